Source: an optimization exercise on an open RTL-to-GDS flow (aim: small area, a short achievable clock period and few clock cycles). Production flows keep margins and buffers that such runs may drop. At most, simulation tests tie the RTL to the original design; equivalence was not proved. Runs are listed by start time; runs that overlapped did not see each other's results, and the first one shown may already differ from the original design. Some runs may be left out. An edit can pass the tests and still lose a function that they never use. No functional check of the RTL was part of runs 2, 3 and 9 to 11. The flow treats the clock pin as an ideal source, which a real chip does not have. Power is estimated from default activity; no workload was simulated.

## design/flow/run.sh

```bash
#!/bin/bash
# synth_recipe.tcl (not shown) runs the flow's synth.tcl, then flattens the netlist and writes it again
# the make line also repeats each setting of config.mk as NAME=value (left out here)
make -C /OpenROAD-flow-scripts/flow DESIGN_CONFIG=/design/flow/config.mk WORK_HOME=/design/flow/orfs CLKGATE_MAP_FILE= SYNTH_SCRIPT=/design/flow/synth_recipe.tcl finish
```

## design/flow/config.mk

```make
export PLATFORM = sky130hd
export DESIGN_NAME = multicycle_core
export DESIGN_NICKNAME = multicycle_core
export VERILOG_FILES = /design/flow/design.v
export SDC_FILE = /design/flow/constraint.sdc
export NUM_CORES = 8
export LEC_CHECK = 0
export CAP_MARGIN = 20
export CORE_MARGIN = 2
export CORE_UTILIZATION = 40
export SLEW_MARGIN = 20
```

## design/flow/constraint.sdc

```tcl
create_clock -name core_clock -period 15.0 [get_ports {clk}]
set_input_delay 3.0000 -clock core_clock [delete_from_list [all_inputs] [get_ports {clk}]]
set_output_delay 3.0000 -clock core_clock [all_outputs]
set_load 0.01 [all_outputs]
```

## design/flow/design.v

```verilog
package mc_pkg;
  localparam logic [5:0] OpRtype = 6'h00;
  localparam logic [5:0] OpJ     = 6'h02;
  localparam logic [5:0] OpBeq   = 6'h04;
  localparam logic [5:0] OpBne   = 6'h05;
  localparam logic [5:0] OpAddi  = 6'h08;
  localparam logic [5:0] OpLw    = 6'h23;
  localparam logic [5:0] OpSw    = 6'h2B;
  localparam logic [5:0] FnAdd = 6'h20;
  localparam logic [5:0] FnSub = 6'h22;
  localparam logic [5:0] FnAnd = 6'h24;
  localparam logic [5:0] FnOr  = 6'h25;
  localparam logic [5:0] FnSlt = 6'h2A;
  typedef enum logic [3:0] {
    StFetch   = 4'd0,
    StDecode  = 4'd1,
    StMemAddr = 4'd2,
    StMemRd   = 4'd3,
    StMemWb   = 4'd4,
    StMemWr   = 4'd5,
    StExecR   = 4'd6,
    StRWb     = 4'd7,
    StExecI   = 4'd8,
    StIWb     = 4'd9,
    StBranch  = 4'd10,
    StJump    = 4'd11,
    StHalt    = 4'd12
  } state_e;
  typedef enum logic [2:0] {
    AluAdd = 3'd0,
    AluSub = 3'd1,
    AluAnd = 3'd2,
    AluOr  = 3'd3,
    AluSlt = 3'd4
  } alu_ctl_e;
  function automatic logic [31:0] sext16(input logic [15:0] imm);
    sext16 = {{16{imm[15]}}, imm};
  endfunction
  function automatic logic is_final(input state_e s);
    is_final = (s == StMemWb) || (s == StMemWr) || (s == StRWb) || (s == StIWb) ||
               (s == StBranch) || (s == StJump);
  endfunction
endpackage
module mc_alu (
  input  logic [31:0] a_i,
  input  logic [31:0] b_i,
  input  mc_pkg::alu_ctl_e ctl_i,
  output logic [31:0] y_o,
  output logic        zero_o
);
  logic        sub;
  logic [31:0] sum;
  logic        lt;
  assign sub = (ctl_i == mc_pkg::AluSub) || (ctl_i == mc_pkg::AluSlt);
  assign sum = a_i + (sub ? ~b_i : b_i) + {31'd0, sub};
  assign lt  = (a_i[31] ^ b_i[31]) ? a_i[31] : sum[31];
  always_comb begin
    unique case (ctl_i)
      mc_pkg::AluAnd: y_o = a_i & b_i;
      mc_pkg::AluOr:  y_o = a_i | b_i;
      mc_pkg::AluSlt: y_o = {31'd0, lt};
      default:        y_o = sum;
    endcase
    zero_o = (y_o == 32'd0);
  end
endmodule
module multicycle_core #(
  parameter int unsigned MEM_WORDS = 64,
  parameter logic [31:0] RESET_PC  = 32'h0,
  parameter int unsigned NREG      = 32
) (
  input  logic                         clk,
  input  logic                         reset,
  input  logic                         run,
  input  logic                         prog_we,
  input  logic [$clog2(MEM_WORDS)-1:0] prog_addr,
  input  logic [31:0]                  prog_wdata,
  input  logic [4:0]                   dbg_raddr,
  output logic [31:0]                  dbg_rdata,
  output logic [31:0]                  pc,
  output logic                         instr_done,
  output logic                         halted
);
  localparam int unsigned AW = $clog2(MEM_WORDS);
  logic [31:0] pc_q;
  logic        halted_q;
  logic        done_q;
  logic [31:0] mem_q [MEM_WORDS];
  logic [31:0] rf_q [1:31];
  logic [31:1] rv_q;
  logic        ex;
  logic [31:0] ir;
  logic [5:0]  opcode, funct;
  logic [4:0]  rs, rt, rd;
  logic [31:0] simm;
  logic [31:0] ra, rb;
  assign ex     = run && !halted_q;
  assign ir     = mem_q[pc_q[AW+1:2]];
  assign opcode = ir[31:26];
  assign funct  = ir[5:0];
  assign rs     = ir[25:21];
  assign rt     = ir[20:16];
  assign rd     = ir[15:11];
  assign simm   = {{16{ir[15]}}, ir[15:0]};
  assign ra = (rs != 5'd0 && rv_q[rs]) ? rf_q[rs] : 32'd0;
  assign rb = (rt != 5'd0 && rv_q[rt]) ? rf_q[rt] : 32'd0;
  logic is_r, is_addi, is_lw, is_sw, is_beq, is_bne, is_j, legal;
  mc_pkg::alu_ctl_e r_ctl, alu_ctl;
  logic funct_ok;
  always_comb begin
    funct_ok = 1'b1;
    r_ctl    = mc_pkg::AluAdd;
    unique case (funct)
      mc_pkg::FnAdd: r_ctl = mc_pkg::AluAdd;
      mc_pkg::FnSub: r_ctl = mc_pkg::AluSub;
      mc_pkg::FnAnd: r_ctl = mc_pkg::AluAnd;
      mc_pkg::FnOr:  r_ctl = mc_pkg::AluOr;
      mc_pkg::FnSlt: r_ctl = mc_pkg::AluSlt;
      default:       funct_ok = 1'b0;
    endcase
  end
  assign is_r    = (opcode == mc_pkg::OpRtype) && funct_ok;
  assign is_addi = (opcode == mc_pkg::OpAddi);
  assign is_lw   = (opcode == mc_pkg::OpLw);
  assign is_sw   = (opcode == mc_pkg::OpSw);
  assign is_beq  = (opcode == mc_pkg::OpBeq);
  assign is_bne  = (opcode == mc_pkg::OpBne);
  assign is_j    = (opcode == mc_pkg::OpJ);
  assign legal   = is_r || is_addi || is_lw || is_sw || is_beq || is_bne || is_j;
  assign alu_ctl = is_r ? r_ctl : mc_pkg::AluAdd;
  logic [31:0] alu_y;
  logic        alu_zero;
  mc_alu u_alu (
    .a_i    (ra),
    .b_i    (is_r ? rb : simm),
    .ctl_i  (alu_ctl),
    .y_o    (alu_y),
    .zero_o (alu_zero)
  );
  logic [7:0]    ea;
  logic [AW-1:0] dword;
  logic [31:0]   ld;
  assign ea    = ra[7:0] + ir[7:0];
  assign dword = ea[AW+1:2];
  assign ld    = mem_q[dword];
  logic [31:0] pc4, br_tgt, npc;
  logic        take;
  assign pc4    = pc_q + 32'd4;
  assign br_tgt = pc4 + {simm[29:0], 2'b00};
  assign take   = (is_beq && (ra == rb)) || (is_bne && (ra != rb));
  assign npc    = is_j ? {pc4[31:28], ir[25:0], 2'b00} : (take ? br_tgt : pc4);
  logic          rf_we;
  logic [4:0]    rf_waddr;
  logic [31:0]   rf_wdata;
  assign rf_we    = ex && (is_r || is_addi || is_lw);
  assign rf_waddr = is_r ? rd : rt;
  assign rf_wdata = is_lw ? ld : alu_y;
  always_ff @(posedge clk or posedge reset) begin
    if (reset) begin
      pc_q     <= RESET_PC;
      halted_q <= 1'b0;
      done_q   <= 1'b0;
      rv_q     <= '0;
    end else begin
      done_q <= ex && legal;
      if (ex) begin
        pc_q <= legal ? npc : pc4;
        if (!legal) halted_q <= 1'b1;
      end
      if (rf_we && rf_waddr != 5'd0) rv_q[rf_waddr] <= 1'b1;
    end
  end
  always_ff @(posedge clk) begin
    if (rf_we && rf_waddr != 5'd0) rf_q[rf_waddr] <= rf_wdata;
  end
  logic          mem_we;
  logic [AW-1:0] mem_waddr;
  logic [31:0]   mem_wdata;
  assign mem_we    = run ? (ex && is_sw) : prog_we;
  assign mem_waddr = run ? dword : prog_addr;
  assign mem_wdata = run ? rb : prog_wdata;
  always_ff @(posedge clk) begin
    if (mem_we) mem_q[mem_waddr] <= mem_wdata;
  end
  assign dbg_rdata  = (dbg_raddr != 5'd0 && rv_q[dbg_raddr]) ? rf_q[dbg_raddr] : 32'd0;
  assign pc         = pc_q;
  assign instr_done = done_q;
  assign halted     = halted_q;
endmodule
```

==> results.toml, run 1 <==
[route]
drtIter0Drc = 21302
viasPerCell = 7.07
detail_route.wirelength.met1_mm = 225
avgRoutedWirePerCell_um = 38.1
wl_met3_mm = 97.6
route.detailed.drc = 0
number_of_routed_nets_with_antenna_violations = 0
wirelength_mm = 666
dr_wl_met2_mm = 290
highest_layer = "met5"
via_total_after_detailed_routing = 123420
detailed_routing_iteration_count_for_the_pre_antenna_repair_pass = 13

[yosys]
yosys.cell_types.count = 114
yosys.area.top_type = "sky130_fd_sc_hd__edfxtp_1"
ys_top_cells_by_area = "sky130_fd_sc_hd__edfxtp_1 (56%), sky130_fd_sc_hd__mux4_2 (15%), sky130_fd_sc_hd__nand2_1 (4.5%)"
yosys_warnings = 2
synth.most_common_cell = "sky130_fd_sc_hd__edfxtp_1"
syn_inst = 11887
post-synth-top-area-fraction = 0.562
sequential_cell_area_fraction_in_the_yosys_report = 0.572
synth.cell_area_um2 = 162000
synth-edff-count = 3040
synth.avg_cell_area_um2 = 13.7
register_bit_total_from_synthesis = 3103
postSynth.topFlopCell = "sky130_fd_sc_hd__edfxtp_1"
synth_commonest_cells = "sky130_fd_sc_hd__edfxtp_1 (3040), sky130_fd_sc_hd__nand2_1 (1929), sky130_fd_sc_hd__mux4_2 (1098), sky130_fd_sc_hd__nand3_1 (705), sky130_fd_sc_hd__clkbuf_1 (553)"
async_reset_ff_frac = 0.0203

[clocking]
worst_skew_pair.late_latency_ps = 1030
cts_setup_buffers = 0
clk_pin_slew_worst_paths_ps = 60
numCtsBuffers = 334
h_tree_levels = 5
ctsHoldBuffers = 0
root_buffer = "sky130_fd_sc_hd__clkbuf_16"
tritoncts_num_sinks = 3103
clock_tree_from_tritoncts = "done"
post_cts.resized_instances = 0
clockBufferDepth = 4

[finish]
finalNetCount = 11913
ratio_of_cells_with_drive_above_1_in_the_final_layout = 0.198
area_growth_syn_to_layout_pct = 12.4

[setup_path]
setup.worst_path.end_class = "flop"
worst-setup-path-type = "flop to flop"
cp-start-kind = "flop"
crit_path_max_incr_delay_ps = 950
timing.critical_path.mode_cell = "sky130_fd_sc_hd__buf_4"
required_ps = 15680
worstPathBufferInverterCount = 6
worst_path_dominant_cell_family = "compound AO/OA/AOI/OAI gates"
crit_path_dat_ps = 14180
crit_path_max_fanout = 91
worst_path_max_delay_cell = "sky130_fd_sc_hd__dfrtp_4"

[sta]
final_min_period_over_clock_period = 0.900
finalClockSkew_ps = 86.8
setup-violations-final = 0
max_slew_margin = 0.125
fin_setup_tns_ps = 0
maxClockFrequency_mhz = 74.1
timing_max_transition_violations_final = 0
worst_pin_slew_ps = 1300
final_hold_violating_endpoints = 0
grt_setup_unrepaired = "no"
period_minus_slack_ps = 13500

[floorplan]
floorplan.core_area_um2 = 403000
floorplan.initialDensity = 0.403
rows = 233
fp.dieArea_um2 = 411000
die_width_um = 641
top_level_ports = 113
die_h_um = 641

[global_route]
grt_usage = 0.316
grt_start_max_net_pins = 164
grt.overflow.total = 0
grt_first_pass_wirelength_mm = 922
grt_antenna_before_repair = 37
first_global_vias = 118178

[job]
maxCapViolCount = 0

[worst_hold_path]
timing.hold.worst.class = "flop to flop"

[place]
buffer_ports.inserted = 110
dpl.hpwl_mm = 395
globalplace.congestion = 0.951

[run_status]
outcome = "complete, no violations"
-- cell families (layout without fill, tap and decap cells) --
group / Yosys count / count (layout) / synth area share
adder cells (fa/ha/maj): 115 / 115 / 0.00849
AND/OR/NAND/NOR: 3461 / 3461 / 0.0929
XOR/XNOR: 154 / 154 / 0.00851
multiplexers: 1606 / 1606 / 0.185
other: 1 / 22 / 0.0000231
flip-flops: 3103 / 3103 / 0.572
AO/OA/AOI/OAI: 2335 / 2335 / 0.103
buffers and inverters: 1112 / 1268 / 0.0305
-- layout by cell type (no fill, tap or decap), types with 282 or more instances in the layout --
| master | netlist | layout |
|---|---|---|
| sky130_fd_sc_hd__edfxtp_1 | 3040 | 3040 |
| sky130_fd_sc_hd__nand2_1 | 1929 | 1927 |
| sky130_fd_sc_hd__mux4_2 | 1098 | 1098 |
| sky130_fd_sc_hd__nand3_1 | 705 | 705 |
| sky130_fd_sc_hd__mux2i_1 | 458 | 455 |
| sky130_fd_sc_hd__o21ai_0 | 426 | 424 |
| sky130_fd_sc_hd__buf_4 | 31 | 424 |
| sky130_fd_sc_hd__clkbuf_16 | 0 | 345 |
| sky130_fd_sc_hd__o221ai_1 | 334 | 329 |
| sky130_fd_sc_hd__a311oi_1 | 313 | 311 |
| sky130_fd_sc_hd__o22ai_1 | 294 | 294 |
| sky130_fd_sc_hd__nor2_1 | 384 | 282 |
-- registers in the layout (all words and copies together), names as in the netlist --
register	count
done_q	1
halted_q	1
mem_q	2048
pc_q	30
rf_q	992
rv_q	31
-- through the flow --
step | cell area [um^2] | setup slack [ps] | utilization | hold WS, ps | instances
6_report | 183000 | 1500 | 0.452 | 470 | 17469
2_1_floorplan | 162000 | 3430 | - | 452 | 11888
4_1_cts | 182000 | 1710 | 0.452 | 475 | 17445
5_1_grt | 182000 | 1360 | 0.452 | 498 | 17450
3_5_place_dp | 172000 | 1800 | 0.426 | 463 | 16846
3_3_place_gp | 172000 | 1620 | 0.425 | 464 | 16838
-- path summary, 6_finish.rpt --
check,startpoint,to,slack [ps],depth (start not counted)
worst max-delay path,pc_q[3],mem_q[6][16],1500,29
max in group asynchronous,reset,pc_q[5],11650,3
worst min-delay path,pc_q[31],pc_q[31],470,1
worst min register to register,pc_q[31],pc_q[31],470,1
worst max register to register,pc_q[3],mem_q[6][16],1500,29
min in group asynchronous,reset,pc_q[31],2630,3
-- per-layer routing --
layer,global-route usage,vias up
li1,-,47835
met1,0.399,61940
met2,0.469,11157
met3,0.0971,2468
met4,0.206,20
met5,0.000236,-
-- final cells by class --
cell class                      count  area (um^2)
Clock buffer                      409         8890
Multi-Input combinational cell   7673        66300
Clock inverter                    190         1730
Sequential cell                  3103        92900
Tap cell                         5405         6760
Fill cell                       34995       221000
Inverter                           69          297
Timing Repair Buffer              600         5600
Antenna cell                       20         50.0
Testbench counts, summed over its fixed seeds: cycles 8,753.
Power of run 1 is not shown: default switching activity piles up to over one toggle a cycle in this logic, so the estimate is an artifact.
==> inputs of run 2 (changes only) <==
--- a/design/flow/design.v
+++ b/design/flow/design.v
@@ -64,6 +64,62 @@
     zero_o = (y_o == 32'd0);
   end
 endmodule
+module mc_sel8 (
+  input  logic [7:0] s,
+  input  logic [7:0] d,
+  output logic       y
+);
+  logic [3:0] p;
+  for (genvar k = 0; k < 4; k++) begin : g_pair
+    assign p[k] = ~((s[2*k] & d[2*k]) | (s[2*k+1] & d[2*k+1]));
+  end
+  assign y = ~&p;
+endmodule
+module mc_nor2 (
+  input  logic a, b,
+  output logic y
+);
+  assign y = ~(a | b);
+endmodule
+module mc_ao22 (
+  input  logic we, wd, we_n, q,
+  output logic y
+);
+  assign y = (we & wd) | (we_n & q);
+endmodule
+module mc_rdport #(
+  parameter int N = 64,
+  parameter int W = 32
+) (
+  input  logic [N-1:0]        sel,
+  input  logic [N-1:0][W-1:0] d,
+  output logic [W-1:0]        y
+);
+  localparam int G = (N + 7) / 8;    
+  localparam int R = (G + 1) / 2;    
+  logic [8*G-1:0]        s;
+  logic [8*G-1:0][W-1:0] dd;
+  assign s  = {{(8*G-N){1'b0}}, sel};
+  assign dd = {{((8*G-N)*W){1'b0}}, d};
+  for (genvar b = 0; b < W; b++) begin : g_bit
+    logic [2*R-1:0] q;    
+    logic [R-1:0]   r;    
+    for (genvar k = 0; k < G; k++) begin : g_slice
+      logic [7:0] dk;
+      for (genvar j = 0; j < 8; j++) begin : g_d
+        assign dk[j] = dd[8*k+j][b];
+      end
+      mc_sel8 u (.s(s[8*k+7:8*k]), .d(dk), .y(q[k]));
+    end
+    if (2*R > G) begin : g_qpad
+      assign q[2*R-1] = 1'b0;
+    end
+    for (genvar k = 0; k < R; k++) begin : g_nor
+      mc_nor2 u (.a(q[2*k]), .b(q[2*k+1]), .y(r[k]));
+    end
+    assign y[b] = ~&r;
+  end
+endmodule
 module multicycle_core #(
   parameter int unsigned MEM_WORDS = 64,
   parameter logic [31:0] RESET_PC  = 32'h0,
@@ -82,28 +138,53 @@
   output logic                         halted
 );
   localparam int unsigned AW = $clog2(MEM_WORDS);
-  logic [31:0] pc_q;
+  logic [31:0] pc_q, pc_d;
+  logic [31:0] ir_q, ir_d;
+  logic [30:0] rs_sel_q, rs_sel_d, rt_sel_q, rt_sel_d;
+  logic        irv_q;
   logic        halted_q;
   logic        done_q;
-  logic [31:0] mem_q [MEM_WORDS];
-  logic [31:0] rf_q [1:31];
-  logic [31:1] rv_q;
+  logic [MEM_WORDS-1:0][31:0] mem_q, mem_d;
+  logic [30:0][31:0]          rf_q, rf_d;
+  logic [31:1]                rv_q, rv_d;
+  function automatic logic [30:0] rsel(input logic [4:0] r, input logic [31:1] v);
+    logic [31:0] oh;
+    oh   = 32'd1 << r;
+    rsel = oh[31:1] & v;
+  endfunction
+  function automatic logic [MEM_WORDS-1:0] wsel(input logic [AW-1:0] a);
+    wsel = {{(MEM_WORDS-1){1'b0}}, 1'b1} << a;
+  endfunction
+  function automatic logic [MEM_WORDS-1:0] sum_wsel(input logic [7:0] a, input logic [7:0] b);
+    logic [7:0] h, g, p;
+    logic       c2;
+    logic [MEM_WORDS-1:0] m;
+    h  = a ^ b;
+    g  = a & b;
+    p  = a | b;
+    c2 = g[1] | (p[1] & g[0]);
+    for (int k = 0; k < MEM_WORDS; k++) begin
+      m[k] = (h[2] ^ k[0]) == c2;
+      for (int i = 3; i < 8; i++) begin
+        m[k] = m[k] & ((h[i] ^ k[i-2]) == (k[i-3] ? g[i-1] : p[i-1]));
+      end
+    end
+    sum_wsel = m;
+  endfunction
   logic        ex;
-  logic [31:0] ir;
   logic [5:0]  opcode, funct;
-  logic [4:0]  rs, rt, rd;
+  logic [4:0]  rt, rd;
   logic [31:0] simm;
   logic [31:0] ra, rb;
-  assign ex     = run && !halted_q;
-  assign ir     = mem_q[pc_q[AW+1:2]];
-  assign opcode = ir[31:26];
-  assign funct  = ir[5:0];
-  assign rs     = ir[25:21];
-  assign rt     = ir[20:16];
-  assign rd     = ir[15:11];
-  assign simm   = {{16{ir[15]}}, ir[15:0]};
-  assign ra = (rs != 5'd0 && rv_q[rs]) ? rf_q[rs] : 32'd0;
-  assign rb = (rt != 5'd0 && rv_q[rt]) ? rf_q[rt] : 32'd0;
+  assign ex = run && !halted_q && irv_q;
+  assign opcode = ir_q[31:26];
+  assign funct  = ir_q[5:0];
+  assign rt     = ir_q[20:16];
+  assign rd     = ir_q[15:11];
+  assign simm   = {{16{ir_q[15]}}, ir_q[15:0]};
+  mc_rdport #(.N(31), .W(32)) u_rs (.sel(rs_sel_q), .d(rf_q), .y(ra));
+  mc_rdport #(.N(31), .W(32)) u_rt (.sel(rt_sel_q), .d(rf_q), .y(rb));
+  mc_rdport #(.N(31), .W(32)) u_dbg (.sel(rsel(dbg_raddr, rv_q)), .d(rf_q), .y(dbg_rdata));
   logic is_r, is_addi, is_lw, is_sw, is_beq, is_bne, is_j, legal;
   mc_pkg::alu_ctl_e r_ctl, alu_ctl;
   logic funct_ok;
@@ -137,52 +218,86 @@
     .y_o    (alu_y),
     .zero_o (alu_zero)
   );
-  logic [7:0]    ea;
-  logic [AW-1:0] dword;
-  logic [31:0]   ld;
-  assign ea    = ra[7:0] + ir[7:0];
-  assign dword = ea[AW+1:2];
-  assign ld    = mem_q[dword];
+  logic [7:0]           ea;
+  logic [MEM_WORDS-1:0] dsel;
+  logic [31:0]          ld;
+  assign ea   = ra[7:0] + ir_q[7:0];
+  assign dsel = sum_wsel(ra[7:0], ir_q[7:0]);
+  mc_rdport #(.N(MEM_WORDS), .W(32)) u_load (.sel(dsel), .d(mem_q), .y(ld));
   logic [31:0] pc4, br_tgt, npc;
   logic        take;
   assign pc4    = pc_q + 32'd4;
   assign br_tgt = pc4 + {simm[29:0], 2'b00};
-  assign take   = (is_beq && (ra == rb)) || (is_bne && (ra != rb));
-  assign npc    = is_j ? {pc4[31:28], ir[25:0], 2'b00} : (take ? br_tgt : pc4);
+  assign take   = ex && ((is_beq && (ra == rb)) || (is_bne && (ra != rb)));
+  assign npc    = is_j ? {pc4[31:28], ir_q[25:0], 2'b00} : (take ? br_tgt : pc4);
+  assign pc_d   = ex ? (legal ? npc : pc4) : pc_q;
   logic          rf_we;
   logic [4:0]    rf_waddr;
   logic [31:0]   rf_wdata;
+  logic [30:0]   rf_wsel;
   assign rf_we    = ex && (is_r || is_addi || is_lw);
   assign rf_waddr = is_r ? rd : rt;
   assign rf_wdata = is_lw ? ld : alu_y;
+  assign rf_wsel  = rf_we ? rsel(rf_waddr, '1) : '0;
+  assign rv_d     = rv_q | rf_wsel;
+  logic                 mem_we;
+  logic [AW-1:0]        mem_waddr;
+  logic [31:0]          mem_wdata;
+  logic [MEM_WORDS-1:0] mem_wsel;
+  assign mem_we    = run ? (ex && is_sw) : prog_we;
+  assign mem_waddr = run ? ea[AW+1:2] : prog_addr;
+  assign mem_wdata = run ? rb : prog_wdata;
+  assign mem_wsel  = run ? ((ex && is_sw) ? dsel : '0) : (prog_we ? wsel(prog_addr) : '0);
+  for (genvar w = 0; w < MEM_WORDS; w++) begin : g_mem
+    logic wn;
+    assign wn = ~mem_wsel[w];
+    for (genvar b = 0; b < 32; b++) begin : g_bit
+      mc_ao22 u (.we(mem_wsel[w]), .wd(mem_wdata[b]), .we_n(wn), .q(mem_q[w][b]),
+                 .y(mem_d[w][b]));
+    end
+  end
+  for (genvar w = 0; w < 31; w++) begin : g_rf
+    logic wn;
+    assign wn = ~rf_wsel[w];
+    for (genvar b = 0; b < 32; b++) begin : g_bit
+      mc_ao22 u (.we(rf_wsel[w]), .wd(rf_wdata[b]), .we_n(wn), .q(rf_q[w][b]),
+                 .y(rf_d[w][b]));
+    end
+  end
+  logic [AW-1:0]        bt_w, seq_w;
+  logic [MEM_WORDS-1:0] fsel;
+  logic [31:0]          fetch_w;
+  logic                 fwd;
+  assign bt_w  = pc4[AW+1:2] + ir_q[AW-1:0];
+  assign seq_w = ex ? (is_j ? ir_q[AW-1:0] : pc4[AW+1:2]) : pc_q[AW+1:2];
+  assign fsel  = take ? wsel(bt_w) : wsel(seq_w);
+  mc_rdport #(.N(MEM_WORDS), .W(32)) u_fetch (.sel(fsel), .d(mem_q), .y(fetch_w));
+  assign fwd   = mem_we && (take ? (mem_waddr == bt_w) : (mem_waddr == seq_w));
+  assign ir_d  = fwd ? mem_wdata : fetch_w;
+  assign rs_sel_d = rsel(ir_d[25:21], rv_d);
+  assign rt_sel_d = rsel(ir_d[20:16], rv_d);
+  always_ff @(posedge clk) begin
+    mem_q    <= mem_d;
+    rf_q     <= rf_d;
+    ir_q     <= ir_d;
+    rs_sel_q <= rs_sel_d;
+    rt_sel_q <= rt_sel_d;
+  end
   always_ff @(posedge clk or posedge reset) begin
     if (reset) begin
       pc_q     <= RESET_PC;
+      irv_q    <= 1'b0;
       halted_q <= 1'b0;
       done_q   <= 1'b0;
       rv_q     <= '0;
     end else begin
       done_q <= ex && legal;
-      if (ex) begin
-        pc_q <= legal ? npc : pc4;
-        if (!legal) halted_q <= 1'b1;
-      end
-      if (rf_we && rf_waddr != 5'd0) rv_q[rf_waddr] <= 1'b1;
-    end
-  end
-  always_ff @(posedge clk) begin
-    if (rf_we && rf_waddr != 5'd0) rf_q[rf_waddr] <= rf_wdata;
-  end
-  logic          mem_we;
-  logic [AW-1:0] mem_waddr;
-  logic [31:0]   mem_wdata;
-  assign mem_we    = run ? (ex && is_sw) : prog_we;
-  assign mem_waddr = run ? dword : prog_addr;
-  assign mem_wdata = run ? rb : prog_wdata;
-  always_ff @(posedge clk) begin
-    if (mem_we) mem_q[mem_waddr] <= mem_wdata;
-  end
-  assign dbg_rdata  = (dbg_raddr != 5'd0 && rv_q[dbg_raddr]) ? rf_q[dbg_raddr] : 32'd0;
+      irv_q  <= 1'b1;
+      pc_q   <= pc_d;
+      if (ex && !legal) halted_q <= 1'b1;
+      rv_q   <= rv_d;
+    end
+  end
   assign pc         = pc_q;
   assign instr_done = done_q;
   assign halted     = halted_q;
==> design/flow/flow/run.sh (new file) <==
#!/bin/bash
set -euo pipefail
cd "$(dirname "$0")/.."
bash standard.sh "BUFFER_PORTS_ARGS=-buffer_cell sky130_fd_sc_hd__buf_4" \
  SETUP_SLACK_MARGIN=7.2 TNS_END_PERCENT=100 finish > flow_standard.log 2>&1
==> design/flow/standard.sh (new file) <==
#!/bin/bash
# synth_recipe.tcl (not shown) runs the flow's synth.tcl, then flattens the netlist and writes it again
# the make line also repeats each setting of config.mk as NAME=value (left out here)
make -C /OpenROAD-flow-scripts/flow DESIGN_CONFIG=/design/flow/config.mk WORK_HOME=/design/flow/orfs CLKGATE_MAP_FILE= SYNTH_SCRIPT=/design/flow/synth_recipe.tcl "${@:-finish}"
--- a/design/flow/config.mk
+++ b/design/flow/config.mk
@@ -8,4 +8,7 @@
 export CAP_MARGIN = 20
 export CORE_MARGIN = 2
 export CORE_UTILIZATION = 40
+export CTS_CLUSTER_DIAMETER = 80
+export CTS_CLUSTER_SIZE = 24
 export SLEW_MARGIN = 20
+export SYNTH_HIERARCHICAL = 1
removed: design/flow/run.sh
==> results.toml, run 2 <==
[place]
dpl.hpwl_mm = 477
buffer_ports.inserted = 110
detailed_place.area_um2 = 152000
globalplace.congestion = 1.08
placed_cells_incl_taps = 18894
preCtsSetupSlack_ps = 5020

[setup_path]
worst_path_max_delay_cell = "sky130_fd_sc_hd__nor2_1"
cp-start-kind = "flop"
worst-setup-path-type = "flop to flop"
worstPathBufferInverterCount = 4
required_ps = 15830
crit_path_max_fanout = 32
crit_path_max_incr_delay_ps = 940
setup.worst_path.end_class = "flop"
timing.reg2reg.setup_slack_ps = 6670
worst_path_dominant_cell_family = "simple AND/OR/NAND/NOR gates"
crit_chain = "buf_4 -> a22oi_1 -> nand4_1 -> nor2_1 -> nand2_2 -> inv_1 -> ha_1 -> inv_1 -> a31oi_1 -> xnor2_1 -> nand2_1 -> nor3_2 -> buf_4 -> a22oi_1 -> nand4_1 -> nor2_1 -> nand4_1 -> mux2_2 -> a22o_1"
timing.critical_path.mode_cell = "sky130_fd_sc_hd__nand4_1"
crit_path_dat_ps = 9160

[floorplan]
rows = 217
die_width_um = 595
die_h_um = 595
fp.dieArea_um2 = 354000
floorplan.core_area_um2 = 349000
top_level_ports = 113
floorplan.initialDensity = 0.401

[yosys]
synth.avg_cell_area_um2 = 10.2
yosys_warnings = 8
syn_inst = 13644
synth.cell_area_um2 = 140000

[sta]
final_critical_path_setup_slack_ps = 6670
maxClockFrequency_mhz = 120
final_min_period_over_clock_period = 0.556
finalClockSkew_ps = 58.4
fin_setup_tns_ps = 0
worst_pin_slew_ps = 1280
period_minus_slack_ps = 8330
final_hold_violating_endpoints = 0
grt_setup_unrepaired = "yes"
max_slew_margin = 0.146
timing_max_transition_violations_final = 0
setup-violations-final = 0

[finish]
finish.utilization = 0.465
final_common_cell = "sky130_fd_sc_hd__a22oi_1"
highest_count_cells_in_the_layout_ignoring_fill_and_taps = "sky130_fd_sc_hd__a22oi_1 (3513), sky130_fd_sc_hd__dfxtp_1 (3101), sky130_fd_sc_hd__a22o_1 (3042)"
area_growth_syn_to_layout_pct = 16.1
finalNetCount = 14849
finish.instance_area_um2 = 162000
flip_flop_count_of_the_largest_register_all_copies_and_words_added = 2048
ratio_of_cells_with_drive_above_1_in_the_final_layout = 0.120
layoutNonFillerInstCount = 19430
registers.top_by_ff_count = "mem_q"
reg.largest.list = "mem_q (2048), rf_q (992), ir_q (32)"

[power_and_ir_drop]
pwr_density_cell_nw_per_um2 = 131
power_frac_comb = 0.280
leak_pwr_nw = 59.8
share_seq_of_total_power = 0.448
power_frac_clock = 0.272
p_sw_mw = 8.43
internal-power_mw = 12.8
netSwitchingFraction = 0.396
vdd.ir_drop.worst_uv = 134

[global_route]
first_global_vias = 130981
grt_antenna_before_repair = 31
grt_start_max_net_pins = 66
grt_first_pass_wirelength_mm = 1070
grt.overflow.total = 0
grt_usage = 0.420

[route]
detailed_routing_iteration_count_for_the_pre_antenna_repair_pass = 10
wirelength_mm = 789
drtIter0Drc = 24326
avgRoutedWirePerCell_um = 40.6
route.detailed.drc = 0
number_of_routed_nets_with_antenna_violations = 0
via_total_after_detailed_routing = 146665
viasPerCell = 7.55

[run_status]
outcome = "complete, no violations"

[clocking]
worst_skew_pair.late_latency_ps = 990
root_buffer = "sky130_fd_sc_hd__clkbuf_16"
numCtsBuffers = 177
h_tree_levels = 4
clk_pin_slew_worst_paths_ps = 110
tritoncts_num_sinks = 3198
clockBufferDepth = 4
clock_tree_from_tritoncts = "done"
ctsHoldBuffers = 0

[worst_hold_path]
timing.hold.worst.class = "flop to flop"

[job]
maxCapViolCount = 0
[run 2: layer usage]
metal / wire, um / vias to the layer above / track usage / share of wire
met4: 86500 / 14 / 0.355 / 0.11
li1: - / 59606 / - / -
met2: 312000 / 12451 / 0.589 / 0.40
met1: 279000 / 71666 / 0.514 / 0.35
met5: 96 / - / 0.00189 / 0.00012
met3: 112000 / 2928 / 0.142 / 0.14
[run 2: worst paths after layout]
kind                         startpoint          end  cells after the start
max in group asynchronous         reset     rv_q[24]                      3
min in group asynchronous         reset      pc_q[6]                      2
setup / recovery           rs_sel_q[27]    rf_q[728]                     19
hold / removal              mem_q[1427]  mem_q[1427]                      1
hold reg to reg             mem_q[1427]  mem_q[1427]                      1
setup reg to reg           rs_sel_q[27]    rf_q[728]                     19
[run 2: per-stage QoR]
step | hold slack, ps | total power, mW
floorplan | 445 | 12.1
global placement | 475 | 15.0
detailed placement | 478 | 15.0
CTS | 503 | 20.7
global route | 517 | 21.6
finish | 505 | 21.3
[run 2: cell type report]
cell class | count | area (um^2)
multi-input combinational | 10357 | 78200
clock buffer | 197 | 4660
timing repair buffer | 789 | 7430
clock inverter | 75 | 1000
sequential | 3198 | 64400
tap | 4599 | 5750
inverter | 194 | 734
fill | 33055 | 186000
antenna | 21 | 52.6
[run 2: power groups by stage]
stage | Combinational, mW | Clock, mW | Sequential, mW
detailed placement | 5.33 | 0 | 9.69
finish | 5.95 | 5.78 | 9.54
floorplan | 2.66 | 0 | 9.48
CTS | 5.47 | 5.75 | 9.50
global route | 5.94 | 6.04 | 9.57
global placement | 5.32 | 0 | 9.69
[run 2: timing repair]
item / 4_1_cts / 5_1_grt
pin swaps: 147 / 153
gates cloned: 43 / 13
gates resized for setup: 412 / 181
setup buffers: 94 / 86
setup endpoints to repair: 263 / 747
==> inputs of run 3 (changes only) <==
==> design/flow/flow/run.sh (replaced) <==
#!/bin/bash
set -euo pipefail
cd "$(dirname "$0")/.."
bash standard.sh "BUFFER_PORTS_ARGS=-buffer_cell sky130_fd_sc_hd__buf_4" \
  SETUP_SLACK_MARGIN=7.2 TNS_END_PERCENT=20 finish > flow_standard.log 2>&1
==> results.toml, run 3 <==
[clocking]
clock_tree_from_tritoncts = "done"
ctsHoldBuffers = 0
worst_skew_pair.late_latency_ps = 980
h_tree_levels = 4
tritoncts_num_sinks = 3198
numCtsBuffers = 180
clk_pin_slew_worst_paths_ps = 100
clockBufferDepth = 4
root_buffer = "sky130_fd_sc_hd__clkbuf_16"

[setup_path]
crit_chain = "buf_4 -> a22oi_1 -> nand4_1 -> nor2_1 -> nand2_1 -> inv_1 -> fa_1 -> nor2_1 -> and2_1 -> nand2_1 -> nor2_4 -> buf_4 -> a22oi_1 -> nand4_1 -> nor2_1 -> nand4_1 -> mux2_2 -> a22o_1"
worstPathBufferInverterCount = 3
worst-r2r-cell-count = 18
worst_path_max_delay_cell = "sky130_fd_sc_hd__fa_1"
timing.reg2reg.setup_slack_ps = 6620
crit_path_max_fanout = 32
setup.worst_path.end_class = "flop"
worst_path_dominant_cell_family = "simple AND/OR/NAND/NOR gates"
worst-setup-path-type = "flop to flop"
required_ps = 15880
r2r-end = "rf_q[527]"
worstReg2RegStart = "rs_sel_q[21]"
cp-start-kind = "flop"
crit_path_dat_ps = 9250
crit_path_max_incr_delay_ps = 1020

[finish]
registers.top_by_ff_count = "mem_q"
multi_input_logic_area_um2 = 77300
final_common_cell = "sky130_fd_sc_hd__a22oi_1"
finish.utilization = 0.460
finalNetCount = 14788
finish.instance_area_um2 = 160000
reg.largest.list = "mem_q (2048), rf_q (992), ir_q (32)"
area_growth_syn_to_layout_pct = 14.9
ff_latch_area_um2 = 64400
ratio_of_cells_with_drive_above_1_in_the_final_layout = 0.104
num-fill-cells = 33041
highest_count_cells_in_the_layout_ignoring_fill_and_taps = "sky130_fd_sc_hd__a22oi_1 (3586), sky130_fd_sc_hd__dfxtp_1 (3110), sky130_fd_sc_hd__a22o_1 (3042)"
flip_flop_count_of_the_largest_register_all_copies_and_words_added = 2048

[power_and_ir_drop]
pwr_density_cell_nw_per_um2 = 131
internal-power_mw = 12.8
power_frac_comb = 0.267
netSwitchingFraction = 0.387
p_sw_mw = 8.12
vdd.ir_drop.worst_uv = 127
fin_total_pwr_mw = 21.0
leak_pwr_nw = 59.2
power_frac_clock = 0.279
share_seq_of_total_power = 0.454

[route]
via_total_after_detailed_routing = 147293
detailed_routing_iteration_count_for_the_pre_antenna_repair_pass = 10
wirelength_mm = 800
detail_route.wirelength.met1_mm = 284
dr_wl_met2_mm = 316
drtIter0Drc = 26177
highest_layer = "met5"
avgRoutedWirePerCell_um = 41.3
viasPerCell = 7.60
wl_met3_mm = 109
route.detailed.drc = 0
number_of_routed_nets_with_antenna_violations = 0

[global_route]
first_global_vias = 133449
grt_first_pass_wirelength_mm = 1090
grt_usage = 0.428
grt_start_max_net_pins = 67
grt_antenna_before_repair = 58
grt.overflow.total = 0

[sta]
grt_setup_unrepaired = "yes"
timing_max_transition_violations_final = 0
fin_setup_tns_ps = 0
finalClockSkew_ps = 71.9
setup-violations-final = 0
final_hold_violating_endpoints = 0
final_min_period_over_clock_period = 0.558
worst_pin_slew_ps = 1310
maxClockFrequency_mhz = 119
max_slew_margin = 0.121
period_minus_slack_ps = 8380

[worst_hold_path]
hold_path_depth = 1
timing.hold.worst.class = "flop to flop"
hold-path-endpoint = "mem_q[298]"
min_from = "mem_q[298]"

[floorplan]
floorplan.initialDensity = 0.401
die_width_um = 595
fp.dieArea_um2 = 354000
rows = 217
floorplan.core_area_um2 = 349000
top_level_ports = 113
die_h_um = 595

[yosys]
synth.cell_area_um2 = 140000
syn_inst = 13644
synth.avg_cell_area_um2 = 10.2
yosys_warnings = 8

[place]
buffer_ports.inserted = 110
dpl.hpwl_mm = 498
detailed_place.area_um2 = 152000
globalplace.congestion = 1.08

[job]
maxCapViolCount = 0

[run_status]
outcome = "complete, no violations"
-- run 3: changes by cell type in the layout (fill, tap and decap cells not counted), sizes merged --
cell / change
buf: -50
diode: +13
nor2: -8
and3: -5
clkbuf: +5
clkinv: +3
bufbuf: +2
bufinv: -2
inv: -2
clkinvlp: -1
-- run 3: how the worst max path moves through the flow --
| stage | from | to | slack (ps) | cells past startpoint |
|---|---|---|---|---|
| 2_1_floorplan | run | rs_sel_q[8] | 7130 | 21 |
| 3_3_place_gp | run | rs_sel_q[8] | 4450 | 21 |
| 3_5_place_dp | run | rs_sel_q[8] | 4360 | 21 |
| 4_1_cts | dbg_raddr[4] | dbg_rdata[7] | 7100 | 10 |
| 5_1_grt | dbg_raddr[0] | dbg_rdata[19] | 7000 | 10 |
| 6_report | rs_sel_q[21] | rf_q[527] | 6620 | 18 |
-- run 3: area by class of cell --
type	instances	area share
multi-input combinational	10344	0.482
tap	4599	0.0359
inverter	194	0.00465
clock buffer	205	0.0297
timing repair buffer	738	0.0398
antenna	34	0.000530
clock inverter	73	0.00663
sequential	3198	0.401
-- run 3: what timing repair did --
| action | 4_1_cts | 5_1_grt |
|---|---|---|
| cloned | 17 | 5 |
| setup endpoints to repair | 219 | 561 |
| setup buffers | 93 | 23 |
| pin swaps | 57 | 22 |
| endpoints found under the hold margin | 0 | 0 |
| resized for setup | 282 | 79 |
-- run 3: layer usage --
metal	vias to the layer above	global-route usage
met5	-	0.00703
met4	38	0.391
met3	3552	0.148
met2	12973	0.596
met1	71257	0.517
li1	59473	-
-- run 3: through the flow --
stage	instances	hold WS, ps	setup slack [ps]
final	19385	505	6620
after global routing	19358	513	7000
after CTS	19322	503	7100
after detailed placement	18934	478	4360
after global placement	18933	475	4450
after floorplan	13834	445	7130
-- run 3: power groups by stage --
stage / combinational (mW) / clock (mW) / sequential, mW
finish: 5.60 / 5.85 / 9.51
global route: 5.64 / 6.11 / 9.55
CTS: 5.26 / 5.82 / 9.48
detailed placement: 5.12 / 0 / 9.66
global placement: 5.13 / 0 / 9.67
floorplan: 2.65 / 0 / 9.48
-- run 3: worst reg2reg max path, stage by stage (launching register included) --
cell	delay (ps)
sky130_fd_sc_hd__dfxtp_2	690
sky130_fd_sc_hd__buf_4	590
sky130_fd_sc_hd__a22oi_1	250
sky130_fd_sc_hd__nand4_1	180
sky130_fd_sc_hd__nor2_1	90
sky130_fd_sc_hd__nand2_1	420
sky130_fd_sc_hd__inv_1	290
sky130_fd_sc_hd__fa_1	1030
sky130_fd_sc_hd__nor2_1	260
sky130_fd_sc_hd__and2_1	330
sky130_fd_sc_hd__nand2_1	370
sky130_fd_sc_hd__nor2_4	60
sky130_fd_sc_hd__buf_4	320
sky130_fd_sc_hd__a22oi_1	280
sky130_fd_sc_hd__nand4_1	400
sky130_fd_sc_hd__nor2_1	720
sky130_fd_sc_hd__nand4_1	800
sky130_fd_sc_hd__mux2_2	860
sky130_fd_sc_hd__a22o_1	370
==> inputs of run 4 (changes only) <==
--- a/design/flow/design.v
+++ b/design/flow/design.v
@@ -140,50 +140,35 @@
   localparam int unsigned AW = $clog2(MEM_WORDS);
   logic [31:0] pc_q, pc_d;
   logic [31:0] ir_q, ir_d;
-  logic [30:0] rs_sel_q, rs_sel_d, rt_sel_q, rt_sel_d;
   logic        irv_q;
   logic        halted_q;
   logic        done_q;
   logic [MEM_WORDS-1:0][31:0] mem_q, mem_d;
   logic [30:0][31:0]          rf_q, rf_d;
-  logic [31:1]                rv_q, rv_d;
+  logic [31:1]                rv_q;
+  logic        ex;
+  logic [31:0] ir;
+  logic [31:0] fetch_w;
+  logic [AW-1:0] faddr;
+  logic [5:0]  opcode, funct;
+  logic [4:0]  rs, rt, rd;
+  logic [31:0] simm;
+  logic [31:0] ra, rb;
   function automatic logic [30:0] rsel(input logic [4:0] r, input logic [31:1] v);
     logic [31:0] oh;
     oh   = 32'd1 << r;
     rsel = oh[31:1] & v;
   endfunction
-  function automatic logic [MEM_WORDS-1:0] wsel(input logic [AW-1:0] a);
-    wsel = {{(MEM_WORDS-1){1'b0}}, 1'b1} << a;
-  endfunction
-  function automatic logic [MEM_WORDS-1:0] sum_wsel(input logic [7:0] a, input logic [7:0] b);
-    logic [7:0] h, g, p;
-    logic       c2;
-    logic [MEM_WORDS-1:0] m;
-    h  = a ^ b;
-    g  = a & b;
-    p  = a | b;
-    c2 = g[1] | (p[1] & g[0]);
-    for (int k = 0; k < MEM_WORDS; k++) begin
-      m[k] = (h[2] ^ k[0]) == c2;
-      for (int i = 3; i < 8; i++) begin
-        m[k] = m[k] & ((h[i] ^ k[i-2]) == (k[i-3] ? g[i-1] : p[i-1]));
-      end
-    end
-    sum_wsel = m;
-  endfunction
-  logic        ex;
-  logic [5:0]  opcode, funct;
-  logic [4:0]  rt, rd;
-  logic [31:0] simm;
-  logic [31:0] ra, rb;
   assign ex = run && !halted_q && irv_q;
-  assign opcode = ir_q[31:26];
-  assign funct  = ir_q[5:0];
-  assign rt     = ir_q[20:16];
-  assign rd     = ir_q[15:11];
-  assign simm   = {{16{ir_q[15]}}, ir_q[15:0]};
-  mc_rdport #(.N(31), .W(32)) u_rs (.sel(rs_sel_q), .d(rf_q), .y(ra));
-  mc_rdport #(.N(31), .W(32)) u_rt (.sel(rt_sel_q), .d(rf_q), .y(rb));
+  assign ir = ir_q;
+  assign opcode = ir[31:26];
+  assign funct  = ir[5:0];
+  assign rs     = ir[25:21];
+  assign rt     = ir[20:16];
+  assign rd     = ir[15:11];
+  assign simm   = {{16{ir[15]}}, ir[15:0]};
+  mc_rdport #(.N(31), .W(32)) u_rs (.sel(rsel(rs, rv_q)), .d(rf_q), .y(ra));
+  mc_rdport #(.N(31), .W(32)) u_rt (.sel(rsel(rt, rv_q)), .d(rf_q), .y(rb));
   mc_rdport #(.N(31), .W(32)) u_dbg (.sel(rsel(dbg_raddr, rv_q)), .d(rf_q), .y(dbg_rdata));
   logic is_r, is_addi, is_lw, is_sw, is_beq, is_bne, is_j, legal;
   mc_pkg::alu_ctl_e r_ctl, alu_ctl;
@@ -218,18 +203,22 @@
     .y_o    (alu_y),
     .zero_o (alu_zero)
   );
-  logic [7:0]           ea;
-  logic [MEM_WORDS-1:0] dsel;
-  logic [31:0]          ld;
-  assign ea   = ra[7:0] + ir_q[7:0];
-  assign dsel = sum_wsel(ra[7:0], ir_q[7:0]);
-  mc_rdport #(.N(MEM_WORDS), .W(32)) u_load (.sel(dsel), .d(mem_q), .y(ld));
+  logic [7:0]    ea;
+  logic [AW-1:0] dword;
+  logic [31:0]   ld;
+  assign ea    = ra[7:0] + ir[7:0];
+  assign dword = ea[AW+1:2];
+  mc_rdport #(.N(MEM_WORDS), .W(32)) u_load (
+    .sel ({{(MEM_WORDS-1){1'b0}}, 1'b1} << dword),
+    .d   (mem_q),
+    .y   (ld)
+  );
   logic [31:0] pc4, br_tgt, npc;
   logic        take;
   assign pc4    = pc_q + 32'd4;
   assign br_tgt = pc4 + {simm[29:0], 2'b00};
-  assign take   = ex && ((is_beq && (ra == rb)) || (is_bne && (ra != rb)));
-  assign npc    = is_j ? {pc4[31:28], ir_q[25:0], 2'b00} : (take ? br_tgt : pc4);
+  assign take   = (is_beq && (ra == rb)) || (is_bne && (ra != rb));
+  assign npc    = is_j ? {pc4[31:28], ir[25:0], 2'b00} : (take ? br_tgt : pc4);
   assign pc_d   = ex ? (legal ? npc : pc4) : pc_q;
   logic          rf_we;
   logic [4:0]    rf_waddr;
@@ -239,15 +228,14 @@
   assign rf_waddr = is_r ? rd : rt;
   assign rf_wdata = is_lw ? ld : alu_y;
   assign rf_wsel  = rf_we ? rsel(rf_waddr, '1) : '0;
-  assign rv_d     = rv_q | rf_wsel;
   logic                 mem_we;
   logic [AW-1:0]        mem_waddr;
   logic [31:0]          mem_wdata;
   logic [MEM_WORDS-1:0] mem_wsel;
   assign mem_we    = run ? (ex && is_sw) : prog_we;
-  assign mem_waddr = run ? ea[AW+1:2] : prog_addr;
+  assign mem_waddr = run ? dword : prog_addr;
   assign mem_wdata = run ? rb : prog_wdata;
-  assign mem_wsel  = run ? ((ex && is_sw) ? dsel : '0) : (prog_we ? wsel(prog_addr) : '0);
+  assign mem_wsel  = mem_we ? ({{(MEM_WORDS-1){1'b0}}, 1'b1} << mem_waddr) : '0;
   for (genvar w = 0; w < MEM_WORDS; w++) begin : g_mem
     logic wn;
     assign wn = ~mem_wsel[w];
@@ -264,24 +252,17 @@
                  .y(rf_d[w][b]));
     end
   end
-  logic [AW-1:0]        bt_w, seq_w;
-  logic [MEM_WORDS-1:0] fsel;
-  logic [31:0]          fetch_w;
-  logic                 fwd;
-  assign bt_w  = pc4[AW+1:2] + ir_q[AW-1:0];
-  assign seq_w = ex ? (is_j ? ir_q[AW-1:0] : pc4[AW+1:2]) : pc_q[AW+1:2];
-  assign fsel  = take ? wsel(bt_w) : wsel(seq_w);
-  mc_rdport #(.N(MEM_WORDS), .W(32)) u_fetch (.sel(fsel), .d(mem_q), .y(fetch_w));
-  assign fwd   = mem_we && (take ? (mem_waddr == bt_w) : (mem_waddr == seq_w));
-  assign ir_d  = fwd ? mem_wdata : fetch_w;
-  assign rs_sel_d = rsel(ir_d[25:21], rv_d);
-  assign rt_sel_d = rsel(ir_d[20:16], rv_d);
+  assign faddr = ex ? npc[AW+1:2] : pc_q[AW+1:2];
+  mc_rdport #(.N(MEM_WORDS), .W(32)) u_fetch (
+    .sel ({{(MEM_WORDS-1){1'b0}}, 1'b1} << faddr),
+    .d   (mem_q),
+    .y   (fetch_w)
+  );
+  assign ir_d = (mem_we && mem_waddr == faddr) ? mem_wdata : fetch_w;
   always_ff @(posedge clk) begin
-    mem_q    <= mem_d;
-    rf_q     <= rf_d;
-    ir_q     <= ir_d;
-    rs_sel_q <= rs_sel_d;
-    rt_sel_q <= rt_sel_d;
+    mem_q <= mem_d;
+    rf_q  <= rf_d;
+    ir_q  <= ir_d;
   end
   always_ff @(posedge clk or posedge reset) begin
     if (reset) begin
@@ -295,7 +276,7 @@
       irv_q  <= 1'b1;
       pc_q   <= pc_d;
       if (ex && !legal) halted_q <= 1'b1;
-      rv_q   <= rv_d;
+      rv_q <= rv_q | rf_wsel;
     end
   end
   assign pc         = pc_q;
==> design/flow/flow/run.sh (replaced) <==
#!/bin/bash
set -euo pipefail
cd "$(dirname "$0")/.."
bash standard.sh "BUFFER_PORTS_ARGS=-buffer_cell sky130_fd_sc_hd__buf_4" \
  SETUP_SLACK_MARGIN=7.2 TNS_END_PERCENT=5 finish > flow_standard.log 2>&1
==> results.toml, run 4 <==
[run_status]
outcome = "complete, no violations"

[route]
avgRoutedWirePerCell_um = 39.8
viasPerCell = 7.55
via_total_after_detailed_routing = 141491
wirelength_mm = 745
route.detailed.drc = 0
drtIter0Drc = 24524
detailed_routing_iteration_count_for_the_pre_antenna_repair_pass = 9
number_of_routed_nets_with_antenna_violations = 0

[floorplan]
top_level_ports = 113
rows = 214
die_h_um = 588
die_width_um = 588
floorplan.core_area_um2 = 340000
floorplan.initialDensity = 0.402
fp.dieArea_um2 = 346000

[worst_hold_path]
hold_path_depth = 1
timing.hold.worst.class = "flop to flop"
hold-path-endpoint = "mem_q[101]"
min_from = "mem_q[101]"

[sta]
period_minus_slack_ps = 8320
worst_pin_slew_ps = 1310
max_slew_margin = 0.123
final_critical_path_setup_slack_ps = 6680
fin_setup_tns_ps = 0
timing_max_transition_violations_final = 0
hold_ws_ps = 503
finalClockSkew_ps = 95.6
maxClockFrequency_mhz = 120
final_hold_violating_endpoints = 0
final_min_period_over_clock_period = 0.554
setup-violations-final = 0
grt_setup_unrepaired = "yes"

[setup_path]
worst-r2r-cell-count = 22
worstPathBufferInverterCount = 3
crit_path_max_incr_delay_ps = 780
worst_path_dominant_cell_family = "simple AND/OR/NAND/NOR gates"
cp-startpoint = "ir_q[24]"
setup.worst_path.end_class = "flop"
r2r-end = "rf_q[419]"
worst-setup-path-type = "flop to flop"
required_ps = 15820
crit_path_dat_ps = 9140
crit_path_max_fanout = 32
timing.reg2reg.setup_slack_ps = 6680
crit_chain = "buf_4 -> and3_1 -> and3_1 -> buf_4 -> a22oi_1 -> nand4_1 -> nor2_1 -> nand2_1 -> ha_1 -> a31o_2 -> o22a_1 -> xnor2_1 -> nor2_1 -> nand2_2 -> nor2_4 -> buf_4 -> a22oi_1 -> nand4_1 -> nor2_1 -> nand4_1 -> mux2_4 -> a22o_1"
cp-start-kind = "flop"
worst_path_max_delay_cell = "sky130_fd_sc_hd__nor2_1"
worstReg2RegStart = "ir_q[24]"

[finish]
layoutNonFillerInstCount = 18742
ratio_of_cells_with_drive_above_1_in_the_final_layout = 0.112
highest_count_cells_in_the_layout_ignoring_fill_and_taps = "sky130_fd_sc_hd__a22oi_1 (3510), sky130_fd_sc_hd__dfxtp_1 (3070), sky130_fd_sc_hd__a22o_1 (3042)"
finish.instance_area_um2 = 157000
final_common_cell = "sky130_fd_sc_hd__a22oi_1"
flip_flop_count_of_the_largest_register_all_copies_and_words_added = 2048
area_growth_syn_to_layout_pct = 15.1
finish.utilization = 0.462
reg.largest.list = "mem_q (2048), rf_q (992), ir_q (32)"
num-fill-cells = 31829
finalNetCount = 14217
registers.top_by_ff_count = "mem_q"

[global_route]
grt_antenna_before_repair = 38
grt_usage = 0.407
first_global_vias = 125564
grt_first_pass_wirelength_mm = 1020
gr-usage-met2 = 0.562
grt.overflow.total = 0
grt_start_max_net_pins = 66
top_usage_layer = "met2"
use_met3 = 0.144
met1_usage = 0.504

[place]
buffer_ports.inserted = 110
placed_cells_incl_taps = 18379
dpl.hpwl_mm = 442
detailed_place.area_um2 = 148000
preCtsSetupSlack_ps = 5930
globalplace.congestion = 1.09

[yosys]
synth.cell_area_um2 = 137000
synth.avg_cell_area_um2 = 10.4
syn_inst = 13174
yosys_warnings = 8

[clocking]
clock_tree_from_tritoncts = "done"
worst_skew_pair.late_latency_ps = 1000
numCtsBuffers = 174
root_buffer = "sky130_fd_sc_hd__clkbuf_16"
clk_pin_slew_worst_paths_ps = 100
clockBufferDepth = 4
h_tree_levels = 4
tritoncts_num_sinks = 3136

[job]
maxCapViolCount = 0

[power_and_ir_drop]
pwr_density_cell_nw_per_um2 = 129
leak_pwr_nw = 57.8
fin_total_pwr_mw = 20.2
vdd.ir_drop.worst_uv = 123
[run 4: area by class of cell]
class,instances,area [um^2],area share
Tap cell,4536,5680,0.0361
Multi-Input combinational cell,10014,76400,0.486
Antenna cell,28,70.1,0.000446
Clock inverter,68,867,0.00552
Clock buffer,194,4560,0.0290
Inverter,132,497,0.00316
Timing Repair Buffer,634,5940,0.0378
Sequential cell,3136,63100,0.402
[run 4: worst reg2reg max path, delay by kind of cell (launching register included)]
family / cells / cell delay [ps]
simple gates: 11 / 4080
compound gates: 5 / 1450
buf+inv: 3 / 810
mux: 1 / 670
fa+ha+maj: 1 / 450
xor+xnor: 1 / 410
flops: 1 / 320
[run 4: routing by layer]
metal / share of wire / routed length, um
met4: 0.11 / 80100
met5: 0.00093 / 696
met2: 0.39 / 291000
met1: 0.35 / 264000
met3: 0.15 / 110000
[run 4: worst max-delay path by stage]
stage | cells after the start | slack [ps] | end
floorplan | 7 | 7490 | dbg_rdata[0]
global placement | 10 | 5990 | dbg_rdata[7]
detailed placement | 10 | 5930 | dbg_rdata[7]
CTS | 11 | 6980 | dbg_rdata[4]
global route | 11 | 6830 | dbg_rdata[24]
finish | 22 | 6680 | rf_q[419]
[run 4: repair_timing]
action,4_1_cts,5_1_grt
setup buffers,21,6
pin swaps,151,16
hold buffers,0,0
cloned,39,3
setup endpoints to repair,1056,1056
gates resized for setup,479,121
[run 4: power by group]
part           internal [mW]  switching (mW)  leakage [nW]  total, mW
Combinational           1.39            2.70          29.3       4.09
Clock                   2.34            3.19          2.65       5.53
Sequential              9.54            1.04          25.8       10.6
Testbench counts for the RTL of run 4, summed over its fixed seeds: cycles 8,753.
==> inputs of run 5 (changes only) <==
--- a/design/flow/design.v
+++ b/design/flow/design.v
@@ -75,6 +75,48 @@
   end
   assign y = ~&p;
 endmodule
+module mc_xor2 (
+  input  logic a, b,
+  output logic y
+);
+  assign y = a ^ b;
+endmodule
+module mc_xnor2 (
+  input  logic a, b,
+  output logic y
+);
+  assign y = ~(a ^ b);
+endmodule
+module mc_sumdec (
+  input  logic [7:0]  a,
+  input  logic [7:0]  b,
+  output logic [63:0] sel
+);
+  logic [7:0] h, g, p;
+  logic       c2;
+  logic [1:0][1:0] e [8];
+  assign g  = a & b;
+  assign p  = a | b;
+  assign c2 = g[1] | (p[1] & g[0]);
+  for (genvar i = 2; i < 8; i++) begin : g_h
+    mc_xor2 u (.a(a[i]), .b(b[i]), .y(h[i]));
+  end
+  mc_xnor2 u_e20 (.a(h[2]), .b(c2), .y(e[2][0][0]));
+  mc_xor2  u_e21 (.a(h[2]), .b(c2), .y(e[2][1][0]));
+  assign e[2][0][1] = e[2][0][0];
+  assign e[2][1][1] = e[2][1][0];
+  for (genvar i = 3; i < 8; i++) begin : g_e
+    mc_xnor2 u00 (.a(h[i]), .b(p[i-1]), .y(e[i][0][0]));
+    mc_xnor2 u01 (.a(h[i]), .b(g[i-1]), .y(e[i][0][1]));
+    mc_xor2  u10 (.a(h[i]), .b(p[i-1]), .y(e[i][1][0]));
+    mc_xor2  u11 (.a(h[i]), .b(g[i-1]), .y(e[i][1][1]));
+  end
+  for (genvar k = 0; k < 64; k++) begin : g_k
+    assign sel[k] = e[2][k%2][0] & e[3][(k>>1)%2][k%2] & e[4][(k>>2)%2][(k>>1)%2] &
+                    e[5][(k>>3)%2][(k>>2)%2] & e[6][(k>>4)%2][(k>>3)%2] &
+                    e[7][(k>>5)%2][(k>>4)%2];
+  end
+endmodule
 module mc_nor2 (
   input  logic a, b,
   output logic y
@@ -99,8 +141,12 @@
   localparam int R = (G + 1) / 2;    
   logic [8*G-1:0]        s;
   logic [8*G-1:0][W-1:0] dd;
-  assign s  = {{(8*G-N){1'b0}}, sel};
-  assign dd = {{((8*G-N)*W){1'b0}}, d};
+  always_comb begin
+    for (int k = 0; k < 8*G; k++) begin
+      s[k]  = sel[(k < N) ? k : N-1];
+      dd[k] = d[(k < N) ? k : N-1];
+    end
+  end
   for (genvar b = 0; b < W; b++) begin : g_bit
     logic [2*R-1:0] q;    
     logic [R-1:0]   r;    
@@ -140,35 +186,34 @@
   localparam int unsigned AW = $clog2(MEM_WORDS);
   logic [31:0] pc_q, pc_d;
   logic [31:0] ir_q, ir_d;
+  logic [30:0] rs_sel_q, rs_sel_d, rt_sel_q, rt_sel_d;
   logic        irv_q;
   logic        halted_q;
   logic        done_q;
   logic [MEM_WORDS-1:0][31:0] mem_q, mem_d;
   logic [30:0][31:0]          rf_q, rf_d;
-  logic [31:1]                rv_q;
-  logic        ex;
-  logic [31:0] ir;
-  logic [31:0] fetch_w;
-  logic [AW-1:0] faddr;
-  logic [5:0]  opcode, funct;
-  logic [4:0]  rs, rt, rd;
-  logic [31:0] simm;
-  logic [31:0] ra, rb;
+  logic [31:1]                rv_q, rv_d;
   function automatic logic [30:0] rsel(input logic [4:0] r, input logic [31:1] v);
     logic [31:0] oh;
     oh   = 32'd1 << r;
     rsel = oh[31:1] & v;
   endfunction
+  function automatic logic [MEM_WORDS-1:0] wsel(input logic [AW-1:0] a);
+    wsel = {{(MEM_WORDS-1){1'b0}}, 1'b1} << a;
+  endfunction
+  logic        ex;
+  logic [5:0]  opcode, funct;
+  logic [4:0]  rt, rd;
+  logic [31:0] simm;
+  logic [31:0] ra, rb;
   assign ex = run && !halted_q && irv_q;
-  assign ir = ir_q;
-  assign opcode = ir[31:26];
-  assign funct  = ir[5:0];
-  assign rs     = ir[25:21];
-  assign rt     = ir[20:16];
-  assign rd     = ir[15:11];
-  assign simm   = {{16{ir[15]}}, ir[15:0]};
-  mc_rdport #(.N(31), .W(32)) u_rs (.sel(rsel(rs, rv_q)), .d(rf_q), .y(ra));
-  mc_rdport #(.N(31), .W(32)) u_rt (.sel(rsel(rt, rv_q)), .d(rf_q), .y(rb));
+  assign opcode = ir_q[31:26];
+  assign funct  = ir_q[5:0];
+  assign rt     = ir_q[20:16];
+  assign rd     = ir_q[15:11];
+  assign simm   = {{16{ir_q[15]}}, ir_q[15:0]};
+  mc_rdport #(.N(31), .W(32)) u_rs (.sel(rs_sel_q), .d(rf_q), .y(ra));
+  mc_rdport #(.N(31), .W(32)) u_rt (.sel(rt_sel_q), .d(rf_q), .y(rb));
   mc_rdport #(.N(31), .W(32)) u_dbg (.sel(rsel(dbg_raddr, rv_q)), .d(rf_q), .y(dbg_rdata));
   logic is_r, is_addi, is_lw, is_sw, is_beq, is_bne, is_j, legal;
   mc_pkg::alu_ctl_e r_ctl, alu_ctl;
@@ -203,22 +248,18 @@
     .y_o    (alu_y),
     .zero_o (alu_zero)
   );
-  logic [7:0]    ea;
-  logic [AW-1:0] dword;
-  logic [31:0]   ld;
-  assign ea    = ra[7:0] + ir[7:0];
-  assign dword = ea[AW+1:2];
-  mc_rdport #(.N(MEM_WORDS), .W(32)) u_load (
-    .sel ({{(MEM_WORDS-1){1'b0}}, 1'b1} << dword),
-    .d   (mem_q),
-    .y   (ld)
-  );
+  logic [7:0]           ea;
+  logic [MEM_WORDS-1:0] dsel;
+  logic [31:0]          ld;
+  assign ea   = ra[7:0] + ir_q[7:0];
+  mc_sumdec u_sumdec (.a(ra[7:0]), .b(ir_q[7:0]), .sel(dsel));
+  mc_rdport #(.N(MEM_WORDS), .W(32)) u_load (.sel(dsel), .d(mem_q), .y(ld));
   logic [31:0] pc4, br_tgt, npc;
   logic        take;
   assign pc4    = pc_q + 32'd4;
   assign br_tgt = pc4 + {simm[29:0], 2'b00};
-  assign take   = (is_beq && (ra == rb)) || (is_bne && (ra != rb));
-  assign npc    = is_j ? {pc4[31:28], ir[25:0], 2'b00} : (take ? br_tgt : pc4);
+  assign take   = ex && ((is_beq && (ra == rb)) || (is_bne && (ra != rb)));
+  assign npc    = is_j ? {pc4[31:28], ir_q[25:0], 2'b00} : (take ? br_tgt : pc4);
   assign pc_d   = ex ? (legal ? npc : pc4) : pc_q;
   logic          rf_we;
   logic [4:0]    rf_waddr;
@@ -228,14 +269,15 @@
   assign rf_waddr = is_r ? rd : rt;
   assign rf_wdata = is_lw ? ld : alu_y;
   assign rf_wsel  = rf_we ? rsel(rf_waddr, '1) : '0;
+  assign rv_d     = rv_q | rf_wsel;
   logic                 mem_we;
   logic [AW-1:0]        mem_waddr;
   logic [31:0]          mem_wdata;
   logic [MEM_WORDS-1:0] mem_wsel;
   assign mem_we    = run ? (ex && is_sw) : prog_we;
-  assign mem_waddr = run ? dword : prog_addr;
+  assign mem_waddr = run ? ea[AW+1:2] : prog_addr;
   assign mem_wdata = run ? rb : prog_wdata;
-  assign mem_wsel  = mem_we ? ({{(MEM_WORDS-1){1'b0}}, 1'b1} << mem_waddr) : '0;
+  assign mem_wsel  = run ? ((ex && is_sw) ? dsel : '0) : (prog_we ? wsel(prog_addr) : '0);
   for (genvar w = 0; w < MEM_WORDS; w++) begin : g_mem
     logic wn;
     assign wn = ~mem_wsel[w];
@@ -252,17 +294,24 @@
                  .y(rf_d[w][b]));
     end
   end
-  assign faddr = ex ? npc[AW+1:2] : pc_q[AW+1:2];
-  mc_rdport #(.N(MEM_WORDS), .W(32)) u_fetch (
-    .sel ({{(MEM_WORDS-1){1'b0}}, 1'b1} << faddr),
-    .d   (mem_q),
-    .y   (fetch_w)
-  );
-  assign ir_d = (mem_we && mem_waddr == faddr) ? mem_wdata : fetch_w;
+  logic [AW-1:0]        bt_w, seq_w;
+  logic [MEM_WORDS-1:0] fsel;
+  logic [31:0]          fetch_w;
+  logic                 fwd;
+  assign bt_w  = pc4[AW+1:2] + ir_q[AW-1:0];
+  assign seq_w = ex ? (is_j ? ir_q[AW-1:0] : pc4[AW+1:2]) : pc_q[AW+1:2];
+  assign fsel  = take ? wsel(bt_w) : wsel(seq_w);
+  mc_rdport #(.N(MEM_WORDS), .W(32)) u_fetch (.sel(fsel), .d(mem_q), .y(fetch_w));
+  assign fwd   = mem_we && (take ? (mem_waddr == bt_w) : (mem_waddr == seq_w));
+  assign ir_d  = fwd ? mem_wdata : fetch_w;
+  assign rs_sel_d = rsel(ir_d[25:21], rv_d);
+  assign rt_sel_d = rsel(ir_d[20:16], rv_d);
   always_ff @(posedge clk) begin
-    mem_q <= mem_d;
-    rf_q  <= rf_d;
-    ir_q  <= ir_d;
+    mem_q    <= mem_d;
+    rf_q     <= rf_d;
+    ir_q     <= ir_d;
+    rs_sel_q <= rs_sel_d;
+    rt_sel_q <= rt_sel_d;
   end
   always_ff @(posedge clk or posedge reset) begin
     if (reset) begin
@@ -276,7 +325,7 @@
       irv_q  <= 1'b1;
       pc_q   <= pc_d;
       if (ex && !legal) halted_q <= 1'b1;
-      rv_q <= rv_q | rf_wsel;
+      rv_q   <= rv_d;
     end
   end
   assign pc         = pc_q;
==> design/flow/flow/run.sh (replaced) <==
#!/bin/bash
set -euo pipefail
cd "$(dirname "$0")/.."
bash standard.sh "BUFFER_PORTS_ARGS=-buffer_cell sky130_fd_sc_hd__buf_4" \
  SETUP_SLACK_MARGIN=7.2 TNS_END_PERCENT=20 finish > flow_standard.log 2>&1
==> results.toml, run 5 <==
[route]
via_total_after_detailed_routing = 143983
avgRoutedWirePerCell_um = 40.5
number_of_routed_nets_with_antenna_violations = 0
wirelength_mm = 768
drtIter0Drc = 23896
route.detailed.drc = 0
viasPerCell = 7.60
detailed_routing_iteration_count_for_the_pre_antenna_repair_pass = 14

[worst_hold_path]
min_from = "pc_q[31]"
timing.hold.worst.class = "flop to flop"

[yosys]
yosys_warnings = 13
syn_inst = 13474
synth.cell_area_um2 = 139000
synth.avg_cell_area_um2 = 10.3

[clocking]
numCtsBuffers = 178
root_buffer = "sky130_fd_sc_hd__clkbuf_16"
clockBufferDepth = 4
clk_pin_slew_worst_paths_ps = 80
worst_skew_pair.late_latency_ps = 990
tritoncts_num_sinks = 3198
h_tree_levels = 4
clock_tree_from_tritoncts = "done"

[setup_path]
setup.worst_path.end_class = "output pin"
timing.critical_path.mode_cell = "sky130_fd_sc_hd__buf_12"
crit_path_max_fanout = 7
crit_path_max_incr_delay_ps = 570
worstPathBufferInverterCount = 3
worst_path_dominant_cell_family = "simple AND/OR/NAND/NOR gates"
cp-start-kind = "input pin"
cp-startpoint = "dbg_raddr[0]"
crit_path_dat_ps = 5340
worst-setup-path-type = "input pin to output pin"
required_ps = 12000
worst_path_max_delay_cell = "sky130_fd_sc_hd__nor2_4"
crit_chain = "buf_12 -> nor2b_4 -> and2_4 -> and3_4 -> buf_12 -> a22oi_2 -> nand4_1 -> nor2_4 -> nand2_2 -> buf_6"
worstReg2RegStart = "rs_sel_q[11]"

[finish]
multi_input_logic_area_um2 = 76300
flip_flop_count_of_the_largest_register_all_copies_and_words_added = 2048
registers.top_by_ff_count = "mem_q"
final_common_cell = "sky130_fd_sc_hd__a22oi_1"
ff_latch_area_um2 = 64400
ratio_of_cells_with_drive_above_1_in_the_final_layout = 0.112
finalNetCount = 14369
reg.largest.list = "mem_q (2048), rf_q (992), ir_q (32)"
highest_count_cells_in_the_layout_ignoring_fill_and_taps = "sky130_fd_sc_hd__a22oi_1 (3527), sky130_fd_sc_hd__dfxtp_1 (3129), sky130_fd_sc_hd__a22o_1 (3043)"
area_growth_syn_to_layout_pct = 14.6
finish.utilization = 0.460
num-fill-cells = 32811

[global_route]
first_global_vias = 127881
grt_start_max_net_pins = 136
grt_usage = 0.412
grt_antenna_before_repair = 49
grt.overflow.total = 0
grt_first_pass_wirelength_mm = 1040

[run_status]
outcome = "complete, no violations"

[sta]
finalClockSkew_ps = 70.0
period_minus_slack_ps = 8340
fin_setup_tns_ps = 0
worst_pin_slew_ps = 1320
final_min_period_over_clock_period = 0.556
final_hold_violating_endpoints = 0
maxClockFrequency_mhz = 120
setup-violations-final = 0
grt_setup_unrepaired = "yes"
timing_max_transition_violations_final = 0
max_slew_margin = 0.114

[place]
buffer_ports.inserted = 110
dpl.hpwl_mm = 470
globalplace.congestion = 1.08

[floorplan]
fp.dieArea_um2 = 352000
rows = 216
floorplan.core_area_um2 = 346000
die_width_um = 593
die_h_um = 593
floorplan.initialDensity = 0.401
top_level_ports = 113

[job]
maxCapViolCount = 0

[power_and_ir_drop]
vdd.ir_drop.worst_uv = 157
leak_pwr_nw = 57.6
pwr_density_cell_nw_per_um2 = 117
run 5: where the power goes:
| group | total, mW | leakage (nW) | internal, mW | switching (mW) |
|---|---|---|---|---|
| Clock | 5.74 | 2.76 | 2.46 | 3.28 |
| Combinational | 3.66 | 28.7 | 0.862 | 2.80 |
| Sequential | 9.21 | 26.2 | 8.82 | 0.398 |
run 5: final cells by class:
| type | instances | area share |
|---|---|---|
| well taps | 4578 | 0.0360 |
| inverters | 166 | 0.00396 |
| diodes | 24 | 0.000378 |
| multi-input cells | 10019 | 0.480 |
| clock inverters | 69 | 0.00548 |
| repair buffers | 684 | 0.0399 |
| clock buffers | 205 | 0.0300 |
| flip-flops and latches | 3198 | 0.405 |
run 5: per-stage QoR:
| stage | power (mW) | instances | hold slack [ps] | setup WS, ps | cell area (um^2) |
|---|---|---|---|---|---|
| 6_report | 18.6 | 18943 | 484 | 6660 | 159000 |
| 2_1_floorplan | 10.9 | 13475 | 440 | 7210 | 139000 |
| 4_1_cts | 18.3 | 18858 | 486 | 6890 | 157000 |
| 5_1_grt | 18.9 | 18923 | 506 | 6770 | 159000 |
| 3_3_place_gp | 12.7 | 18526 | 462 | 5250 | 150000 |
| 3_5_place_dp | 12.7 | 18526 | 466 | 5240 | 150000 |
run 5: path summary, 6_finish.rpt:
path                                 endpoint  slack, ps  cells after the start
worst max-delay path            dbg_rdata[25]       6660                     10
worst min-delay path                 pc_q[31]        480                      1
worst max register to register      rf_q[554]       6900                     15
worst min register to register       pc_q[31]        480                      1
max in group asynchronous            rv_q[18]      11840                      3
min in group asynchronous            pc_q[11]       2070                      2
run 5: routing by layer:
metal	global-route usage	share of wire	routed length (um)	vias up
met5	0	0.00025	195	-
met4	0.339	0.11	81300	24
met3	0.134	0.14	106000	2796
met2	0.583	0.40	306000	11820
met1	0.508	0.36	274000	70612
li1	-	-	-	58731
run 5: timing repair:
item | CTS | global route
endpoints found under the hold margin | 0 | 0
setup endpoints to repair | 126 | 378
resized for setup | 271 | 217
pin swaps | 62 | 127
hold buffers | 0 | 0
setup buffers | 27 | 43
cloned | 31 | 14
Testbench counts for the RTL of run 5, summed over its fixed seeds: cycles 8,753.
==> inputs of run 6 (changes only) <==
--- a/design/flow/config.mk
+++ b/design/flow/config.mk
@@ -10,5 +10,6 @@
 export CORE_UTILIZATION = 40
 export CTS_CLUSTER_DIAMETER = 80
 export CTS_CLUSTER_SIZE = 24
-export SLEW_MARGIN = 20
+export PLACE_DENSITY = 0.7
+export SLEW_MARGIN = 50
 export SYNTH_HIERARCHICAL = 1
==> results.toml, run 6 <==
[power_and_ir_drop]
leak_pwr_nw = 58.0
netSwitchingFraction = 0.341
vdd.ir_drop.worst_uv = 133
pwr_density_cell_nw_per_um2 = 115
p_sw_mw = 6.29
share_seq_of_total_power = 0.497
power_frac_clock = 0.299
power_frac_comb = 0.204
internal-power_mw = 12.2

[floorplan]
die_h_um = 593
floorplan.initialDensity = 0.401
die_width_um = 593
floorplan.core_area_um2 = 346000
fp.dieArea_um2 = 352000
top_level_ports = 113
rows = 216

[setup_path]
setup.worst_path.end_class = "output pin"
crit_path_dat_ps = 5260
crit_path_max_incr_delay_ps = 490
timing.critical_path.mode_cell = "sky130_fd_sc_hd__nor2b_4"
required_ps = 12000
worst_path_dominant_cell_family = "simple AND/OR/NAND/NOR gates"
crit_path_max_fanout = 16
crit_chain = "buf_12 -> nor2b_4 -> nor2b_4 -> and3_4 -> bufbuf_16 -> a22oi_1 -> nand4_1 -> nor2_1 -> nand2_1 -> buf_4"
worst-setup-path-type = "input pin to output pin"
worst_path_max_delay_cell = "sky130_fd_sc_hd__nand4_1"
cp-start-kind = "input pin"
worstPathBufferInverterCount = 3

[clocking]
h_tree_levels = 4
root_buffer = "sky130_fd_sc_hd__clkbuf_16"
ctsHoldBuffers = 0
numCtsBuffers = 171
clockBufferDepth = 4
tritoncts_num_sinks = 3198
clk_pin_slew_worst_paths_ps = 80
clock_tree_from_tritoncts = "done"
worst_skew_pair.late_latency_ps = 1000

[finish]
ratio_of_cells_with_drive_above_1_in_the_final_layout = 0.116
area_growth_syn_to_layout_pct = 15.4
flip_flop_count_of_the_largest_register_all_copies_and_words_added = 2048
highest_count_cells_in_the_layout_ignoring_fill_and_taps = "sky130_fd_sc_hd__a22oi_1 (3544), sky130_fd_sc_hd__dfxtp_1 (3132), sky130_fd_sc_hd__a22o_1 (3043)"
final_common_cell = "sky130_fd_sc_hd__a22oi_1"
finalNetCount = 14408
registers.top_by_ff_count = "mem_q"
finish.utilization = 0.463
reg.largest.list = "mem_q (2048), rf_q (992), ir_q (32)"

[sta]
grt_setup_unrepaired = "yes"
setup-violations-final = 0
hold_ws_ps = 501
maxClockFrequency_mhz = 121
timing_max_transition_violations_final = 0
period_minus_slack_ps = 8260
worst_pin_slew_ps = 930
final_hold_violating_endpoints = 0
max_slew_margin = 0.378
finalClockSkew_ps = 86.1
fin_setup_tns_ps = 0
final_min_period_over_clock_period = 0.550

[yosys]
synth.cell_area_um2 = 139000
yosys_warnings = 13
synth.avg_cell_area_um2 = 10.3
syn_inst = 13474

[place]
dpl.hpwl_mm = 448
globalplace.congestion = 1.10
buffer_ports.inserted = 110

[global_route]
grt_start_max_net_pins = 125
grt_first_pass_wirelength_mm = 1000
grt_antenna_before_repair = 51
grt.overflow.total = 0
first_global_vias = 129298
grt_usage = 0.390

[route]
detailed_routing_iteration_count_for_the_pre_antenna_repair_pass = 12
route.detailed.drc = 0
avgRoutedWirePerCell_um = 38.1
wirelength_mm = 724
drtIter0Drc = 25917
via_total_after_detailed_routing = 145819
number_of_routed_nets_with_antenna_violations = 0
viasPerCell = 7.68

[worst_hold_path]
timing.hold.worst.class = "flop to flop"

[job]
maxCapViolCount = 0

[run_status]
outcome = "complete, no violations"
[run 6: per-layer routing]
layer  routed length, um  share of wire  vias to the layer above  track usage
li1                    -              -                    58786            -
met1              247000           0.34                    70538        0.471
met2              280000           0.39                    13282        0.538
met3              116000           0.16                     3171        0.160
met4               78600           0.11                       42        0.321
met5                 888         0.0012                        -       0.0147
[run 6: metrics by stage]
stage	power (mW)	setup WS, ps	instance area, um^2	std cells
2_1_floorplan	10.9	7210	139000	13475
3_3_place_gp	12.6	5320	150000	18483
3_5_place_dp	12.7	5840	152000	18601
4_1_cts	18.1	6980	159000	18908
5_1_grt	18.7	6850	160000	18952
6_report	18.4	6740	160000	18983
[run 6: final cells by class]
| type | instances | area (um^2) |
|---|---|---|
| Fill cell | 32493 | 186000 |
| Sequential cell | 3198 | 64300 |
| Clock buffer | 203 | 4620 |
| Inverter | 166 | 634 |
| Tap cell | 4578 | 5730 |
| Clock inverter | 49 | 673 |
| Multi-Input combinational cell | 9999 | 76400 |
| Antenna cell | 40 | 100 |
| Timing Repair Buffer | 750 | 7730 |
[run 6: worst paths after layout]
path / from / end / slack [ps] / depth (start not counted)
max reg2reg: rt_sel_q[9] / rs_sel_q[16] / 6860 / 25
min: mem_q[1512] / mem_q[1512] / 500 / 1
min reg2reg: mem_q[1512] / mem_q[1512] / 500 / 1
max: dbg_raddr[2] / dbg_rdata[16] / 6740 / 10
min in group asynchronous: reset / pc_q[30] / 2030 / 2
max in group asynchronous: reset / rv_q[27] / 11960 / 3
[run 6: power groups by stage]
| stage | Sequential (mW) | Combinational (mW) | Clock, mW |
|---|---|---|---|
| final | 9.17 | 3.76 | 5.51 |
| after global routing | 9.20 | 3.75 | 5.77 |
| after CTS | 9.15 | 3.44 | 5.46 |
| after detailed placement | 9.34 | 3.41 | 0 |
| after global placement | 9.34 | 3.28 | 0 |
| after floorplan | 9.24 | 1.66 | 0 |
[run 6: repair_timing]
action,4_1_cts,5_1_grt
pin swaps,116,16
gates resized for setup,317,59
setup buffers,32,25
cloned,23,1
endpoints found under the setup margin,98,119
==> inputs of run 7 (changes only) <==
--- a/design/flow/config.mk
+++ b/design/flow/config.mk
@@ -11,5 +11,5 @@
 export CTS_CLUSTER_DIAMETER = 80
 export CTS_CLUSTER_SIZE = 24
 export PLACE_DENSITY = 0.7
-export SLEW_MARGIN = 50
+export SLEW_MARGIN = 20
 export SYNTH_HIERARCHICAL = 1
==> results.toml, run 7 <==
[clocking]
clockBufferDepth = 4
clock_tree_from_tritoncts = "done"
worst_skew_pair.late_latency_ps = 1010
ctsHoldBuffers = 0
root_buffer = "sky130_fd_sc_hd__clkbuf_16"
numCtsBuffers = 170
clk_pin_slew_worst_paths_ps = 80
tritoncts_num_sinks = 3198
h_tree_levels = 4

[place]
dpl.hpwl_mm = 436
preCtsSetupSlack_ps = 5200
placed_cells_incl_taps = 18485
globalplace.congestion = 1.10
buffer_ports.inserted = 110

[finish]
area_growth_syn_to_layout_pct = 13.8
reg.largest.list = "mem_q (2048), rf_q (992), ir_q (32)"
num-fill-cells = 32652
ratio_of_cells_with_drive_above_1_in_the_final_layout = 0.106
finalNetCount = 14362
multi_input_logic_area_um2 = 76100
highest_count_cells_in_the_layout_ignoring_fill_and_taps = "sky130_fd_sc_hd__a22oi_1 (3561), sky130_fd_sc_hd__dfxtp_1 (3132), sky130_fd_sc_hd__a22o_1 (3043)"
flip_flop_count_of_the_largest_register_all_copies_and_words_added = 2048
registers.top_by_ff_count = "mem_q"
final_common_cell = "sky130_fd_sc_hd__a22oi_1"
layoutNonFillerInstCount = 18916
ff_latch_area_um2 = 64300

[job]
maxCapViolCount = 0

[global_route]
grt_antenna_before_repair = 51
grt_first_pass_wirelength_mm = 1010
grt.overflow.total = 0
first_global_vias = 129728
grt_usage = 0.394
grt_start_max_net_pins = 125
use_met3 = 0.167
gr-usage-met2 = 0.541
met1_usage = 0.473
top_usage_layer = "met2"

[floorplan]
floorplan.initialDensity = 0.401
top_level_ports = 113
floorplan.core_area_um2 = 346000
fp.dieArea_um2 = 352000
rows = 216
die_width_um = 593
die_h_um = 593

[setup_path]
worst-r2r-cell-count = 25
cp-startpoint = "dbg_raddr[0]"
crit_path_max_fanout = 8
r2r-end = "rs_sel_q[0]"
crit_chain = "buf_8 -> nor2b_4 -> and2_4 -> and3_4 -> buf_16 -> a22oi_1 -> nand4_1 -> nor2_4 -> nand2_2 -> buf_4"
crit_path_max_incr_delay_ps = 520
timing.reg2reg.setup_slack_ps = 6840
crit_path_dat_ps = 5310
required_ps = 12000
worstPathBufferInverterCount = 3
worstReg2RegStart = "rt_sel_q[8]"
worst-setup-path-type = "input pin to output pin"
worst_path_max_delay_cell = "sky130_fd_sc_hd__nor2_4"
path_depth = 10
critPathCapture = "dbg_rdata[5]"
cp-start-kind = "input pin"
setup.worst_path.end_class = "output pin"
worst_path_dominant_cell_family = "simple AND/OR/NAND/NOR gates"

[sta]
finalClockSkew_ps = 80.6
maxClockFrequency_mhz = 120
setup-violations-final = 0
timing_max_transition_violations_final = 0
fin_setup_tns_ps = 0
max_slew_margin = 0.111
final_min_period_over_clock_period = 0.554
final_critical_path_setup_slack_ps = 6690
period_minus_slack_ps = 8310
worst_pin_slew_ps = 1330
hold_ws_ps = 503
grt_setup_unrepaired = "yes"
final_hold_violating_endpoints = 0

[route]
avgRoutedWirePerCell_um = 38.7
drtIter0Drc = 27654
wirelength_mm = 733
route.detailed.drc = 0
via_total_after_detailed_routing = 145870
detailed_routing_iteration_count_for_the_pre_antenna_repair_pass = 13
viasPerCell = 7.71
number_of_routed_nets_with_antenna_violations = 0

[worst_hold_path]
timing.hold.worst.class = "flop to flop"

[power_and_ir_drop]
leak_pwr_nw = 57.3
pwr_density_cell_nw_per_um2 = 117
vdd.ir_drop.worst_uv = 169
fin_total_pwr_mw = 18.4

[yosys]
synth.avg_cell_area_um2 = 10.3
synth.cell_area_um2 = 139000
syn_inst = 13474
yosys_warnings = 13

[run_status]
outcome = "complete, no violations"
run 7: cell type report:
type                            instances  share of cell area
Antenna cell                           29            0.000459
Clock buffer                          193              0.0286
Clock inverter                         48             0.00424
Inverter                              166             0.00395
Multi-Input combinational cell      10035               0.482
Sequential cell                      3198               0.407
Tap cell                             4578              0.0362
Timing Repair Buffer                  669              0.0378
run 7: stage by stage:
step | instance area, um^2 | utilization
after floorplan | 139000 | -
after global placement | 150000 | 0.432
after CTS | 157000 | 0.455
after global routing | 158000 | 0.457
after detailed placement | 150000 | 0.432
final | 158000 | 0.457
run 7: timing repair:
item                       CTS  global route
resized for setup          308            80
cloned                      56             0
setup endpoints to repair  126           197
setup buffers               67            36
pin swaps                  116            28
run 7: metal layers:
layer	wire, um	part of all wire
met1	249000	0.34
met2	282000	0.38
met3	120000	0.16
met4	81500	0.11
met5	862	0.0012
run 7: how the worst min path moves through the flow:
stage	from	endpoint	slack (ps)	depth (start not counted)
after global placement	mem_q[1888]	mem_q[1888]	480	1
after global routing	mem_q[1512]	mem_q[1512]	510	1
after detailed placement	mem_q[199]	mem_q[199]	480	1
final	mem_q[1512]	mem_q[1512]	500	1
after CTS	mem_q[442]	mem_q[442]	500	1
after floorplan	rv_q[31]	rv_q[31]	440	2
run 7: where the power goes:
group	internal (mW)	switching, mW
combinational	0.912	2.87
sequential	8.82	0.354
clock	2.31	3.17
total	12.0	6.39
run 7: worst register-to-register path: stages, from the launching register on:
cell                       delay [ps]
sky130_fd_sc_hd__dfxtp_1          350
sky130_fd_sc_hd__buf_4            310
sky130_fd_sc_hd__a22oi_1          320
sky130_fd_sc_hd__nand4_1          320
sky130_fd_sc_hd__nor2_1           610
sky130_fd_sc_hd__nand2_1          370
sky130_fd_sc_hd__xor2_1           300
sky130_fd_sc_hd__nor4_1           330
sky130_fd_sc_hd__nand2_1          160
sky130_fd_sc_hd__o31a_1           450
sky130_fd_sc_hd__o21ai_2          170
sky130_fd_sc_hd__buf_4            320
sky130_fd_sc_hd__nand2_1          160
sky130_fd_sc_hd__nand2_4          280
sky130_fd_sc_hd__nand2b_2         210
sky130_fd_sc_hd__buf_12           300
sky130_fd_sc_hd__nor2_4            80
sky130_fd_sc_hd__buf_4            310
sky130_fd_sc_hd__a22oi_1          280
sky130_fd_sc_hd__nand4_1          330
sky130_fd_sc_hd__nor2_1           470
sky130_fd_sc_hd__nand4_1          270
sky130_fd_sc_hd__buf_4            280
sky130_fd_sc_hd__or3b_2           570
sky130_fd_sc_hd__or3_1            380
sky130_fd_sc_hd__a21oi_1          150
==> inputs of run 8 (changes only) <==
==> design/flow/flow/run.sh (replaced) <==
#!/bin/bash
# Standard ORFS layout with these changes to how it is made:
# - after the floorplan, the gates of the debug read port's OR trees are upsized
#   (flow/upsize_dbg.tcl);
# - the port buffers are plain buffers (buf_4) that timing repair can resize;
set -euo pipefail
cd "$(dirname "$0")/.."
R=orfs/results/sky130hd/multicycle_core/base
VARS=("BUFFER_PORTS_ARGS=-buffer_cell sky130_fd_sc_hd__buf_4" SETUP_SLACK_MARGIN=7.2 TNS_END_PERCENT=20)
bash standard.sh "${VARS[@]}" floorplan > flow_floorplan.log 2>&1
ODB="$PWD/$R/2_floorplan.odb" openroad -no_init -exit flow/upsize_dbg.tcl > flow_upsize_dbg.log 2>&1
bash standard.sh "${VARS[@]}" finish > flow_finish.log 2>&1
==> design/flow/flow/upsize_dbg.tcl (new file) <==
# Upsize the gates of the debug read port's OR trees (the fan-in of each dbg_rdata bit
# back to its AND-OR-invert gates): their outputs cross the register file.
# Reads and writes the odb named by $::env(ODB).
read_db $::env(ODB)
set db [ord::get_db]
set block [ord::get_db_block]
set sizes [dict create nand2 4 nor2 4 nand4 2]
if {[info exists ::env(UP_NAND4)]} { dict set sizes nand4 $::env(UP_NAND4) }
set done [dict create]
proc driver_of {net} {
  foreach it [$net getITerms] { if {[$it isOutputSignal]} { return [$it getInst] } }
  return ""
}
set count 0
foreach bt [$block getBTerms] {
  if {![string match "dbg_rdata*" [$bt getName]]} { continue }
  set front [list [driver_of [$bt getNet]]]
  for {set depth 0} {$depth < 3} {incr depth} {
    set next {}
    foreach inst $front {
      if {$inst eq "" || [dict exists $done [$inst getName]]} { continue }
      set m [[$inst getMaster] getName]
      if {![regexp {^sky130_fd_sc_hd__(nand2|nor2|nand4)_(\d+)$} $m -> kind sz]} { continue }
      dict set done [$inst getName] 1
      set want "sky130_fd_sc_hd__${kind}_[dict get $sizes $kind]"
      if {$want ne $m} { $inst swapMaster [$db findMaster $want]; incr count }
      foreach it [$inst getITerms] {
        if {[$it isInputSignal] && [$it getNet] ne "NULL"} { lappend next [driver_of [$it getNet]] }
      }
    }
    set front $next
  }
}
puts "upsize_dbg: resized $count gates"
write_db $::env(ODB)
--- a/design/flow/config.mk
+++ b/design/flow/config.mk
@@ -11,5 +11,5 @@
 export CTS_CLUSTER_DIAMETER = 80
 export CTS_CLUSTER_SIZE = 24
 export PLACE_DENSITY = 0.7
-export SLEW_MARGIN = 20
+export SLEW_MARGIN = 35
 export SYNTH_HIERARCHICAL = 1
==> results.toml, run 8 <==
[run_status]
outcome = "complete, no violations"

[setup_path]
cp-start-kind = "flop"
timing.reg2reg.setup_slack_ps = 6860
worst-setup-path-type = "flop to flop"
crit_path_dat_ps = 9040
worst-r2r-cell-count = 26
crit_path_max_fanout = 32
setup.worst_path.end_class = "flop"
required_ps = 15900
cp-startpoint = "rt_sel_q[10]"
r2r-end = "rt_sel_q[4]"
worstReg2RegStart = "rt_sel_q[10]"

[route]
wirelength_mm = 726
route.detailed.drc = 0
detailed_routing_iteration_count_for_the_pre_antenna_repair_pass = 16
viasPerCell = 7.68
via_total_after_detailed_routing = 145183
drtIter0Drc = 27000
number_of_routed_nets_with_antenna_violations = 0
avgRoutedWirePerCell_um = 38.4

[global_route]
grt_first_pass_wirelength_mm = 1000
grt_start_max_net_pins = 139
grt_usage = 0.390
first_global_vias = 129886
grt.overflow.total = 0
grt_antenna_before_repair = 54

[yosys]
yosys_warnings = 13
synth.avg_cell_area_um2 = 10.3
syn_inst = 13474
synth.cell_area_um2 = 139000

[sta]
maxClockFrequency_mhz = 123
period_minus_slack_ps = 8140
final_hold_violating_endpoints = 0
worst_pin_slew_ps = 1180
final_min_period_over_clock_period = 0.543
fin_setup_tns_ps = 0
max_slew_margin = 0.213
finalClockSkew_ps = 104
grt_setup_unrepaired = "yes"
timing_max_transition_violations_final = 0
setup-violations-final = 0

[floorplan]
top_level_ports = 113
die_h_um = 593
fp.dieArea_um2 = 352000
floorplan.core_area_um2 = 346000
floorplan.initialDensity = 0.401
die_width_um = 593
rows = 216

[clocking]
clockBufferDepth = 4
clk_pin_slew_worst_paths_ps = 100
worst_skew_pair.late_latency_ps = 1000
clock_tree_from_tritoncts = "done"
h_tree_levels = 4
numCtsBuffers = 171
tritoncts_num_sinks = 3198
ctsHoldBuffers = 0
root_buffer = "sky130_fd_sc_hd__clkbuf_16"

[power_and_ir_drop]
pwr_density_cell_nw_per_um2 = 115
fin_total_pwr_mw = 18.4
vdd.ir_drop.worst_uv = 144
leak_pwr_nw = 57.6

[finish]
flip_flop_count_of_the_largest_register_all_copies_and_words_added = 2048
registers.top_by_ff_count = "mem_q"
reg.largest.list = "mem_q (2048), rf_q (992), ir_q (32)"
finalNetCount = 14341
area_growth_syn_to_layout_pct = 15.4
ratio_of_cells_with_drive_above_1_in_the_final_layout = 0.121
final_common_cell = "sky130_fd_sc_hd__a22oi_1"
highest_count_cells_in_the_layout_ignoring_fill_and_taps = "sky130_fd_sc_hd__a22oi_1 (3489), sky130_fd_sc_hd__dfxtp_1 (3132), sky130_fd_sc_hd__a22o_1 (3043)"

[place]
globalplace.congestion = 1.10
dpl.hpwl_mm = 449
buffer_ports.inserted = 110

[job]
maxCapViolCount = 0

[worst_hold_path]
hold-path-endpoint = "pc_q[31]"
hold_path_depth = 1
min_from = "pc_q[31]"
timing.hold.worst.class = "flop to flop"
[run 8: metrics by stage]
stage               hold slack (ps)  setup slack (ps)  std cells   util  area (um^2)
finish                          481              6860      18893  0.463       160000
global route                    516              7050      18876  0.463       160000
CTS                             479              7130      18861  0.462       160000
detailed placement              468              5260      18541  0.440       152000
global placement                469              5060      18506  0.437       151000
floorplan                       440              7210      13475      -       139000
[run 8: critical path: stages, from the launching register on]
cell and delay [ps]:
sky130_fd_sc_hd__dfxtp_1 330, sky130_fd_sc_hd__buf_4 220, sky130_fd_sc_hd__buf_4 270, sky130_fd_sc_hd__a22oi_1 230, sky130_fd_sc_hd__nand4_1 340, sky130_fd_sc_hd__nor2_1 590, sky130_fd_sc_hd__nand2_1 340, sky130_fd_sc_hd__xor2_1 260
sky130_fd_sc_hd__nor4_1 200, sky130_fd_sc_hd__nand4_1 290, sky130_fd_sc_hd__o31a_1 450, sky130_fd_sc_hd__o21ai_2 180, sky130_fd_sc_hd__buf_4 320, sky130_fd_sc_hd__nand2_1 100, sky130_fd_sc_hd__nand2_1 270, sky130_fd_sc_hd__nand2b_2 190
sky130_fd_sc_hd__buf_6 460, sky130_fd_sc_hd__nor2_4 60, sky130_fd_sc_hd__buf_4 310, sky130_fd_sc_hd__a22oi_1 270, sky130_fd_sc_hd__nand4_1 340, sky130_fd_sc_hd__nor2_1 660, sky130_fd_sc_hd__nand4_1 160, sky130_fd_sc_hd__buf_4 240
sky130_fd_sc_hd__or2_2 360, sky130_fd_sc_hd__or3_1 320, sky130_fd_sc_hd__a21oi_1 160
[run 8: layout make-up]
type	count	area [um^2]
diodes	20	50.0
clock buffers	188	4500
clock inverters	61	848
fillers	32373	186000
inverters	166	624
multi-input cells	10007	77800
flip-flops and latches	3198	64300
well taps	4578	5730
repair buffers	675	6400
[run 8: worst max-delay path by stage]
| stage | slack [ps] | end | cells after the start |
|---|---|---|---|
| floorplan | 7210 | rt_sel_q[17] | 20 |
| global placement | 5060 | rs_sel_q[8] | 17 |
| detailed placement | 5260 | rs_sel_q[16] | 20 |
| CTS | 7130 | dbg_rdata[15] | 10 |
| global route | 7050 | dbg_rdata[5] | 11 |
| finish | 6860 | rt_sel_q[4] | 26 |
[run 8: layer usage]
metal / vias to the layer above / GRT usage / part of all wire
li1: 58637 / - / -
met1: 70273 / 0.476 / 0.34
met2: 13139 / 0.533 / 0.38
met3: 3096 / 0.157 / 0.16
met4: 38 / 0.329 / 0.11
met5: - / 0.000541 / 0.00037
[run 8: power breakdown]
part	switching (mW)	internal (mW)	total (mW)	leakage [nW]
sequential	0.356	8.82	9.17	26.2
clock	3.15	2.42	5.57	2.61
combinational	2.77	0.937	3.70	28.8
total	6.27	12.2	18.4	57.6
[run 8: repair_timing]
action / in CTS / in global routing
pin swaps: 161 / 39
cloned: 18 / 2
resized for setup: 261 / 78
endpoints found under the setup margin: 117 / 113
setup buffers: 53 / 8
==> inputs of run 9 (changes only) <==
--- a/design/flow/design.v
+++ b/design/flow/design.v
@@ -117,6 +117,37 @@
                     e[7][(k>>5)%2][(k>>4)%2];
   end
 endmodule
+module mc_nand4 (
+  input  logic a, b, c, d,
+  output logic y
+);
+  assign y = ~(a & b & c & d);
+endmodule
+module mc_mux2 (
+  input  logic s, a, b,
+  output logic y
+);
+  assign y = s ? b : a;
+endmodule
+module mc_ne32 (
+  input  logic [31:0] a,
+  input  logic [31:0] b,
+  output logic        ne
+);
+  logic [31:0] e;
+  logic [7:0]  g;
+  logic [3:0]  h;
+  for (genvar i = 0; i < 32; i++) begin : g_x
+    mc_xnor2 u (.a(a[i]), .b(b[i]), .y(e[i]));
+  end
+  for (genvar k = 0; k < 8; k++) begin : g_g
+    mc_nand4 u (.a(e[4*k]), .b(e[4*k+1]), .c(e[4*k+2]), .d(e[4*k+3]), .y(g[k]));
+  end
+  for (genvar j = 0; j < 4; j++) begin : g_h
+    mc_nor2 u (.a(g[2*j]), .b(g[2*j+1]), .y(h[j]));
+  end
+  mc_nand4 u_ne (.a(h[0]), .b(h[1]), .c(h[2]), .d(h[3]), .y(ne));
+endmodule
 module mc_nor2 (
   input  logic a, b,
   output logic y
@@ -258,7 +289,13 @@
   logic        take;
   assign pc4    = pc_q + 32'd4;
   assign br_tgt = pc4 + {simm[29:0], 2'b00};
-  assign take   = ex && ((is_beq && (ra == rb)) || (is_bne && (ra != rb)));
+  logic       ne;
+  logic [3:0] take_c;
+  mc_ne32 u_ne (.a(ra), .b(rb), .ne(ne));
+  for (genvar i = 0; i < 4; i++) begin : g_take
+    mc_mux2 u (.s(ne), .a(ex && is_beq), .b(ex && is_bne), .y(take_c[i]));
+  end
+  assign take   = take_c[0];
   assign npc    = is_j ? {pc4[31:28], ir_q[25:0], 2'b00} : (take ? br_tgt : pc4);
   assign pc_d   = ex ? (legal ? npc : pc4) : pc_q;
   logic          rf_we;
@@ -300,7 +337,12 @@
   logic                 fwd;
   assign bt_w  = pc4[AW+1:2] + ir_q[AW-1:0];
   assign seq_w = ex ? (is_j ? ir_q[AW-1:0] : pc4[AW+1:2]) : pc_q[AW+1:2];
-  assign fsel  = take ? wsel(bt_w) : wsel(seq_w);
+  logic [MEM_WORDS-1:0] bt_sel, seq_sel;
+  assign bt_sel  = wsel(bt_w);
+  assign seq_sel = wsel(seq_w);
+  for (genvar w = 0; w < MEM_WORDS; w++) begin : g_fsel
+    assign fsel[w] = take_c[w / 16] ? bt_sel[w] : seq_sel[w];
+  end
   mc_rdport #(.N(MEM_WORDS), .W(32)) u_fetch (.sel(fsel), .d(mem_q), .y(fetch_w));
   assign fwd   = mem_we && (take ? (mem_waddr == bt_w) : (mem_waddr == seq_w));
   assign ir_d  = fwd ? mem_wdata : fetch_w;
==> design/flow/flow/run.sh (replaced) <==
#!/bin/bash
# Standard ORFS layout with these changes to how it is made:
# - after the floorplan, the gates of the OR trees of the debug read port and of the
#   rs and rt read ports are upsized (flow/upsize_dbg.tcl, flow/upsize_rd.tcl);
# - the port buffers are plain buffers (buf_4) that timing repair can resize;
set -euo pipefail
cd "$(dirname "$0")/.."
R=orfs/results/sky130hd/multicycle_core/base
VARS=("BUFFER_PORTS_ARGS=-buffer_cell sky130_fd_sc_hd__buf_4" SETUP_SLACK_MARGIN=7.2 TNS_END_PERCENT=20
      "PRE_CTS_TCL=$PWD/flow/rc_scale.tcl" "PRE_GLOBAL_ROUTE_TCL=$PWD/flow/rc_scale.tcl")
bash standard.sh "${VARS[@]}" floorplan > flow_floorplan.log 2>&1
ODB="$PWD/$R/2_floorplan.odb" openroad -no_init -exit flow/upsize_dbg.tcl > flow_upsize_dbg.log 2>&1
ODB="$PWD/$R/2_floorplan.odb" openroad -no_init -exit flow/upsize_rd.tcl > flow_upsize_rd.log 2>&1
bash standard.sh "${VARS[@]}" finish > flow_finish.log 2>&1
==> design/flow/flow/rc_scale.tcl (new file) <==
set rc_c 1.3
set rc_r 1.2
foreach {layer c r} {
  li1  1.499e-04   7.176e-02
  met1 1.72375E-04 8.929e-04
  met2 1.36233E-04 8.929e-04
  met3 2.14962E-04 1.567e-04
  met4 1.48128E-04 1.567e-04
  met5 1.54087E-04 1.781e-05
} {
  set_layer_rc -layer $layer -capacitance [expr {$c * $rc_c}] -resistance [expr {$r * $rc_r}]
}
set_wire_rc -signal -layer met1
set_wire_rc -clock -layer met3
puts "rc_scale: layer R x$rc_r, C x$rc_c"
==> design/flow/flow/upsize_rd.tcl (new file) <==
# Upsize the OR-tree gates of the register file's rs and rt read ports: the gates
# reached from the rs_sel_q/rt_sel_q select flip-flops through the AND-OR-invert gates
# (then NAND4, NOR2, NAND2). Reads and writes the odb named by $::env(ODB).
read_db $::env(ODB)
set db [ord::get_db]
set block [ord::get_db_block]
set sizes [dict create nand2 4 nor2 4 nand4 2]
set want_kind [dict create a22oi nand4 nand4 nor2 nor2 nand2]
proc loads_of {inst} {
  set out {}
  foreach it [$inst getITerms] {
    if {[$it isOutputSignal] && [$it getNet] ne "NULL"} {
      foreach l [[$it getNet] getITerms] { if {[$l isInputSignal]} { lappend out [$l getInst] } }
    }
  }
  return $out
}
proc kind_of {inst} {
  if {[regexp {^sky130_fd_sc_hd__([a-z0-9]+)_\d+$} [[$inst getMaster] getName] -> k]} { return $k }
  return ""
}
set seen [dict create]
set front {}
foreach inst [$block getInsts] {
  if {[regexp {^r[st]_sel_q} [$inst getName]]} {
    foreach l [loads_of $inst] { if {[kind_of $l] eq "a22oi"} { lappend front $l } }
  }
}
set count 0
while {[llength $front]} {
  set next {}
  foreach inst $front {
    if {[dict exists $seen [$inst getName]]} { continue }
    dict set seen [$inst getName] 1
    set k [kind_of $inst]
    if {![dict exists $want_kind $k]} { continue }
    if {[dict exists $sizes $k]} {
      set want "sky130_fd_sc_hd__${k}_[dict get $sizes $k]"
      if {$want ne [[$inst getMaster] getName]} { $inst swapMaster [$db findMaster $want]; incr count }
    }
    foreach l [loads_of $inst] { if {[kind_of $l] eq [dict get $want_kind $k]} { lappend next $l } }
  }
  set front $next
}
puts "upsize_rd: resized $count gates"
write_db $::env(ODB)
==> results.toml, run 9 <==
[setup_path]
worst-setup-path-type = "input pin to output pin"
worst_path_max_delay_cell = "sky130_fd_sc_hd__nor2_4"
cp-start-kind = "input pin"
setup.worst_path.end_class = "output pin"
crit_chain = "buf_12 -> nor3b_4 -> buf_6 -> buf_12 -> and3_4 -> buf_4 -> a22oi_2 -> nand4_4 -> nor2_4 -> nand2_4 -> buf_4"
crit_path_max_incr_delay_ps = 310
required_ps = 12000
crit_path_dat_ps = 4920
crit_path_max_fanout = 14
timing.reg2reg.setup_slack_ps = 7730

[yosys]
synth.cell_area_um2 = 140000
yosys_warnings = 13
synth.avg_cell_area_um2 = 10.3
syn_inst = 13618

[clocking]
worst_skew_pair.late_latency_ps = 1000
numCtsBuffers = 175
clk_pin_slew_worst_paths_ps = 90
clock_tree_from_tritoncts = "done"
tritoncts_num_sinks = 3198

[route]
number_of_routed_nets_with_antenna_violations = 0
detailed_routing_iteration_count_for_the_pre_antenna_repair_pass = 11
viasPerCell = 7.86
via_total_after_detailed_routing = 149975
route.detailed.drc = 0
avgRoutedWirePerCell_um = 39.4
drtIter0Drc = 27506
wirelength_mm = 752

[sta]
setup-violations-final = 0
final_hold_violating_endpoints = 0
period_minus_slack_ps = 7920
timing_max_transition_violations_final = 0
maxClockFrequency_mhz = 126
grt_setup_unrepaired = "yes"
final_min_period_over_clock_period = 0.528
max_slew_margin = 0.381
fin_setup_tns_ps = 0
worst_pin_slew_ps = 925
finalClockSkew_ps = 150

[power_and_ir_drop]
internal-power_mw = 11.9
leak_pwr_nw = 57.7
power_frac_comb = 0.170
power_frac_clock = 0.315
pwr_density_cell_nw_per_um2 = 108
netSwitchingFraction = 0.328
vdd.ir_drop.worst_uv = 190
share_seq_of_total_power = 0.515
p_sw_mw = 5.82

[place]
buffer_ports.inserted = 110
dpl.hpwl_mm = 456
detailed_place.area_um2 = 156000
globalplace.congestion = 1.08

[finish]
area_growth_syn_to_layout_pct = 17.6
num-fill-cells = 32015
finish.instance_area_um2 = 164000
finalNetCount = 14494
ratio_of_cells_with_drive_above_1_in_the_final_layout = 0.149
reg.largest.list = "mem_q (2048), rf_q (992), ir_q (32)"
ff_latch_area_um2 = 64300
highest_count_cells_in_the_layout_ignoring_fill_and_taps = "sky130_fd_sc_hd__a22oi_1 (3466), sky130_fd_sc_hd__dfxtp_1 (3130), sky130_fd_sc_hd__a22o_1 (3041)"
multi_input_logic_area_um2 = 81800
flip_flop_count_of_the_largest_register_all_copies_and_words_added = 2048
registers.top_by_ff_count = "mem_q"
final_common_cell = "sky130_fd_sc_hd__a22oi_1"

[global_route]
grt_usage = 0.399
grt.overflow.total = 0
use_met3 = 0.213
first_global_vias = 133300
grt_first_pass_wirelength_mm = 1040
met1_usage = 0.491
gr-usage-met2 = 0.525
grt_antenna_before_repair = 74
grt_start_max_net_pins = 139
top_usage_layer = "met2"

[floorplan]
rows = 216
top_level_ports = 113
fp.dieArea_um2 = 354000
floorplan.initialDensity = 0.403
die_h_um = 595
floorplan.core_area_um2 = 347000
die_width_um = 595

[job]
maxCapViolCount = 0

[run_status]
outcome = "complete, no violations"

[worst_hold_path]
timing.hold.worst.class = "flop to flop"
==> run 9: path summary, 6_finish.rpt <==
kind,from,to,cells past startpoint
min in group asynchronous,reset,done_q,3
worst min register to register,mem_q[1228],mem_q[1228],1
worst max register to register,rt_sel_q[21],rs_sel_q[16],23
max in group asynchronous,reset,rv_q[24],3
worst max-delay path,dbg_raddr[4],dbg_rdata[4],11
worst min-delay path,mem_q[1228],mem_q[1228],1
==> run 9: timing repair <==
action                     4_1_cts  5_1_grt
setup buffers                   39       14
hold buffers                     0        0
gates cloned                    18        0
pin swaps                      108       15
setup endpoints to repair      677      220
gates resized for setup        260       63
==> run 9: per-layer routing <==
metal / vias to the layer above / routed length (um)
li1: 59386 / -
met3: 3802 / 140000
met2: 14455 / 281000
met4: 82 / 68400
met1: 72250 / 261000
met5: - / 1690
==> run 9: worst max-delay path, delay by kind of cell <==
kind	cells	cell delay [ps]
AND/OR/NAND/NOR	5	970
buffers and inverters	5	750
AO/OA/AOI/OAI	1	170
==> run 9: power by group through the flow <==
stage / Sequential, mW / Combinational (mW) / Clock, mW
5_1_grt: 9.22 / 3.37 / 6.31
4_1_cts: 9.15 / 3.07 / 5.93
6_report: 9.14 / 3.01 / 5.58
3_3_place_gp: 9.30 / 2.69 / 0
3_5_place_dp: 9.30 / 2.72 / 0
2_1_floorplan: 9.19 / 1.44 / 0
==> run 9: per-stage QoR <==
stage,utilization,hold WS (ps),power (mW),setup WS (ps),cells
floorplan,-,443,10.6,7130,13619
global placement,0.448,475,12.0,6320,18673
detailed placement,0.450,479,12.0,6200,18701
CTS,0.471,511,18.1,6990,19021
global route,0.473,526,18.9,7010,19041
finish,0.474,504,17.7,7080,19084
==> run 9: final cells by class <==
cell class                 instances  area share
timing repair buffer             677      0.0375
sequential                      3198       0.392
antenna                           48    0.000731
tap                             4578      0.0349
clock inverter                    63     0.00499
inverter                         167     0.00385
multi-input combinational      10153       0.498
clock buffer                     200      0.0281
==> inputs of run 10 (changes only) <==
--- a/design/flow/design.v
+++ b/design/flow/design.v
@@ -117,36 +117,58 @@
                     e[7][(k>>5)%2][(k>>4)%2];
   end
 endmodule
-module mc_nand4 (
-  input  logic a, b, c, d,
-  output logic y
-);
-  assign y = ~(a & b & c & d);
+module mc_sel12 (
+  input  logic [11:0] s,
+  input  logic [11:0] d,
+  output logic        y
+);
+  logic [3:0] p;
+  for (genvar k = 0; k < 4; k++) begin : g_tri
+    mc_aoi222 u (.s0(s[3*k]), .d0(d[3*k]), .s1(s[3*k+1]), .d1(d[3*k+1]), .s2(s[3*k+2]),
+                 .d2(d[3*k+2]), .y(p[k]));
+  end
+  assign y = ~&p;
 endmodule
-module mc_mux2 (
-  input  logic s, a, b,
+module mc_aoi222 (
+  input  logic s0, d0, s1, d1, s2, d2,
   output logic y
 );
-  assign y = s ? b : a;
+  assign y = ~((s0 & d0) | (s1 & d1) | (s2 & d2));
 endmodule
-module mc_ne32 (
-  input  logic [31:0] a,
-  input  logic [31:0] b,
-  output logic        ne
-);
-  logic [31:0] e;
-  logic [7:0]  g;
-  logic [3:0]  h;
-  for (genvar i = 0; i < 32; i++) begin : g_x
-    mc_xnor2 u (.a(a[i]), .b(b[i]), .y(e[i]));
-  end
-  for (genvar k = 0; k < 8; k++) begin : g_g
-    mc_nand4 u (.a(e[4*k]), .b(e[4*k+1]), .c(e[4*k+2]), .d(e[4*k+3]), .y(g[k]));
+module mc_sel4 (
+  input  logic [3:0] s,
+  input  logic [3:0] d,
+  output logic       y
+);
+  logic [1:0] p;
+  for (genvar k = 0; k < 2; k++) begin : g_pair
+    assign p[k] = ~((s[2*k] & d[2*k]) | (s[2*k+1] & d[2*k+1]));
   end
-  for (genvar j = 0; j < 4; j++) begin : g_h
-    mc_nor2 u (.a(g[2*j]), .b(g[2*j+1]), .y(h[j]));
+  assign y = ~&p;
+endmodule
+module mc_rdport64 #(
+  parameter int W = 32
+) (
+  input  logic [63:0]        sel,
+  input  logic [63:0][W-1:0] d,
+  output logic [W-1:0]       y
+);
+  for (genvar b = 0; b < W; b++) begin : g_bit
+    logic [5:0] q;    
+    logic [2:0] r;    
+    for (genvar k = 0; k < 5; k++) begin : g_slice
+      logic [11:0] dk;
+      for (genvar j = 0; j < 12; j++) begin : g_d
+        assign dk[j] = d[12*k+j][b];
+      end
+      mc_sel12 u (.s(sel[12*k+11:12*k]), .d(dk), .y(q[k]));
+    end
+    mc_sel4 u_last (.s(sel[63:60]), .d({d[63][b], d[62][b], d[61][b], d[60][b]}), .y(q[5]));
+    for (genvar k = 0; k < 3; k++) begin : g_nor
+      mc_nor2 u (.a(q[2*k]), .b(q[2*k+1]), .y(r[k]));
+    end
+    assign y[b] = ~&r;
   end
-  mc_nand4 u_ne (.a(h[0]), .b(h[1]), .c(h[2]), .d(h[3]), .y(ne));
 endmodule
 module mc_nor2 (
   input  logic a, b,
@@ -284,18 +306,12 @@
   logic [31:0]          ld;
   assign ea   = ra[7:0] + ir_q[7:0];
   mc_sumdec u_sumdec (.a(ra[7:0]), .b(ir_q[7:0]), .sel(dsel));
-  mc_rdport #(.N(MEM_WORDS), .W(32)) u_load (.sel(dsel), .d(mem_q), .y(ld));
+  mc_rdport64 #(.W(32)) u_load (.sel(dsel), .d(mem_q), .y(ld));
   logic [31:0] pc4, br_tgt, npc;
   logic        take;
   assign pc4    = pc_q + 32'd4;
   assign br_tgt = pc4 + {simm[29:0], 2'b00};
-  logic       ne;
-  logic [3:0] take_c;
-  mc_ne32 u_ne (.a(ra), .b(rb), .ne(ne));
-  for (genvar i = 0; i < 4; i++) begin : g_take
-    mc_mux2 u (.s(ne), .a(ex && is_beq), .b(ex && is_bne), .y(take_c[i]));
-  end
-  assign take   = take_c[0];
+  assign take   = ex && ((is_beq && (ra == rb)) || (is_bne && (ra != rb)));
   assign npc    = is_j ? {pc4[31:28], ir_q[25:0], 2'b00} : (take ? br_tgt : pc4);
   assign pc_d   = ex ? (legal ? npc : pc4) : pc_q;
   logic          rf_we;
@@ -337,13 +353,8 @@
   logic                 fwd;
   assign bt_w  = pc4[AW+1:2] + ir_q[AW-1:0];
   assign seq_w = ex ? (is_j ? ir_q[AW-1:0] : pc4[AW+1:2]) : pc_q[AW+1:2];
-  logic [MEM_WORDS-1:0] bt_sel, seq_sel;
-  assign bt_sel  = wsel(bt_w);
-  assign seq_sel = wsel(seq_w);
-  for (genvar w = 0; w < MEM_WORDS; w++) begin : g_fsel
-    assign fsel[w] = take_c[w / 16] ? bt_sel[w] : seq_sel[w];
-  end
-  mc_rdport #(.N(MEM_WORDS), .W(32)) u_fetch (.sel(fsel), .d(mem_q), .y(fetch_w));
+  assign fsel  = take ? wsel(bt_w) : wsel(seq_w);
+  mc_rdport64 #(.W(32)) u_fetch (.sel(fsel), .d(mem_q), .y(fetch_w));
   assign fwd   = mem_we && (take ? (mem_waddr == bt_w) : (mem_waddr == seq_w));
   assign ir_d  = fwd ? mem_wdata : fetch_w;
   assign rs_sel_d = rsel(ir_d[25:21], rv_d);
==> design/flow/flow/run.sh (replaced) <==
#!/bin/bash
# Standard ORFS layout with these changes to how it is made:
# - after the floorplan, the gates of the debug read port's OR trees are upsized
#   (flow/upsize_dbg.tcl);
# - the port buffers are plain buffers (buf_4) that timing repair can resize;
set -euo pipefail
cd "$(dirname "$0")/.."
R=orfs/results/sky130hd/multicycle_core/base
VARS=("BUFFER_PORTS_ARGS=-buffer_cell sky130_fd_sc_hd__buf_4" SETUP_SLACK_MARGIN=7.2 TNS_END_PERCENT=20
      "PRE_CTS_TCL=$PWD/flow/rc_scale.tcl" "PRE_GLOBAL_ROUTE_TCL=$PWD/flow/rc_scale.tcl")
bash standard.sh "${VARS[@]}" floorplan > flow_floorplan.log 2>&1
ODB="$PWD/$R/2_floorplan.odb" openroad -no_init -exit flow/upsize_dbg.tcl > flow_upsize_dbg.log 2>&1
bash standard.sh "${VARS[@]}" finish > flow_finish.log 2>&1
removed: design/flow/flow/upsize_rd.tcl
==> results.toml, run 10 <==
[place]
placed_cells_incl_taps = 17685
dpl.hpwl_mm = 427
buffer_ports.inserted = 110
detailed_place.area_um2 = 150000
globalplace.congestion = 1.04

[sta]
maxClockFrequency_mhz = 124
final_hold_violating_endpoints = 0
grt_setup_unrepaired = "yes"
period_minus_slack_ps = 8080
worst_pin_slew_ps = 941
fin_setup_tns_ps = 0
hold_ws_ps = 476
timing_max_transition_violations_final = 0
setup-violations-final = 0
final_min_period_over_clock_period = 0.539
max_slew_margin = 0.371
finalClockSkew_ps = 86.5

[job]
maxCapViolCount = 0

[route]
detailed_routing_iteration_count_for_the_pre_antenna_repair_pass = 15
number_of_routed_nets_with_antenna_violations = 0
detail_route.wirelength.met1_mm = 243
highest_layer = "met5"
dr_wl_met2_mm = 275
via_total_after_detailed_routing = 144907
wirelength_mm = 721
avgRoutedWirePerCell_um = 39.7
drtIter0Drc = 33858
wl_met3_mm = 123
route.detailed.drc = 0
viasPerCell = 7.99

[worst_hold_path]
hold_path_depth = 1
min_from = "pc_q[31]"
timing.hold.worst.class = "flop to flop"

[floorplan]
top_level_ports = 113
rows = 214
floorplan.initialDensity = 0.401
die_width_um = 587
die_h_um = 587
fp.dieArea_um2 = 345000
floorplan.core_area_um2 = 339000

[clocking]
clk_pin_slew_worst_paths_ps = 80
tritoncts_num_sinks = 3198
ctsHoldBuffers = 0
worst_skew_pair.late_latency_ps = 1010
clock_tree_from_tritoncts = "done"
numCtsBuffers = 173

[yosys]
synth.avg_cell_area_um2 = 10.7
synth.cell_area_um2 = 136000
syn_inst = 12662
yosys_warnings = 12

[setup_path]
crit_path_dat_ps = 5080
required_ps = 12000
setup.worst_path.end_class = "output pin"
cp-startpoint = "dbg_raddr[3]"
crit_path_max_fanout = 9
worst-r2r-cell-count = 24
worst-setup-path-type = "input pin to output pin"
worstReg2RegStart = "rt_sel_q[30]"
cp-start-kind = "input pin"

[finish]
ratio_of_cells_with_drive_above_1_in_the_final_layout = 0.155
finish.instance_area_um2 = 161000
area_growth_syn_to_layout_pct = 18.4
flip_flop_count_of_the_largest_register_all_copies_and_words_added = 2048
final_common_cell = "sky130_fd_sc_hd__dfxtp_1"
highest_count_cells_in_the_layout_ignoring_fill_and_taps = "sky130_fd_sc_hd__dfxtp_1 (3132), sky130_fd_sc_hd__a22o_1 (3044), sky130_fd_sc_hd__a22oi_1 (1444)"
num-fill-cells = 30930
reg.largest.list = "mem_q (2048), rf_q (992), ir_q (32)"
finalNetCount = 13630
layoutNonFillerInstCount = 18135
registers.top_by_ff_count = "mem_q"

[global_route]
grt_usage = 0.390
grt_antenna_before_repair = 26
grt_first_pass_wirelength_mm = 995
grt.overflow.total = 0
first_global_vias = 129869
grt_start_max_net_pins = 138

[power_and_ir_drop]
vdd.ir_drop.worst_uv = 222
pwr_density_cell_nw_per_um2 = 115
leak_pwr_nw = 58.5

[run_status]
outcome = "complete, no violations"
-- run 10: power breakdown --
group	total (mW)	internal (mW)	switching [mW]
combinational	3.83	1.03	2.80
clock	5.51	2.34	3.17
sequential	9.18	8.82	0.363
total	18.5	12.2	6.33
-- run 10: final timing paths --
check                           slack (ps)            to
worst max-delay path                  6920  dbg_rdata[9]
worst min-delay path                   480      pc_q[31]
worst max register to register        7500   rt_sel_q[0]
worst min register to register         480      pc_q[31]
max in group asynchronous            12170      rv_q[14]
min in group asynchronous             1930        done_q
-- run 10: final cells by class --
cell class,instances,area [um^2],area share
timing repair buffer,780,8390,0.0521
clock inverter,58,817,0.00507
sequential,3198,64300,0.399
clock buffer,186,4480,0.0278
antenna,22,55.1,0.000342
tap,4536,5680,0.0352
multi-input combinational,9181,76800,0.476
inverter,174,656,0.00407
-- run 10: critical path, cell delays in order --
cell and delay, ps:
sky130_fd_sc_hd__buf_12 120, sky130_fd_sc_hd__and2_4 160, sky130_fd_sc_hd__nor2b_4 140, sky130_fd_sc_hd__and3_4 210, sky130_fd_sc_hd__buf_4 180, sky130_fd_sc_hd__buf_16 180
sky130_fd_sc_hd__buf_16 180, sky130_fd_sc_hd__a22oi_2 210, sky130_fd_sc_hd__nand4_4 160, sky130_fd_sc_hd__nor2_4 260, sky130_fd_sc_hd__nand2_4 110, sky130_fd_sc_hd__buf_4 160
-- run 10: repair_timing --
item,4_1_cts,5_1_grt
gates resized for setup,587,276
hold endpoints to repair,0,0
setup buffers,43,105
cloned,25,5
pin swaps,187,150
setup endpoints to repair,1087,448
-- run 10: through the flow --
step                utilization  setup WS (ps)  power, mW
finish                    0.475           6920       18.5
global route              0.475           6810       19.8
CTS                       0.468           7060       18.9
detailed placement        0.442           5610       12.6
global placement          0.437           5530       12.5
floorplan                     -           7190       10.9
-- run 10: layer usage --
metal	vias up	GRT usage
li1	57147	-
met1	69661	0.472
met2	14493	0.529
met3	3578	0.166
met4	28	0.324
met5	-	0.0203
==> inputs of run 11 (changes only) <==
--- a/design/flow/design.v
+++ b/design/flow/design.v
@@ -117,58 +117,42 @@
                     e[7][(k>>5)%2][(k>>4)%2];
   end
 endmodule
-module mc_sel12 (
-  input  logic [11:0] s,
-  input  logic [11:0] d,
-  output logic        y
-);
-  logic [3:0] p;
-  for (genvar k = 0; k < 4; k++) begin : g_tri
-    mc_aoi222 u (.s0(s[3*k]), .d0(d[3*k]), .s1(s[3*k+1]), .d1(d[3*k+1]), .s2(s[3*k+2]),
-                 .d2(d[3*k+2]), .y(p[k]));
-  end
-  assign y = ~&p;
+module mc_nand4 (
+  input  logic a, b, c, d,
+  output logic y
+);
+  assign y = ~(a & b & c & d);
 endmodule
-module mc_aoi222 (
-  input  logic s0, d0, s1, d1, s2, d2,
+module mc_mux2 (
+  input  logic s, a, b,
   output logic y
 );
-  assign y = ~((s0 & d0) | (s1 & d1) | (s2 & d2));
+  assign y = s ? b : a;
 endmodule
-module mc_sel4 (
-  input  logic [3:0] s,
-  input  logic [3:0] d,
-  output logic       y
+module mc_ne32 (
+  input  logic [31:0] a,
+  input  logic [31:0] b,
+  output logic        ne
 );
-  logic [1:0] p;
-  for (genvar k = 0; k < 2; k++) begin : g_pair
-    assign p[k] = ~((s[2*k] & d[2*k]) | (s[2*k+1] & d[2*k+1]));
+  logic [31:0] e;
+  logic [7:0]  g;
+  logic [3:0]  h;
+  for (genvar i = 0; i < 32; i++) begin : g_x
+    mc_xnor2 u (.a(a[i]), .b(b[i]), .y(e[i]));
+  end
+  for (genvar k = 0; k < 8; k++) begin : g_g
+    mc_nand4 u (.a(e[4*k]), .b(e[4*k+1]), .c(e[4*k+2]), .d(e[4*k+3]), .y(g[k]));
+  end
+  for (genvar j = 0; j < 4; j++) begin : g_h
+    mc_nor2 u (.a(g[2*j]), .b(g[2*j+1]), .y(h[j]));
   end
-  assign y = ~&p;
+  mc_nand4 u_ne (.a(h[0]), .b(h[1]), .c(h[2]), .d(h[3]), .y(ne));
 endmodule
-module mc_rdport64 #(
-  parameter int W = 32
-) (
-  input  logic [63:0]        sel,
-  input  logic [63:0][W-1:0] d,
-  output logic [W-1:0]       y
+module mc_and2 (
+  input  logic a, b,
+  output logic y
 );
-  for (genvar b = 0; b < W; b++) begin : g_bit
-    logic [5:0] q;    
-    logic [2:0] r;    
-    for (genvar k = 0; k < 5; k++) begin : g_slice
-      logic [11:0] dk;
-      for (genvar j = 0; j < 12; j++) begin : g_d
-        assign dk[j] = d[12*k+j][b];
-      end
-      mc_sel12 u (.s(sel[12*k+11:12*k]), .d(dk), .y(q[k]));
-    end
-    mc_sel4 u_last (.s(sel[63:60]), .d({d[63][b], d[62][b], d[61][b], d[60][b]}), .y(q[5]));
-    for (genvar k = 0; k < 3; k++) begin : g_nor
-      mc_nor2 u (.a(q[2*k]), .b(q[2*k+1]), .y(r[k]));
-    end
-    assign y[b] = ~&r;
-  end
+  assign y = a & b;
 endmodule
 module mc_nor2 (
   input  logic a, b,
@@ -267,7 +251,18 @@
   assign simm   = {{16{ir_q[15]}}, ir_q[15:0]};
   mc_rdport #(.N(31), .W(32)) u_rs (.sel(rs_sel_q), .d(rf_q), .y(ra));
   mc_rdport #(.N(31), .W(32)) u_rt (.sel(rt_sel_q), .d(rf_q), .y(rb));
-  mc_rdport #(.N(31), .W(32)) u_dbg (.sel(rsel(dbg_raddr, rv_q)), .d(rf_q), .y(dbg_rdata));
+  logic [30:0]       dbg_oh;
+  logic [1:0][30:0]  dbg_sel;
+  logic [30:0][15:0] rf_lo, rf_hi;
+  assign dbg_oh = rsel(dbg_raddr, '1);
+  for (genvar e = 0; e < 31; e++) begin : g_dbg_sel
+    mc_and2 u_lo (.a(dbg_oh[e]), .b(rv_q[e+1]), .y(dbg_sel[0][e]));
+    mc_and2 u_hi (.a(dbg_oh[e]), .b(rv_q[e+1]), .y(dbg_sel[1][e]));
+    assign rf_lo[e] = rf_q[e][15:0];
+    assign rf_hi[e] = rf_q[e][31:16];
+  end
+  mc_rdport #(.N(31), .W(16)) u_dbg_lo (.sel(dbg_sel[0]), .d(rf_lo), .y(dbg_rdata[15:0]));
+  mc_rdport #(.N(31), .W(16)) u_dbg_hi (.sel(dbg_sel[1]), .d(rf_hi), .y(dbg_rdata[31:16]));
   logic is_r, is_addi, is_lw, is_sw, is_beq, is_bne, is_j, legal;
   mc_pkg::alu_ctl_e r_ctl, alu_ctl;
   logic funct_ok;
@@ -306,12 +301,18 @@
   logic [31:0]          ld;
   assign ea   = ra[7:0] + ir_q[7:0];
   mc_sumdec u_sumdec (.a(ra[7:0]), .b(ir_q[7:0]), .sel(dsel));
-  mc_rdport64 #(.W(32)) u_load (.sel(dsel), .d(mem_q), .y(ld));
+  mc_rdport #(.N(MEM_WORDS), .W(32)) u_load (.sel(dsel), .d(mem_q), .y(ld));
   logic [31:0] pc4, br_tgt, npc;
   logic        take;
   assign pc4    = pc_q + 32'd4;
   assign br_tgt = pc4 + {simm[29:0], 2'b00};
-  assign take   = ex && ((is_beq && (ra == rb)) || (is_bne && (ra != rb)));
+  logic       ne;
+  logic [3:0] take_c;
+  mc_ne32 u_ne (.a(ra), .b(rb), .ne(ne));
+  for (genvar i = 0; i < 4; i++) begin : g_take
+    mc_mux2 u (.s(ne), .a(ex && is_beq), .b(ex && is_bne), .y(take_c[i]));
+  end
+  assign take   = take_c[0];
   assign npc    = is_j ? {pc4[31:28], ir_q[25:0], 2'b00} : (take ? br_tgt : pc4);
   assign pc_d   = ex ? (legal ? npc : pc4) : pc_q;
   logic          rf_we;
@@ -353,8 +354,13 @@
   logic                 fwd;
   assign bt_w  = pc4[AW+1:2] + ir_q[AW-1:0];
   assign seq_w = ex ? (is_j ? ir_q[AW-1:0] : pc4[AW+1:2]) : pc_q[AW+1:2];
-  assign fsel  = take ? wsel(bt_w) : wsel(seq_w);
-  mc_rdport64 #(.W(32)) u_fetch (.sel(fsel), .d(mem_q), .y(fetch_w));
+  logic [MEM_WORDS-1:0] bt_sel, seq_sel;
+  assign bt_sel  = wsel(bt_w);
+  assign seq_sel = wsel(seq_w);
+  for (genvar w = 0; w < MEM_WORDS; w++) begin : g_fsel
+    assign fsel[w] = take_c[w / 16] ? bt_sel[w] : seq_sel[w];
+  end
+  mc_rdport #(.N(MEM_WORDS), .W(32)) u_fetch (.sel(fsel), .d(mem_q), .y(fetch_w));
   assign fwd   = mem_we && (take ? (mem_waddr == bt_w) : (mem_waddr == seq_w));
   assign ir_d  = fwd ? mem_wdata : fetch_w;
   assign rs_sel_d = rsel(ir_d[25:21], rv_d);
==> design/flow/flow/run.sh (replaced) <==
#!/bin/bash
# Standard ORFS layout with these changes to how it is made:
# - after the floorplan, the gates of the OR trees of the debug read port and of the
#   rs and rt read ports are upsized (flow/upsize_dbg.tcl, flow/upsize_rd.tcl);
# - the port buffers are plain buffers (buf_4) that timing repair can resize;
set -euo pipefail
cd "$(dirname "$0")/.."
R=orfs/results/sky130hd/multicycle_core/base
VARS=("BUFFER_PORTS_ARGS=-buffer_cell sky130_fd_sc_hd__buf_4" SETUP_SLACK_MARGIN=7.2 TNS_END_PERCENT=20
      "PRE_CTS_TCL=$PWD/flow/rc_scale.tcl" "PRE_GLOBAL_ROUTE_TCL=$PWD/flow/rc_scale.tcl")
bash standard.sh "${VARS[@]}" floorplan > flow_floorplan.log 2>&1
ODB="$PWD/$R/2_floorplan.odb" openroad -no_init -exit flow/upsize_dbg.tcl > flow_upsize_dbg.log 2>&1
ODB="$PWD/$R/2_floorplan.odb" openroad -no_init -exit flow/upsize_rd.tcl > flow_upsize_rd.log 2>&1
bash standard.sh "${VARS[@]}" finish > flow_finish.log 2>&1
==> design/flow/flow/upsize_rd.tcl (new file) <==
# Upsize the OR-tree gates of the register file's rs and rt read ports: the gates
# reached from the rs_sel_q/rt_sel_q select flip-flops through the AND-OR-invert gates
# (then NAND4, NOR2, NAND2). Reads and writes the odb named by $::env(ODB).
read_db $::env(ODB)
set db [ord::get_db]
set block [ord::get_db_block]
set sizes [dict create nand2 4 nor2 4 nand4 2]
set want_kind [dict create a22oi nand4 nand4 nor2 nor2 nand2]
proc loads_of {inst} {
  set out {}
  foreach it [$inst getITerms] {
    if {[$it isOutputSignal] && [$it getNet] ne "NULL"} {
      foreach l [[$it getNet] getITerms] { if {[$l isInputSignal]} { lappend out [$l getInst] } }
    }
  }
  return $out
}
proc kind_of {inst} {
  if {[regexp {^sky130_fd_sc_hd__([a-z0-9]+)_\d+$} [[$inst getMaster] getName] -> k]} { return $k }
  return ""
}
set seen [dict create]
set front {}
foreach inst [$block getInsts] {
  if {[regexp {^r[st]_sel_q} [$inst getName]]} {
    foreach l [loads_of $inst] { if {[kind_of $l] eq "a22oi"} { lappend front $l } }
  }
}
set count 0
while {[llength $front]} {
  set next {}
  foreach inst $front {
    if {[dict exists $seen [$inst getName]]} { continue }
    dict set seen [$inst getName] 1
    set k [kind_of $inst]
    if {![dict exists $want_kind $k]} { continue }
    if {[dict exists $sizes $k]} {
      set want "sky130_fd_sc_hd__${k}_[dict get $sizes $k]"
      if {$want ne [[$inst getMaster] getName]} { $inst swapMaster [$db findMaster $want]; incr count }
    }
    foreach l [loads_of $inst] { if {[kind_of $l] eq [dict get $want_kind $k]} { lappend next $l } }
  }
  set front $next
}
puts "upsize_rd: resized $count gates"
write_db $::env(ODB)
==> results.toml, run 11 <==
[run_status]
outcome = "complete, no violations"

[yosys]
synth.avg_cell_area_um2 = 10.3
synth.cell_area_um2 = 140000
syn_inst = 13631
yosys_warnings = 14

[setup_path]
required_ps = 12000
cp-startpoint = "dbg_raddr[4]"
setup.worst_path.end_class = "output pin"
worst_path_dominant_cell_family = "simple AND/OR/NAND/NOR gates"
worstReg2RegStart = "rs_sel_q[16]"
worst-r2r-cell-count = 16
worstPathBufferInverterCount = 3
timing.reg2reg.setup_slack_ps = 7710
crit_path_dat_ps = 4930
crit_path_max_fanout = 8
worst-setup-path-type = "input pin to output pin"
crit_path_max_incr_delay_ps = 380
cp-start-kind = "input pin"
worst_path_max_delay_cell = "sky130_fd_sc_hd__nor3_4"
r2r-end = "rf_q[975]"
crit_chain = "buf_12 -> nand2b_4 -> buf_12 -> nor3_4 -> and2_4 -> a22oi_1 -> nand4_2 -> nor2_4 -> nand2_4 -> buf_4"
timing.critical_path.mode_cell = "sky130_fd_sc_hd__buf_12"

[floorplan]
rows = 217
floorplan.initialDensity = 0.401
die_width_um = 596
fp.dieArea_um2 = 355000
top_level_ports = 113
floorplan.core_area_um2 = 349000
die_h_um = 596

[global_route]
first_global_vias = 131606
grt_antenna_before_repair = 48
grt_usage = 0.386
grt_start_max_net_pins = 129
grt.overflow.total = 0
grt_first_pass_wirelength_mm = 1010

[route]
dr_wl_met2_mm = 282
wl_met3_mm = 107
detail_route.wirelength.met1_mm = 251
viasPerCell = 7.71
route.detailed.drc = 0
via_total_after_detailed_routing = 146653
detailed_routing_iteration_count_for_the_pre_antenna_repair_pass = 14
drtIter0Drc = 25066
avgRoutedWirePerCell_um = 38.2
number_of_routed_nets_with_antenna_violations = 0
highest_layer = "met5"
wirelength_mm = 727

[finish]
flip_flop_count_of_the_largest_register_all_copies_and_words_added = 2048
ff_latch_area_um2 = 64300
finish.instance_area_um2 = 164000
finalNetCount = 14448
ratio_of_cells_with_drive_above_1_in_the_final_layout = 0.149
num-fill-cells = 32248
multi_input_logic_area_um2 = 82300
reg.largest.list = "mem_q (2048), rf_q (992), ir_q (32)"
area_growth_syn_to_layout_pct = 17.2
registers.top_by_ff_count = "mem_q"
final_common_cell = "sky130_fd_sc_hd__a22oi_1"
highest_count_cells_in_the_layout_ignoring_fill_and_taps = "sky130_fd_sc_hd__a22oi_1 (3520), sky130_fd_sc_hd__dfxtp_1 (3131), sky130_fd_sc_hd__a22o_1 (3042)"

[power_and_ir_drop]
netSwitchingFraction = 0.322
power_frac_clock = 0.307
power_frac_comb = 0.169
leak_pwr_nw = 58.0
pwr_density_cell_nw_per_um2 = 106
vdd.ir_drop.worst_uv = 130
share_seq_of_total_power = 0.525
p_sw_mw = 5.61
internal-power_mw = 11.8

[place]
dpl.hpwl_mm = 445
globalplace.congestion = 1.14
detailed_place.area_um2 = 156000
buffer_ports.inserted = 110
preCtsSetupSlack_ps = 6020

[sta]
maxClockFrequency_mhz = 126
final_min_period_over_clock_period = 0.529
worst_pin_slew_ps = 963
final_hold_violating_endpoints = 0
setup-violations-final = 0
timing_max_transition_violations_final = 0
final_critical_path_setup_slack_ps = 7070
period_minus_slack_ps = 7930
fin_setup_tns_ps = 0
max_slew_margin = 0.353
finalClockSkew_ps = 91.1
grt_setup_unrepaired = "yes"

[clocking]
numCtsBuffers = 169
clock_tree_from_tritoncts = "done"
clk_pin_slew_worst_paths_ps = 90
tritoncts_num_sinks = 3198
ctsHoldBuffers = 0
worst_skew_pair.late_latency_ps = 990

[worst_hold_path]
hold_path_depth = 1
hold-path-endpoint = "mem_q[2009]"
min_from = "mem_q[2009]"
timing.hold.worst.class = "flop to flop"

[job]
maxCapViolCount = 0
## run 11: repair_timing
| action | CTS | global route |
|---|---|---|
| cloned | 10 | 4 |
| setup endpoints to repair | 198 | 431 |
| setup buffers | 62 | 13 |
| resized for setup | 267 | 53 |
| pin swaps | 121 | 18 |
## run 11: worst register-to-register path, cell delays in order, from the launching register on
cell and delay [ps]:
sky130_fd_sc_hd__dfxtp_1 310, sky130_fd_sc_hd__buf_4 350, sky130_fd_sc_hd__a22oi_1 370, sky130_fd_sc_hd__nand4_2 210
sky130_fd_sc_hd__nor2_4 270, sky130_fd_sc_hd__nand2_1 450, sky130_fd_sc_hd__xor2_1 660, sky130_fd_sc_hd__xor2_1 410
sky130_fd_sc_hd__nand3_1 530, sky130_fd_sc_hd__nor2_4 30, sky130_fd_sc_hd__buf_4 320, sky130_fd_sc_hd__a22oi_1 330
sky130_fd_sc_hd__nand4_1 400, sky130_fd_sc_hd__nor2_1 690, sky130_fd_sc_hd__nand4_1 760, sky130_fd_sc_hd__mux2_4 780
sky130_fd_sc_hd__a22o_1 310
## run 11: layer usage
metal / up-vias / track usage
met4: 34 / 0.351
met5: - / 0.0112
li1: 59229 / -
met1: 70662 / 0.468
met3: 3393 / 0.136
met2: 13335 / 0.531
## run 11: metrics by stage
step,instances,power [mW],utilization,hold WS [ps]
floorplan,13632,10.6,-,458
global placement,18636,11.9,0.445,476
detailed placement,18653,11.9,0.447,479
CTS,18962,17.8,0.467,511
global route,18994,18.6,0.470,529
finish,19023,17.4,0.470,505
## run 11: final cells by class
cell class                 instances  share of cell area
inverter                         165             0.00401
clock inverter                    46             0.00380
multi-input combinational      10155               0.502
clock buffer                     191              0.0270
tap                             4599              0.0351
antenna                           32            0.000488
timing repair buffer             637              0.0354
sequential                      3198               0.392
## run 11: how the worst max path moves through the flow
stage,end,slack (ps),cells after the start
2_1_floorplan,rs_sel_q[16],7310,20
3_3_place_gp,rt_sel_q[1],6010,19
3_5_place_dp,rt_sel_q[9],6020,19
4_1_cts,dbg_rdata[3],7040,9
5_1_grt,dbg_rdata[0],6950,10
6_report,dbg_rdata[3],7070,10
## run 11: power groups by stage
stage                     combinational [mW]  clock (mW)  sequential [mW]
after floorplan                         1.38           0             9.19
after global placement                  2.58           0             9.30
after detailed placement                2.61           0             9.30
after CTS                               2.94        5.69             9.15
after global routing                    3.29        6.06             9.22
final                                   2.94        5.34             9.13
==> inputs of run 12 (changes only) <==
==> design/flow/design.v: back to that of run 5 <==
==> design/flow/flow/run.sh (replaced) <==
#!/bin/bash
# Standard ORFS layout with these changes to how it is made:
# - after the floorplan, the gates of the debug read port's OR trees are upsized
#   (flow/upsize_dbg.tcl);
# - the port buffers are plain buffers (buf_4) that timing repair can resize;
set -euo pipefail
cd "$(dirname "$0")/.."
R=orfs/results/sky130hd/multicycle_core/base
VARS=("BUFFER_PORTS_ARGS=-buffer_cell sky130_fd_sc_hd__buf_4" SETUP_SLACK_MARGIN=7.2 TNS_END_PERCENT=20
      "PRE_CTS_TCL=$PWD/flow/rc_scale.tcl" "PRE_GLOBAL_ROUTE_TCL=$PWD/flow/rc_scale.tcl")
bash standard.sh "${VARS[@]}" floorplan > flow_floorplan.log 2>&1
ODB="$PWD/$R/2_floorplan.odb" openroad -no_init -exit flow/upsize_dbg.tcl > flow_upsize_dbg.log 2>&1
bash standard.sh "${VARS[@]}" finish > flow_finish.log 2>&1
removed: design/flow/flow/upsize_rd.tcl
==> results.toml, run 12 <==
[route]
route.detailed.drc = 0
detailed_routing_iteration_count_for_the_pre_antenna_repair_pass = 10
viasPerCell = 7.72
via_total_after_detailed_routing = 146712
number_of_routed_nets_with_antenna_violations = 0
avgRoutedWirePerCell_um = 38.6
wirelength_mm = 733
drtIter0Drc = 26388

[global_route]
grt_antenna_before_repair = 58
grt_start_max_net_pins = 139
first_global_vias = 130614
grt_usage = 0.395
grt_first_pass_wirelength_mm = 1010
grt.overflow.total = 0

[yosys]
syn_inst = 13474
synth.cell_area_um2 = 139000
yosys_warnings = 13
synth.avg_cell_area_um2 = 10.3

[sta]
final_min_period_over_clock_period = 0.531
finalClockSkew_ps = 90.1
worst_pin_slew_ps = 1020
hold_ws_ps = 480
period_minus_slack_ps = 7970
setup-violations-final = 0
final_hold_violating_endpoints = 0
timing_max_transition_violations_final = 0
max_slew_margin = 0.319
fin_setup_tns_ps = 0
final_critical_path_setup_slack_ps = 7030
maxClockFrequency_mhz = 126
grt_setup_unrepaired = "yes"

[place]
preCtsSetupSlack_ps = 5260
globalplace.congestion = 1.10
detailed_place.area_um2 = 152000
placed_cells_incl_taps = 18541
dpl.hpwl_mm = 449
buffer_ports.inserted = 110

[finish]
num-fill-cells = 32040
final_common_cell = "sky130_fd_sc_hd__a22oi_1"
layoutNonFillerInstCount = 19005
finish.utilization = 0.472
finish.instance_area_um2 = 163000
ff_latch_area_um2 = 64300
flip_flop_count_of_the_largest_register_all_copies_and_words_added = 2048
ratio_of_cells_with_drive_above_1_in_the_final_layout = 0.141
finalNetCount = 14431
registers.top_by_ff_count = "mem_q"
reg.largest.list = "mem_q (2048), rf_q (992), ir_q (32)"
highest_count_cells_in_the_layout_ignoring_fill_and_taps = "sky130_fd_sc_hd__a22oi_1 (3404), sky130_fd_sc_hd__dfxtp_1 (3131), sky130_fd_sc_hd__a22o_1 (3043)"
area_growth_syn_to_layout_pct = 17.6
multi_input_logic_area_um2 = 79100

[clocking]
clk_pin_slew_worst_paths_ps = 80
worst_skew_pair.late_latency_ps = 990
numCtsBuffers = 171
tritoncts_num_sinks = 3198
ctsHoldBuffers = 0
clock_tree_from_tritoncts = "done"

[setup_path]
timing.reg2reg.setup_slack_ps = 7570
required_ps = 12000
cp-start-kind = "input pin"
worst-setup-path-type = "input pin to output pin"
crit_path_max_fanout = 16
setup.worst_path.end_class = "output pin"
crit_path_dat_ps = 4970

[run_status]
outcome = "complete, no violations"

[power_and_ir_drop]
leak_pwr_nw = 58.6
fin_total_pwr_mw = 18.6
pwr_density_cell_nw_per_um2 = 114
vdd.ir_drop.worst_uv = 144

[floorplan]
floorplan.core_area_um2 = 346000
floorplan.initialDensity = 0.401
die_h_um = 593
top_level_ports = 113
die_width_um = 593
fp.dieArea_um2 = 352000
rows = 216

[job]
maxCapViolCount = 0

[worst_hold_path]
timing.hold.worst.class = "flop to flop"
-- run 12: worst paths after layout --
path / from / endpoint / cells after the start
worst min-delay path: pc_q[31] / pc_q[31] / 1
worst min register to register: pc_q[31] / pc_q[31] / 1
worst max register to register: rs_sel_q[8] / rt_sel_q[2] / 26
worst max-delay path: dbg_raddr[1] / dbg_rdata[5] / 10
min in group asynchronous: reset / pc_q[30] / 2
max in group asynchronous: reset / pc_q[4] / 3
-- run 12: timing repair --
| action | in CTS | in global routing |
|---|---|---|
| cloned | 32 | 2 |
| setup buffers | 87 | 44 |
| pin swaps | 234 | 64 |
| resized for setup | 539 | 167 |
| endpoints found under the setup margin | 930 | 924 |
-- run 12: cell type report --
cell class                      count  area share
Inverter                          166     0.00385
Multi-Input combinational cell  10011       0.485
Clock inverter                     61     0.00520
Tap cell                         4578      0.0351
Antenna cell                       42    0.000644
Timing Repair Buffer              761      0.0489
Sequential cell                  3198       0.394
Clock buffer                      188      0.0276
-- run 12: where the power goes --
part	total, mW	switching [mW]	internal [mW]
sequential	9.18	0.360	8.82
combinational	3.82	2.80	1.01
clock	5.57	3.15	2.42
-- run 12: worst max-delay path, cell delays in order --
cell and delay, ps:
sky130_fd_sc_hd__buf_12 110, sky130_fd_sc_hd__nor2b_4 130, sky130_fd_sc_hd__and2_4 150, sky130_fd_sc_hd__and3_4 170, sky130_fd_sc_hd__buf_12 170, sky130_fd_sc_hd__a22oi_2 240
sky130_fd_sc_hd__nand4_4 250, sky130_fd_sc_hd__nor2_4 380, sky130_fd_sc_hd__nand2_4 170, sky130_fd_sc_hd__buf_6 160
-- run 12: metal layers --
layer,part of all wire,up-vias,GRT usage
li1,-,58873,-
met1,0.34,70894,0.479
met2,0.38,13479,0.536
met3,0.16,3420,0.164
met4,0.11,46,0.334
met5,0.00085,-,0.0100
Testbench counts for the RTL of run 12, summed over its fixed seeds: cycles 8,753.
==> inputs of run 13 (changes only) <==
--- a/design/flow/config.mk
+++ b/design/flow/config.mk
@@ -7,9 +7,9 @@
 export LEC_CHECK = 0
 export CAP_MARGIN = 20
 export CORE_MARGIN = 2
-export CORE_UTILIZATION = 40
-export CTS_CLUSTER_DIAMETER = 80
-export CTS_CLUSTER_SIZE = 24
+export CORE_UTILIZATION = 50
+export CTS_CLUSTER_DIAMETER = 90
+export CTS_CLUSTER_SIZE = 28
 export PLACE_DENSITY = 0.7
 export SLEW_MARGIN = 35
 export SYNTH_HIERARCHICAL = 1
==> results.toml, run 13 <==
[sta]
final_min_period_over_clock_period = 0.536
period_minus_slack_ps = 8050
finalClockSkew_ps = 105
setup-violations-final = 0
maxClockFrequency_mhz = 124
fin_setup_tns_ps = 0
final_hold_violating_endpoints = 0
timing_max_transition_violations_final = 0
max_slew_margin = 0.332
final_critical_path_setup_slack_ps = 6950
worst_pin_slew_ps = 998
grt_setup_unrepaired = "yes"

[finish]
highest_count_cells_in_the_layout_ignoring_fill_and_taps = "sky130_fd_sc_hd__a22oi_1 (3374), sky130_fd_sc_hd__dfxtp_1 (3131), sky130_fd_sc_hd__a22o_1 (3043)"
area_growth_syn_to_layout_pct = 16.2
reg.largest.list = "mem_q (2048), rf_q (992), ir_q (32)"
flip_flop_count_of_the_largest_register_all_copies_and_words_added = 2048
registers.top_by_ff_count = "mem_q"
finalNetCount = 14357
ratio_of_cells_with_drive_above_1_in_the_final_layout = 0.140
final_common_cell = "sky130_fd_sc_hd__a22oi_1"
num-fill-cells = 23261

[setup_path]
crit_path_dat_ps = 5050
cp-start-kind = "input pin"
worst_path_max_delay_cell = "sky130_fd_sc_hd__nor2_4"
crit_chain = "buf_12 -> nor2b_4 -> and2_4 -> and3_4 -> buf_12 -> buf_16 -> a22oi_2 -> nand4_4 -> nor2_4 -> nand2_4 -> buf_4"
setup.worst_path.end_class = "output pin"
timing.critical_path.mode_cell = "sky130_fd_sc_hd__buf_12"
worstReg2RegStart = "rs_sel_q[24]"
required_ps = 12000
worstPathBufferInverterCount = 4
worst-r2r-cell-count = 17
timing.reg2reg.setup_slack_ps = 7490
r2r-end = "rf_q[91]"
crit_path_max_fanout = 16
worst-setup-path-type = "input pin to output pin"
crit_path_max_incr_delay_ps = 370
worst_path_dominant_cell_family = "simple AND/OR/NAND/NOR gates"

[global_route]
first_global_vias = 136086
grt_usage = 0.509
grt.overflow.total = 0
grt_antenna_before_repair = 53
grt_start_max_net_pins = 139
grt_first_pass_wirelength_mm = 1040

[yosys]
synth.avg_cell_area_um2 = 10.3
yosys_warnings = 13
synth.cell_area_um2 = 139000
syn_inst = 13474

[worst_hold_path]
hold-path-endpoint = "pc_q[31]"
min_from = "pc_q[31]"
timing.hold.worst.class = "flop to flop"
hold_path_depth = 1

[run_status]
outcome = "complete, no violations"

[route]
via_total_after_detailed_routing = 149250
number_of_routed_nets_with_antenna_violations = 0
route.detailed.drc = 0
avgRoutedWirePerCell_um = 41.9
wirelength_mm = 755
viasPerCell = 8.27
drtIter0Drc = 26886
detailed_routing_iteration_count_for_the_pre_antenna_repair_pass = 14

[floorplan]
rows = 193
top_level_ports = 113
die_width_um = 531
floorplan.core_area_um2 = 276000
fp.dieArea_um2 = 282000
floorplan.initialDensity = 0.503
die_h_um = 531

[power_and_ir_drop]
pwr_density_cell_nw_per_um2 = 112
vdd.ir_drop.worst_uv = 116
leak_pwr_nw = 58.2

[place]
buffer_ports.inserted = 110
globalplace.congestion = 1.11
dpl.hpwl_mm = 462
preCtsSetupSlack_ps = 5650

[job]
maxCapViolCount = 0

[clocking]
numCtsBuffers = 152
tritoncts_num_sinks = 3198
clk_pin_slew_worst_paths_ps = 100
worst_skew_pair.late_latency_ps = 1010
clock_tree_from_tritoncts = "done"
[run 13: where the power goes]
group          switching, mW  total, mW  internal (mW)  leakage [nW]
combinational           2.77       3.71          0.947          29.6
sequential             0.357       9.18           8.82          26.2
clock                   3.10       5.18           2.08          2.32
[run 13: area by class of cell]
class | count | area [um^2] | area share
antenna | 36 | 90.1 | 0.000558
inverter | 166 | 632 | 0.00391
multi-input combinational | 10001 | 79200 | 0.491
clock buffer | 170 | 4020 | 0.0249
sequential | 3198 | 64300 | 0.399
tap | 3705 | 4640 | 0.0287
timing repair buffer | 716 | 7700 | 0.0477
clock inverter | 52 | 738 | 0.00457
[run 13: timing repair]
action | 4_1_cts | 5_1_grt
hold buffers | 0 | 0
hold endpoints to repair | 0 | 0
endpoints found under the setup margin | 1027 | 409
resized for setup | 611 | 204
setup buffers | 43 | 29
cloned | 29 | 3
pin swaps | 225 | 84
[run 13: metal layers]
metal / wire length (um) / track usage / share of wire
met3: 116000 / 0.195 / 0.15
met5: 540 / 0.0130 / 0.00071
met4: 98200 / 0.487 / 0.13
met1: 246000 / 0.589 / 0.33
met2: 295000 / 0.711 / 0.39
[run 13: metrics by stage]
step | hold slack (ps) | std cells | power (mW) | utilization | instance area (um^2)
after detailed placement | 468 | 17671 | 12.6 | 0.546 | 151000
final | 481 | 18044 | 18.1 | 0.584 | 161000
after floorplan | 440 | 13475 | 10.9 | - | 139000
after global routing | 531 | 18017 | 19.3 | 0.584 | 161000
after global placement | 465 | 17645 | 12.5 | 0.543 | 150000
after CTS | 491 | 17965 | 18.5 | 0.578 | 160000
[run 13: how the worst max path moves through the flow]
| stage | from | endpoint | slack [ps] | cells after the start |
|---|---|---|---|---|
| 6_report | dbg_raddr[0] | dbg_rdata[7] | 6950 | 11 |
| 5_1_grt | dbg_raddr[0] | dbg_rdata[28] | 6850 | 10 |
| 4_1_cts | dbg_raddr[1] | dbg_rdata[3] | 6980 | 10 |
| 3_5_place_dp | run | rt_sel_q[0] | 5650 | 19 |
| 3_3_place_gp | rt_sel_q[30] | rt_sel_q[0] | 5590 | 23 |
| 2_1_floorplan | run | rt_sel_q[17] | 7210 | 20 |
[run 13: worst register-to-register path, stage by stage (launching register included)]
cell and delay [ps]:
sky130_fd_sc_hd__dfxtp_1 320, sky130_fd_sc_hd__buf_4 230, sky130_fd_sc_hd__buf_6 260, sky130_fd_sc_hd__a22oi_1 260, sky130_fd_sc_hd__nand4_1 300, sky130_fd_sc_hd__nor2_2 410, sky130_fd_sc_hd__nand2_2 310, sky130_fd_sc_hd__xor2_1 640
sky130_fd_sc_hd__xnor2_1 330, sky130_fd_sc_hd__nand2_1 650, sky130_fd_sc_hd__nor2_4 60, sky130_fd_sc_hd__buf_4 310, sky130_fd_sc_hd__a22oi_1 370, sky130_fd_sc_hd__nand4_1 460, sky130_fd_sc_hd__nor2_1 840, sky130_fd_sc_hd__nand4_1 600
sky130_fd_sc_hd__mux2_4 720, sky130_fd_sc_hd__a22o_1 320
==> inputs of run 14 (changes only) <==
--- a/design/flow/flow/run.sh
+++ b/design/flow/flow/run.sh
@@ -6,7 +6,7 @@
 set -euo pipefail
 cd "$(dirname "$0")/.."
 R=orfs/results/sky130hd/multicycle_core/base
-VARS=("BUFFER_PORTS_ARGS=-buffer_cell sky130_fd_sc_hd__buf_4" SETUP_SLACK_MARGIN=7.2 TNS_END_PERCENT=20
+VARS=("BUFFER_PORTS_ARGS=-buffer_cell sky130_fd_sc_hd__buf_4" SETUP_SLACK_MARGIN=7.0 TNS_END_PERCENT=20
       "PRE_CTS_TCL=$PWD/flow/rc_scale.tcl" "PRE_GLOBAL_ROUTE_TCL=$PWD/flow/rc_scale.tcl")
 bash standard.sh "${VARS[@]}" floorplan > flow_floorplan.log 2>&1
 ODB="$PWD/$R/2_floorplan.odb" openroad -no_init -exit flow/upsize_dbg.tcl > flow_upsize_dbg.log 2>&1
--- a/design/flow/config.mk
+++ b/design/flow/config.mk
@@ -7,9 +7,9 @@
 export LEC_CHECK = 0
 export CAP_MARGIN = 20
 export CORE_MARGIN = 2
-export CORE_UTILIZATION = 50
-export CTS_CLUSTER_DIAMETER = 90
-export CTS_CLUSTER_SIZE = 28
+export CORE_UTILIZATION = 40
+export CTS_CLUSTER_DIAMETER = 80
+export CTS_CLUSTER_SIZE = 24
 export PLACE_DENSITY = 0.7
 export SLEW_MARGIN = 35
 export SYNTH_HIERARCHICAL = 1
==> results.toml, run 14 <==
[yosys]
yosys_warnings = 13
synth.avg_cell_area_um2 = 10.3
syn_inst = 13474
synth.cell_area_um2 = 139000

[setup_path]
worst-setup-path-type = "input pin to output pin"
required_ps = 12000
worst-r2r-cell-count = 25
cp-start-kind = "input pin"
worstReg2RegStart = "rs_sel_q[24]"
crit_path_max_fanout = 32
crit_path_dat_ps = 5080
setup.worst_path.end_class = "output pin"
timing.reg2reg.setup_slack_ps = 7510
r2r-end = "rs_sel_q[8]"

[floorplan]
floorplan.initialDensity = 0.401
die_width_um = 593
rows = 216
fp.dieArea_um2 = 352000
floorplan.core_area_um2 = 346000
die_h_um = 593
top_level_ports = 113

[finish]
final_common_cell = "sky130_fd_sc_hd__a22oi_1"
flip_flop_count_of_the_largest_register_all_copies_and_words_added = 2048
highest_count_cells_in_the_layout_ignoring_fill_and_taps = "sky130_fd_sc_hd__a22oi_1 (3470), sky130_fd_sc_hd__dfxtp_1 (3132), sky130_fd_sc_hd__a22o_1 (3043)"
registers.top_by_ff_count = "mem_q"
num-fill-cells = 32076
area_growth_syn_to_layout_pct = 17.4
multi_input_logic_area_um2 = 78600
ff_latch_area_um2 = 64300
finalNetCount = 14424
reg.largest.list = "mem_q (2048), rf_q (992), ir_q (32)"
ratio_of_cells_with_drive_above_1_in_the_final_layout = 0.136

[route]
drtIter0Drc = 27515
wirelength_mm = 739
detailed_routing_iteration_count_for_the_pre_antenna_repair_pass = 9
via_total_after_detailed_routing = 145788
number_of_routed_nets_with_antenna_violations = 0
viasPerCell = 7.68
route.detailed.drc = 0
avgRoutedWirePerCell_um = 38.9

[clocking]
numCtsBuffers = 176
tritoncts_num_sinks = 3198
clock_tree_from_tritoncts = "done"
worst_skew_pair.late_latency_ps = 1010
clk_pin_slew_worst_paths_ps = 100
ctsHoldBuffers = 0

[worst_hold_path]
min_from = "mem_q[1181]"
hold_path_depth = 1
hold-path-endpoint = "mem_q[1181]"
timing.hold.worst.class = "flop to flop"

[sta]
timing_max_transition_violations_final = 0
worst_pin_slew_ps = 976
grt_setup_unrepaired = "yes"
fin_setup_tns_ps = 0
setup-violations-final = 0
maxClockFrequency_mhz = 124
period_minus_slack_ps = 8080
finalClockSkew_ps = 100
final_hold_violating_endpoints = 0
max_slew_margin = 0.347
final_min_period_over_clock_period = 0.539

[global_route]
grt_antenna_before_repair = 42
grt.overflow.total = 0
grt_first_pass_wirelength_mm = 1020
first_global_vias = 130460
grt_start_max_net_pins = 88
grt_usage = 0.399

[power_and_ir_drop]
fin_total_pwr_mw = 18.7
leak_pwr_nw = 58.7
pwr_density_cell_nw_per_um2 = 115
vdd.ir_drop.worst_uv = 113

[place]
dpl.hpwl_mm = 460
buffer_ports.inserted = 110
globalplace.congestion = 1.07

[job]
maxCapViolCount = 0

[run_status]
outcome = "complete, no violations"
[run 14: area by class of cell]
type / instances / share of cell area
well taps: 4578 / 0.0351
clock inverters: 64 / 0.00563
clock buffers: 199 / 0.0284
repair buffers: 755 / 0.0496
multi-input cells: 10005 / 0.482
inverters: 166 / 0.00388
flip-flops and latches: 3198 / 0.395
diodes: 27 / 0.000415
[run 14: power breakdown]
part | total, mW | switching [mW] | internal, mW
clock | 5.65 | 3.23 | 2.41
sequential | 9.18 | 0.361 | 8.82
combinational | 3.86 | 2.84 | 1.02
total | 18.7 | 6.43 | 12.2
[run 14: what timing repair did]
item / 4_1_cts / 5_1_grt
setup buffers: 114 / 20
pin swaps: 178 / 34
gates cloned: 16 / 0
resized for setup: 436 / 98
endpoints found under the setup margin: 289 / 369
[run 14: through the flow]
stage | setup WS, ps | utilization | hold WS (ps) | instance area (um^2) | std cells
floorplan | 7080 | - | 441 | 139000 | 13475
global placement | 5310 | 0.436 | 476 | 151000 | 18463
detailed placement | 5550 | 0.443 | 479 | 153000 | 18544
CTS | 6940 | 0.468 | 513 | 162000 | 18937
global route | 6790 | 0.471 | 529 | 163000 | 18966
finish | 6920 | 0.471 | 506 | 163000 | 18992
[run 14: how the worst max path moves through the flow]
stage,end,from,slack (ps),cells past startpoint
floorplan,rt_sel_q[17],run,7080,22
global placement,rs_sel_q[8],run,5310,19
detailed placement,rs_sel_q[8],run,5550,20
CTS,dbg_rdata[6],dbg_raddr[4],6940,9
global route,dbg_rdata[0],dbg_raddr[4],6790,9
finish,dbg_rdata[0],dbg_raddr[4],6920,9
[run 14: layer usage]
metal	part of all wire	GRT usage	up-vias
met5	0.0011	0.00731	-
met3	0.16	0.153	3120
met4	0.11	0.345	40
met1	0.34	0.483	70752
met2	0.39	0.549	13059
li1	-	-	58817
[run 14: worst max-delay path, stage by stage]
cell                      delay [ps]
sky130_fd_sc_hd__buf_4           180
sky130_fd_sc_hd__and3_2          250
sky130_fd_sc_hd__and3_4          240
sky130_fd_sc_hd__buf_16          200
sky130_fd_sc_hd__a22oi_1         300
sky130_fd_sc_hd__nand4_4         210
sky130_fd_sc_hd__nor2_4          330
sky130_fd_sc_hd__nand2_4         120
sky130_fd_sc_hd__buf_4           170
==> inputs of run 15 (changes only) <==
--- a/design/flow/flow/run.sh
+++ b/design/flow/flow/run.sh
@@ -6,7 +6,7 @@
 set -euo pipefail
 cd "$(dirname "$0")/.."
 R=orfs/results/sky130hd/multicycle_core/base
-VARS=("BUFFER_PORTS_ARGS=-buffer_cell sky130_fd_sc_hd__buf_4" SETUP_SLACK_MARGIN=7.0 TNS_END_PERCENT=20
+VARS=("BUFFER_PORTS_ARGS=-buffer_cell sky130_fd_sc_hd__buf_4" SETUP_SLACK_MARGIN=7.2 TNS_END_PERCENT=20
       "PRE_CTS_TCL=$PWD/flow/rc_scale.tcl" "PRE_GLOBAL_ROUTE_TCL=$PWD/flow/rc_scale.tcl")
 bash standard.sh "${VARS[@]}" floorplan > flow_floorplan.log 2>&1
 ODB="$PWD/$R/2_floorplan.odb" openroad -no_init -exit flow/upsize_dbg.tcl > flow_upsize_dbg.log 2>&1
--- a/design/flow/config.mk
+++ b/design/flow/config.mk
@@ -11,5 +11,5 @@
 export CTS_CLUSTER_DIAMETER = 80
 export CTS_CLUSTER_SIZE = 24
 export PLACE_DENSITY = 0.7
-export SLEW_MARGIN = 35
+export SLEW_MARGIN = 20
 export SYNTH_HIERARCHICAL = 1
==> results.toml, run 15 <==
[run_status]
outcome = "complete, no violations"

[global_route]
grt_first_pass_wirelength_mm = 1020
grt_start_max_net_pins = 139
first_global_vias = 130665
grt.overflow.total = 0
grt_antenna_before_repair = 60
grt_usage = 0.399

[place]
dpl.hpwl_mm = 444
globalplace.congestion = 1.10
placed_cells_incl_taps = 18506
buffer_ports.inserted = 110
detailed_place.area_um2 = 151000

[finish]
registers.top_by_ff_count = "mem_q"
final_common_cell = "sky130_fd_sc_hd__a22oi_1"
finalNetCount = 14468
ratio_of_cells_with_drive_above_1_in_the_final_layout = 0.142
area_growth_syn_to_layout_pct = 17.3
reg.largest.list = "mem_q (2048), rf_q (992), ir_q (32)"
highest_count_cells_in_the_layout_ignoring_fill_and_taps = "sky130_fd_sc_hd__a22oi_1 (3413), sky130_fd_sc_hd__dfxtp_1 (3132), sky130_fd_sc_hd__a22o_1 (3043)"
finish.instance_area_um2 = 163000
flip_flop_count_of_the_largest_register_all_copies_and_words_added = 2048
finish.utilization = 0.471
layoutNonFillerInstCount = 19029

[floorplan]
rows = 216
top_level_ports = 113
floorplan.core_area_um2 = 346000
die_h_um = 593
floorplan.initialDensity = 0.401
fp.dieArea_um2 = 352000
die_width_um = 593

[yosys]
yosys_warnings = 13
syn_inst = 13474
synth.avg_cell_area_um2 = 10.3
synth.cell_area_um2 = 139000

[clocking]
clock_tree_from_tritoncts = "done"
worst_skew_pair.late_latency_ps = 1020
ctsHoldBuffers = 0
tritoncts_num_sinks = 3198
clk_pin_slew_worst_paths_ps = 90
numCtsBuffers = 171

[sta]
hold_ws_ps = 476
final_min_period_over_clock_period = 0.533
maxClockFrequency_mhz = 125
final_hold_violating_endpoints = 0
finalClockSkew_ps = 97.5
setup-violations-final = 0
period_minus_slack_ps = 8000
grt_setup_unrepaired = "yes"
timing_max_transition_violations_final = 0
fin_setup_tns_ps = 0
worst_pin_slew_ps = 1160
max_slew_margin = 0.223

[route]
via_total_after_detailed_routing = 146961
wirelength_mm = 742
viasPerCell = 7.72
route.detailed.drc = 0
number_of_routed_nets_with_antenna_violations = 0
avgRoutedWirePerCell_um = 39.0
drtIter0Drc = 27574
detailed_routing_iteration_count_for_the_pre_antenna_repair_pass = 10

[setup_path]
worst_path_max_delay_cell = "sky130_fd_sc_hd__nor2_4"
worst-setup-path-type = "input pin to output pin"
setup.worst_path.end_class = "output pin"
crit_path_max_incr_delay_ps = 330
crit_path_dat_ps = 5000
worstPathBufferInverterCount = 3
worst_path_dominant_cell_family = "simple AND/OR/NAND/NOR gates"
required_ps = 12000
timing.critical_path.mode_cell = "sky130_fd_sc_hd__buf_4"
crit_chain = "buf_4 -> and2_4 -> nor2b_4 -> and3_4 -> buf_12 -> a22oi_1 -> nand4_4 -> nor2_4 -> nand2_4 -> buf_4"
crit_path_max_fanout = 5
cp-start-kind = "input pin"

[worst_hold_path]
timing.hold.worst.class = "flop to flop"

[power_and_ir_drop]
leak_pwr_nw = 58.6
pwr_density_cell_nw_per_um2 = 114
vdd.ir_drop.worst_uv = 146

[job]
maxCapViolCount = 0
==> run 15: cell type report <==
| cell class | count | area, um^2 |
|---|---|---|
| fill | 32086 | 183000 |
| clock buffer | 191 | 4560 |
| inverter | 166 | 624 |
| antenna | 31 | 77.6 |
| timing repair buffer | 779 | 7770 |
| tap | 4578 | 5730 |
| clock inverter | 56 | 612 |
| multi-input combinational | 10030 | 79200 |
| sequential | 3198 | 64300 |
==> run 15: stage by stage <==
| stage | setup WS, ps | total power, mW |
|---|---|---|
| after detailed placement | 5060 | 12.6 |
| after global routing | 6850 | 19.9 |
| after CTS | 6840 | 18.9 |
| final | 7000 | 18.6 |
| after global placement | 5060 | 12.6 |
| after floorplan | 7210 | 10.9 |
==> run 15: worst paths after layout <==
path / start / to / slack (ps) / cells past startpoint
worst max-delay path: dbg_raddr[2] / dbg_rdata[9] / 7000 / 10
worst min-delay path: pc_q[31] / pc_q[31] / 480 / 1
worst max register to register: rt_sel_q[8] / ir_q[0] / 7440 / 28
worst min register to register: pc_q[31] / pc_q[31] / 480 / 1
max in group asynchronous: reset / pc_q[2] / 11930 / 3
min in group asynchronous: reset / done_q / 1940 / 2
==> run 15: timing repair <==
action                     4_1_cts  5_1_grt
pin swaps                      262      106
setup buffers                  132       38
resized for setup              568      205
setup endpoints to repair     1118     1136
gates cloned                    57        2
==> run 15: worst reg2reg max path: cells and delay by family (launching register included) <==
kind,cells,cell delay [ps]
mux,2,550
buf+inv,10,1730
simple gates,11,3470
xor+xnor,1,210
flops,1,310
compound gates,4,1180
==> run 15: power by group <==
part	switching, mW	total, mW	leakage [nW]	internal, mW
clock network	3.17	5.47	2.54	2.30
logic	2.89	3.93	29.8	1.04
registers	0.358	9.17	26.2	8.82
==> run 15: metal layers <==
layer / GRT usage / wire [um] / up-vias
met4: 0.331 / 81600 / 38
met3: 0.169 / 123000 / 3382
met1: 0.485 / 253000 / 70867
met2: 0.544 / 284000 / 13739
met5: 0.00311 / 397 / -
li1: - / - / 58935

separate check: timing with driven ports:
The results above use ideal ports. As a check the final layouts listed here were re-extracted and re-timed, cells and wires unchanged. Step 1: set_driving_cell puts a clkbuf_16 on clk and a buf_2 on each other input, an assumption about the parent block. Step 2 adds t to the input delays and takes it off the output delays; t is the mean of the earliest and latest rising clock arrival at the registers after step 1. Input paths then give back, and output paths get back, about the clock's delay inside the block. Slacks: ideal ports / drivers / drivers and shift; pairs: ideal ports / drivers.
run	t (ns)	setup slack, ns	slew at the worst register clock pin (ns)	worst slew at a driven data input, ns	cell pins on the clock port's net
run 1	1.093	1.498 / 1.498 / 1.498	0.07 / 0.07	0.18	1
run 2	1.067	6.666 / 6.553 / 6.028	0.11 / 0.11	0.26	1
run 3	1.059	6.624 / 6.624 / 6.196	0.11 / 0.11	0.21	1
run 4	1.072	6.683 / 6.683 / 6.683	0.11 / 0.11	0.24	1
run 5	1.067	6.658 / 6.604 / 6.422	0.11 / 0.11	0.18	1
run 6	1.069	6.743 / 6.667 / 6.198	0.11 / 0.11	0.23	1
run 7	1.071	6.694 / 6.579 / 6.133	0.11 / 0.11	0.24	1
run 8	1.057	6.861 / 6.788 / 6.237	0.11 / 0.11	0.24	1
run 9	1.040	7.078 / 6.957 / 6.856	0.11 / 0.11	0.30	1
run 10	1.085	6.916 / 6.862 / 6.472	0.11 / 0.11	0.34	1
run 11	1.054	7.071 / 6.934 / 6.625	0.11 / 0.11	0.22	1
run 12	1.052	7.033 / 6.817 / 6.602	0.11 / 0.11	0.27	1
run 13	1.062	6.955 / 6.901 / 6.624	0.12 / 0.12	0.23	1
run 14	1.065	6.920 / 6.872 / 6.623	0.11 / 0.11	0.11	1
run 15	1.074	6.998 / 6.839 / 6.503	0.11 / 0.11	0.23	1
After both steps setup and hold are still met in every run listed. For run 2, which loses most, drivers alone change the setup slack by -0.113 ns; drivers and shift together by -0.638 ns.
